This is an optimization exercise on Yosys and OpenROAD, whose aim is small area, a short achievable clock period and few clock cycles per item, not a production implementation. RTL that was checked went through simulation tests only; none was proved equivalent to the original. Order is by start time. A run may have started before the one above it ended, and the first run may already hold edits. The series may have gaps, and a smaller design here may also do less where the tests do not look. The RTL of runs 11, 12 and 20 was laid out without a check of its function. Power is estimated from default activity; no workload was simulated.

==> flow/design.v <==
module md_iter_unit #(
  parameter int unsigned WIDTH = 32
) (
  input  logic             clk,
  input  logic             rst_n,
  input  logic             start,
  input  logic [2:0]       funct3,
  input  logic [WIDTH-1:0] op1,
  input  logic [WIDTH-1:0] op2,
  input  logic             flush,
  output logic             busy,
  output logic             done,
  output logic [WIDTH-1:0] result,
  output logic             zero
);
  localparam int unsigned CntW = $clog2(WIDTH + 1);
  typedef enum logic [1:0] {StIdle, StDivide, StDone} state_e;
  state_e             state_q, state_d;
  logic [WIDTH-1:0]   result_q, result_d;
  logic [WIDTH:0]     rem_q, rem_d;
  logic [WIDTH-1:0]   quo_q, quo_d;
  logic [WIDTH-1:0]   div_q, div_d;
  logic [CntW-1:0]    cnt_q, cnt_d;
  logic               qneg_q, qneg_d;
  logic               rneg_q, rneg_d;
  logic               is_rem_q, is_rem_d;
  logic               accept;
  logic               is_mul;
  logic               div_zero;
  logic               div_ovf;
  logic               short_op;
  logic               last_iter;
  logic               signed_div;
  logic               neg1, neg2;
  logic [WIDTH-1:0]   abs1, abs2;
  logic [WIDTH:0]     mul_a, mul_b;
  logic [2*WIDTH+1:0] prod;
  logic [WIDTH-1:0]   mul_res;
  logic [WIDTH:0]     rem_shift;
  logic [WIDTH-1:0]   quo_shift;
  logic [WIDTH:0]     trial;
  logic [WIDTH:0]     rem_next;
  logic [WIDTH-1:0]   quo_next;
  always_comb begin
    accept     = start && !flush && (state_q == StIdle || state_q == StDone);
    is_mul     = !funct3[2];
    signed_div = !funct3[0];
    div_zero   = (op2 == '0);
    div_ovf    = signed_div && (op1 == {1'b1, {(WIDTH-1){1'b0}}}) && (op2 == '1);
    short_op   = is_mul || div_zero || div_ovf;
    neg1       = signed_div && op1[WIDTH-1];
    neg2       = signed_div && op2[WIDTH-1];
    abs1       = neg1 ? (~op1 + 1'b1) : op1;
    abs2       = neg2 ? (~op2 + 1'b1) : op2;
    last_iter  = (cnt_q == CntW'(WIDTH - 1));
  end
  always_comb begin
    mul_a = {(funct3 == 3'b001 || funct3 == 3'b010) && op1[WIDTH-1], op1};
    mul_b = {(funct3 == 3'b001) && op2[WIDTH-1], op2};
    prod  = {{(WIDTH+1){mul_a[WIDTH]}}, mul_a} * {{(WIDTH+1){mul_b[WIDTH]}}, mul_b};
    mul_res = (funct3[1:0] == 2'b00) ? prod[WIDTH-1:0] : prod[2*WIDTH-1:WIDTH];
  end
  always_comb begin
    rem_shift = {rem_q[WIDTH-1:0], quo_q[WIDTH-1]};
    quo_shift = {quo_q[WIDTH-2:0], 1'b0};
    trial     = rem_shift - {1'b0, div_q};
    rem_next  = trial[WIDTH] ? rem_shift : trial;
    quo_next  = {quo_shift[WIDTH-1:1], !trial[WIDTH]};
  end
  always_ff @(posedge clk or negedge rst_n) begin
    if (!rst_n) begin
      state_q  <= StIdle;
      result_q <= '0;
      rem_q    <= '0;
      quo_q    <= '0;
      div_q    <= '0;
      cnt_q    <= '0;
      qneg_q   <= 1'b0;
      rneg_q   <= 1'b0;
      is_rem_q <= 1'b0;
    end else begin
      state_q  <= state_d;
      result_q <= result_d;
      rem_q    <= rem_d;
      quo_q    <= quo_d;
      div_q    <= div_d;
      cnt_q    <= cnt_d;
      qneg_q   <= qneg_d;
      rneg_q   <= rneg_d;
      is_rem_q <= is_rem_d;
    end
  end
  always_comb begin
    state_d = state_q;
    unique case (state_q)
      StIdle, StDone: begin
        if (accept) begin
          state_d = short_op ? StDone : StDivide;
        end else begin
          state_d = StIdle;
        end
      end
      StDivide: begin
        if (flush) begin
          state_d = StIdle;
        end else if (last_iter) begin
          state_d = StDone;
        end
      end
      default: state_d = StIdle;
    endcase
  end
  always_comb begin
    result_d = result_q;
    rem_d    = rem_q;
    quo_d    = quo_q;
    div_d    = div_q;
    cnt_d    = cnt_q;
    qneg_d   = qneg_q;
    rneg_d   = rneg_q;
    is_rem_d = is_rem_q;
    if (accept) begin
      if (is_mul) begin
        result_d = mul_res;
      end else if (div_zero) begin
        result_d = funct3[1] ? op1 : '1;
      end else if (div_ovf) begin
        result_d = funct3[1] ? '0 : {1'b1, {(WIDTH-1){1'b0}}};
      end else begin
        rem_d    = '0;
        quo_d    = abs1;
        div_d    = abs2;
        cnt_d    = '0;
        qneg_d   = neg1 ^ neg2;
        rneg_d   = neg1;
        is_rem_d = funct3[1];
      end
    end else if (state_q == StDivide && !flush) begin
      rem_d = rem_next;
      quo_d = quo_next;
      cnt_d = cnt_q + 1'b1;
      if (last_iter) begin
        if (is_rem_q) begin
          result_d = rneg_q ? (~rem_next[WIDTH-1:0] + 1'b1) : rem_next[WIDTH-1:0];
        end else begin
          result_d = qneg_q ? (~quo_next + 1'b1) : quo_next;
        end
      end
    end
  end
  always_comb begin
    busy   = (state_q == StDivide);
    done   = (state_q == StDone);
    result = result_q;
    zero   = (result_q == '0);
  end
endmodule
==> flow/run.sh <==
#!/bin/bash
# synth_recipe.tcl (not shown) runs the flow's synth.tcl, then flattens the netlist and writes it again
# the make line also repeats each setting of config.mk as NAME=value (left out here)
make -C /OpenROAD-flow-scripts/flow DESIGN_CONFIG=/design/flow/config.mk WORK_HOME=/design/flow/orfs CLKGATE_MAP_FILE= SYNTH_SCRIPT=/design/flow/synth_recipe.tcl finish
==> flow/config.mk <==
export PLATFORM = sky130hd
export DESIGN_NAME = md_iter_unit
export DESIGN_NICKNAME = md_iter_unit
export VERILOG_FILES = /design/flow/design.v
export SDC_FILE = /design/flow/constraint.sdc
export NUM_CORES = 4
export LEC_CHECK = 0
export CAP_MARGIN = 20
export CORE_MARGIN = 2
export CORE_UTILIZATION = 40
export PLACE_DENSITY = 0.6
export SLEW_MARGIN = 20
==> flow/constraint.sdc <==
create_clock -name core_clock -period 10.5 [get_ports {clk}]
set_input_delay 2.1000 -clock core_clock [delete_from_list [all_inputs] [get_ports {clk}]]
set_output_delay 2.1000 -clock core_clock [all_outputs]
set_load 0.01 [all_outputs]
==> results of run 1 <==
[metal layers]
layer	track usage (%)	vias up	part of all wire, %
met5	0	-	0
met4	8.10	0	3.6
met3	3.07	272	7.1
met2	43.2	1538	46
met1	37.0	21300	43
li1	-	18100	-
[cell families after synthesis]
| family | Yosys count |
|---|---|
| AO/OA/AOI/OAI | 708 |
| XOR/XNOR | 204 |
| adder cells (fa/ha/maj) | 1376 |
| buffers and inverters | 1591 |
| flip-flops | 139 |
| multiplexers | 32 |
| AND/OR/NAND/NOR | 1796 |
[placed cells by master, fill, tap and decap left out, types with 26 or more instances in the layout]
cell type,instances
a21o_1,37
a21oi_1,188
a31oi_1,26
and2_1,302
and3_1,26
buf_12,33
buf_2,33
buf_4,400
clkdlybuf4s50_1,67
dfrtp_1,139
fa_1,1123
ha_1,250
inv_1,1225
mux2i_1,31
nand2_1,938
nand3_1,70
nand4_1,29
nor2_1,224
nor3_1,48
o21ai_0,191
o31ai_1,29
xnor2_1,133
xor2_1,69
[timing repair]
item	CTS	global route
endpoints found under the setup margin	3	19
setup buffers	0	4
hold buffers	0	0
gates resized for setup	3	20
pin swaps	2	6
[area by class of cell]
cell class / count / share of cell area (%)
Antenna cell: 5 / 0.0223
Sequential cell: 139 / 6.21
Timing Repair Buffer: 539 / 8.19
Inverter: 1233 / 8.27
Clock inverter: 11 / 0.279
Tap cell: 1637 / 3.65
Multi-Input combinational cell: 4116 / 72.5
Clock buffer: 21 / 0.857
[worst register-to-register path: cells and delay by family, from the launching register on]
kind                       cells  cell delay (ns)
buffers and inverters          3             0.67
adders and majority gates      3             0.97
DFF                            1             0.42
AOI/OAI and AO/OA              7             2.07
xor gates and xnor gates       1             0.38
and+or+nand+nor                7             1.23
[cell usage after synthesis, drive strengths merged, types with 11 or more instances]
cell	count	area share (%)
nor2b	24	0.30
a211oi	21	0.32
o21bai	15	0.23
clkbuf	281	2.1
nand4	29	0.36
inv	1231	9.2
a21oi	193	2.0
mux2i	31	0.62
buf	77	0.60
or2	14	0.18
nand2b	19	0.24
ha	250	6.3
o211ai	25	0.38
a21o	37	0.56
o221ai	15	0.26
nor4	25	0.31
o41ai	12	0.21
nand3	70	0.70
or4	17	0.26
or3	20	0.25
o31ai	31	0.49
xor2	69	1.2
a31oi	28	0.38
o21ai	213	2.1
nor2	226	1.7
fa	1126	45
xnor2	135	2.4
and2	304	3.8
dfrtp	139	7.0
a221oi	11	0.19
nor3	49	0.49
o21a	13	0.20
and3	26	0.33
nand2	941	7.1
[per-stage QoR]
stage | setup slack (ns) | hold slack, ns | std cells | instance area, um^2
after CTS | -0.0000959 | 0.485 | 7691 | 55900
after global placement | -0.403 | 0.466 | 7659 | 55300
after floorplan | 0.0169 | 0.450 | 5846 | 50000
final | 0.310 | 0.482 | 7701 | 56000
after global routing | -0.0219 | 0.508 | 7698 | 56000
after detailed placement | -0.505 | 0.472 | 7659 | 55300
[state kept, by name, indices dropped and copies added, names as in the netlist]
name      flops
rneg_q        1
quo_q        32
result_q     32
qneg_q        1
rem_q        32
state_q       2
div_q        32
is_rem_q      1
cnt_q         6
[worst max path at each step]
stage	start	end	slack, ns	cells past startpoint
6_report	op2[0]	result_q[15]	0.31	31
3_5_place_dp	funct3[0]	result_q[24]	-0.51	36
3_3_place_gp	funct3[0]	result_q[29]	-0.40	33
4_1_cts	funct3[1]	result_q[24]	-0.0001	36
5_1_grt	funct3[0]	result_q[24]	-0.02	36
2_1_floorplan	funct3[0]	result_q[29]	0.02	33
==> summary.txt, run 1 <==
Outcome
  • Status: complete, no violations

Cells and area
  • Layout area overhead: 12.1%
  • Fill cell count: 12200
  • Sequential cell area: 0.00348 mm^2
  • Fraction of layout cells with a size suffix above 1: 9.28%
  • Final net count: 7493
  • Fin util: 45.2%
  • Multi-input gate area: 0.0406 mm^2

Yosys
  • Post-synthesis mux area share: 0.643%
  • Post-synth ARST share: 100%
  • Compound-cell area share of the yosys netlist: 9.00%
  • Post-synth EDFFs: 0
  • Mapped Nets: 7293
  • Synth Instances: 5846
  • Synth Warn #: 1
  • Area share of fa/ha/maj cells after synthesis: 51.3%
  • Top FF cell, synth: dfrtp_1
  • Largest family of logic cells by synthesized area: adder cells
  • Unique masters post-synth: 89
  • Xor-xnor portion of the synthesized cell area: 3.57%
  • Sequential fraction of the synthesis area: 6.95%
  • Simple-gate share of the synthesized area: 16.5%
  • Synthesized flop and latch total: 139
  • Syn Area/Cell: 8.56 um^2
  • Post-Syn Area: 0.0500 mm^2

Setup path
  • WP data required: 10.83 ns
  • Setup crit end kind: flop
  • Crit-path max cell delay: 0.58 ns
  • CP most frequent cell: fa_1
  • Worst reg-to-reg path cell count: 21
  • Startpoint types: input pin
  • FF-to-FF setup slack: 4.63 ns
  • Reg-to-reg critical path endpoint: result_q[22]
  • Crit path buf inv count: 10
  • Crit-path leading delay family: adder cells
  • CP max FO: 12
  • Worst R2R Start: quo_q[31]
  • Setup CP Type: input pin to flop
  • Slowest CP cell: fa_1
  • Crit path DAT: 10.52 ns

Floorplan
  • I/O pin count: 106
  • Chip Height: 358 um
  • Rows: 129
  • Core box area: 0.124 mm^2
  • Die ar.: 0.128 mm^2
  • Initial Util: 40.3%
  • Die Wd: 358 um

STA
  • Worst Tran Pin Value: 1.14 ns
  • Final cycle utilization of the critical path: 97.0%
  • Pins Over Slew Limit: 0
  • Max Freq: 98.1 MHz
  • Max Clock Skew: 0.0133 ns
  • Setup total negative slack: 0 ns
  • Max transition margin: 23.9%
  • Hold Violations, Final: 0
  • Final setup vio count: 0
  • Minimum clock period: 10.19 ns

Hold path
  • Cells on Worst Hold Path: 2
  • Hold Crit Start: div_q[19]
  • Hold EP: div_q[19]
  • Worst Hold Class: flop to flop

Detailed routing
  • Iter 0 DRT Violations: 3609
  • Avg WL per Cell: 21.4 um
  • Vias: 41300
  • WL final: 165 mm
  • Vias per std cell: 5.36
  • DRC Markers: 0
  • First drt pass iteration count: 5
  • ANT nets after route: 0

Run
  • Max Cap Viol: 0

Place
  • Placer Congestion: 0.986
  • HPWL after DPL: 140 mm
  • Port bufs: 105

Clock tree
  • TritonCTS clock tree: done
  • CTS sink cnt: 139
  • Clock latency on the worst-skew pair: 0.45 ns
  • Clock transition at path regs: 0.06 ns
  • Root Buffer: clkbuf_16
  • CTS H-tree lvls: 4
  • CTS Buf Count: 17
  • Clock Path Buffers: 2

GRT
  • First-pass GRT wire length: 259 mm
  • Initial antenna violation count: 10
  • Total grt overflow: 0
  • Vias in the first global route: 43000
  • Largest net degree at the start of global routing: 108
  • GRT Util Overall: 26.5%
Testbench counts, summed over its fixed seeds: cycles 367,808, items 24,000.
Power of run 1 is left out: the tool's default activity adds up to more than one toggle a clock period on the data nets, which glitch-free logic cannot reach.
==> run 2: changes to the inputs <==
==> flow/design.v (replaced) <==
module md_iter_unit #(
  parameter int unsigned WIDTH = 32
) (
  input  logic             clk,
  input  logic             rst_n,
  input  logic             start,
  input  logic [2:0]       funct3,
  input  logic [WIDTH-1:0] op1,
  input  logic [WIDTH-1:0] op2,
  input  logic             flush,
  output logic             busy,
  output logic             done,
  output logic [WIDTH-1:0] result,
  output logic             zero
);
  typedef enum logic [2:0] {
    StIdle = 3'd0,
    StPrep = 3'd1,
    StMul  = 3'd2,
    StDiv  = 3'd3,
    StFix  = 3'd4,
    StDone = 3'd5
  } state_e;
  state_e      state_q, state_d;
  logic [31:0] xr_q, xr_d;       
  logic [33:0] yr_q, yr_d;       
  logic [63:0] acc_q, acc_d;     
  logic [2:0]  f_q, f_d;         
  logic [5:0]  cnt_q, cnt_d;     
  logic        xs_q, xs_d;       
  logic        dneg_q, dneg_d;   
  logic        fix_q, fix_d;     
  logic accept;
  assign accept = start && !flush && (state_q == StIdle || state_q == StDone);
  function automatic logic [5:0] width32(input logic [31:0] v);
    logic [5:0] w;
    w = 6'd0;
    for (int i = 0; i < 32; i++) begin
      if (v[i]) w = 6'(i + 1);
    end
    width32 = w;
  endfunction
  function automatic logic is_ones_then_zeros(input logic [31:0] v);
    logic ok;
    ok = 1'b1;
    for (int i = 1; i < 32; i++) begin
      if (!v[i] && v[i-1]) ok = 1'b0;
    end
    is_ones_then_zeros = ok;
  endfunction
  logic       is_mul;
  logic       sx, sy;
  logic [5:0] wxr, wyr;
  logic [5:0] wxd, wyd;
  logic [6:0] sdiv;
  logic       yzero;
  logic       swap;
  logic [5:0] wsm;
  logic [4:0] ndig;
  logic [32:0] mplier;
  logic [31:0] mcand;
  logic        mcand_s;
  logic [33:0] sh_in;
  logic [5:0]  sh_amt;
  logic [33:0] sh_out;
  logic [31:0] xneg;
  always_comb begin
    is_mul = !f_q[2];
    if (is_mul) begin
      sx = (f_q[1:0] != 2'b11) && xr_q[31];
      sy = !f_q[1] && yr_q[31];
    end else begin
      sx = !f_q[0] && xr_q[31];
      sy = !f_q[0] && yr_q[31];
    end
    wxr = width32(sx ? ~xr_q : xr_q);
    wyr = width32(sy ? ~yr_q[31:0] : yr_q[31:0]);
    wxd = wxr + 6'(sx && is_ones_then_zeros(xr_q));
    wyd = wyr + 6'(sy && is_ones_then_zeros(yr_q[31:0]));
    sdiv  = {1'b0, wxd} - {1'b0, wyd};
    yzero = (yr_q[31:0] == 32'd0);
    swap    = (wxr < wyr);
    wsm     = (swap ? wxr : wyr) + 6'd1;    
    ndig    = 5'((wsm + 6'd1) >> 1);        
    mplier  = swap ? {sx, xr_q} : {sy, yr_q[31:0]};
    mcand   = swap ? yr_q[31:0] : xr_q;
    mcand_s = swap ? sy : sx;
    if (is_mul) begin
      sh_in  = {mplier[32], mplier};
      sh_amt = 6'd34 - {ndig, 1'b0};
    end else begin
      sh_in  = {sy, sy, yr_q[31:0]};
      sh_amt = sdiv[5:0];
    end
    sh_out = sh_in << sh_amt;
    xneg   = ~xr_q + 32'd1;
  end
  logic [2:0]  bd;
  logic        pp_neg, pp_two, pp_zero;
  logic [33:0] pp_mag;
  logic [33:0] pp;
  logic [63:0] acc_mul;
  always_comb begin
    bd      = yr_q[33:31];
    pp_zero = (bd == 3'b000) || (bd == 3'b111);
    pp_two  = (bd == 3'b011) || (bd == 3'b100);
    pp_neg  = bd[2] && !pp_zero;
    if (pp_zero)     pp_mag = 34'd0;
    else if (pp_two) pp_mag = {xs_q, xr_q, 1'b0};
    else             pp_mag = {xs_q, xs_q, xr_q};
    pp      = pp_neg ? ~pp_mag : pp_mag;
    acc_mul = {acc_q[61:0], 2'b00} + {{30{pp[33]}}, pp} + 64'(pp_neg);
  end
  logic [33:0] trial;
  logic        q_bit;
  logic [31:0] rem_next;
  logic [31:0] quo_next;
  always_comb begin
    trial    = {2'b00, xr_q} + (dneg_q ? yr_q : ~yr_q) + 34'(!dneg_q);
    q_bit    = !trial[33];
    rem_next = q_bit ? trial[31:0] : xr_q;
    quo_next = {acc_q[30:0], q_bit};
  end
  always_comb begin
    state_d = state_q;
    xr_d    = xr_q;
    yr_d    = yr_q;
    acc_d   = acc_q;
    f_d     = f_q;
    cnt_d   = cnt_q;
    xs_d    = xs_q;
    dneg_d  = dneg_q;
    fix_d   = fix_q;
    unique case (state_q)
      StPrep: begin
        if (is_mul) begin
          xr_d    = mcand;
          xs_d    = mcand_s;
          yr_d    = sh_out;
          acc_d   = 64'd0;
          cnt_d   = 6'(ndig) - 6'd1;
          state_d = StMul;
        end else if (yzero) begin
          xr_d    = f_q[1] ? xr_q : 32'hFFFF_FFFF;
          state_d = StDone;
        end else if (sdiv[6]) begin
          xr_d    = f_q[1] ? xr_q : 32'd0;
          state_d = StDone;
        end else begin
          xr_d    = sx ? xneg : xr_q;
          yr_d    = sh_out;
          acc_d   = 64'd0;
          cnt_d   = sdiv[5:0];
          dneg_d  = sy;
          fix_d   = f_q[1] ? sx : (sx ^ sy);
          state_d = StDiv;
        end
      end
      StMul: begin
        acc_d = acc_mul;
        yr_d  = {yr_q[31:0], 2'b00};
        cnt_d = cnt_q - 6'd1;
        if (cnt_q == 6'd0) begin
          xr_d    = (f_q[1:0] == 2'b00) ? acc_mul[31:0] : acc_mul[63:32];
          state_d = StDone;
        end
      end
      StDiv: begin
        acc_d = {32'd0, quo_next};
        xr_d  = rem_next;
        yr_d  = {yr_q[33], yr_q[33:1]};
        cnt_d = cnt_q - 6'd1;
        if (cnt_q == 6'd0) begin
          if (!f_q[1]) xr_d = quo_next;
          state_d = fix_q ? StFix : StDone;
        end
      end
      StFix: begin
        xr_d    = xneg;
        state_d = StDone;
      end
      default: begin
        state_d = StIdle;
      end
    endcase
    if (state_q == StPrep || state_q == StMul || state_q == StDiv || state_q == StFix) begin
      if (flush) state_d = StIdle;
    end
    if (accept) begin
      xr_d    = op1;
      yr_d    = {2'b00, op2};
      f_d     = funct3;
      state_d = StPrep;
    end
  end
  always_ff @(posedge clk or negedge rst_n) begin
    if (!rst_n) begin
      state_q <= StIdle;
    end else begin
      state_q <= state_d;
    end
  end
  always_ff @(posedge clk) begin
    xr_q   <= xr_d;
    yr_q   <= yr_d;
    acc_q  <= acc_d;
    f_q    <= f_d;
    cnt_q  <= cnt_d;
    xs_q   <= xs_d;
    dneg_q <= dneg_d;
    fix_q  <= fix_d;
  end
  always_comb begin
    busy   = (state_q == StPrep) || (state_q == StMul) || (state_q == StDiv) ||
             (state_q == StFix);
    done   = (state_q == StDone);
    result = xr_q;
    zero   = (xr_q == 32'd0);
  end
endmodule
==> run 2 against run 1 <==
Via count decreased by 43%. Cell area decreased by 59%. Non-clock buffer count decreased by 353. Largest cell class unchanged. Final cell count decreased by 56%. Core utilization decreased by 0.44 points. Sequential cell count increased by 4. Still clean on timing, DRC and antenna. Critical path type is now flop to flop.
==> summary.txt, run 2 <==
Outcome
  • Status: complete, no violations

Yosys
  • Synth top cells by count: nor2_1 (286), nand2_1 (231), o21ai_0 (211)
  • Synthesized flop and latch total: 143
  • Synth area leader: edfxtp_1
  • Unique masters post-synth: 103
  • Syn Area/Cell: 7.54 um^2
  • Post-synth top area share: 20.2%
  • Top FF cell, synth: edfxtp_1
  • Post-synth ARST share: 2.10%
  • Ranking of synthesized cells by area: edfxtp_1 (20%), ha_1 (6.9%), nor2_1 (5.2%)
  • Mapped Nets: 2910
  • Leading cell type by number of instances after synthesis: nor2_1
  • Synth Instances: 2724
  • Sequential fraction of the synthesis area: 20.7%
  • Synth Warn #: 1
  • Post-synth EDFFs: 138
  • Post-Syn Area: 0.0205 mm^2

Setup path
  • WP data required: 10.85 ns
  • Crit-path max cell delay: 0.87 ns
  • Setup CP Type: flop to flop
  • Worst reg-to-reg path cell count: 24
  • Crit path buf inv count: 1
  • CP most frequent cell: nor2_1
  • Crit-path leading delay family: compound AO/OA/AOI/OAI gates
  • Setup crit end kind: flop
  • Crit. Startpoint: f_q[1]
  • Slowest CP cell: o32ai_1
  • FF-to-FF setup slack: 2.35 ns
  • Reg-to-reg critical path endpoint: yr_q[4]
  • Startpoint types: flop
  • CP max FO: 32
  • Crit path DAT: 8.50 ns
  • CP Cell Sequence: o21ai_4, nand2_2, o32ai_1, a21oi_1, nor2_1, ha_1, a21o_1, a21o_1, a21o_1, nor2_1, buf_4, nor2_2, nor2_1, a21oi_1, ha_1, nor2_1, o21ai_0, a22oi_1, a311oi_1, o211ai_1, nand4_4, nor2_1, a31oi_1, nor2_1
  • Worst R2R Start: f_q[1]

Cells and area
  • Most common cell after layout, fill and taps aside: nor2_1
  • Commonest cells after routing, fill and taps aside: nor2_1 (280), nand2_1 (230), a21oi_1 (209), o21ai_0 (209), edfxtp_1 (138)
  • Layout area overhead: 11.2%
  • Most flops, register: acc_q
  • Fraction of layout cells with a size suffix above 1: 7.67%
  • Max reg flops: 62
  • Fill cell count: 5126
  • Final net count: 2884
  • Largest regs: acc_q (62), yr_q (34), xr_q (32)

Detailed routing
  • Avg WL per Cell: 30.6 um
  • First drt pass iteration count: 9
  • WL final: 104 mm
  • Vias per std cell: 6.88
  • Vias: 23300
  • ANT nets after route: 0
  • Iter 0 DRT Violations: 3895
  • DRC Markers: 0

STA
  • Minimum clock period: 8.15 ns
  • Max Clock Skew: 0.0231 ns
  • Pins Over Slew Limit: 0
  • Max Freq: 123 MHz
  • Final setup vio count: 0
  • Final cycle utilization of the critical path: 77.6%
  • RSZ-0062 raised after global routing: no
  • Worst Tran Pin Value: 1.17 ns
  • Hold Violations, Final: 0
  • Max transition margin: 21.4%
  • Setup total negative slack: 0 ns

Run
  • Max Cap Viol: 0

Clock tree
  • CTS H-tree lvls: 4
  • Root Buffer: clkbuf_16
  • Clock latency on the worst-skew pair: 0.52 ns
  • CTS resizes: 0
  • TritonCTS clock tree: done
  • Clock Path Buffers: 2
  • Setup bufs post-CTS: 0
  • CTS Buf Count: 17
  • Hold buffers post-CTS: 0
  • Clock transition at path regs: 0.08 ns
  • CTS sink cnt: 143

GRT
  • Largest net degree at the start of global routing: 73
  • Total grt overflow: 0
  • Initial antenna violation count: 2
  • GRT Util Overall: 38.3%
  • First-pass GRT wire length: 149 mm
  • Vias in the first global route: 21200

Floorplan
  • Rows: 83
  • Die ar.: 0.0532 mm^2
  • Chip Height: 231 um
  • Core box area: 0.0510 mm^2
  • Initial Util: 40.3%
  • Die Wd: 231 um
  • I/O pin count: 106

Hold path
  • Hold EP: acc_q[30]
  • Hold Crit Start: acc_q[29]
  • Worst Hold Class: flop to flop
  • Cells on Worst Hold Path: 1

Place
  • Placer Congestion: 1.07
  • HPWL after DPL: 76.8 mm
  • Port bufs: 105
## run 2: area by class of cell
type	count	area, um^2	share of cell area, %
diodes	3	7.51	0.0329
clock buffers	18	429	1.88
clock inverters	14	200	0.877
inverters	62	235	1.03
multi-input cells	2288	15200	66.5
flip-flops and latches	143	4260	18.7
well taps	680	851	3.73
repair buffers	186	1660	7.27
## run 2: kinds of logic (layout without fill, tap and decap cells)
| logic type | count (synthesis) | count (layout) | synth area share [%] |
|---|---|---|---|
| mux | 118 | 118 | 6.22 |
| buf+inv | 293 | 280 | 5.71 |
| compound gates | 944 | 944 | 30.7 |
| other cells | 0 | 3 | 0 |
| fa+ha+maj | 115 | 115 | 7.08 |
| flops | 143 | 143 | 20.7 |
| simple gates | 910 | 910 | 21.0 |
| xor+xnor | 201 | 201 | 8.57 |
## run 2: layer usage
| metal | up-vias | wire [um] | GRT usage, % |
|---|---|---|---|
| li1 | 10200 | - | - |
| met1 | 11300 | 44300 | 54.4 |
| met5 | - | 13 | 0 |
| met3 | 260 | 13700 | 12.5 |
| met2 | 1588 | 41200 | 52.3 |
| met4 | 2 | 4720 | 16.2 |
## run 2: metrics by stage
stage	cells	setup WS, ns	area (um^2)	util (%)	hold WS (ns)
3_5_place_dp	3358	2.79	22200	43.5	0.611
2_1_floorplan	2724	3.29	20500	-	0.568
4_1_cts	3390	2.75	22800	44.7	0.626
3_3_place_gp	3358	2.80	22200	43.5	0.594
6_report	3394	2.35	22800	44.8	0.633
5_1_grt	3391	2.17	22800	44.8	0.650
## run 2: worst max-delay path by stage
stage	cells past startpoint	slack (ns)	to
after floorplan	23	3.29	yr_q[32]
after global placement	23	2.80	yr_q[4]
after detailed placement	23	2.79	yr_q[4]
after CTS	23	2.75	yr_q[4]
after global routing	23	2.17	yr_q[4]
final	24	2.35	yr_q[4]
## run 2: worst register-to-register path: cells and delay by family, from the launching register on
kind / cells / cell delay, ns
buffers and inverters: 1 / 0.25
AOI/OAI and AO/OA: 12 / 3.58
adders and majority gates: 2 / 0.57
and+or+nand+nor: 9 / 2.94
DFF: 1 / 0.66
Testbench counts for the RTL of run 2, summed over its fixed seeds: cycles 201,716, items 24,000.
Power of run 2 is left out for the same reason.
==> run 3: changes to the inputs <==
==> flow/design.v (replaced) <==
module md_iter_unit #(
  parameter int unsigned WIDTH = 32
) (
  input  logic             clk,
  input  logic             rst_n,
  input  logic             start,
  input  logic [2:0]       funct3,
  input  logic [WIDTH-1:0] op1,
  input  logic [WIDTH-1:0] op2,
  input  logic             flush,
  output logic             busy,
  output logic             done,
  output logic [WIDTH-1:0] result,
  output logic             zero
);
  typedef enum logic [2:0] {
    StIdle = 3'd0,
    StPrep = 3'd1,
    StMul  = 3'd2,
    StDiv  = 3'd3,
    StFix  = 3'd4,
    StDone = 3'd5
  } state_e;
  state_e      state_q, state_d;
  logic [31:0] xr_q, xr_d;       
  logic [35:0] yr_q, yr_d;       
  logic [63:0] acc_q, acc_d;     
  logic [2:0]  f_q, f_d;         
  logic [5:0]  cnt_q, cnt_d;     
  logic        sx_q, sx_d;       
  logic        sy_q, sy_d;       
  logic [5:0]  wx_q, wx_d;       
  logic [5:0]  wy_q, wy_d;
  logic        mx_q, mx_d;       
  logic        my_q, my_d;
  logic        xs_q, xs_d;       
  logic        fix_q, fix_d;     
  logic accept;
  assign accept = start && !flush && (state_q == StIdle || state_q == StDone);
  function automatic logic [5:0] width32(input logic [31:0] v);
    logic [5:0] w;
    w = 6'd0;
    for (int i = 0; i < 32; i++) begin
      if (v[i]) w = 6'(i + 1);
    end
    width32 = w;
  endfunction
  function automatic logic ones_then_zeros(input logic [31:0] v);
    logic ok;
    ok = 1'b1;
    for (int i = 1; i < 32; i++) begin
      if (!v[i] && v[i-1]) ok = 1'b0;
    end
    ones_then_zeros = ok;
  endfunction
  logic sx_in, sy_in;
  always_comb begin
    if (!funct3[2]) begin
      sx_in = (funct3[1:0] != 2'b11) && op1[31];
      sy_in = !funct3[1] && op2[31];
    end else begin
      sx_in = !funct3[0] && op1[31];
      sy_in = !funct3[0] && op2[31];
    end
  end
  logic        is_mul;
  logic [6:0]  sdiv;
  logic        yzero;
  logic        swap;
  logic [5:0]  wsm;
  logic [3:0]  nstep;
  logic [32:0] mplier;
  logic [31:0] mcand;
  logic        mcand_s;
  logic [35:0] sh_in;
  logic [5:0]  sh_amt;
  logic [35:0] sh_out;
  logic [31:0] xneg;
  always_comb begin
    is_mul  = !f_q[2];
    sdiv    = {1'b0, wx_q} + 7'(mx_q) - {1'b0, wy_q} - 7'(my_q);
    yzero   = (wy_q == 6'd0) && !sy_q;
    swap    = (wx_q < wy_q);
    wsm     = (swap ? wx_q : wy_q) + 6'd1;   
    nstep   = 4'((wsm + 6'd3) >> 2);         
    mplier  = swap ? {sx_q, xr_q} : {sy_q, yr_q[31:0]};
    mcand   = swap ? yr_q[31:0] : xr_q;
    mcand_s = swap ? sy_q : sx_q;
    if (is_mul) begin
      sh_in  = {{3{mplier[32]}}, mplier};
      sh_amt = 6'd36 - {nstep, 2'b00};
    end else begin
      sh_in  = {{4{sy_q}}, yr_q[31:0]};
      sh_amt = sdiv[5:0];
    end
    sh_out = sh_in << sh_amt;
    xneg   = ~xr_q + 32'd1;
  end
  function automatic logic [34:0] booth_pp(input logic [2:0] bd, input logic [32:0] x);
    logic z, two, neg;
    logic [33:0] mag;
    z   = (bd == 3'b000) || (bd == 3'b111);
    two = (bd == 3'b011) || (bd == 3'b100);
    neg = bd[2] && !z;
    if (z)        mag = 34'd0;
    else if (two) mag = {x, 1'b0};
    else          mag = {x[32], x};
    booth_pp = {neg, neg ? ~mag : mag};
  endfunction
  logic [34:0] pph, ppl;
  logic [63:0] t1, t2, t3, csa_s, csa_c;
  logic [63:0] acc_mul;
  always_comb begin
    pph     = booth_pp(yr_q[35:33], {xs_q, xr_q});
    ppl     = booth_pp(yr_q[33:31], {xs_q, xr_q});
    t1      = {acc_q[59:0], 1'b0, pph[34], 1'b0, ppl[34]};
    t2      = {{28{pph[33]}}, pph[33:0], 2'b00};
    t3      = {{30{ppl[33]}}, ppl[33:0]};
    csa_s   = t1 ^ t2 ^ t3;
    csa_c   = {((t1[62:0] & t2[62:0]) | (t1[62:0] & t3[62:0]) | (t2[62:0] & t3[62:0])), 1'b0};
    acc_mul = csa_s + csa_c;
  end
  logic [33:0] trial;
  logic        q_bit;
  logic [31:0] rem_next;
  logic [31:0] quo_next;
  always_comb begin
    trial    = {2'b00, xr_q} + (sy_q ? yr_q[33:0] : ~yr_q[33:0]) + 34'(!sy_q);
    q_bit    = !trial[33];
    rem_next = q_bit ? trial[31:0] : xr_q;
    quo_next = {acc_q[30:0], q_bit};
  end
  always_comb begin
    state_d = state_q;
    xr_d    = xr_q;
    yr_d    = yr_q;
    acc_d   = acc_q;
    f_d     = f_q;
    cnt_d   = cnt_q;
    sx_d    = sx_q;
    sy_d    = sy_q;
    wx_d    = wx_q;
    wy_d    = wy_q;
    mx_d    = mx_q;
    my_d    = my_q;
    xs_d    = xs_q;
    fix_d   = fix_q;
    unique case (state_q)
      StPrep: begin
        if (is_mul) begin
          xr_d    = mcand;
          xs_d    = mcand_s;
          yr_d    = sh_out;
          acc_d   = 64'd0;
          cnt_d   = 6'(nstep) - 6'd1;
          state_d = StMul;
        end else if (yzero) begin
          xr_d    = f_q[1] ? xr_q : 32'hFFFF_FFFF;
          state_d = StDone;
        end else if (sdiv[6]) begin
          xr_d    = f_q[1] ? xr_q : 32'd0;
          state_d = StDone;
        end else begin
          xr_d    = sx_q ? xneg : xr_q;
          yr_d    = sh_out;
          acc_d   = 64'd0;
          cnt_d   = sdiv[5:0];
          fix_d   = f_q[1] ? sx_q : (sx_q ^ sy_q);
          state_d = StDiv;
        end
      end
      StMul: begin
        acc_d = acc_mul;
        yr_d  = {yr_q[31:0], 4'b0000};
        cnt_d = cnt_q - 6'd1;
        if (cnt_q == 6'd0) begin
          xr_d    = (f_q[1:0] == 2'b00) ? acc_mul[31:0] : acc_mul[63:32];
          state_d = StDone;
        end
      end
      StDiv: begin
        acc_d = {32'd0, quo_next};
        xr_d  = rem_next;
        yr_d  = {yr_q[35], yr_q[35:1]};
        cnt_d = cnt_q - 6'd1;
        if (cnt_q == 6'd0) begin
          if (!f_q[1]) xr_d = quo_next;
          state_d = fix_q ? StFix : StDone;
        end
      end
      StFix: begin
        xr_d    = xneg;
        state_d = StDone;
      end
      default: begin
        state_d = StIdle;
      end
    endcase
    if (state_q == StPrep || state_q == StMul || state_q == StDiv || state_q == StFix) begin
      if (flush) state_d = StIdle;
    end
    if (accept) begin
      xr_d    = op1;
      yr_d    = {4'b0000, op2};
      f_d     = funct3;
      sx_d    = sx_in;
      sy_d    = sy_in;
      wx_d    = width32(sx_in ? ~op1 : op1);
      wy_d    = width32(sy_in ? ~op2 : op2);
      mx_d    = sx_in && ones_then_zeros(op1);
      my_d    = sy_in && ones_then_zeros(op2);
      state_d = StPrep;
    end
  end
  always_ff @(posedge clk or negedge rst_n) begin
    if (!rst_n) begin
      state_q <= StIdle;
    end else begin
      state_q <= state_d;
    end
  end
  always_ff @(posedge clk) begin
    xr_q  <= xr_d;
    yr_q  <= yr_d;
    acc_q <= acc_d;
    f_q   <= f_d;
    cnt_q <= cnt_d;
    sx_q  <= sx_d;
    sy_q  <= sy_d;
    wx_q  <= wx_d;
    wy_q  <= wy_d;
    mx_q  <= mx_d;
    my_q  <= my_d;
    xs_q  <= xs_d;
    fix_q <= fix_d;
  end
  always_comb begin
    busy   = (state_q == StPrep) || (state_q == StMul) || (state_q == StDiv) ||
             (state_q == StFix);
    done   = (state_q == StDone);
    result = xr_q;
    zero   = (xr_q == 32'd0);
  end
endmodule
==> run 3 against run 2 <==
Still clean. Core utilization down 0.77 points. Non-clock buffer count down 42. Cell area up 8.1%. Maximum frequency up 13%. Final cell count up 4.6%. Critical path type unchanged.
==> summary.txt, run 3 <==
STA
  • Max Clock Skew: 0.0237 ns
  • Minimum clock period: 7.18 ns
  • Hold slack final: 0.672 ns
  • Final setup vio count: 0
  • Max transition margin: 22.2%
  • RSZ-0062 raised after global routing: no
  • Hold Violations, Final: 0
  • Worst Tran Pin Value: 1.16 ns
  • Max Freq: 139 MHz
  • Setup total negative slack: 0 ns
  • Final cycle utilization of the critical path: 68.4%
  • Pins Over Slew Limit: 0

Hold path
  • Worst Hold Class: flop to flop

Cells and area
  • Fraction of layout cells with a size suffix above 1: 5.69%
  • Most flops, register: acc_q
  • Largest regs: acc_q (60), yr_q (36), xr_q (32)
  • Commonest cells after routing, fill and taps aside: a21oi_1 (302), nor2_1 (250), o21ai_0 (220), nand2_1 (211), edfxtp_1 (151)
  • Final net count: 3032
  • Layout area overhead: 9.34%
  • Final Non-Filler Cells: 3551
  • Design area: 0.0247 mm^2
  • Max reg flops: 60
  • Most common cell after layout, fill and taps aside: a21oi_1

Detailed routing
  • WL final: 91.2 mm
  • Vias per std cell: 6.52
  • First drt pass iteration count: 6
  • Avg WL per Cell: 25.7 um
  • Iter 0 DRT Violations: 2595
  • Vias: 23100
  • ANT nets after route: 0
  • DRC Markers: 0

Clock tree
  • TritonCTS clock tree: done
  • Setup bufs post-CTS: 0
  • Hold buffers post-CTS: 0
  • Root Buffer: clkbuf_16
  • CTS H-tree lvls: 4
  • Clock Path Buffers: 2
  • CTS Buf Count: 17
  • Clock latency on the worst-skew pair: 0.52 ns
  • CTS sink cnt: 158
  • Clock transition at path regs: 0.08 ns
  • CTS resizes: 0

Floorplan
  • Die ar.: 0.0583 mm^2
  • Rows: 87
  • Initial Util: 40.2%
  • Chip Height: 242 um
  • I/O pin count: 106
  • Core box area: 0.0561 mm^2
  • Die Wd: 242 um

Yosys
  • Synthesized flop and latch total: 158
  • Post-synth ARST share: 1.90%
  • Mapped Nets: 3105
  • Top FF cell, synth: edfxtp_1
  • Synth area leader: edfxtp_1
  • Sequential fraction of the synthesis area: 20.8%
  • Post-synth top area share: 20.1%
  • Synth top cells by count: a21oi_1 (302), nor2_1 (253), o21ai_0 (222)
  • Leading cell type by number of instances after synthesis: a21oi_1
  • Ranking of synthesized cells by area: edfxtp_1 (20%), a21oi_1 (6.7%), ha_1 (6.5%)
  • Synth Instances: 2854
  • Syn Area/Cell: 7.91 um^2
  • Post-synth EDFFs: 151
  • Unique masters post-synth: 99
  • Post-Syn Area: 0.0226 mm^2
  • Synth Warn #: 1

Setup path
  • WP data required: 10.72 ns
  • Crit-path max cell delay: 0.89 ns
  • Slowest CP cell: a2111oi_0
  • Setup CP Type: flop to flop
  • Crit path buf inv count: 1
  • Crit path DAT: 7.40 ns
  • Startpoint types: flop
  • CP Cell Sequence: buf_4, nor2_1, nand2_1, o21ai_0, fa_1, ha_1, nand2_1, or3_1, o211ai_1, nand3_1, a2111oi_0, a41oi_1, a2111oi_0, a311oi_1, or3_1, nand3_1, o211ai_1
  • CP max FO: 43
  • Setup crit end kind: flop
  • Crit-path leading delay family: compound AO/OA/AOI/OAI gates

GRT
  • Total grt overflow: 0
  • GRT Util Overall: 30.4%
  • Initial antenna violation count: 7
  • First-pass GRT wire length: 136 mm
  • Largest net degree at the start of global routing: 62
  • Vias in the first global route: 21900

Place
  • HPWL after DPL: 69.3 mm
  • Placed cell count: 3518
  • Port bufs: 105
  • Placed cell areas: 0.0241 mm^2
  • Placer Congestion: 1.01

Run
  • Max Cap Viol: 0

Outcome
  • Status: complete, no violations
run 3: cell count changes in the layout (fill, tap and decap cells not counted), sizes merged, moves of 20 or more:
cell	delta
nand3	-21
a22oi	+29
a21oi	+94
a31oi	-38
nor2	-35
nand2	-22
buf	-41
nor2b	-22
and2	+20
fa	+61
xor2	+23
run 3: cells by family (layout without fill, tap and decap cells):
family	Yosys count	after routing	share of synthesized area (%)
AO/OA/AOI/OAI	1008	1008	28.6
AND/OR/NAND/NOR	812	812	17.0
buffers and inverters	313	253	5.30
XOR/XNOR	241	241	9.47
adder cells (fa/ha/maj)	180	180	12.1
flip-flops	158	158	20.8
multiplexers	142	142	6.72
other	0	1	0
run 3: worst paths after layout:
kind	cells after the start	to	slack (ns)	startpoint
max in group asynchronous	1	state_q[0]	8.54	rst_n
worst min register to register	1	cnt_q[0]	0.67	cnt_q[0]
worst min-delay path	1	cnt_q[0]	0.67	cnt_q[0]
min in group asynchronous	1	state_q[2]	1.79	rst_n
worst max register to register	17	xr_q[31]	3.32	yr_q[33]
worst max-delay path	17	xr_q[31]	3.32	yr_q[33]
run 3: final cells by class:
cell class	instances	area, um^2
well taps	756	946
clock buffers	17	425
fillers	5629	31400
inverters	77	289
clock inverters	15	190
repair buffers	144	1340
flip-flops and latches	158	4700
multi-input cells	2383	16800
diodes	1	2.50
run 3: worst reg2reg max path, stage by stage (launching register included):
cell and delay [ns]:
dfxtp_2 0.33, buf_4 0.59, nor2_1 0.11, nand2_1 0.78
o21ai_0 0.31, fa_1 0.53, ha_1 0.37, nand2_1 0.11
or3_1 0.40, o211ai_1 0.45, nand3_1 0.29, a2111oi_0 0.89
a41oi_1 0.32, a2111oi_0 0.68, a311oi_1 0.21, or3_1 0.33
nand3_1 0.10, o211ai_1 0.10
run 3: metrics by stage:
step / setup slack (ns) / utilization [%]
final: 3.32 / 44.0
after global routing: 2.86 / 44.0
after detailed placement: 3.56 / 42.9
after global placement: 3.65 / 42.9
after floorplan: 2.12 / -
after CTS: 3.52 / 44.0
run 3: metal layers:
| metal | track usage, % | share of wire [%] |
|---|---|---|
| met1 | 40.3 | 42 |
| met2 | 46.9 | 44 |
| met3 | 6.36 | 9.0 |
| met4 | 14.8 | 4.8 |
| met5 | 0 | 0.038 |
Testbench counts for the RTL of run 3, summed over its fixed seeds: cycles 160,242, items 24,000.
Power of run 3 is left out for the same reason.
==> run 4: changes to the inputs <==
--- a/flow/config.mk
+++ b/flow/config.mk
@@ -10,3 +10,4 @@
 export CORE_UTILIZATION = 40
 export PLACE_DENSITY = 0.6
+export SETUP_SLACK_MARGIN = 5
 export SLEW_MARGIN = 20
==> run 4 against run 3 <==
Setup slack better by 1.6 ns. Synthesized area is the same. Clock-buffer cell count stayed put. Final cell count increased by 1.4%. Wire length fell by 2.4%. Worst hold slack got worse by 0.13 ns. Core utilization rose by 1.5 points. Maximum frequency increased by 29%. Non-clock buffer count is 49 higher. Clock skew down 0.0085 ns. Die area stayed put. Sequential share of layout area down 0.60 points. Still clean.
==> summary.txt, run 4 <==
GRT
  • Total grt overflow: 0
  • Vias in the first global route: 21900
  • GRT Util Overall: 29.6%
  • Initial antenna violation count: 0
  • First-pass GRT wire length: 134 mm
  • Largest net degree at the start of global routing: 75

STA
  • Worst Tran Pin Value: 1.00 ns
  • RSZ-0062 raised after global routing: yes
  • Max Clock Skew: 0.0151 ns
  • Max transition margin: 33.0%
  • Max Freq: 180 MHz
  • Setup WS post-layout: 4.95 ns
  • Minimum clock period: 5.55 ns
  • Pins Over Slew Limit: 0
  • Setup total negative slack: 0 ns
  • Final setup vio count: 0
  • Hold Violations, Final: 0
  • Final cycle utilization of the critical path: 52.9%

Cells and area
  • Fill cell count: 5537
  • Final Non-Filler Cells: 3601
  • Max reg flops: 60
  • Final net count: 3082
  • Fraction of layout cells with a size suffix above 1: 9.07%
  • Fin util: 45.5%
  • Layout area overhead: 13.1%
  • Most flops, register: acc_q
  • Most common cell after layout, fill and taps aside: a21oi_1
  • Largest regs: acc_q (60), yr_q (36), xr_q (32)
  • Commonest cells after routing, fill and taps aside: a21oi_1 (298), nor2_1 (249), o21ai_0 (209), nand2_1 (207), edfxtp_1 (151)

Detailed routing
  • WL final: 89.0 mm
  • First drt pass iteration count: 6
  • DRC Markers: 0
  • Iter 0 DRT Violations: 3010
  • ANT nets after route: 0
  • Vias per std cell: 6.45
  • Vias: 23200
  • Avg WL per Cell: 24.7 um

Run
  • Max Cap Viol: 0

Place
  • HPWL after DPL: 66.9 mm
  • DP Worst Slack: 3.37 ns
  • Placer Congestion: 0.982
  • Placed cell count: 3526
  • Port bufs: 105

Setup path
  • Setup crit end kind: output pin
  • Crit path DAT: 3.45 ns
  • CP max FO: 13
  • Setup CP Type: flop to output pin
  • WP data required: 8.40 ns
  • Startpoint types: flop

Yosys
  • Post-synth ARST share: 1.90%
  • Leading cell type by number of instances after synthesis: a21oi_1
  • Synth top cells by count: a21oi_1 (302), nor2_1 (253), o21ai_0 (222)
  • Synth Instances: 2854
  • Synthesized flop and latch total: 158
  • Syn Area/Cell: 7.91 um^2
  • Post-synth top area share: 20.1%
  • Synth Warn #: 1
  • Top FF cell, synth: edfxtp_1
  • Post-Syn Area: 0.0226 mm^2
  • Unique masters post-synth: 99
  • Post-synth EDFFs: 151
  • Mapped Nets: 3105
  • Sequential fraction of the synthesis area: 20.8%
  • Synth area leader: edfxtp_1
  • Ranking of synthesized cells by area: edfxtp_1 (20%), a21oi_1 (6.7%), ha_1 (6.5%)

Floorplan
  • I/O pin count: 106
  • Core box area: 0.0561 mm^2
  • Die ar.: 0.0583 mm^2
  • Rows: 87
  • Die Wd: 242 um
  • Initial Util: 40.2%
  • Chip Height: 242 um

Clock tree
  • CTS sink cnt: 158
  • CTS H-tree lvls: 4
  • Clock Path Buffers: 2
  • Hold buffers post-CTS: 0
  • CTS Buf Count: 17
  • Root Buffer: clkbuf_16
  • TritonCTS clock tree: done
  • Clock latency on the worst-skew pair: 0.51 ns
  • Clock transition at path regs: 0.08 ns

Hold path
  • Worst Hold Class: flop to flop

Outcome
  • Status: complete, no violations
==> run 4: metrics by stage <==
step / hold WS (ns) / cell area [um^2]
after floorplan: 0.539 / 22600
after global placement: 0.510 / 24100
after detailed placement: 0.510 / 24100
after CTS: 0.533 / 25100
after global routing: 0.560 / 25500
final: 0.546 / 25500
==> run 4: layout make-up <==
cell class | count | area (um^2) | share of cell area, %
multi-input cells | 2383 | 17100 | 67.2
flip-flops and latches | 158 | 4710 | 18.4
repair buffers | 193 | 1810 | 7.08
well taps | 756 | 946 | 3.71
clock buffers | 17 | 425 | 1.67
inverters | 77 | 294 | 1.15
clock inverters | 15 | 194 | 0.760
repair inverters | 1 | 5.00 | 0.0196
diodes | 1 | 2.50 | 0.00980
==> run 4: path summary, 6_finish.rpt <==
check                         start  cells after the start          to  slack [ns]
max in group asynchronous     rst_n                      1  state_q[0]        8.52
max                         xr_q[5]                      8        zero        4.95
min                        yr_q[35]                      2    yr_q[35]        0.55
min in group asynchronous     rst_n                      1  state_q[2]        1.79
min reg2reg                yr_q[35]                      2    yr_q[35]        0.55
max reg2reg                yr_q[33]                     20    xr_q[24]        5.13
==> run 4: what timing repair did <==
item | in CTS | in global routing
hold endpoints to repair | 0 | 0
cloned | 0 | 2
setup buffers | 21 | 19
pin swaps | 6 | 19
endpoints found under the setup margin | 73 | 57
gates resized for setup | 46 | 58
==> run 4: per-layer routing <==
metal  GRT usage (%)  up-vias  part of all wire, %
met5               0        -                    0
met3            6.07      303                   10
met4            14.4        0                  5.1
li1                -    10500                    -
met1            39.2    11100                   41
met2            45.9     1320                   44
==> run 4: logic make-up after synthesis <==
| logic type | Yosys count | share of synthesized area, % |
|---|---|---|
| compound gates | 1008 | 28.6 |
| xor+xnor | 241 | 9.47 |
| fa+ha+maj | 180 | 12.1 |
| buf+inv | 313 | 5.30 |
| flops | 158 | 20.8 |
| mux | 142 | 6.72 |
| simple gates | 812 | 17.0 |
==> run 4: critical path, stage by stage, from the launching register on <==
cell,delay (ns)
edfxtp_1,0.69
nor2_1,0.19
nand2_1,0.09
or4_4,0.46
nand2b_4,0.17
or4_4,0.43
or4_4,0.47
nor3_4,0.25
buf_2,0.18
Power of run 4 is left out for the same reason.
==> run 5: changes to the inputs <==
--- a/flow/design.v
+++ b/flow/design.v
@@ -36,4 +36,5 @@
   logic        xs_q, xs_d;       
   logic        fix_q, fix_d;     
+  logic [5:0]  bc_q, bc_d;       
   logic accept;
   assign accept = start && !flush && (state_q == StIdle || state_q == StDone);
@@ -97,14 +98,59 @@
     xneg   = ~xr_q + 32'd1;
   end
-  function automatic logic [34:0] booth_pp(input logic [2:0] bd, input logic [32:0] x);
+  function automatic logic [2:0] booth_dec(input logic [2:0] bd);
     logic z, two, neg;
-    logic [33:0] mag;
     z   = (bd == 3'b000) || (bd == 3'b111);
     two = (bd == 3'b011) || (bd == 3'b100);
     neg = bd[2] && !z;
-    if (z)        mag = 34'd0;
-    else if (two) mag = {x, 1'b0};
-    else          mag = {x[32], x};
-    booth_pp = {neg, neg ? ~mag : mag};
+    booth_dec = {z, two, neg};
+  endfunction
+  function automatic logic [34:0] booth_pp(input logic [2:0] bc, input logic [32:0] x);
+    logic [33:0] mag;
+    if (bc[2])      mag = 34'd0;
+    else if (bc[1]) mag = {x, 1'b0};
+    else            mag = {x[32], x};
+    booth_pp = {bc[0], bc[0] ? ~mag : mag};
+  endfunction
+  function automatic logic [63:0] bk_add64(input logic [63:0] x, input logic [63:0] y);
+    logic [63:0] p, g, pp, gg;
+    p  = x ^ y;
+    g  = x & y;
+    pp = p;
+    gg = g;
+    for (int i = 1; i <= 6; i++) begin
+      for (int j = (1 << i) - 1; j < 64; j += (1 << i)) begin
+        gg[j] = gg[j] | (pp[j] & gg[j - (1 << (i-1))]);
+        pp[j] = pp[j] & pp[j - (1 << (i-1))];
+      end
+    end
+    for (int i = 6; i > 0; i--) begin
+      for (int j = (1 << i) + (1 << (i-1)) - 1; j < 64; j += (1 << i)) begin
+        gg[j] = gg[j] | (pp[j] & gg[j - (1 << (i-1))]);
+        pp[j] = pp[j] & pp[j - (1 << (i-1))];
+      end
+    end
+    bk_add64 = p ^ {gg[62:0], 1'b0};
+  endfunction
+  function automatic logic [33:0] bk_add34(input logic [33:0] x, input logic [33:0] y,
+                                           input logic ci);
+    logic [33:0] p, g, pp, gg;
+    p  = x ^ y;
+    g  = x & y;
+    pp = p;
+    gg = g;
+    gg[0] = g[0] | (p[0] & ci);
+    for (int i = 1; i <= 6; i++) begin
+      for (int j = (1 << i) - 1; j < 34; j += (1 << i)) begin
+        gg[j] = gg[j] | (pp[j] & gg[j - (1 << (i-1))]);
+        pp[j] = pp[j] & pp[j - (1 << (i-1))];
+      end
+    end
+    for (int i = 6; i > 0; i--) begin
+      for (int j = (1 << i) + (1 << (i-1)) - 1; j < 34; j += (1 << i)) begin
+        gg[j] = gg[j] | (pp[j] & gg[j - (1 << (i-1))]);
+        pp[j] = pp[j] & pp[j - (1 << (i-1))];
+      end
+    end
+    bk_add34 = p ^ {gg[32:0], ci};
   endfunction
   logic [34:0] pph, ppl;
@@ -112,6 +158,6 @@
   logic [63:0] acc_mul;
   always_comb begin
-    pph     = booth_pp(yr_q[35:33], {xs_q, xr_q});
-    ppl     = booth_pp(yr_q[33:31], {xs_q, xr_q});
+    pph     = booth_pp(bc_q[5:3], {xs_q, xr_q});
+    ppl     = booth_pp(bc_q[2:0], {xs_q, xr_q});
     t1      = {acc_q[59:0], 1'b0, pph[34], 1'b0, ppl[34]};
     t2      = {{28{pph[33]}}, pph[33:0], 2'b00};
@@ -119,5 +165,5 @@
     csa_s   = t1 ^ t2 ^ t3;
     csa_c   = {((t1[62:0] & t2[62:0]) | (t1[62:0] & t3[62:0]) | (t2[62:0] & t3[62:0])), 1'b0};
-    acc_mul = csa_s + csa_c;
+    acc_mul = bk_add64(csa_s, csa_c);
   end
   logic [33:0] trial;
@@ -126,5 +172,5 @@
   logic [31:0] quo_next;
   always_comb begin
-    trial    = {2'b00, xr_q} + (sy_q ? yr_q[33:0] : ~yr_q[33:0]) + 34'(!sy_q);
+    trial    = bk_add34({2'b00, xr_q}, sy_q ? yr_q[33:0] : ~yr_q[33:0], !sy_q);
     q_bit    = !trial[33];
     rem_next = q_bit ? trial[31:0] : xr_q;
@@ -146,4 +192,5 @@
     xs_d    = xs_q;
     fix_d   = fix_q;
+    bc_d    = {booth_dec(yr_q[31:29]), booth_dec(yr_q[29:27])};
     unique case (state_q)
       StPrep: begin
@@ -152,4 +199,5 @@
           xs_d    = mcand_s;
           yr_d    = sh_out;
+          bc_d    = {booth_dec(sh_out[35:33]), booth_dec(sh_out[33:31])};
           acc_d   = 64'd0;
           cnt_d   = 6'(nstep) - 6'd1;
@@ -234,4 +282,5 @@
     xs_q  <= xs_d;
     fix_q <= fix_d;
+    bc_q  <= bc_d;
   end
   always_comb begin
==> run 5 against run 4 <==
Still clean on timing, DRC and antenna. Worst hold slack lost 0.069 ns. Global-route usage grew 1.5 points. Critical path type is now flop to flop. Clock-buffer cell count grew 2. First-iteration DRC count shrank 18%. Highest routed layer is now met5. Critical endpoint is now xr_q[31].
==> summary.txt, run 5 <==
Outcome
  • Status: complete, no violations

Cells and area
  • Fraction of layout cells with a size suffix above 1: 10.2%
  • Most common cell after layout, fill and taps aside: nor2_1
  • Largest regs: acc_q (60), yr_q (36), xr_q (32)
  • Layout area overhead: 15.3%
  • Most flops, register: acc_q
  • Final net count: 3075
  • Fin util: 46.6%
  • Commonest cells after routing, fill and taps aside: nor2_1 (309), a21oi_1 (215), nand2_1 (209), mux2i_1 (155), edfxtp_1 (151)
  • Antenna diode count: 0
  • Max reg flops: 60

Place
  • HPWL after DPL: 64.4 mm
  • DP Worst Slack: 3.62 ns
  • Placer Congestion: 0.985
  • Port bufs: 105

Run
  • Max Cap Viol: 0

Clock tree
  • Root Buffer: clkbuf_16
  • CTS H-tree lvls: 4
  • CTS sink cnt: 164
  • Clock Path Buffers: 2
  • Clock transition at path regs: 0.07 ns
  • TritonCTS clock tree: done
  • Hold buffers post-CTS: 0
  • Clock latency on the worst-skew pair: 0.51 ns
  • CTS Buf Count: 17

Floorplan
  • I/O pin count: 106
  • Die Wd: 240 um
  • Core box area: 0.0550 mm^2
  • Die ar.: 0.0574 mm^2
  • Chip Height: 240 um
  • Initial Util: 40.4%
  • Rows: 86

Yosys
  • Post-synth EDFFs: 151
  • Syn Area/Cell: 8.15 um^2
  • Synthesized flop and latch total: 164
  • Sequential fraction of the synthesis area: 21.7%
  • Post-synth ARST share: 1.83%
  • Ranking of synthesized cells by area: edfxtp_1 (20%), fa_1 (9.7%), mux2i_1 (7.0%)
  • Post-Syn Area: 0.0222 mm^2
  • Synth top cells by count: nor2_1 (314), a21oi_1 (221), nand2_1 (210)
  • Post-synth top area share: 20.4%
  • Mapped Nets: 3019
  • Leading cell type by number of instances after synthesis: nor2_1
  • Synth Instances: 2724
  • Unique masters post-synth: 100
  • Synth Warn #: 1
  • Top FF cell, synth: edfxtp_1
  • Synth area leader: edfxtp_1

Detailed routing
  • First drt pass iteration count: 6
  • Avg WL per Cell: 25.3 um
  • Iter 0 DRT Violations: 2482
  • Vias: 22200
  • Vias per std cell: 6.27
  • WL final: 89.7 mm
  • DRC Markers: 0
  • ANT nets after route: 0

STA
  • Minimum clock period: 6.06 ns
  • Max transition margin: 30.0%
  • Setup WS post-layout: 4.44 ns
  • Setup total negative slack: 0 ns
  • Pins Over Slew Limit: 0
  • Max Clock Skew: 0.0121 ns
  • Hold Violations, Final: 0
  • Final cycle utilization of the critical path: 57.7%
  • Worst Tran Pin Value: 1.05 ns
  • Final setup vio count: 0
  • Max Freq: 165 MHz
  • RSZ-0062 raised after global routing: yes

GRT
  • First-pass GRT wire length: 133 mm
  • Initial antenna violation count: 4
  • Largest net degree at the start of global routing: 94
  • Total grt overflow: 0
  • Vias in the first global route: 21300
  • GRT Util Overall: 31.1%

Setup path
  • Worst R2R Start: bc_q[4]
  • FF-to-FF setup slack: 4.44 ns
  • Setup CP Type: flop to flop
  • Crit-path leading delay family: compound AO/OA/AOI/OAI gates
  • Worst reg-to-reg path cell count: 27
  • Setup crit end kind: flop
  • WP data required: 10.75 ns
  • Slowest CP cell: fa_1
  • Reg-to-reg critical path endpoint: xr_q[31]
  • Crit path DAT: 6.30 ns
  • Startpoint types: flop
  • Crit-path max cell delay: 0.50 ns
  • Crit path buf inv count: 1
  • CP max FO: 16

Hold path
  • Worst Hold Class: flop to flop
  • Hold Crit Start: yr_q[34]
  • Hold EP: yr_q[34]
  • Cells on Worst Hold Path: 2
run 5: worst register-to-register path: cells and delay by family (launching register included):
| kind | cells | cell delay [ns] |
|---|---|---|
| compound gates | 12 | 2.31 |
| fa+ha+maj | 3 | 1.13 |
| xor+xnor | 5 | 0.80 |
| simple gates | 5 | 0.74 |
| flops | 1 | 0.40 |
| buf+inv | 1 | 0.34 |
| mux | 1 | 0.10 |
run 5: how the worst max path moves through the flow:
stage | start | to | cells after the start
after CTS | bc_q[4] | xr_q[31] | 31
after global placement | bc_q[1] | xr_q[31] | 28
after global routing | xr_q[13] | xr_q[31] | 29
after detailed placement | bc_q[1] | xr_q[31] | 28
after floorplan | bc_q[2] | xr_q[31] | 27
final | bc_q[4] | xr_q[31] | 27
run 5: logic make-up (layout without fill, tap and decap cells):
family | after synthesis | after routing | share of synthesized area (%)
buffers and inverters | 356 | 425 | 6.20
AO/OA/AOI/OAI | 774 | 774 | 22.7
XOR/XNOR | 200 | 200 | 7.95
multiplexers | 174 | 174 | 7.96
AND/OR/NAND/NOR | 832 | 832 | 17.2
flip-flops | 164 | 164 | 21.7
adder cells (fa/ha/maj) | 224 | 224 | 16.3
run 5: metrics by stage:
| step | instances | hold slack, ns | cell area (um^2) |
|---|---|---|---|
| final | 3541 | 0.478 | 25600 |
| after CTS | 3517 | 0.480 | 25300 |
| after global routing | 3541 | 0.506 | 25600 |
| after global placement | 3412 | 0.465 | 23800 |
| after detailed placement | 3412 | 0.471 | 23800 |
| after floorplan | 2724 | 0.444 | 22300 |
run 5: layout make-up:
cell class / instances / area, um^2
Multi-Input combinational cell: 2204 / 16400
Clock buffer: 19 / 443
Timing Repair inverter: 1 / 5.00
Sequential cell: 164 / 4820
Timing Repair Buffer: 250 / 2350
Tap cell: 748 / 936
Clock inverter: 13 / 150
Fill cell: 5398 / 29400
Inverter: 142 / 537
run 5: what timing repair did:
action	in CTS	in global routing
setup endpoints to repair	52	56
setup buffers	69	23
gates cloned	4	0
hold endpoints to repair	0	0
pin swaps	9	29
resized for setup	36	32
run 5: metal layers:
metal  track usage (%)  share of wire [%]
met1              41.6                 41
met2              48.6                 45
met3              5.88                9.6
met4              14.1                4.7
met5                 0             0.0078
Testbench counts for the RTL of run 5, summed over its fixed seeds: cycles 160,242, items 24,000.
Power of run 5 is left out for the same reason.
==> run 6: changes to the inputs <==
--- a/flow/design.v
+++ b/flow/design.v
@@ -20,5 +20,6 @@
     StDiv  = 3'd3,
     StFix  = 3'd4,
-    StDone = 3'd5
+    StDone = 3'd5,
+    StMfix = 3'd6
   } state_e;
   state_e      state_q, state_d;
@@ -37,4 +38,6 @@
   logic        fix_q, fix_d;     
   logic [5:0]  bc_q, bc_d;       
+  logic [1:0]  rsel_q, rsel_d;   
+  logic [1:0]  kq_q, kq_d;       
   logic accept;
   assign accept = start && !flush && (state_q == StIdle || state_q == StDone);
@@ -96,5 +99,6 @@
     end
     sh_out = sh_in << sh_amt;
-    xneg   = ~xr_q + 32'd1;
+    neg_in = (rsel_q == 2'd1) ? acc_q[31:0] : xr_q;
+    xneg   = ~neg_in + 32'd1;
   end
   function automatic logic [2:0] booth_dec(input logic [2:0] bd);
@@ -112,58 +116,21 @@
     booth_pp = {bc[0], bc[0] ? ~mag : mag};
   endfunction
-  function automatic logic [63:0] bk_add64(input logic [63:0] x, input logic [63:0] y);
-    logic [63:0] p, g, pp, gg;
-    p  = x ^ y;
-    g  = x & y;
-    pp = p;
-    gg = g;
-    for (int i = 1; i <= 6; i++) begin
-      for (int j = (1 << i) - 1; j < 64; j += (1 << i)) begin
-        gg[j] = gg[j] | (pp[j] & gg[j - (1 << (i-1))]);
-        pp[j] = pp[j] & pp[j - (1 << (i-1))];
-      end
-    end
-    for (int i = 6; i > 0; i--) begin
-      for (int j = (1 << i) + (1 << (i-1)) - 1; j < 64; j += (1 << i)) begin
-        gg[j] = gg[j] | (pp[j] & gg[j - (1 << (i-1))]);
-        pp[j] = pp[j] & pp[j - (1 << (i-1))];
-      end
-    end
-    bk_add64 = p ^ {gg[62:0], 1'b0};
-  endfunction
-  function automatic logic [33:0] bk_add34(input logic [33:0] x, input logic [33:0] y,
-                                           input logic ci);
-    logic [33:0] p, g, pp, gg;
-    p  = x ^ y;
-    g  = x & y;
-    pp = p;
-    gg = g;
-    gg[0] = g[0] | (p[0] & ci);
-    for (int i = 1; i <= 6; i++) begin
-      for (int j = (1 << i) - 1; j < 34; j += (1 << i)) begin
-        gg[j] = gg[j] | (pp[j] & gg[j - (1 << (i-1))]);
-        pp[j] = pp[j] & pp[j - (1 << (i-1))];
-      end
-    end
-    for (int i = 6; i > 0; i--) begin
-      for (int j = (1 << i) + (1 << (i-1)) - 1; j < 34; j += (1 << i)) begin
-        gg[j] = gg[j] | (pp[j] & gg[j - (1 << (i-1))]);
-        pp[j] = pp[j] & pp[j - (1 << (i-1))];
-      end
-    end
-    bk_add34 = p ^ {gg[32:0], ci};
-  endfunction
   logic [34:0] pph, ppl;
-  logic [63:0] t1, t2, t3, csa_s, csa_c;
+  logic [37:0] t1, t2, t3, csa_s, csa_c;
+  logic [37:0] sum_low;
+  logic [27:0] up_add;
   logic [63:0] acc_mul;
   always_comb begin
     pph     = booth_pp(bc_q[5:3], {xs_q, xr_q});
     ppl     = booth_pp(bc_q[2:0], {xs_q, xr_q});
-    t1      = {acc_q[59:0], 1'b0, pph[34], 1'b0, ppl[34]};
-    t2      = {{28{pph[33]}}, pph[33:0], 2'b00};
-    t3      = {{30{ppl[33]}}, ppl[33:0]};
+    t1      = {2'b00, acc_q[31:0], 1'b0, pph[34], 1'b0, ppl[34]};
+    t2      = {{2{pph[33]}}, pph[33:0], 2'b00};
+    t3      = {{4{ppl[33]}}, ppl[33:0]};
     csa_s   = t1 ^ t2 ^ t3;
-    csa_c   = {((t1[62:0] & t2[62:0]) | (t1[62:0] & t3[62:0]) | (t2[62:0] & t3[62:0])), 1'b0};
-    acc_mul = bk_add64(csa_s, csa_c);
+    csa_c   = {((t1[36:0] & t2[36:0]) | (t1[36:0] & t3[36:0]) | (t2[36:0] & t3[36:0])), 1'b0};
+    sum_low = csa_s + csa_c;
+    if (state_q == StMfix) up_add = acc_q[63:36] + {{26{kq_q[1]}}, kq_q};
+    else                   up_add = acc_q[59:32] + {{22{kq_q[1]}}, kq_q, 4'b0000};
+    acc_mul = {up_add, sum_low[35:0]};
   end
   logic [33:0] trial;
@@ -171,6 +138,7 @@
   logic [31:0] rem_next;
   logic [31:0] quo_next;
-  always_comb begin
-    trial    = bk_add34({2'b00, xr_q}, sy_q ? yr_q[33:0] : ~yr_q[33:0], !sy_q);
+  logic [31:0] neg_in;
+  always_comb begin
+    trial    = {2'b00, xr_q} + (sy_q ? yr_q[33:0] : ~yr_q[33:0]) + 34'(!sy_q);
     q_bit    = !trial[33];
     rem_next = q_bit ? trial[31:0] : xr_q;
@@ -193,4 +161,6 @@
     fix_d   = fix_q;
     bc_d    = {booth_dec(yr_q[31:29]), booth_dec(yr_q[29:27])};
+    rsel_d  = rsel_q;
+    kq_d    = kq_q;
     unique case (state_q)
       StPrep: begin
@@ -201,11 +171,11 @@
           bc_d    = {booth_dec(sh_out[35:33]), booth_dec(sh_out[33:31])};
           acc_d   = 64'd0;
+          kq_d    = 2'b00;
           cnt_d   = 6'(nstep) - 6'd1;
+          rsel_d  = (f_q[1:0] == 2'b00) ? 2'd1 : 2'd2;
           state_d = StMul;
-        end else if (yzero) begin
-          xr_d    = f_q[1] ? xr_q : 32'hFFFF_FFFF;
-          state_d = StDone;
-        end else if (sdiv[6]) begin
-          xr_d    = f_q[1] ? xr_q : 32'd0;
+        end else if (yzero || sdiv[6]) begin
+          acc_d   = {32'd0, {32{yzero}}};
+          rsel_d  = f_q[1] ? 2'd0 : 2'd1;
           state_d = StDone;
         end else begin
@@ -215,4 +185,5 @@
           cnt_d   = sdiv[5:0];
           fix_d   = f_q[1] ? sx_q : (sx_q ^ sy_q);
+          rsel_d  = f_q[1] ? 2'd0 : 2'd1;
           state_d = StDiv;
         end
@@ -220,10 +191,14 @@
       StMul: begin
         acc_d = acc_mul;
+        kq_d  = sum_low[37:36];
         yr_d  = {yr_q[31:0], 4'b0000};
         cnt_d = cnt_q - 6'd1;
         if (cnt_q == 6'd0) begin
-          xr_d    = (f_q[1:0] == 2'b00) ? acc_mul[31:0] : acc_mul[63:32];
-          state_d = StDone;
+          state_d = (rsel_q == 2'd2 && sum_low[37:36] != 2'b00) ? StMfix : StDone;
         end
+      end
+      StMfix: begin
+        acc_d[63:36] = up_add;
+        state_d      = StDone;
       end
       StDiv: begin
@@ -233,5 +208,4 @@
         cnt_d = cnt_q - 6'd1;
         if (cnt_q == 6'd0) begin
-          if (!f_q[1]) xr_d = quo_next;
           state_d = fix_q ? StFix : StDone;
         end
@@ -239,4 +213,5 @@
       StFix: begin
         xr_d    = xneg;
+        rsel_d  = 2'd0;
         state_d = StDone;
       end
@@ -245,5 +220,6 @@
       end
     endcase
-    if (state_q == StPrep || state_q == StMul || state_q == StDiv || state_q == StFix) begin
+    if (state_q == StPrep || state_q == StMul || state_q == StDiv || state_q == StFix ||
+        state_q == StMfix) begin
       if (flush) state_d = StIdle;
     end
@@ -254,6 +230,7 @@
       sx_d    = sx_in;
       sy_d    = sy_in;
-      wx_d    = width32(sx_in ? ~op1 : op1);
-      wy_d    = width32(sy_in ? ~op2 : op2);
+      wx_d    = (op1[31] && !sx_in) ? 6'd32 : width32(op1 ^ {32{op1[31]}});
+      wy_d    = (op2[31] && !sy_in) ? 6'd32 : width32(op2 ^ {32{op2[31]}});
+      rsel_d  = 2'd0;
       mx_d    = sx_in && ones_then_zeros(op1);
       my_d    = sy_in && ones_then_zeros(op2);
@@ -281,13 +258,23 @@
     my_q  <= my_d;
     xs_q  <= xs_d;
+    kq_q  <= kq_d;
     fix_q <= fix_d;
     bc_q  <= bc_d;
+    rsel_q <= rsel_d;
   end
   always_comb begin
     busy   = (state_q == StPrep) || (state_q == StMul) || (state_q == StDiv) ||
-             (state_q == StFix);
+             (state_q == StFix) || (state_q == StMfix);
     done   = (state_q == StDone);
-    result = xr_q;
-    zero   = (xr_q == 32'd0);
+    unique case (rsel_q)
+      2'd1:    result = acc_q[31:0];
+      2'd2:    result = acc_q[63:32];
+      default: result = xr_q;
+    endcase
+    unique case (rsel_q)
+      2'd1:    zero = (acc_q[31:0] == 32'd0);
+      2'd2:    zero = (acc_q[63:32] == 32'd0);
+      default: zero = (xr_q == 32'd0);
+    endcase
   end
 endmodule
==> flow/flow/run.sh (new file) <==
#!/bin/bash
set -euo pipefail
MARGIN=$(cat flow/margin.txt)
bash standard.sh SETUP_SLACK_MARGIN=$MARGIN finish > flow_standard.log 2>&1
==> flow/flow/margin.txt (new file) <==
6.5
==> flow/standard.sh (new file) <==
#!/bin/bash
# synth_recipe.tcl (not shown) runs the flow's synth.tcl, then flattens the netlist and writes it again
# the make line also repeats each setting of config.mk as NAME=value (left out here)
make -C /OpenROAD-flow-scripts/flow DESIGN_CONFIG=/design/flow/config.mk WORK_HOME=/design/flow/orfs CLKGATE_MAP_FILE= SYNTH_SCRIPT=/design/flow/synth_recipe.tcl "${@:-finish}"
--- a/flow/config.mk
+++ b/flow/config.mk
@@ -10,4 +10,3 @@
 export CORE_UTILIZATION = 40
 export PLACE_DENSITY = 0.6
-export SETUP_SLACK_MARGIN = 5
 export SLEW_MARGIN = 20
removed: flow/run.sh
==> run 6 against run 5 <==
Still clean on timing, DRC and antenna. Final cell count grew 8.1%. Sequential cell count up 8. Worst hold slack gained 0.022 ns. Synthesized cell count grew 4.2%. Critical path type is now flop to output pin. Synthesized area increased by 0.63%. Non-clock buffer count up 183. Largest cell class unchanged. Core utilization up 6.5 points. Highest routed layer unchanged.
==> summary.txt, run 6 <==
Cells and area
  • Commonest cells after routing, fill and taps aside: nor2_1 (283), nand2_1 (273), buf_4 (235), a21oi_1 (188), edfxtp_1 (157)
  • Most flops, register: acc_q
  • Most common cell after layout, fill and taps aside: nor2_1
  • Layout area overhead: 31.0%
  • Fill cell count: 5110
  • Largest regs: acc_q (64), yr_q (36), xr_q (32)
  • Final net count: 3299
  • Design area: 0.0293 mm^2
  • Fin util: 53.0%
  • Fraction of layout cells with a size suffix above 1: 24.8%
  • Max reg flops: 64

GRT
  • GRT Util Overall: 32.7%
  • Vias in the first global route: 22800
  • Total grt overflow: 0
  • Initial antenna violation count: 3
  • First-pass GRT wire length: 141 mm
  • Largest net degree at the start of global routing: 73

Outcome
  • Status: complete, no violations

Yosys
  • Post-synthesis mux area share: 7.19%
  • Ranking of synthesized cells by area: edfxtp_1 (21%), ha_1 (7.0%), mux2i_1 (6.2%)
  • Synth top cells by count: nor2_1 (294), nand2_1 (284), a21oi_1 (220)
  • Post-Syn Area: 0.0223 mm^2
  • Sequential fraction of the synthesis area: 22.5%
  • Mapped Nets: 3072
  • Largest family of logic cells by synthesized area: compound AO/OA/AOI/OAI gates
  • Post-synth top area share: 21.1%
  • Compound-cell area share of the yosys netlist: 25.6%
  • Area share of fa/ha/maj cells after synthesis: 10.4%
  • Synth area leader: edfxtp_1
  • Simple-gate share of the synthesized area: 19.6%
  • Xor-xnor portion of the synthesized cell area: 9.04%
  • Unique masters post-synth: 107
  • Leading cell type by number of instances after synthesis: nor2_1
  • Synthesized flop and latch total: 172
  • Post-synth EDFFs: 157
  • Synth Instances: 2838
  • Post-synth ARST share: 1.74%
  • Syn Area/Cell: 7.87 um^2
  • Top FF cell, synth: edfxtp_1
  • Synth Warn #: 1

Detailed routing
  • DR top layer: met5
  • Avg WL per Cell: 25.8 um
  • ANT nets after route: 0
  • Vias: 24600
  • Vias per std cell: 6.42
  • M1 WL: 37.7 mm
  • First drt pass iteration count: 6
  • DR WL met2: 44.4 mm
  • Wire length on met3: 10.2 mm
  • Iter 0 DRT Violations: 2791
  • WL final: 98.8 mm
  • DRC Markers: 0

Place
  • Port bufs: 105
  • HPWL after DPL: 63.5 mm
  • Placer Congestion: 0.998
  • Placed cell areas: 0.0238 mm^2

STA
  • Final cycle utilization of the critical path: 42.6%
  • Hold slack final: 0.500 ns
  • Hold Violations, Final: 0
  • Max Freq: 224 MHz
  • Pins Over Slew Limit: 0
  • Max transition margin: 25.1%
  • Max Clock Skew: 0.0225 ns
  • Minimum clock period: 4.47 ns
  • RSZ-0062 raised after global routing: yes
  • Final setup vio count: 0
  • Worst Tran Pin Value: 1.10 ns
  • Setup total negative slack: 0 ns

Clock tree
  • TritonCTS clock tree: done
  • Root Buffer: clkbuf_16
  • Clock latency on the worst-skew pair: 0.52 ns
  • Clock Path Buffers: 2
  • Clock transition at path regs: 0.09 ns
  • CTS sink cnt: 172
  • CTS H-tree lvls: 4
  • CTS Buf Count: 17
  • Hold buffers post-CTS: 0

Hold path
  • Worst Hold Class: flop to flop
  • Cells on Worst Hold Path: 2

Setup path
  • CP max FO: 3
  • Crit path DAT: 2.37 ns
  • Startpoint types: flop
  • WP data required: 8.40 ns
  • Worst reg-to-reg path cell count: 19
  • Setup CP Type: flop to output pin
  • Setup crit end kind: output pin

Floorplan
  • Rows: 86
  • Die ar.: 0.0578 mm^2
  • I/O pin count: 106
  • Initial Util: 40.5%
  • Chip Height: 240 um
  • Die Wd: 240 um
  • Core box area: 0.0552 mm^2

Run
  • Max Cap Viol: 0
==> run 6: cell types whose count changed after synthesis, moves of 15 or more <==
cell,previous run,this run
nand2_1,210,284
a221oi_1,30,45
mux2i_1,156,139
fa_1,108,38
o21ai_0,156,183
inv_1,140,87
nor2_1,314,294
xnor2_1,99,134
a22oi_1,6,50
==> run 6: layout make-up <==
cell class	count	area, um^2	area share (%)
antenna	1	2.50	0.00855
inverter	92	360	1.23
clock buffer	18	429	1.47
tap	748	936	3.20
sequential	172	5050	17.2
multi-input combinational	2349	18000	61.6
timing repair buffer	433	4330	14.8
clock inverter	14	146	0.500
==> run 6: stage by stage <==
step                cells  setup WS, ns
finish               3827          6.03
detailed placement   3504          5.06
CTS                  3704          6.07
global route         3826          5.95
floorplan            2838          4.50
global placement     3504          5.11
==> run 6: final timing paths <==
check	slack, ns	endpoint	start
min in group asynchronous	1.77	state_q[0]	rst_n
max in group asynchronous	8.57	state_q[1]	rst_n
hold reg to reg	0.50	rsel_q[1]	rsel_q[1]
setup / recovery	6.03	zero	xr_q[5]
setup reg to reg	6.11	xr_q[9]	sy_q
hold / removal	0.50	rsel_q[1]	rsel_q[1]
==> run 6: critical path, stage by stage (launching register included) <==
cell and delay, ns:
edfxtp_1 0.41, buf_8 0.16, or4_4 0.54, nor4_4 0.23, nand4_1 0.23, o21ai_2 0.12, buf_2 0.15
==> run 6: timing repair <==
item | in CTS | in global routing
setup buffers | 148 | 110
setup endpoints to repair | 209 | 171
gates cloned | 20 | 12
gates resized for setup | 418 | 303
pin swaps | 69 | 146
==> run 6: kinds of logic (layout without fill, tap and decap cells) <==
logic type,after synthesis,count (layout)
other cells,0,1
buf+inv,320,557
fa+ha+maj,163,163
mux,153,153
xor+xnor,229,229
simple gates,944,946
compound gates,857,858
flops,172,172
==> run 6: metal layers <==
layer	global-route usage, %	vias up
li1	-	10900
met4	19.9	2
met1	40.5	11800
met5	0	-
met2	51.4	1474
met3	7.63	345
Testbench counts for the RTL of run 6, summed over its fixed seeds: cycles 160,991, items 24,000.
Power of run 6 is left out for the same reason.
==> run 7: changes to the inputs <==
==> flow/run.sh (new file) <==
#!/bin/bash
# synth_recipe.tcl (not shown) runs the flow's synth.tcl, then flattens the netlist and writes it again
# the make line also repeats each setting of config.mk as NAME=value (left out here)
make -C /OpenROAD-flow-scripts/flow DESIGN_CONFIG=/design/flow/config.mk WORK_HOME=/design/flow/orfs CLKGATE_MAP_FILE= SYNTH_SCRIPT=/design/flow/synth_recipe.tcl finish
--- a/flow/config.mk
+++ b/flow/config.mk
@@ -10,3 +10,4 @@
 export CORE_UTILIZATION = 40
 export PLACE_DENSITY = 0.6
+export SETUP_SLACK_MARGIN = 5
 export SLEW_MARGIN = 20
removed: flow/flow/run.sh
removed: flow/flow/margin.txt
removed: flow/standard.sh
==> run 7 against run 6 <==
Die area did not move. Register-to-register slack got worse by 0.72 ns. Non-clock buffer count fell by 287. Core utilization fell by 8.9 points. Sequential cell count did not move. Critical path depth rose by 3. Critical endpoint unchanged.
==> summary.txt, run 7 <==
Setup path
  • Setup crit end kind: output pin
  • CP max FO: 66
  • Worst reg-to-reg path cell count: 16
  • Crit path DAT: 3.25 ns
  • Reg-to-reg critical path endpoint: state_q[1]
  • Setup CP Type: flop to output pin
  • Worst R2R Start: xr_q[3]
  • Startpoint types: flop
  • WP data required: 8.40 ns
  • FF-to-FF setup slack: 5.39 ns

Yosys
  • Unique masters post-synth: 107
  • Syn Area/Cell: 7.87 um^2
  • Post-Syn Area: 0.0223 mm^2
  • Top FF cell, synth: edfxtp_1
  • Synth top cells by count: nor2_1 (294), nand2_1 (284), a21oi_1 (220)
  • Post-synth top area share: 21.1%
  • Compound-cell area share of the yosys netlist: 25.6%
  • Sequential fraction of the synthesis area: 22.5%
  • Post-synth EDFFs: 157
  • Synth area leader: edfxtp_1
  • Synthesized flop and latch total: 172
  • Simple-gate share of the synthesized area: 19.6%
  • Post-synthesis mux area share: 7.19%
  • Synth Instances: 2838
  • Largest family of logic cells by synthesized area: compound AO/OA/AOI/OAI gates
  • Mapped Nets: 3072
  • Post-synth ARST share: 1.74%
  • Leading cell type by number of instances after synthesis: nor2_1
  • Area share of fa/ha/maj cells after synthesis: 10.4%
  • Ranking of synthesized cells by area: edfxtp_1 (21%), ha_1 (7.0%), mux2i_1 (6.2%)
  • Xor-xnor portion of the synthesized cell area: 9.04%
  • Synth Warn #: 1

GRT
  • Initial antenna violation count: 0
  • GRT Util Overall: 29.4%
  • Vias in the first global route: 21300
  • First-pass GRT wire length: 129 mm
  • Total grt overflow: 0
  • Largest net degree at the start of global routing: 78

STA
  • Max Freq: 187 MHz
  • Hold slack final: 0.504 ns
  • Hold Violations, Final: 0
  • Max transition margin: 34.2%
  • Final cycle utilization of the critical path: 50.9%
  • Worst Tran Pin Value: 0.983 ns
  • RSZ-0062 raised after global routing: no
  • Final setup vio count: 0
  • Minimum clock period: 5.35 ns
  • Pins Over Slew Limit: 0
  • Setup total negative slack: 0 ns
  • Max Clock Skew: 0.0139 ns

Place
  • Placer Congestion: 1.00
  • HPWL after DPL: 63.0 mm
  • Port bufs: 105

Detailed routing
  • Iter 0 DRT Violations: 2322
  • Avg WL per Cell: 24.2 um
  • DRC Markers: 0
  • ANT nets after route: 0
  • WL final: 85.6 mm
  • Vias: 22500
  • First drt pass iteration count: 8
  • Vias per std cell: 6.36

Clock tree
  • Root Buffer: clkbuf_16
  • CTS sink cnt: 172
  • Clock Path Buffers: 2
  • Clock transition at path regs: 0.07 ns
  • CTS H-tree lvls: 4
  • TritonCTS clock tree: done
  • CTS Buf Count: 17
  • Hold buffers post-CTS: 0
  • Clock latency on the worst-skew pair: 0.51 ns

Run
  • Max Cap Viol: 0

Cells and area
  • Fraction of layout cells with a size suffix above 1: 5.49%
  • Largest regs: acc_q (64), yr_q (36), xr_q (32)
  • Layout area overhead: 8.92%
  • Fill cell count: 5575
  • Antenna diode count: 0
  • Multi-input gate area: 0.0161 mm^2
  • Most flops, register: acc_q
  • Commonest cells after routing, fill and taps aside: nor2_1 (292), nand2_1 (284), a21oi_1 (220), o21ai_0 (182), edfxtp_1 (157)
  • Fin util: 44.1%
  • Final net count: 3009
  • Sequential cell area: 0.00503 mm^2
  • Most common cell after layout, fill and taps aside: nor2_1
  • Max reg flops: 64

Hold path
  • Cells on Worst Hold Path: 2
  • Worst Hold Class: flop to flop
  • Hold EP: rsel_q[1]
  • Hold Crit Start: rsel_q[1]

Floorplan
  • Die Wd: 240 um
  • Core box area: 0.0552 mm^2
  • I/O pin count: 106
  • Chip Height: 240 um
  • Initial Util: 40.5%
  • Die ar.: 0.0578 mm^2
  • Rows: 86

Outcome
  • Status: complete, no violations
run 7: how the worst max path moves through the flow:
stage | to | startpoint
final | zero | rsel_q[0]
after global routing | zero | rsel_q[0]
after CTS | zero | rsel_q[0]
after detailed placement | yr_q[7] | start
after global placement | yr_q[3] | start
after floorplan | xr_q[0] | sy_q
run 7: worst max-delay path: stages (launching register included):
cell	delay, ns
dfxtp_1	0.40
inv_1	0.08
ha_2	0.34
buf_8	0.29
nor4b_1	0.28
nand4_1	0.12
nor4_1	0.25
nand4_1	0.19
o21ai_0	0.16
clkdlybuf4s50_1	0.59
run 7: timing repair:
item	CTS	global route
setup buffers	0	0
endpoints found under the setup margin	1	1
resized for setup	1	2
run 7: final cells by class:
type	instances	area share, %
Sequential cell	172	20.7
Tap cell	748	3.85
Clock inverter	14	0.453
Clock buffer	17	1.75
Timing Repair Buffer	146	5.62
Inverter	92	1.42
Multi-Input combinational cell	2346	66.2
run 7: through the flow:
stage,cells,worst slack (ns),instance area [um^2]
3_5_place_dp,3504,4.89,23800
3_3_place_gp,3504,4.91,23800
6_report,3535,5.15,24300
5_1_grt,3535,5.01,24300
4_1_cts,3535,5.08,24300
2_1_floorplan,2838,4.50,22400
run 7: layer usage:
| metal | up-vias | GRT usage, % | wire length (um) |
|---|---|---|---|
| met2 | 1090 | 47.1 | 38400 |
| met1 | 10900 | 37.4 | 35300 |
| met4 | 0 | 16.4 | 4540 |
| met5 | - | 0 | 0 |
| met3 | 223 | 5.17 | 7300 |
| li1 | 10300 | - | - |
run 7: logic make-up after synthesis:
group	count (synthesis)
mux	153
fa+ha+maj	163
simple gates	944
compound gates	857
xor+xnor	229
flops	172
buf+inv	320
Power of run 7 is not shown: the default activity estimate is doubtful for this run.
==> run 8: changes to the inputs <==
--- a/flow/design.v
+++ b/flow/design.v
@@ -119,5 +119,6 @@
   logic [37:0] t1, t2, t3, csa_s, csa_c;
   logic [37:0] sum_low;
-  logic [27:0] up_add;
+  logic [27:0] up_add, up_in, up_t, up_inc;
+  logic        up_run;
   logic [63:0] acc_mul;
   always_comb begin
@@ -130,6 +131,12 @@
     csa_c   = {((t1[36:0] & t2[36:0]) | (t1[36:0] & t3[36:0]) | (t2[36:0] & t3[36:0])), 1'b0};
     sum_low = csa_s + csa_c;
-    if (state_q == StMfix) up_add = acc_q[63:36] + {{26{kq_q[1]}}, kq_q};
-    else                   up_add = acc_q[59:32] + {{22{kq_q[1]}}, kq_q, 4'b0000};
+    up_in  = (state_q == StMfix) ? acc_q[63:36] : {acc_q[59:36], {4{!kq_q[1]}}};
+    up_t   = kq_q[1] ? ~up_in : up_in;
+    up_run = 1'b1;
+    for (int i = 0; i < 28; i++) begin
+      up_inc[i] = up_in[i] ^ (up_run && (kq_q != 2'b00));
+      up_run    = up_run && up_t[i];
+    end
+    up_add = (state_q == StMfix) ? up_inc : {up_inc[27:4], acc_q[35:32]};
     acc_mul = {up_add, sum_low[35:0]};
   end
@@ -148,19 +155,19 @@
     state_d = state_q;
     xr_d    = xr_q;
-    yr_d    = yr_q;
-    acc_d   = acc_q;
-    f_d     = f_q;
-    cnt_d   = cnt_q;
-    sx_d    = sx_q;
+    yr_d    = {yr_q[31:0], 4'b0000};
+    acc_d   = acc_mul;
+    cnt_d   = cnt_q - 6'd1;
     sy_d    = sy_q;
-    wx_d    = wx_q;
-    wy_d    = wy_q;
-    mx_d    = mx_q;
-    my_d    = my_q;
     xs_d    = xs_q;
     fix_d   = fix_q;
     bc_d    = {booth_dec(yr_q[31:29]), booth_dec(yr_q[29:27])};
     rsel_d  = rsel_q;
-    kq_d    = kq_q;
+    kq_d    = sum_low[37:36];
+    f_d     = funct3;
+    sx_d    = sx_in;
+    wx_d    = (op1[31] && !sx_in) ? 6'd32 : width32(op1 ^ {32{op1[31]}});
+    wy_d    = (op2[31] && !sy_in) ? 6'd32 : width32(op2 ^ {32{op2[31]}});
+    mx_d    = sx_in && ones_then_zeros(op1);
+    my_d    = sy_in && ones_then_zeros(op2);
     unique case (state_q)
       StPrep: begin
@@ -190,8 +197,4 @@
       end
       StMul: begin
-        acc_d = acc_mul;
-        kq_d  = sum_low[37:36];
-        yr_d  = {yr_q[31:0], 4'b0000};
-        cnt_d = cnt_q - 6'd1;
         if (cnt_q == 6'd0) begin
           state_d = (rsel_q == 2'd2 && sum_low[37:36] != 2'b00) ? StMfix : StDone;
@@ -199,6 +202,6 @@
       end
       StMfix: begin
-        acc_d[63:36] = up_add;
-        state_d      = StDone;
+        acc_d   = {up_add, acc_q[35:0]};
+        state_d = StDone;
       end
       StDiv: begin
@@ -206,5 +209,4 @@
         xr_d  = rem_next;
         yr_d  = {yr_q[35], yr_q[35:1]};
-        cnt_d = cnt_q - 6'd1;
         if (cnt_q == 6'd0) begin
           state_d = fix_q ? StFix : StDone;
@@ -224,16 +226,10 @@
       if (flush) state_d = StIdle;
     end
-    if (accept) begin
+    if (state_q == StIdle || state_q == StDone) begin
       xr_d    = op1;
       yr_d    = {4'b0000, op2};
-      f_d     = funct3;
-      sx_d    = sx_in;
       sy_d    = sy_in;
-      wx_d    = (op1[31] && !sx_in) ? 6'd32 : width32(op1 ^ {32{op1[31]}});
-      wy_d    = (op2[31] && !sy_in) ? 6'd32 : width32(op2 ^ {32{op2[31]}});
       rsel_d  = 2'd0;
-      mx_d    = sx_in && ones_then_zeros(op1);
-      my_d    = sy_in && ones_then_zeros(op2);
-      state_d = StPrep;
+      state_d = accept ? StPrep : StIdle;
     end
   end
@@ -267,14 +263,14 @@
              (state_q == StFix) || (state_q == StMfix);
     done   = (state_q == StDone);
-    unique case (rsel_q)
-      2'd1:    result = acc_q[31:0];
-      2'd2:    result = acc_q[63:32];
-      default: result = xr_q;
-    endcase
-    unique case (rsel_q)
-      2'd1:    zero = (acc_q[31:0] == 32'd0);
-      2'd2:    zero = (acc_q[63:32] == 32'd0);
-      default: zero = (xr_q == 32'd0);
-    endcase
+    if (rsel_q[0]) begin
+      result = acc_q[31:0];
+      zero   = (acc_q[31:0] == 32'd0);
+    end else if (rsel_q[1]) begin
+      result = acc_q[63:32];
+      zero   = (acc_q[63:32] == 32'd0);
+    end else begin
+      result = xr_q;
+      zero   = (xr_q == 32'd0);
+    end
   end
 endmodule
==> flow/flow/run.sh (new file) <==
#!/bin/bash
set -euo pipefail
MARGIN=$(cat flow/margin.txt)
bash standard.sh SETUP_SLACK_MARGIN=$MARGIN finish > flow_standard.log 2>&1
==> flow/flow/margin.txt (new file) <==
5.5
==> flow/standard.sh (new file) <==
#!/bin/bash
# synth_recipe.tcl (not shown) runs the flow's synth.tcl, then flattens the netlist and writes it again
# the make line also repeats each setting of config.mk as NAME=value (left out here)
make -C /OpenROAD-flow-scripts/flow DESIGN_CONFIG=/design/flow/config.mk WORK_HOME=/design/flow/orfs CLKGATE_MAP_FILE= SYNTH_SCRIPT=/design/flow/synth_recipe.tcl "${@:-finish}"
--- a/flow/config.mk
+++ b/flow/config.mk
@@ -10,4 +10,3 @@
 export CORE_UTILIZATION = 40
 export PLACE_DENSITY = 0.6
-export SETUP_SLACK_MARGIN = 5
 export SLEW_MARGIN = 20
removed: flow/run.sh
==> run 8 against run 7 <==
Non-clock buffer count rose by 46. Clock skew rose by 0.0034 ns. Core utilization rose by 0.95 points. Global-route usage rose by 2.7 points. Maximum frequency rose by 5.8%. Via count rose by 4.5%. Critical endpoint unchanged. Still clean. Sequential cell count did not move. Clock-buffer cell count did not move. Critical path depth fell by 4. Die area fell by 1.6%. Final cell count rose by 3.1%.
==> summary.txt, run 8 <==
Place
  • Placed cell count: 3579
  • Placer Congestion: 0.981
  • HPWL after DPL: 69.0 mm
  • Port bufs: 105

Detailed routing
  • Vias per std cell: 6.44
  • WL final: 93.4 mm
  • Iter 0 DRT Violations: 2984
  • Avg WL per Cell: 25.6 um
  • ANT nets after route: 0
  • First drt pass iteration count: 7
  • Vias: 23500
  • DRC Markers: 0

GRT
  • Total grt overflow: 0
  • GRT Util Overall: 32.1%
  • Largest net degree at the start of global routing: 70
  • Vias in the first global route: 21600
  • First-pass GRT wire length: 138 mm
  • Initial antenna violation count: 2

Run
  • Max Cap Viol: 0

Cells and area
  • Fraction of layout cells with a size suffix above 1: 7.56%
  • Commonest cells after routing, fill and taps aside: nor2_1 (385), nand2_1 (288), a21oi_1 (259), mux2i_1 (189), o21ai_0 (183)
  • Final net count: 3141
  • Antenna diode count: 0
  • Max reg flops: 64
  • Most flops, register: acc_q
  • Most common cell after layout, fill and taps aside: nor2_1
  • Final Non-Filler Cells: 3646
  • Largest regs: acc_q (64), yr_q (36), xr_q (32)
  • Layout area overhead: 10.7%

Clock tree
  • CTS H-tree lvls: 4
  • CTS Buf Count: 17
  • Clock transition at path regs: 0.08 ns
  • TritonCTS clock tree: done
  • Hold buffers post-CTS: 0
  • Clock latency on the worst-skew pair: 0.52 ns
  • Root Buffer: clkbuf_16
  • CTS sink cnt: 172
  • Clock Path Buffers: 2

Yosys
  • Post-synth top area share: 9.71%
  • Unique masters post-synth: 106
  • Synth Warn #: 1
  • Ranking of synthesized cells by area: edfxtp_1 (9.7%), dfxtp_1 (8.9%), mux2i_1 (8.7%)
  • Top FF cell, synth: dfxtp_1
  • Post-synth ARST share: 1.74%
  • Sequential fraction of the synthesis area: 19.0%
  • Mapped Nets: 3176
  • Syn Area/Cell: 7.39 um^2
  • Synth top cells by count: nor2_1 (390), nand2_1 (289), a21oi_1 (260)
  • Leading cell type by number of instances after synthesis: nor2_1
  • Post-synth EDFFs: 71
  • Synth Instances: 2972
  • Synth area leader: edfxtp_1
  • Post-Syn Area: 0.0220 mm^2
  • Synthesized flop and latch total: 172

Setup path
  • WP data required: 8.40 ns
  • Setup crit end kind: output pin
  • Setup CP Type: flop to output pin
  • CP max FO: 5
  • Crit path DAT: 2.95 ns
  • Startpoint types: flop

STA
  • Max Freq: 198 MHz
  • Worst Tran Pin Value: 1.16 ns
  • Max Clock Skew: 0.0173 ns
  • Final setup vio count: 0
  • RSZ-0062 raised after global routing: yes
  • Setup total negative slack: 0 ns
  • Minimum clock period: 5.05 ns
  • Final cycle utilization of the critical path: 48.1%
  • Max transition margin: 22.6%
  • Pins Over Slew Limit: 0
  • Hold Violations, Final: 0

Floorplan
  • Die ar.: 0.0568 mm^2
  • Die Wd: 238 um
  • Initial Util: 40.7%
  • Core box area: 0.0540 mm^2
  • Rows: 85
  • Chip Height: 238 um
  • I/O pin count: 106

Outcome
  • Status: complete, no violations

Hold path
  • Worst Hold Class: flop to flop
[run 8: cell types whose count changed in the layout (fill, tap and decap cells not counted), moves of 29 or more]
cell | previous run | this run
xor2_1 | 94 | 128
edfxtp_1 | 157 | 71
buf_4 | 40 | 83
nor2_1 | 292 | 385
a21oi_1 | 220 | 259
mux2i_1 | 139 | 189
a22oi_1 | 50 | 17
a221oi_1 | 45 | 16
dfxtp_1 | 9 | 91
[run 8: repair_timing]
action	in CTS	in global routing
setup buffers	7	26
cloned	1	1
pin swaps	1	3
endpoints found under the setup margin	41	46
gates resized for setup	11	17
[run 8: cells by family (layout without fill, tap and decap cells)]
logic type / after synthesis / count (layout) / share of synthesized area (%)
adders and majority gates: 133 / 133 / 8.84
and+or+nand+nor: 1031 / 1031 / 21.5
buffers and inverters: 321 / 297 / 5.83
xor gates and xnor gates: 240 / 240 / 9.57
DFF: 172 / 172 / 19.0
AOI/OAI and AO/OA: 856 / 857 / 25.0
muxes: 219 / 220 / 10.3
[run 8: final timing paths]
| kind | startpoint | to | slack [ns] | depth (start not counted) |
|---|---|---|---|---|
| max | acc_q[21] | zero | 5.45 | 5 |
| min | yr_q[35] | yr_q[35] | 0.55 | 2 |
| max reg2reg | wx_q[0] | bc_q[4] | 5.61 | 14 |
| min reg2reg | yr_q[35] | yr_q[35] | 0.55 | 2 |
| max in group asynchronous | rst_n | state_q[1] | 8.58 | 1 |
| min in group asynchronous | rst_n | state_q[0] | 1.77 | 1 |
[run 8: critical path, cell delays in order (launching register included)]
cell and delay (ns):
edfxtp_1 0.54, or4_1 0.63, nor4b_2 0.26, nand4_1 0.29, o21ai_2 0.16, clkdlybuf4s50_1 0.56
[run 8: stage by stage]
stage	hold slack (ns)	util, %	setup slack, ns	instance area (um^2)
6_report	0.546	45.0	5.45	24300
5_1_grt	0.570	45.0	5.38	24300
4_1_cts	0.541	44.5	5.31	24000
3_5_place_dp	0.521	43.2	5.20	23300
3_3_place_gp	0.505	43.2	5.30	23300
2_1_floorplan	0.468	-	5.81	22000
[run 8: cell type report]
class                   instances  area (um^2)
inverters                      73          278
well taps                     696          871
fillers                      5457        29700
flip-flops and latches        172         4180
repair buffers                192         1720
multi-input cells            2481        16700
clock buffers                  17          425
clock inverters                15          165
[run 8: layer usage]
layer	up-vias	routed length [um]	GRT usage, %	share of wire, %
li1	10700	-	-	-
met2	1435	40900	49.9	44
met5	-	13	0	0.014
met4	2	5150	16.6	5.5
met3	267	9700	6.54	10
met1	11100	37600	42.0	40
Testbench counts for the RTL of run 8, summed over its fixed seeds: cycles 160,991, items 24,000.
Power of run 8 is not shown: default switching activity piles up to over one toggle a cycle in this logic, so the estimate is an artifact.
==> run 9: changes to the inputs <==
--- a/flow/design.v
+++ b/flow/design.v
@@ -21,5 +21,6 @@
     StFix  = 3'd4,
     StDone = 3'd5,
-    StMfix = 3'd6
+    StMfix = 3'd6,
+    StCor  = 3'd7
   } state_e;
   state_e      state_q, state_d;
@@ -37,4 +38,5 @@
   logic        xs_q, xs_d;       
   logic        fix_q, fix_d;     
+  logic        rneg_q, rneg_d;   
   logic [5:0]  bc_q, bc_d;       
   logic [1:0]  rsel_q, rsel_d;   
@@ -81,4 +83,5 @@
   logic [35:0] sh_out;
   logic [31:0] xneg;
+  logic [31:0] neg_in;
   always_comb begin
     is_mul  = !f_q[2];
@@ -142,13 +145,8 @@
   end
   logic [33:0] trial;
-  logic        q_bit;
-  logic [31:0] rem_next;
-  logic [31:0] quo_next;
-  logic [31:0] neg_in;
-  always_comb begin
-    trial    = {2'b00, xr_q} + (sy_q ? yr_q[33:0] : ~yr_q[33:0]) + 34'(!sy_q);
-    q_bit    = !trial[33];
-    rem_next = q_bit ? trial[31:0] : xr_q;
-    quo_next = {acc_q[30:0], q_bit};
+  logic        add_d;
+  always_comb begin
+    add_d = rneg_q ^ sy_q;
+    trial = {rneg_q, rneg_q, xr_q} + (add_d ? yr_q[33:0] : ~yr_q[33:0]) + 34'(!add_d);
   end
   always_comb begin
@@ -161,4 +159,5 @@
     xs_d    = xs_q;
     fix_d   = fix_q;
+    rneg_d  = trial[33];
     bc_d    = {booth_dec(yr_q[31:29]), booth_dec(yr_q[29:27])};
     rsel_d  = rsel_q;
@@ -192,4 +191,5 @@
           cnt_d   = sdiv[5:0];
           fix_d   = f_q[1] ? sx_q : (sx_q ^ sy_q);
+          rneg_d  = 1'b0;
           rsel_d  = f_q[1] ? 2'd0 : 2'd1;
           state_d = StDiv;
@@ -206,10 +206,16 @@
       end
       StDiv: begin
-        acc_d = {32'd0, quo_next};
-        xr_d  = rem_next;
-        yr_d  = {yr_q[35], yr_q[35:1]};
+        acc_d = {32'd0, acc_q[30:0], !trial[33]};
+        xr_d  = trial[31:0];
         if (cnt_q == 6'd0) begin
-          state_d = fix_q ? StFix : StDone;
+          yr_d    = yr_q;
+          state_d = (!rsel_q[0] && trial[33]) ? StCor : (fix_q ? StFix : StDone);
+        end else begin
+          yr_d  = {yr_q[35], yr_q[35:1]};
         end
+      end
+      StCor: begin
+        xr_d    = trial[31:0];
+        state_d = fix_q ? StFix : StDone;
       end
       StFix: begin
@@ -223,5 +229,5 @@
     endcase
     if (state_q == StPrep || state_q == StMul || state_q == StDiv || state_q == StFix ||
-        state_q == StMfix) begin
+        state_q == StMfix || state_q == StCor) begin
       if (flush) state_d = StIdle;
     end
@@ -256,4 +262,5 @@
     kq_q  <= kq_d;
     fix_q <= fix_d;
+    rneg_q <= rneg_d;
     bc_q  <= bc_d;
     rsel_q <= rsel_d;
@@ -261,5 +268,5 @@
   always_comb begin
     busy   = (state_q == StPrep) || (state_q == StMul) || (state_q == StDiv) ||
-             (state_q == StFix) || (state_q == StMfix);
+             (state_q == StFix) || (state_q == StMfix) || (state_q == StCor);
     done   = (state_q == StDone);
     if (rsel_q[0]) begin
==> flow/run.sh (new file) <==
#!/bin/bash
# synth_recipe.tcl (not shown) runs the flow's synth.tcl, then flattens the netlist and writes it again
# the make line also repeats each setting of config.mk as NAME=value (left out here)
make -C /OpenROAD-flow-scripts/flow DESIGN_CONFIG=/design/flow/config.mk WORK_HOME=/design/flow/orfs CLKGATE_MAP_FILE= SYNTH_SCRIPT=/design/flow/synth_recipe.tcl finish
--- a/flow/config.mk
+++ b/flow/config.mk
@@ -10,3 +10,4 @@
 export CORE_UTILIZATION = 40
 export PLACE_DENSITY = 0.6
+export SETUP_SLACK_MARGIN = 5
 export SLEW_MARGIN = 20
removed: flow/flow/run.sh
removed: flow/flow/margin.txt
removed: flow/standard.sh
==> run 9 against run 8 <==
Critical path depth grew 1. Non-clock buffer count shrank 29. Critical endpoint unchanged. Wire length shrank 5.4%. Synthesized cell count shrank 2.2%. Final cell count shrank 2.2%. Setup slack lost 0.30 ns. Worst hold slack lost 0.041 ns. Clock-buffer cell count grew 2. Global-route usage shrank 1.5 points. Still clean on timing, DRC and antenna. Synthesized area shrank 0.14%. Clock skew shrank 0.0058 ns. Critical path type unchanged.
==> summary.txt, run 9 <==
Hold path
  • Cells on Worst Hold Path: 1
  • Hold EP: cnt_q[0]
  • Hold Crit Start: cnt_q[0]
  • Worst Hold Class: flop to flop

Cells and area
  • Most common cell after layout, fill and taps aside: nor2_1
  • Max reg flops: 64
  • Layout area overhead: 9.37%
  • Commonest cells after routing, fill and taps aside: nor2_1 (340), nand2_1 (285), a21oi_1 (262), mux2i_1 (188), o21ai_0 (166)
  • Final net count: 3060
  • Fraction of layout cells with a size suffix above 1: 6.07%
  • Antenna diode count: 0
  • Fill cell count: 5382
  • Largest regs: acc_q (64), yr_q (36), xr_q (32)
  • Most flops, register: acc_q

Clock tree
  • CTS sink cnt: 173
  • Hold buffers post-CTS: 0
  • CTS H-tree lvls: 4
  • CTS Buf Count: 17
  • Clock Path Buffers: 2
  • Setup bufs post-CTS: 0
  • Clock latency on the worst-skew pair: 0.51 ns
  • Root Buffer: clkbuf_16
  • CTS resizes: 0
  • Clock transition at path regs: 0.08 ns
  • TritonCTS clock tree: done

Yosys
  • Unique masters post-synth: 99
  • Post-synth ARST share: 1.73%
  • Synth area leader: edfxtp_1
  • Mapped Nets: 3113
  • Synthesized flop and latch total: 173
  • Sequential fraction of the synthesis area: 20.6%
  • Synth Warn #: 1
  • Post-Syn Area: 0.0219 mm^2
  • Synth Instances: 2908
  • Post-synth EDFFs: 103
  • Post-synth top area share: 14.1%
  • Syn Area/Cell: 7.54 um^2
  • Ranking of synthesized cells by area: edfxtp_1 (14%), mux2i_1 (8.6%), xnor2_1 (6.5%)
  • Synth top cells by count: nor2_1 (344), nand2_1 (286), a21oi_1 (262)
  • Top FF cell, synth: edfxtp_1
  • Leading cell type by number of instances after synthesis: nor2_1

Floorplan
  • Core box area: 0.0540 mm^2
  • Rows: 85
  • Die Wd: 238 um
  • Initial Util: 40.6%
  • I/O pin count: 106
  • Chip Height: 238 um
  • Die ar.: 0.0567 mm^2

Run
  • Max Cap Viol: 0

STA
  • Minimum clock period: 5.36 ns
  • Max transition margin: 22.8%
  • Max Freq: 187 MHz
  • Pins Over Slew Limit: 0
  • RSZ-0062 raised after global routing: no
  • Worst Tran Pin Value: 1.16 ns
  • Setup total negative slack: 0 ns
  • Hold Violations, Final: 0
  • Final cycle utilization of the critical path: 51.0%
  • Final setup vio count: 0
  • Max Clock Skew: 0.0115 ns

Setup path
  • Crit path DAT: 3.26 ns
  • Startpoint types: flop
  • WP data required: 8.40 ns
  • CP max FO: 9
  • Worst R2R Start: wy_q[0]
  • FF-to-FF setup slack: 5.38 ns
  • Worst reg-to-reg path cell count: 15
  • Setup crit end kind: output pin
  • Reg-to-reg critical path endpoint: yr_q[25]
  • Setup CP Type: flop to output pin

Outcome
  • Status: complete, no violations

GRT
  • GRT Util Overall: 30.6%
  • First-pass GRT wire length: 131 mm
  • Largest net degree at the start of global routing: 63
  • Total grt overflow: 0
  • Vias in the first global route: 21100
  • Initial antenna violation count: 1

Detailed routing
  • WL final: 88.3 mm
  • ANT nets after route: 0
  • First drt pass iteration count: 6
  • DRC Markers: 0
  • Vias: 22700
  • Iter 0 DRT Violations: 2787
  • Avg WL per Cell: 24.8 um
  • Vias per std cell: 6.38

Place
  • Port bufs: 105
  • Placer Congestion: 1.00
  • HPWL after DPL: 66.3 mm
[run 9: cell count changes after synthesis, moves of 11 or more]
cell	previous run	this run
xnor2_1	112	163
nor2_1	390	344
xor2_1	128	89
edfxtp_1	71	103
dfxtp_1	98	67
nand3_1	60	91
a211oi_1	40	21
o21ai_0	184	166
inv_1	69	83
nand4_1	28	16
a222oi_1	16	5
[run 9: per-layer routing]
metal / global-route usage (%) / vias up / routed length [um]
met5: 0 / - / 13
met1: 41.3 / 10800 / 36700
li1: - / 10300 / -
met2: 46.2 / 1341 / 37700
met4: 16.1 / 2 / 5020
met3: 5.85 / 262 / 8900
[run 9: worst max-delay path by stage]
stage / startpoint / end / slack [ns] / depth (start not counted)
finish: xr_q[28] / zero / 5.14 / 6
global route: bc_q[4] / state_q[0] / 5.06 / 18
floorplan: wy_q[0] / xr_q[0] / 5.85 / 13
global placement: bc_q[1] / state_q[0] / 5.16 / 18
detailed placement: bc_q[1] / state_q[0] / 5.10 / 18
CTS: bc_q[1] / state_q[0] / 5.04 / 18
[run 9: cell type report]
type / instances / area [um^2] / share of cell area [%]
clock buffers: 19 / 454 / 1.89
clock inverters: 13 / 100 / 0.417
flip-flops and latches: 173 / 4520 / 18.8
inverters: 90 / 340 / 1.42
multi-input cells: 2410 / 16200 / 67.6
well taps: 696 / 871 / 3.63
repair buffers: 163 / 1490 / 6.20
[run 9: cell families after synthesis]
family / count (synthesis) / synth area share (%)
buf+inv: 325 / 5.87
xor+xnor: 254 / 10.2
compound gates: 813 / 23.7
flops: 173 / 20.6
mux: 208 / 9.99
fa+ha+maj: 134 / 8.91
simple gates: 1001 / 20.8
[run 9: critical path, stage by stage (launching register included)]
cell and delay [ns]:
edfxtp_1 0.63, nor4_1 0.45, nand3_1 0.14, nor4_2 0.60, a41oi_1 0.08, o21ai_0 0.24
clkdlybuf4s50_1 0.59
[run 9: through the flow]
step	hold WS (ns)	util, %	cell area (um^2)	worst slack, ns	cells
after global placement	0.469	43.3	23400	5.16	3532
after CTS	0.495	44.4	24000	5.04	3564
after floorplan	0.436	-	21900	5.85	2908
after detailed placement	0.473	43.3	23400	5.10	3532
final	0.505	44.4	24000	5.14	3564
after global routing	0.513	44.4	24000	5.06	3564
Testbench counts for the RTL of run 9, summed over its fixed seeds: cycles 162,402, items 24,000.
Power of run 9 is left out for the same reason.
==> run 10: changes to the inputs <==
==> flow/flow/run.sh (new file) <==
#!/bin/bash
# Standard ORFS layout with two changes in how it is made (clock, constraints and steps stay
# the design's): port buffers use buf_4 rather than the cell buffer_ports picks by default,
# and repair_timing is asked to leave the setup margin in flow/margin.txt.
set -euo pipefail
MARGIN=$(cat flow/margin.txt)
bash standard.sh SETUP_SLACK_MARGIN=$MARGIN \
  "BUFFER_PORTS_ARGS=-buffer_cell sky130_fd_sc_hd__buf_4" finish > flow_standard.log 2>&1
==> flow/flow/margin.txt (new file) <==
5
==> flow/standard.sh (new file) <==
#!/bin/bash
# synth_recipe.tcl (not shown) runs the flow's synth.tcl, then flattens the netlist and writes it again
# the make line also repeats each setting of config.mk as NAME=value (left out here)
make -C /OpenROAD-flow-scripts/flow DESIGN_CONFIG=/design/flow/config.mk WORK_HOME=/design/flow/orfs CLKGATE_MAP_FILE= SYNTH_SCRIPT=/design/flow/synth_recipe.tcl "${@:-finish}"
--- a/flow/config.mk
+++ b/flow/config.mk
@@ -10,4 +10,3 @@
 export CORE_UTILIZATION = 40
 export PLACE_DENSITY = 0.6
-export SETUP_SLACK_MARGIN = 5
 export SLEW_MARGIN = 20
removed: flow/run.sh
==> run 10 against run 9 <==
Critical path depth increased by 12. Die area unchanged. Clock-buffer cell count increased by 4. Highest routed layer unchanged. Via count decreased by 0.65%. Clock skew increased by 0.0063 ns. Cell area decreased by 0.86%. Largest cell class unchanged. Core utilization decreased by 0.38 points. Synthesized cell count unchanged. Final cell count about the same. Setup slack improved by 0.076 ns. Non-clock buffer count increased by 1.
==> summary.txt, run 10 <==
Floorplan
  • Rows: 85
  • Initial Util: 40.6%
  • I/O pin count: 106
  • Core box area: 0.0540 mm^2
  • Die ar.: 0.0567 mm^2
  • Chip Height: 238 um
  • Die Wd: 238 um

Hold path
  • Worst Hold Class: flop to flop

Cells and area
  • Antenna diode count: 0
  • Most common cell after layout, fill and taps aside: nor2_1
  • Most flops, register: acc_q
  • Layout area overhead: 8.43%
  • Largest regs: acc_q (64), yr_q (36), xr_q (32)
  • Design area: 0.0238 mm^2
  • Max reg flops: 64
  • Final net count: 3061
  • Fill cell count: 5468
  • Commonest cells after routing, fill and taps aside: nor2_1 (340), nand2_1 (285), a21oi_1 (262), mux2i_1 (188), o21ai_0 (166)
  • Fraction of layout cells with a size suffix above 1: 9.62%

STA
  • Setup WS post-layout: 5.22 ns
  • Minimum clock period: 5.28 ns
  • Max Clock Skew: 0.0178 ns
  • Hold slack final: 0.494 ns
  • Setup total negative slack: 0 ns
  • Pins Over Slew Limit: 0
  • Max Freq: 189 MHz
  • Final setup vio count: 0
  • Max transition margin: 33.7%
  • Hold Violations, Final: 0
  • Worst Tran Pin Value: 0.984 ns
  • Final cycle utilization of the critical path: 50.3%
  • RSZ-0062 raised after global routing: no

Setup path
  • CP max FO: 11
  • Crit path DAT: 5.71 ns
  • Setup crit end kind: flop
  • WP data required: 10.93 ns
  • Setup CP Type: flop to flop
  • Startpoint types: flop

Run
  • Max Cap Viol: 0

Detailed routing
  • ANT nets after route: 0
  • DR top layer: met5
  • DRC Markers: 0
  • Wire length on met3: 8.86 mm
  • WL final: 86.1 mm
  • Avg WL per Cell: 24.2 um
  • First drt pass iteration count: 8
  • M1 WL: 35.9 mm
  • Vias: 22600
  • Iter 0 DRT Violations: 2614
  • DR WL met2: 37.1 mm
  • Vias per std cell: 6.33

Clock tree
  • Root Buffer: clkbuf_16
  • Clock transition at path regs: 0.08 ns
  • CTS H-tree lvls: 4
  • Clock latency on the worst-skew pair: 0.51 ns
  • CTS sink cnt: 173
  • Clock Path Buffers: 2
  • TritonCTS clock tree: done
  • Hold buffers post-CTS: 0
  • CTS Buf Count: 17

Place
  • DP Worst Slack: 5.08 ns
  • Port bufs: 105
  • HPWL after DPL: 63.1 mm
  • Placed cell areas: 0.0231 mm^2
  • Placer Congestion: 0.950

GRT
  • Total grt overflow: 0
  • Largest net degree at the start of global routing: 73
  • Initial antenna violation count: 2
  • GRT Util Overall: 30.0%
  • First-pass GRT wire length: 130 mm
  • Vias in the first global route: 21000

Outcome
  • Status: complete, no violations

Yosys
  • Leading cell type by number of instances after synthesis: nor2_1
  • Sequential fraction of the synthesis area: 20.6%
  • Post-synth ARST share: 1.73%
  • Top FF cell, synth: edfxtp_1
  • Synth Instances: 2908
  • Post-Syn Area: 0.0219 mm^2
  • Synth area leader: edfxtp_1
  • Post-synth top area share: 14.1%
  • Syn Area/Cell: 7.54 um^2
  • Synth top cells by count: nor2_1 (344), nand2_1 (286), a21oi_1 (262)
  • Synth Warn #: 1
  • Ranking of synthesized cells by area: edfxtp_1 (14%), mux2i_1 (8.6%), xnor2_1 (6.5%)
  • Post-synth EDFFs: 103
  • Synthesized flop and latch total: 173
  • Unique masters post-synth: 99
  • Mapped Nets: 3113
[run 10: path summary, 6_finish.rpt]
path                           from         end  slack (ns)  depth (start not counted)
hold reg to reg            cnt_q[0]    cnt_q[0]        0.49                          1
hold / removal             cnt_q[0]    cnt_q[0]        0.49                          1
max in group asynchronous     rst_n  state_q[1]        8.97                          1
setup reg to reg           xr_q[19]  state_q[1]        5.22                         18
min in group asynchronous     rst_n  state_q[2]        1.39                          1
setup / recovery           xr_q[19]  state_q[1]        5.22                         18
[run 10: cell families after synthesis]
logic type	count (synthesis)	synth area share [%]
compound gates	813	23.7
xor+xnor	254	10.2
fa+ha+maj	134	8.91
buf+inv	325	5.87
flops	173	20.6
mux	208	9.99
simple gates	1001	20.8
[run 10: through the flow]
step / util, % / cells
finish: 44.0 / 3565
global route: 44.0 / 3565
CTS: 43.9 / 3562
detailed placement: 42.8 / 3530
global placement: 42.8 / 3530
floorplan: - / 2908
[run 10: cell type report]
cell class                      count  area [um^2]  area share, %
Clock inverter                      9         63.8          0.268
Sequential cell                   173         4520           19.0
Multi-Input combinational cell   2410        16200           68.2
Clock buffer                       23          522           2.19
Timing Repair Buffer              164         1250           5.26
Inverter                           90          340           1.43
Tap cell                          696          871           3.66
[run 10: what timing repair did]
action                     in CTS  in global routing
setup buffers                   0                  3
setup endpoints to repair       0                  5
gates resized for setup         0                  6
[run 10: routing by layer]
metal  global-route usage [%]  vias to the layer above
met3                     6.12                      222
met5                        0                        -
met2                     45.6                     1233
met4                     13.4                        2
li1                         -                    10400
met1                     40.9                    10800
[run 10: critical path, cell delays in order (launching register included)]
cell and delay, ns:
edfxtp_1 0.88, mux2i_1 0.17, nor2_1 0.15, xor2_1 0.19
fa_1 0.44, ha_1 0.39, a21o_1 0.19, a21o_1 0.18
a221oi_1 0.40, o211ai_1 0.14, a311oi_1 0.63, o31ai_1 0.18
a21oi_1 0.31, o31ai_1 0.13, a21oi_1 0.18, xor2_1 0.21
nor2_1 0.07, a22oi_2 0.19, o2bb2ai_1 0.16
Power of run 10 is left out for the same reason.
==> run 11: changes to the inputs <==
--- a/flow/design.v
+++ b/flow/design.v
@@ -34,6 +34,6 @@
   logic [5:0]  wx_q, wx_d;       
   logic [5:0]  wy_q, wy_d;
-  logic        mx_q, mx_d;       
-  logic        my_q, my_d;
+  logic [5:0]  ex_q, ex_d;       
+  logic [5:0]  ey_q, ey_d;
   logic        xs_q, xs_d;       
   logic        fix_q, fix_d;     
@@ -42,6 +42,10 @@
   logic [1:0]  rsel_q, rsel_d;   
   logic [1:0]  kq_q, kq_d;       
+  logic mfix_done;
+  logic ready;
   logic accept;
-  assign accept = start && !flush && (state_q == StIdle || state_q == StDone);
+  assign mfix_done = (state_q == StMfix) && (kq_q == 2'b00);
+  assign ready     = (state_q == StIdle) || (state_q == StDone) || mfix_done;
+  assign accept    = start && !flush && ready;
   function automatic logic [5:0] width32(input logic [31:0] v);
     logic [5:0] w;
@@ -86,5 +90,5 @@
   always_comb begin
     is_mul  = !f_q[2];
-    sdiv    = {1'b0, wx_q} + 7'(mx_q) - {1'b0, wy_q} - 7'(my_q);
+    sdiv    = {1'b0, ex_q} - {1'b0, ey_q};
     yzero   = (wy_q == 6'd0) && !sy_q;
     swap    = (wx_q < wy_q);
@@ -167,6 +171,6 @@
     wx_d    = (op1[31] && !sx_in) ? 6'd32 : width32(op1 ^ {32{op1[31]}});
     wy_d    = (op2[31] && !sy_in) ? 6'd32 : width32(op2 ^ {32{op2[31]}});
-    mx_d    = sx_in && ones_then_zeros(op1);
-    my_d    = sy_in && ones_then_zeros(op2);
+    ex_d    = wx_d + 6'(sx_in && ones_then_zeros(op1));
+    ey_d    = wy_d + 6'(sy_in && ones_then_zeros(op2));
     unique case (state_q)
       StPrep: begin
@@ -198,5 +202,5 @@
       StMul: begin
         if (cnt_q == 6'd0) begin
-          state_d = (rsel_q == 2'd2 && sum_low[37:36] != 2'b00) ? StMfix : StDone;
+          state_d = rsel_q[1] ? StMfix : StDone;
         end
       end
@@ -228,9 +232,8 @@
       end
     endcase
-    if (state_q == StPrep || state_q == StMul || state_q == StDiv || state_q == StFix ||
-        state_q == StMfix || state_q == StCor) begin
+    if (!ready) begin
       if (flush) state_d = StIdle;
     end
-    if (state_q == StIdle || state_q == StDone) begin
+    if (ready) begin
       xr_d    = op1;
       yr_d    = {4'b0000, op2};
@@ -257,6 +260,6 @@
     wx_q  <= wx_d;
     wy_q  <= wy_d;
-    mx_q  <= mx_d;
-    my_q  <= my_d;
+    ex_q  <= ex_d;
+    ey_q  <= ey_d;
     xs_q  <= xs_d;
     kq_q  <= kq_d;
@@ -267,7 +270,6 @@
   end
   always_comb begin
-    busy   = (state_q == StPrep) || (state_q == StMul) || (state_q == StDiv) ||
-             (state_q == StFix) || (state_q == StMfix) || (state_q == StCor);
-    done   = (state_q == StDone);
+    busy   = !ready;
+    done   = (state_q == StDone) || mfix_done;
     if (rsel_q[0]) begin
       result = acc_q[31:0];
==> flow/flow/run.sh (replaced) <==
#!/bin/bash
# Standard ORFS layout with two changes in how it is made (clock, constraints and steps stay
# the design's): port buffers use buf_2 rather than the cell buffer_ports picks by default,
# and repair_timing is asked to leave the setup margin in flow/margin.txt.
set -euo pipefail
MARGIN=$(cat flow/margin.txt)
bash standard.sh SETUP_SLACK_MARGIN=$MARGIN \
  "BUFFER_PORTS_ARGS=-buffer_cell sky130_fd_sc_hd__buf_2" finish > flow_standard.log 2>&1
==> flow/flow/margin.txt (replaced) <==
5.5
==> run 11 against run 10 <==
Die area increased by 2.7%. Clock skew about the same. Clock-buffer cell count decreased by 3. Critical path depth decreased by 4. Wire length increased by 4.5%. Final cell count increased by 3.2%. Critical path type unchanged. Highest routed layer is now met4.
==> summary.txt, run 11 <==
Setup path
  • Crit path buf inv count: 4
  • CP Cell Sequence: inv_1, ha_1, inv_1, fa_1, inv_1, nor2_2, buf_4, nor2_1, a22oi_1, mux2i_1, mux2i_1, a22oi_1, a222oi_1, o21ai_0
  • Setup CP Type: flop to flop
  • Slowest CP cell: a22oi_1
  • WP data required: 10.73 ns
  • Crit-path leading delay family: compound AO/OA/AOI/OAI gates
  • Crit path DAT: 5.20 ns
  • CP max FO: 45
  • Crit-path max cell delay: 0.76 ns
  • Setup crit end kind: flop
  • CP most frequent cell: inv_1
  • Startpoint types: flop

Cells and area
  • Fin util: 44.5%
  • Most flops, register: acc_q
  • Fill cell count: 5545
  • Final net count: 3117
  • Largest regs: acc_q (64), yr_q (36), xr_q (32)
  • Design area: 0.0247 mm^2
  • Fraction of layout cells with a size suffix above 1: 11.8%
  • Commonest cells after routing, fill and taps aside: nor2_1 (324), nand2_1 (278), o21ai_0 (194), a21oi_1 (192), mux2i_1 (192)
  • Final Non-Filler Cells: 3678
  • Antenna diode count: 0
  • Layout area overhead: 9.42%
  • Most common cell after layout, fill and taps aside: nor2_1
  • Max reg flops: 64

Floorplan
  • Chip Height: 241 um
  • I/O pin count: 106
  • Die Wd: 241 um
  • Die ar.: 0.0582 mm^2
  • Initial Util: 40.7%
  • Core box area: 0.0554 mm^2
  • Rows: 86

Detailed routing
  • ANT nets after route: 0
  • DRC Markers: 0
  • Vias per std cell: 6.36
  • Iter 0 DRT Violations: 2700
  • Avg WL per Cell: 24.5 um
  • WL final: 90.0 mm
  • First drt pass iteration count: 6
  • Vias: 23400

Pwr
  • Pwr Total: 8.13 mW
  • Leak: 9.74 nW
  • Worst VDD drop: 0.242 mV
  • Pwr dens: 330 mW/mm^2

Place
  • Port bufs: 105
  • Placed cell areas: 0.0234 mm^2
  • Placed cell count: 3591
  • Placer Congestion: 0.998
  • HPWL after DPL: 64.5 mm
  • DP Worst Slack: 4.21 ns

Yosys
  • Mapped Nets: 3146
  • Top FF cell, synth: edfxtp_1
  • Leading cell type by number of instances after synthesis: nor2_1
  • Post-synth top area share: 13.7%
  • Ranking of synthesized cells by area: edfxtp_1 (14%), mux2i_1 (8.5%), dfxtp_1 (6.8%)
  • Synth Warn #: 1
  • Post-synth EDFFs: 103
  • Sequential fraction of the synthesis area: 20.9%
  • Synth area leader: edfxtp_1
  • Post-synth ARST share: 1.64%
  • Post-Syn Area: 0.0225 mm^2
  • Synthesized flop and latch total: 183
  • Syn Area/Cell: 7.65 um^2
  • Synth Instances: 2946
  • Unique masters post-synth: 105
  • Synth top cells by count: nor2_1 (330), nand2_1 (278), o21ai_0 (199)

GRT
  • Largest net degree at the start of global routing: 70
  • Vias in the first global route: 21700
  • GRT Util Overall: 30.4%
  • Initial antenna violation count: 1
  • Total grt overflow: 0
  • First-pass GRT wire length: 134 mm

STA
  • Minimum clock period: 4.96 ns
  • Max Freq: 201 MHz
  • Hold slack final: 0.528 ns
  • Final cycle utilization of the critical path: 47.3%
  • Max Clock Skew: 0.0177 ns
  • Worst Tran Pin Value: 1.05 ns
  • Max transition margin: 29.7%
  • RSZ-0062 raised after global routing: yes
  • Pins Over Slew Limit: 0
  • Final setup vio count: 0
  • Hold Violations, Final: 0
  • Setup total negative slack: 0 ns
  • Setup WS post-layout: 5.54 ns

Clock tree
  • CTS Buf Count: 17
  • Clock Path Buffers: 2
  • Clock transition at path regs: 0.07 ns
  • Root Buffer: clkbuf_16
  • Hold buffers post-CTS: 0
  • Clock latency on the worst-skew pair: 0.52 ns
  • TritonCTS clock tree: done
  • CTS sink cnt: 183
  • CTS H-tree lvls: 4

Outcome
  • Status: complete, no violations

Hold path
  • Worst Hold Class: flop to flop

Run
  • Max Cap Viol: 0
==> run 11: area by class of cell <==
| cell class | instances | area (um^2) | share of cell area (%) |
|---|---|---|---|
| clock buffers | 20 | 479 | 1.94 |
| clock inverters | 12 | 101 | 0.411 |
| inverters | 89 | 340 | 1.38 |
| multi-input cells | 2429 | 16700 | 67.8 |
| flip-flops and latches | 183 | 4720 | 19.1 |
| well taps | 748 | 936 | 3.80 |
| repair buffers | 197 | 1350 | 5.49 |
==> run 11: worst min-delay path: cells and delay by family (launching register included) <==
kind	cells	cell delay [ns]
compound gates	1	0.09
simple gates	1	0.08
flops	1	0.33
==> run 11: final timing paths <==
kind                          start         end  slack [ns]  cells past startpoint
max in group asynchronous     rst_n  state_q[1]        9.01                      1
max reg2reg                 ex_q[0]    yr_q[30]        5.54                     14
max                         ex_q[0]    yr_q[30]        5.54                     14
min                        yr_q[35]    yr_q[35]        0.53                      2
min reg2reg                yr_q[35]    yr_q[35]        0.53                      2
min in group asynchronous     rst_n  state_q[0]        1.38                      1
==> run 11: timing repair <==
action                                  in CTS  in global routing
gates resized for setup                     25                 41
gates cloned                                 3                  1
setup buffers                                8                 43
pin swaps                                    0                 14
endpoints found under the setup margin      62                 43
==> run 11: logic make-up after synthesis <==
group                      count (synthesis)  synth area share, %
adders and majority gates                129                 8.33
AOI/OAI and AO/OA                        831                 24.3
buffers and inverters                    337                 6.04
and+or+nand+nor                          993                 20.3
DFF                                      183                 20.9
muxes                                    214                 9.98
xor gates and xnor gates                 259                 10.2
==> run 11: report_power, final <==
| part | switching [mW] | internal (mW) |
|---|---|---|
| Sequential | 0.500 | 1.13 |
| Combinational | 3.35 | 2.48 |
| Clock | 0.336 | 0.339 |
==> run 11: layer usage <==
metal	GRT usage (%)	share of wire (%)	vias up
li1	-	-	10700
met3	5.83	9.1	233
met2	48.2	45	1255
met5	0	0	-
met4	16.1	5.4	0
met1	39.1	41	11200
==> run 12: changes to the inputs <==
==> flow/flow/margin.txt (replaced) <==
6.0
==> run 12 against run 11 <==
Non-clock buffer count is 115 higher. Still clean. Largest cell class unchanged. Critical endpoint is now zero. Die area is the same. Total power is 10% higher. Highest routed layer is now met5. Largest power group unchanged. Clock-buffer cell count up 2. Combinational power increased by 15%. Sequential cell count unchanged.
==> summary.txt, run 12 <==
Cells and area
  • Final net count: 3232
  • Most flops, register: acc_q
  • Max reg flops: 64
  • Commonest cells after routing, fill and taps aside: nor2_1 (318), nand2_1 (276), mux2i_1 (191), o21ai_0 (188), a21oi_1 (178)
  • Fill cell count: 5364
  • Largest regs: acc_q (64), yr_q (36), xr_q (32)
  • Fraction of layout cells with a size suffix above 1: 18.1%
  • Sequential cell area: 0.00473 mm^2
  • Design area: 0.0264 mm^2
  • Layout area overhead: 17.4%
  • Most common cell after layout, fill and taps aside: nor2_1
  • Multi-input gate area: 0.0173 mm^2

Yosys
  • Top FF cell, synth: edfxtp_1
  • Sequential fraction of the synthesis area: 20.9%
  • Syn Area/Cell: 7.65 um^2
  • Synth area leader: edfxtp_1
  • Synth top cells by count: nor2_1 (330), nand2_1 (278), o21ai_0 (199)
  • Leading cell type by number of instances after synthesis: nor2_1
  • Unique masters post-synth: 105
  • Post-synth top area share: 13.7%
  • Synth Instances: 2946
  • Post-Syn Area: 0.0225 mm^2
  • Ranking of synthesized cells by area: edfxtp_1 (14%), mux2i_1 (8.5%), dfxtp_1 (6.8%)
  • Post-synth EDFFs: 103
  • Synthesized flop and latch total: 183
  • Post-synth ARST share: 1.64%
  • Synth Warn #: 1
  • Mapped Nets: 3146

Setup path
  • Startpoint types: flop
  • CP Cell Sequence: nor4_2, and3_1, nand4_1, or4_1, a21oi_1, a41o_1, buf_2
  • Crit path buf inv count: 1
  • CP max FO: 4
  • Setup CP Type: flop to output pin
  • Crit path DAT: 2.69 ns
  • WP data required: 8.40 ns
  • FF-to-FF setup slack: 5.86 ns
  • Crit-path leading delay family: simple AND/OR/NAND/NOR gates
  • Crit-path max cell delay: 0.56 ns
  • Slowest CP cell: edfxtp_1
  • Setup crit end kind: output pin

Floorplan
  • Core box area: 0.0554 mm^2
  • Die ar.: 0.0582 mm^2
  • Die Wd: 241 um
  • I/O pin count: 106
  • Rows: 86
  • Chip Height: 241 um
  • Initial Util: 40.7%

Place
  • Placer Congestion: 0.994
  • HPWL after DPL: 64.7 mm
  • Port bufs: 105
  • Placed cell areas: 0.0235 mm^2
  • DP Worst Slack: 4.51 ns

GRT
  • Largest net degree at the start of global routing: 70
  • Total grt overflow: 0
  • GRT Util Overall: 31.2%
  • Vias in the first global route: 22300
  • Initial antenna violation count: 2
  • First-pass GRT wire length: 137 mm

Outcome
  • Status: complete, no violations

Clock tree
  • CTS Buf Count: 17
  • Clock Path Buffers: 2
  • CTS sink cnt: 183
  • Root Buffer: clkbuf_16
  • Clock latency on the worst-skew pair: 0.51 ns
  • CTS H-tree lvls: 4
  • Clock transition at path regs: 0.08 ns
  • TritonCTS clock tree: done

Detailed routing
  • WL final: 94.0 mm
  • Vias per std cell: 6.37
  • Iter 0 DRT Violations: 2751
  • DRC Markers: 0
  • Vias: 24200
  • First drt pass iteration count: 7
  • Avg WL per Cell: 24.8 um
  • ANT nets after route: 0

STA
  • Max transition margin: 27.1%
  • Minimum clock period: 4.79 ns
  • Max Freq: 209 MHz
  • RSZ-0062 raised after global routing: yes
  • Final cycle utilization of the critical path: 45.7%
  • Worst Tran Pin Value: 1.07 ns
  • Max Clock Skew: 0.0126 ns
  • Hold slack final: 0.541 ns
  • Final setup vio count: 0
  • Setup total negative slack: 0 ns
  • Hold Violations, Final: 0
  • Pins Over Slew Limit: 0
  • Setup WS post-layout: 5.71 ns

Pwr
  • Pwr Total: 8.96 mW
  • Leak: 10.5 nW
  • Pwr dens: 339 mW/mm^2
  • Worst VDD drop: 0.234 mV

Run
  • Max Cap Viol: 0

Hold path
  • Worst Hold Class: flop to flop
[run 12: cell count changes in the layout (fill, tap and decap cells not counted), moves of 7 or more]
cell,change
buf_4,+92
buf_6,+16
a21oi_1,-14
a21oi_2,+13
ha_4,+11
ha_1,-9
buf_2,-7
[run 12: worst paths after layout]
path / from / to / cells after the start
min in group asynchronous: rst_n / state_q[2] / 1
setup reg to reg: xr_q[10] / acc_q[32] / 21
setup / recovery: xr_q[10] / zero / 7
max in group asynchronous: rst_n / state_q[0] / 1
hold reg to reg: yr_q[34] / yr_q[34] / 2
hold / removal: yr_q[34] / yr_q[34] / 2
[run 12: where the power goes]
group	internal, mW	total (mW)	switching, mW
sequential	1.13	1.60	0.473
clock	0.355	0.683	0.328
combinational	2.96	6.68	3.72
total	4.45	8.96	4.52
[run 12: cells by family after synthesis]
family | synth area share (%)
buffers and inverters | 6.04
DFF | 20.9
and+or+nand+nor | 20.3
xor gates and xnor gates | 10.2
AOI/OAI and AO/OA | 24.3
adders and majority gates | 8.33
muxes | 9.98
[run 12: worst reg2reg max path, cell delays in order (launching register included)]
cell      delay, ns
edfxtp_1       0.56
buf_6          0.19
buf_6          0.12
mux2i_1        0.13
nor2_1         0.07
xnor2_1        0.22
fa_1           0.49
ha_4           0.25
a21o_1         0.16
a21o_1         0.17
a21o_1         0.20
a21oi_2        0.14
o21bai_1       0.10
a32oi_1        0.27
nand2_1        0.10
a41oi_2        0.28
o31a_1         0.31
buf_4          0.16
o21ai_2        0.07
nand2_1        0.09
nor4_1         0.05
a211o_1        0.30
[run 12: layout make-up]
class | instances | area share, %
antenna | 2 | 0.0189
clock buffer | 22 | 1.96
clock inverter | 10 | 0.303
inverter | 89 | 1.32
multi-input combinational | 2429 | 65.5
sequential | 183 | 17.9
tap | 748 | 3.54
timing repair buffer | 312 | 9.42
[run 12: metal layers]
metal | wire length (um) | GRT usage (%) | up-vias
met4 | 5360 | 16.6 | 2
met5 | 13 | 0 | -
met1 | 37800 | 39.9 | 11700
met2 | 42100 | 49.5 | 1282
li1 | - | - | 10900
met3 | 8730 | 6.14 | 275
[run 12: per-stage QoR]
step / utilization [%] / cells
after global placement: 42.3 / 3597
final: 47.7 / 3795
after CTS: 45.5 / 3715
after detailed placement: 42.3 / 3597
after global routing: 47.7 / 3793
after floorplan: - / 2946
[run 12: what timing repair did]
| action | CTS | global route |
|---|---|---|
| hold buffers | 0 | 0 |
| setup endpoints to repair | 86 | 57 |
| setup buffers | 82 | 74 |
| gates resized for setup | 104 | 117 |
| hold endpoints to repair | 0 | 0 |
| pin swaps | 36 | 77 |
| cloned | 4 | 4 |
==> run 13: changes to the inputs <==
==> flow/design.v: back to that of run 8 <==
==> flow/flow/margin.txt (replaced) <==
5.5
==> run 13 against run 12 <==
Synthesized cell count increased by 0.88%. Clock skew grew 0.0065 ns. Non-clock buffer count is 118 lower. Via count fell by 3.8%.
==> summary.txt, run 13 <==
Detailed routing
  • Wire length on met3: 8.31 mm
  • Iter 0 DRT Violations: 2682
  • WL final: 91.0 mm
  • ANT nets after route: 0
  • DR top layer: met5
  • Vias per std cell: 6.38
  • M1 WL: 38.6 mm
  • First drt pass iteration count: 7
  • DRC Markers: 0
  • Vias: 23300
  • Avg WL per Cell: 24.9 um
  • DR WL met2: 40.3 mm

GRT
  • GRT Util Overall: 31.3%
  • Vias in the first global route: 21800
  • Total grt overflow: 0
  • First-pass GRT wire length: 136 mm
  • Initial antenna violation count: 1
  • Largest net degree at the start of global routing: 69

Yosys
  • Leading cell type by number of instances after synthesis: nor2_1
  • Post-Syn Area: 0.0220 mm^2
  • Syn Area/Cell: 7.39 um^2
  • Mapped Nets: 3176
  • Unique masters post-synth: 106
  • Synth Instances: 2972
  • Synth Warn #: 1
  • Post-synth ARST share: 1.74%
  • Synth top cells by count: nor2_1 (390), nand2_1 (289), a21oi_1 (260)
  • Synthesized flop and latch total: 172
  • Sequential fraction of the synthesis area: 19.0%
  • Top FF cell, synth: dfxtp_1
  • Post-synth EDFFs: 71
  • Post-synth top area share: 9.71%
  • Ranking of synthesized cells by area: edfxtp_1 (9.7%), dfxtp_1 (8.9%), mux2i_1 (8.7%)
  • Synth area leader: edfxtp_1

Setup path
  • Crit path DAT: 2.88 ns
  • FF-to-FF setup slack: 5.76 ns
  • Setup crit end kind: output pin
  • Startpoint types: flop
  • CP max FO: 9
  • WP data required: 8.40 ns
  • Setup CP Type: flop to output pin

Place
  • Port bufs: 105
  • Placer Congestion: 1.00
  • DP Worst Slack: 5.32 ns
  • HPWL after DPL: 67.1 mm

Clock tree
  • Clock transition at path regs: 0.08 ns
  • CTS Buf Count: 17
  • CTS H-tree lvls: 4
  • CTS sink cnt: 172
  • Hold buffers post-CTS: 0
  • Root Buffer: clkbuf_16
  • Clock latency on the worst-skew pair: 0.52 ns
  • Clock Path Buffers: 2
  • TritonCTS clock tree: done

Cells and area
  • Fraction of layout cells with a size suffix above 1: 10.8%
  • Multi-input gate area: 0.0166 mm^2
  • Commonest cells after routing, fill and taps aside: nor2_1 (384), nand2_1 (289), a21oi_1 (260), mux2i_1 (190), o21ai_0 (184)
  • Final net count: 3142
  • Largest regs: acc_q (64), yr_q (36), xr_q (32)
  • Most common cell after layout, fill and taps aside: nor2_1
  • Fill cell count: 5525
  • Max reg flops: 64
  • Most flops, register: acc_q
  • Layout area overhead: 8.13%
  • Antenna diode count: 0
  • Sequential cell area: 0.00418 mm^2

STA
  • Final setup vio count: 0
  • RSZ-0062 raised after global routing: no
  • Setup total negative slack: 0 ns
  • Pins Over Slew Limit: 0
  • Max Freq: 201 MHz
  • Minimum clock period: 4.98 ns
  • Final cycle utilization of the critical path: 47.4%
  • Worst Tran Pin Value: 1.14 ns
  • Max transition margin: 23.3%
  • Setup WS post-layout: 5.52 ns
  • Hold Violations, Final: 0
  • Max Clock Skew: 0.0191 ns

Outcome
  • Status: complete, no violations

Run
  • Max Cap Viol: 0

Floorplan
  • I/O pin count: 106
  • Initial Util: 40.7%
  • Core box area: 0.0540 mm^2
  • Die Wd: 238 um
  • Rows: 85
  • Die ar.: 0.0568 mm^2
  • Chip Height: 238 um

Hold path
  • Worst Hold Class: flop to flop
run 13: cell type report:
cell class	count	area share [%]
clock inverters	15	0.611
flip-flops and latches	172	17.6
clock buffers	17	1.79
inverters	73	1.18
multi-input cells	2480	69.9
repair buffers	194	5.30
well taps	696	3.67
run 13: what timing repair did:
item / in CTS / in global routing
resized for setup: 2 / 10
cloned: 0 / 1
pin swaps: 0 / 1
setup buffers: 0 / 38
endpoints found under the setup margin: 5 / 28
run 13: kinds of logic (layout without fill, tap and decap cells):
logic type                 after synthesis  in the layout  share of synthesized area [%]
xor gates and xnor gates               240            240                           9.57
and+or+nand+nor                       1031           1031                           21.5
DFF                                    172            172                           19.0
adders and majority gates              133            133                           8.84
buffers and inverters                  321            299                           5.83
AOI/OAI and AO/OA                      856            857                           25.0
muxes                                  219            219                           10.3
run 13: path summary, 6_finish.rpt:
| path | endpoint | cells past startpoint | startpoint |
|---|---|---|---|
| max | zero | 7 | xr_q[24] |
| max reg2reg | bc_q[4] | 15 | wy_q[0] |
| min | yr_q[35] | 2 | yr_q[35] |
| min reg2reg | yr_q[35] | 2 | yr_q[35] |
| min in group asynchronous | state_q[0] | 1 | rst_n |
| max in group asynchronous | state_q[2] | 1 | rst_n |
run 13: critical path, stage by stage, from the launching register on:
cell	delay [ns]
edfxtp_1	0.71
nor4_1	0.49
nand3_1	0.15
nor2_1	0.13
and4_1	0.34
a31oi_1	0.06
o21ai_0	0.28
buf_2	0.20
run 13: metrics by stage:
step / hold WS (ns) / instance area, um^2 / utilization [%] / cells
floorplan: 0.468 / 22000 / - / 2972
global placement: 0.518 / 22800 / 42.2 / 3576
detailed placement: 0.521 / 22800 / 42.2 / 3576
CTS: 0.547 / 23400 / 43.2 / 3608
global route: 0.586 / 23800 / 44.0 / 3647
finish: 0.544 / 23800 / 44.0 / 3647
run 13: routing by layer:
metal	vias up	GRT usage, %
li1	10700	-
met1	11200	41.8
met2	1197	49.2
met3	209	6.35
met4	2	13.0
met5	-	0
Testbench counts for the RTL of run 13, summed over its fixed seeds: cycles 160,991, items 24,000.
Power of run 13 is not shown: default switching activity piles up to over one toggle a cycle in this logic, so the estimate is an artifact.
==> run 14: changes to the inputs <==
--- a/flow/config.mk
+++ b/flow/config.mk
@@ -8,5 +8,5 @@
 export CAP_MARGIN = 20
 export CORE_MARGIN = 2
-export CORE_UTILIZATION = 40
-export PLACE_DENSITY = 0.6
+export CORE_UTILIZATION = 60
+export PLACE_DENSITY = 0.75
 export SLEW_MARGIN = 20
==> run 14 against run 13 <==
Maximum frequency up 0.74%. Critical path depth up 2. Register-to-register slack got worse by 0.11 ns. Clock-buffer cell count rose by 2. Cell area decreased by 1.1%. Wire length down 4.2%. Still clean. Sequential cell count is the same. Critical endpoint unchanged. Sequential share of layout area rose by 0.20 points. Die area decreased by 33%. Synthesized cell count unchanged. Core utilization grew 21 points.
==> summary.txt, run 14 <==
Cells and area
  • Fraction of layout cells with a size suffix above 1: 10.8%
  • Layout area overhead: 6.98%
  • Sequential cell area: 0.00418 mm^2
  • Commonest cells after routing, fill and taps aside: nor2_1 (386), nand2_1 (289), a21oi_1 (260), mux2i_1 (190), o21ai_0 (184)
  • Multi-input gate area: 0.0166 mm^2
  • Most flops, register: acc_q
  • Largest regs: acc_q (64), yr_q (36), xr_q (32)
  • Most common cell after layout, fill and taps aside: nor2_1
  • Fill cell count: 3268
  • Final net count: 3148
  • Max reg flops: 64

Yosys
  • Area share of fa/ha/maj cells after synthesis: 8.84%
  • Syn Area/Cell: 7.39 um^2
  • Largest family of logic cells by synthesized area: compound AO/OA/AOI/OAI gates
  • Post-synthesis mux area share: 10.3%
  • Xor-xnor portion of the synthesized cell area: 9.57%
  • Synth area leader: edfxtp_1
  • Synthesized flop and latch total: 172
  • Leading cell type by number of instances after synthesis: nor2_1
  • Post-synth top area share: 9.71%
  • Mapped Nets: 3176
  • Post-synth EDFFs: 71
  • Simple-gate share of the synthesized area: 21.5%
  • Unique masters post-synth: 106
  • Compound-cell area share of the yosys netlist: 25.0%
  • Top FF cell, synth: dfxtp_1
  • Post-Syn Area: 0.0220 mm^2
  • Synth top cells by count: nor2_1 (390), nand2_1 (289), a21oi_1 (260)
  • Synth Warn #: 1
  • Synth Instances: 2972
  • Post-synth ARST share: 1.74%
  • Sequential fraction of the synthesis area: 19.0%
  • Ranking of synthesized cells by area: edfxtp_1 (9.7%), dfxtp_1 (8.9%), mux2i_1 (8.7%)

Setup path
  • Crit path to: zero
  • Crit. Startpoint: xr_q[2]
  • CP Cell Sequence: buf_4, nor4_1, and3_1, nand4_1, nor2_1, and4_1, a31oi_1, o21ai_0, buf_2
  • Setup crit end kind: output pin
  • Crit path DAT: 2.84 ns
  • WP data required: 8.40 ns
  • FF-to-FF setup slack: 5.65 ns
  • Crit-path max cell delay: 0.54 ns
  • Reg-to-reg critical path endpoint: state_q[1]
  • Setup CP Type: flop to output pin
  • Slowest CP cell: edfxtp_1
  • Startpoint types: flop
  • CP max FO: 7
  • Worst R2R Start: xr_q[14]
  • Worst reg-to-reg path cell count: 16

GRT
  • Vias in the first global route: 22000
  • Total grt overflow: 0
  • First-pass GRT wire length: 130 mm
  • Initial antenna violation count: 3
  • GRT Util Overall: 44.2%
  • Largest net degree at the start of global routing: 70

STA
  • Max Freq: 202 MHz
  • Setup total negative slack: 0 ns
  • Hold Violations, Final: 0
  • Pins Over Slew Limit: 0
  • RSZ-0062 raised after global routing: no
  • Max transition margin: 24.7%
  • Max Clock Skew: 0.0260 ns
  • Final setup vio count: 0
  • Worst Tran Pin Value: 1.12 ns
  • Minimum clock period: 4.94 ns
  • Final cycle utilization of the critical path: 47.1%

Detailed routing
  • WL final: 87.2 mm
  • ANT nets after route: 0
  • First drt pass iteration count: 9
  • Vias per std cell: 6.99
  • DRC Markers: 0
  • Iter 0 DRT Violations: 3710
  • Avg WL per Cell: 25.4 um
  • Vias: 23900

Floorplan
  • Die Wd: 195 um
  • I/O pin count: 106
  • Die ar.: 0.0382 mm^2
  • Chip Height: 195 um
  • Core box area: 0.0363 mm^2
  • Rows: 70
  • Initial Util: 60.4%

Hold path
  • Worst Hold Class: flop to flop

Clock tree
  • CTS H-tree lvls: 4
  • Clock latency on the worst-skew pair: 0.49 ns
  • Root Buffer: clkbuf_16
  • CTS sink cnt: 172
  • Hold buffers post-CTS: 0
  • TritonCTS clock tree: done
  • Clock Path Buffers: 2
  • Clock transition at path regs: 0.08 ns
  • CTS Buf Count: 17

Outcome
  • Status: complete, no violations

Place
  • Placer Congestion: 1.03
  • HPWL after DPL: 63.3 mm
  • Port bufs: 105

Run
  • Max Cap Viol: 0
-- run 14: cell counts after synthesis --
No cell type changed its count.
-- run 14: timing repair --
item | 4_1_cts | 5_1_grt
gates cloned | 0 | 1
pin swaps | 0 | 1
setup endpoints to repair | 3 | 23
setup buffers | 0 | 45
resized for setup | 1 | 7
-- run 14: logic make-up after synthesis --
| kind of cell | after synthesis |
|---|---|
| AO/OA/AOI/OAI | 856 |
| XOR/XNOR | 240 |
| adder cells (fa/ha/maj) | 133 |
| buffers and inverters | 321 |
| flip-flops | 172 |
| multiplexers | 219 |
| AND/OR/NAND/NOR | 1031 |
-- run 14: final cells by class --
| cell class | count | area share, % |
|---|---|---|
| clock buffers | 19 | 1.93 |
| clock inverters | 13 | 0.623 |
| well taps | 468 | 2.49 |
| multi-input cells | 2480 | 70.5 |
| diodes | 1 | 0.0106 |
| flip-flops and latches | 172 | 17.8 |
| repair buffers | 200 | 5.43 |
| inverters | 73 | 1.19 |
-- run 14: per-layer routing --
metal,vias up,global-route usage (%),share of wire (%)
met4,2,29.5,8.0
li1,10700,-,-
met2,1749,69.2,43
met3,452,10.3,12
met5,-,0,0.018
met1,11100,54.3,37
-- run 14: metrics by stage --
step / setup slack (ns) / instances / util, % / area, um^2 / hold WS (ns)
6_report: 5.56 / 3426 / 64.7 / 23500 / 0.560
5_1_grt: 5.45 / 3425 / 64.6 / 23500 / 0.581
4_1_cts: 5.52 / 3379 / 63.5 / 23100 / 0.544
3_5_place_dp: 5.39 / 3347 / 61.9 / 22500 / 0.524
3_3_place_gp: 5.51 / 3347 / 61.9 / 22500 / 0.511
2_1_floorplan: 5.81 / 2972 / - / 22000 / 0.468
-- run 14: how the worst min path moves through the flow --
| stage | start | end | slack, ns | cells past startpoint |
|---|---|---|---|---|
| 2_1_floorplan | f_q[0] | rsel_q[1] | 0.47 | 2 |
| 3_3_place_gp | yr_q[35] | yr_q[35] | 0.51 | 2 |
| 3_5_place_dp | yr_q[35] | yr_q[35] | 0.52 | 2 |
| 4_1_cts | yr_q[35] | yr_q[35] | 0.54 | 2 |
| 5_1_grt | rsel_q[1] | rsel_q[1] | 0.58 | 2 |
| 6_report | rsel_q[1] | rsel_q[1] | 0.56 | 2 |
-- run 14: worst max-delay path, delay by kind of cell, from the launching register on --
family | cells | cell delay, ns
buf+inv | 2 | 0.43
flops | 1 | 0.54
simple gates | 5 | 0.99
compound gates | 2 | 0.42
Power of run 14 is left out for the same reason.
==> run 15: changes to the inputs <==
--- a/flow/config.mk
+++ b/flow/config.mk
@@ -6,7 +6,9 @@
 export NUM_CORES = 4
 export LEC_CHECK = 0
-export CAP_MARGIN = 20
+export CAP_MARGIN = 10
 export CORE_MARGIN = 2
-export CORE_UTILIZATION = 60
-export PLACE_DENSITY = 0.75
-export SLEW_MARGIN = 20
+export CORE_UTILIZATION = 40
+export CTS_BUF_LIST = sky130_fd_sc_hd__clkbuf_4 sky130_fd_sc_hd__clkbuf_8
+export CTS_CLUSTER_SIZE = 30
+export PLACE_DENSITY = 0.6
+export SLEW_MARGIN = 10
==> run 15 against run 14 <==
Setup slack better by 0.10 ns. Synthesized cell count did not move. Via count shrank 3.1%. Cell area grew 0.87%. Sequential share of layout area is 0.16 points lower. Highest routed layer is now met4. Die area is 49% higher. Final cell count grew 6.9%. Register-to-register slack better by 0.05 ns. Wire length up 4.3%. Maximum frequency is 2.2% higher. Critical path depth down 2.
==> summary.txt, run 15 <==
Yosys
  • Synth top cells by count: nor2_1 (390), nand2_1 (289), a21oi_1 (260)
  • Syn Area/Cell: 7.39 um^2
  • Sequential fraction of the synthesis area: 19.0%
  • Unique masters post-synth: 106
  • Mapped Nets: 3176
  • Post-Syn Area: 0.0220 mm^2
  • Post-synth top area share: 9.71%
  • Post-synth ARST share: 1.74%
  • Leading cell type by number of instances after synthesis: nor2_1
  • Top FF cell, synth: dfxtp_1
  • Ranking of synthesized cells by area: edfxtp_1 (9.7%), dfxtp_1 (8.9%), mux2i_1 (8.7%)
  • Synth Warn #: 1
  • Synthesized flop and latch total: 172
  • Synth area leader: edfxtp_1
  • Synth Instances: 2972
  • Post-synth EDFFs: 71

Clock tree
  • TritonCTS clock tree: done
  • Clock Path Buffers: 2
  • Root Buffer: clkbuf_8
  • Clock transition at path regs: 0.12 ns
  • CTS H-tree lvls: 4
  • CTS sink cnt: 172
  • Hold buffers post-CTS: 0
  • CTS Buf Count: 17
  • Clock latency on the worst-skew pair: 0.62 ns

Place
  • Port bufs: 105
  • HPWL after DPL: 67.1 mm
  • Placed cell areas: 0.0228 mm^2
  • Placer Congestion: 1.00

STA
  • Final cycle utilization of the critical path: 46.1%
  • Worst Tran Pin Value: 1.28 ns
  • Hold Violations, Final: 0
  • Max Clock Skew: 0.0223 ns
  • Setup total negative slack: 0 ns
  • Max transition margin: 14.5%
  • Pins Over Slew Limit: 0
  • Final setup vio count: 0
  • RSZ-0062 raised after global routing: no
  • Minimum clock period: 4.84 ns
  • Max Freq: 207 MHz

Floorplan
  • Rows: 85
  • Die Wd: 238 um
  • Chip Height: 238 um
  • Initial Util: 40.7%
  • Core box area: 0.0540 mm^2
  • Die ar.: 0.0568 mm^2
  • I/O pin count: 106

Hold path
  • Worst Hold Class: flop to flop

Detailed routing
  • M1 WL: 39.0 mm
  • Avg WL per Cell: 24.8 um
  • ANT nets after route: 0
  • DR top layer: met4
  • DRC Markers: 0
  • First drt pass iteration count: 6
  • DR WL met2: 39.8 mm
  • Iter 0 DRT Violations: 2691
  • Vias per std cell: 6.33
  • WL final: 90.9 mm
  • Wire length on met3: 8.05 mm
  • Vias: 23200

GRT
  • Largest net degree at the start of global routing: 69
  • Initial antenna violation count: 0
  • GRT Util Overall: 31.4%
  • Total grt overflow: 0
  • First-pass GRT wire length: 136 mm
  • Vias in the first global route: 21900

Run
  • Max Cap Viol: 0

Setup path
  • CP max FO: 11
  • Setup crit end kind: output pin
  • WP data required: 8.40 ns
  • Startpoint types: flop
  • Crit path DAT: 2.74 ns
  • Setup CP Type: flop to output pin

Cells and area
  • Final net count: 3159
  • Fin util: 43.9%
  • Most flops, register: acc_q
  • Antenna diode count: 0
  • Largest regs: acc_q (64), yr_q (36), xr_q (32)
  • Design area: 0.0237 mm^2
  • Most common cell after layout, fill and taps aside: nor2_1
  • Commonest cells after routing, fill and taps aside: nor2_1 (384), nand2_1 (289), a21oi_1 (260), mux2i_1 (190), o21ai_0 (184)
  • Layout area overhead: 7.91%
  • Fraction of layout cells with a size suffix above 1: 11.3%
  • Max reg flops: 64

Outcome
  • Status: complete, no violations
run 15: cell counts after synthesis:
Identical to the previous run, type by type.
run 15: what timing repair did:
action,4_1_cts,5_1_grt
gates resized for setup,3,10
setup buffers,1,53
setup endpoints to repair,6,29
pin swaps,0,1
gates cloned,0,1
run 15: stage by stage:
stage / setup slack [ns] / hold WS (ns) / std cells
2_1_floorplan: 5.81 / 0.468 / 2972
3_3_place_gp: 5.39 / 0.518 / 3576
3_5_place_dp: 5.35 / 0.520 / 3577
4_1_cts: 5.39 / 0.549 / 3610
5_1_grt: 5.51 / 0.605 / 3664
6_report: 5.66 / 0.556 / 3664
run 15: cells by family (layout without fill, tap and decap cells):
group / after synthesis / after routing / share of synthesized area (%)
simple gates: 1031 / 1031 / 21.5
compound gates: 856 / 857 / 25.0
buf+inv: 321 / 316 / 5.83
xor+xnor: 240 / 240 / 9.57
mux: 219 / 219 / 10.3
flops: 172 / 172 / 19.0
fa+ha+maj: 133 / 133 / 8.84
run 15: worst max-delay path, cell delays in order, from the launching register on:
cell and delay, ns:
edfxtp_1 0.69, nor4_1 0.37, nand3_1 0.15, nor2_1 0.13, and4_1 0.32, a31oi_1 0.06
o21ai_0 0.21, buf_2 0.18
run 15: layer usage:
layer  up-vias  global-route usage (%)
met5         -                       0
met2      1188                    48.8
met3       224                    6.19
li1      10700                       -
met1     11100                    41.8
met4         0                    14.5
run 15: layout make-up:
cell class                      count  area [um^2]
Fill cell                        5573        30300
Inverter                           73          280
Sequential cell                   172         4180
Clock buffer                       17          234
Clock inverter                     15          166
Multi-Input combinational cell   2480        16600
Timing Repair Buffer              211         1390
Tap cell                          696          871
run 15: final timing paths:
kind / from / depth (start not counted) / slack (ns) / endpoint
max: xr_q[21] / 7 / 5.66 / zero
min: yr_q[35] / 2 / 0.56 / yr_q[35]
max reg2reg: wy_q[0] / 15 / 5.70 / bc_q[4]
min reg2reg: yr_q[35] / 2 / 0.56 / yr_q[35]
max in group asynchronous: rst_n / 1 / 9.12 / state_q[2]
min in group asynchronous: rst_n / 1 / 1.26 / state_q[2]
Power of run 15 is left out for the same reason.
==> run 16: changes to the inputs <==
--- a/flow/config.mk
+++ b/flow/config.mk
@@ -9,6 +9,6 @@
 export CORE_MARGIN = 2
 export CORE_UTILIZATION = 40
-export CTS_BUF_LIST = sky130_fd_sc_hd__clkbuf_4 sky130_fd_sc_hd__clkbuf_8
-export CTS_CLUSTER_SIZE = 30
+export CTS_BUF_LIST = sky130_fd_sc_hd__clkbuf_8
+export CTS_CLUSTER_SIZE = 20
 export PLACE_DENSITY = 0.6
 export SLEW_MARGIN = 10
==> run 16 against run 15 <==
Synthesized cell count unchanged. Critical path depth unchanged. Clock-buffer cell count unchanged. Largest cell class unchanged. Clock skew unchanged. Synthesized area unchanged. Sequential cell count unchanged. Global-route usage unchanged. Via count unchanged. Sequential share of layout area unchanged. Register-to-register slack about the same. Die area unchanged.
==> summary.txt, run 16 <==
Detailed routing
  • ANT nets after route: 0
  • First drt pass iteration count: 6
  • Vias per std cell: 6.33
  • DRC Markers: 0
  • Vias: 23200
  • Iter 0 DRT Violations: 2691
  • WL final: 90.9 mm
  • Avg WL per Cell: 24.8 um

Cells and area
  • Antenna diode count: 0
  • Max reg flops: 64
  • Most common cell after layout, fill and taps aside: nor2_1
  • Most flops, register: acc_q
  • Fraction of layout cells with a size suffix above 1: 11.3%
  • Commonest cells after routing, fill and taps aside: nor2_1 (384), nand2_1 (289), a21oi_1 (260), mux2i_1 (190), o21ai_0 (184)
  • Largest regs: acc_q (64), yr_q (36), xr_q (32)
  • Final net count: 3159
  • Layout area overhead: 7.91%

STA
  • Pins Over Slew Limit: 0
  • Final cycle utilization of the critical path: 46.1%
  • Max Clock Skew: 0.0223 ns
  • Max Freq: 207 MHz
  • Max transition margin: 14.5%
  • Hold Violations, Final: 0
  • Worst Tran Pin Value: 1.28 ns
  • Minimum clock period: 4.84 ns
  • RSZ-0062 raised after global routing: no
  • Final setup vio count: 0
  • Setup total negative slack: 0 ns

Yosys
  • Synth area leader: edfxtp_1
  • Ranking of synthesized cells by area: edfxtp_1 (9.7%), dfxtp_1 (8.9%), mux2i_1 (8.7%)
  • Post-synth ARST share: 1.74%
  • Synth top cells by count: nor2_1 (390), nand2_1 (289), a21oi_1 (260)
  • Sequential fraction of the synthesis area: 19.0%
  • Post-synth EDFFs: 71
  • Simple-gate share of the synthesized area: 21.5%
  • Compound-cell area share of the yosys netlist: 25.0%
  • Top FF cell, synth: dfxtp_1
  • Synthesized flop and latch total: 172
  • Post-synth top area share: 9.71%
  • Largest family of logic cells by synthesized area: compound AO/OA/AOI/OAI gates
  • Syn Area/Cell: 7.39 um^2
  • Post-synthesis mux area share: 10.3%
  • Post-Syn Area: 0.0220 mm^2
  • Mapped Nets: 3176
  • Leading cell type by number of instances after synthesis: nor2_1
  • Area share of fa/ha/maj cells after synthesis: 8.84%
  • Synth Warn #: 1
  • Unique masters post-synth: 106
  • Xor-xnor portion of the synthesized cell area: 9.57%
  • Synth Instances: 2972

GRT
  • GRT Util Overall: 31.4%
  • Initial antenna violation count: 0
  • Largest net degree at the start of global routing: 69
  • First-pass GRT wire length: 136 mm
  • Vias in the first global route: 21900
  • Total grt overflow: 0

Floorplan
  • Die ar.: 0.0568 mm^2
  • Rows: 85
  • I/O pin count: 106
  • Initial Util: 40.7%
  • Die Wd: 238 um
  • Chip Height: 238 um
  • Core box area: 0.0540 mm^2

Clock tree
  • CTS H-tree lvls: 4
  • Clock Path Buffers: 2
  • Clock transition at path regs: 0.12 ns
  • Clock latency on the worst-skew pair: 0.62 ns
  • Root Buffer: clkbuf_8
  • Hold buffers post-CTS: 0
  • CTS sink cnt: 172
  • CTS Buf Count: 17
  • TritonCTS clock tree: done

Hold path
  • Hold EP: yr_q[35]
  • Cells on Worst Hold Path: 2
  • Worst Hold Class: flop to flop
  • Hold Crit Start: yr_q[35]

Setup path
  • WP data required: 8.40 ns
  • CP max FO: 11
  • FF-to-FF setup slack: 5.70 ns
  • Setup CP Type: flop to output pin
  • Startpoint types: flop
  • Reg-to-reg critical path endpoint: bc_q[4]
  • Setup crit end kind: output pin
  • Crit. Startpoint: xr_q[21]
  • Crit path DAT: 2.74 ns
  • Worst reg-to-reg path cell count: 15
  • Worst R2R Start: wy_q[0]

Outcome
  • Status: complete, no violations

Run
  • Max Cap Viol: 0

Place
  • Placer Congestion: 1.00
  • HPWL after DPL: 67.1 mm
  • Port bufs: 105
-- run 16: routing by layer --
metal  share of wire (%)  wire [um]  track usage (%)
met2                  44      39800             48.8
met4                 4.5       4110             14.5
met1                  43      39000             41.8
met3                 8.9       8050             6.19
met5                   0          0                0
-- run 16: cells by family after synthesis --
group,after synthesis
fa+ha+maj,133
simple gates,1031
xor+xnor,240
mux,219
flops,172
buf+inv,321
compound gates,856
-- run 16: worst max path at each step --
stage                 end  slack, ns  cells past startpoint
2_1_floorplan     xr_q[0]       5.81                     15
3_3_place_gp   state_q[1]       5.39                     16
3_5_place_dp   state_q[1]       5.35                     16
4_1_cts              done       5.39                      4
5_1_grt              zero       5.51                      7
6_report             zero       5.66                      7
-- run 16: cell type report --
| class | instances | area [um^2] |
|---|---|---|
| clock buffers | 17 | 234 |
| inverters | 73 | 280 |
| multi-input cells | 2480 | 16600 |
| repair buffers | 211 | 1390 |
| fillers | 5573 | 30300 |
| well taps | 696 | 871 |
| clock inverters | 15 | 166 |
| flip-flops and latches | 172 | 4180 |
-- run 16: repair_timing --
action                                  CTS  global route
gates resized for setup                   3            10
pin swaps                                 0             1
setup buffers                             1            53
endpoints found under the setup margin    6            29
gates cloned                              0             1
-- run 16: critical path, cell delays in order, from the launching register on --
cell and delay, ns:
edfxtp_1 0.69, nor4_1 0.37, nand3_1 0.15, nor2_1 0.13
and4_1 0.32, a31oi_1 0.06, o21ai_0 0.21, buf_2 0.18
-- run 16: metrics by stage --
| stage | std cells | cell area, um^2 | utilization [%] | setup WS [ns] | hold slack [ns] |
|---|---|---|---|---|---|
| finish | 3664 | 23700 | 43.9 | 5.66 | 0.556 |
| global route | 3664 | 23700 | 43.9 | 5.51 | 0.605 |
| CTS | 3610 | 23200 | 42.9 | 5.39 | 0.549 |
| detailed placement | 3577 | 22800 | 42.2 | 5.35 | 0.520 |
| global placement | 3576 | 22800 | 42.2 | 5.39 | 0.518 |
| floorplan | 2972 | 22000 | - | 5.81 | 0.468 |
Power of run 16 is left out for the same reason.
==> run 17: changes to the inputs <==
--- a/flow/design.v
+++ b/flow/design.v
@@ -33,6 +33,6 @@
   logic [5:0]  wx_q, wx_d;       
   logic [5:0]  wy_q, wy_d;
-  logic        mx_q, mx_d;       
-  logic        my_q, my_d;
+  logic [5:0]  ex_q, ex_d;       
+  logic [5:0]  ey_q, ey_d;
   logic        xs_q, xs_d;       
   logic        fix_q, fix_d;     
@@ -40,6 +40,10 @@
   logic [1:0]  rsel_q, rsel_d;   
   logic [1:0]  kq_q, kq_d;       
+  logic mfix_done;
+  logic ready;
   logic accept;
-  assign accept = start && !flush && (state_q == StIdle || state_q == StDone);
+  assign mfix_done = (state_q == StMfix) && (kq_q == 2'b00);
+  assign ready     = (state_q == StIdle) || (state_q == StDone) || mfix_done;
+  assign accept    = start && !flush && ready;
   function automatic logic [5:0] width32(input logic [31:0] v);
     logic [5:0] w;
@@ -83,5 +87,5 @@
   always_comb begin
     is_mul  = !f_q[2];
-    sdiv    = {1'b0, wx_q} + 7'(mx_q) - {1'b0, wy_q} - 7'(my_q);
+    sdiv    = {1'b0, ex_q} - {1'b0, ey_q};
     yzero   = (wy_q == 6'd0) && !sy_q;
     swap    = (wx_q < wy_q);
@@ -168,6 +172,6 @@
     wx_d    = (op1[31] && !sx_in) ? 6'd32 : width32(op1 ^ {32{op1[31]}});
     wy_d    = (op2[31] && !sy_in) ? 6'd32 : width32(op2 ^ {32{op2[31]}});
-    mx_d    = sx_in && ones_then_zeros(op1);
-    my_d    = sy_in && ones_then_zeros(op2);
+    ex_d    = wx_d + 6'(sx_in && ones_then_zeros(op1));
+    ey_d    = wy_d + 6'(sy_in && ones_then_zeros(op2));
     unique case (state_q)
       StPrep: begin
@@ -198,5 +202,5 @@
       StMul: begin
         if (cnt_q == 6'd0) begin
-          state_d = (rsel_q == 2'd2 && sum_low[37:36] != 2'b00) ? StMfix : StDone;
+          state_d = rsel_q[1] ? StMfix : StDone;
         end
       end
@@ -222,9 +226,8 @@
       end
     endcase
-    if (state_q == StPrep || state_q == StMul || state_q == StDiv || state_q == StFix ||
-        state_q == StMfix) begin
+    if (!ready) begin
       if (flush) state_d = StIdle;
     end
-    if (state_q == StIdle || state_q == StDone) begin
+    if (ready) begin
       xr_d    = op1;
       yr_d    = {4'b0000, op2};
@@ -251,6 +254,6 @@
     wx_q  <= wx_d;
     wy_q  <= wy_d;
-    mx_q  <= mx_d;
-    my_q  <= my_d;
+    ex_q  <= ex_d;
+    ey_q  <= ey_d;
     xs_q  <= xs_d;
     kq_q  <= kq_d;
@@ -260,7 +263,6 @@
   end
   always_comb begin
-    busy   = (state_q == StPrep) || (state_q == StMul) || (state_q == StDiv) ||
-             (state_q == StFix) || (state_q == StMfix);
-    done   = (state_q == StDone);
+    busy   = !ready;
+    done   = (state_q == StDone) || mfix_done;
     if (rsel_q[0]) begin
       result = acc_q[31:0];
==> run 17 against run 16 <==
Via count decreased by 3.8%. Core utilization increased by 0.27 points. Register-to-register slack got worse by 0.09 ns. First-iteration DRC count decreased by 8.2%. Critical path type is now flop to flop. Still clean on timing, DRC and antenna. Sequential cell count increased by 10.
==> summary.txt, run 17 <==
Outcome
  • Status: complete, no violations

Detailed routing
  • Vias: 22300
  • ANT nets after route: 0
  • Iter 0 DRT Violations: 2471
  • Avg WL per Cell: 24.0 um
  • Vias per std cell: 6.24
  • WL final: 85.7 mm
  • First drt pass iteration count: 6
  • DRC Markers: 0

STA
  • Final setup vio count: 0
  • Max Freq: 204 MHz
  • Hold Violations, Final: 0
  • Max transition margin: 28.1%
  • Setup total negative slack: 0 ns
  • Max Clock Skew: 0.0251 ns
  • Final cycle utilization of the critical path: 46.6%
  • RSZ-0062 raised after global routing: yes
  • Worst Tran Pin Value: 1.07 ns
  • Minimum clock period: 4.89 ns
  • Pins Over Slew Limit: 0

Cells and area
  • Commonest cells after routing, fill and taps aside: nor2_1 (310), nand2_1 (242), a21oi_1 (226), mux2i_1 (195), o21ai_0 (178)
  • Max reg flops: 64
  • Layout area overhead: 9.49%
  • Fraction of layout cells with a size suffix above 1: 12.0%
  • Most flops, register: acc_q
  • Final net count: 3065
  • Largest regs: acc_q (64), yr_q (36), xr_q (32)
  • Antenna diode count: 0
  • Most common cell after layout, fill and taps aside: nor2_1

Floorplan
  • Die ar.: 0.0560 mm^2
  • Rows: 85
  • Die Wd: 237 um
  • Initial Util: 40.3%
  • I/O pin count: 106
  • Chip Height: 237 um
  • Core box area: 0.0537 mm^2

Clock tree
  • TritonCTS clock tree: done
  • CTS Buf Count: 17
  • CTS sink cnt: 182
  • Root Buffer: clkbuf_8
  • Clock transition at path regs: 0.12 ns
  • Clock latency on the worst-skew pair: 0.60 ns
  • CTS H-tree lvls: 4
  • Clock Path Buffers: 2

GRT
  • First-pass GRT wire length: 129 mm
  • Vias in the first global route: 20900
  • GRT Util Overall: 29.9%
  • Initial antenna violation count: 1
  • Largest net degree at the start of global routing: 70
  • Total grt overflow: 0

Yosys
  • Synth Warn #: 1
  • Synth Instances: 2862
  • Area share of fa/ha/maj cells after synthesis: 8.61%
  • Post-synth ARST share: 1.65%
  • Synth top cells by count: nor2_1 (315), nand2_1 (242), a21oi_1 (231)
  • Simple-gate share of the synthesized area: 20.3%
  • Syn Area/Cell: 7.57 um^2
  • Xor-xnor portion of the synthesized cell area: 10.5%
  • Leading cell type by number of instances after synthesis: nor2_1
  • Ranking of synthesized cells by area: dfxtp_1 (10%), edfxtp_1 (9.8%), mux2i_1 (9.1%)
  • Post-Syn Area: 0.0217 mm^2
  • Top FF cell, synth: dfxtp_1
  • Post-synthesis mux area share: 9.70%
  • Compound-cell area share of the yosys netlist: 25.0%
  • Largest family of logic cells by synthesized area: compound AO/OA/AOI/OAI gates
  • Post-synth EDFFs: 71
  • Synth area leader: dfxtp_1
  • Unique masters post-synth: 101
  • Post-synth top area share: 9.98%
  • Sequential fraction of the synthesis area: 20.2%
  • Synthesized flop and latch total: 182
  • Mapped Nets: 3061

Setup path
  • Worst reg-to-reg path cell count: 17
  • Crit-path max cell delay: 0.84 ns
  • Crit. Startpoint: xr_q[16]
  • Crit path buf inv count: 0
  • WP data required: 10.87 ns
  • FF-to-FF setup slack: 5.61 ns
  • Crit-path leading delay family: compound AO/OA/AOI/OAI gates
  • Setup CP Type: flop to flop
  • Startpoint types: flop
  • Reg-to-reg critical path endpoint: acc_q[35]
  • Slowest CP cell: edfxtp_1
  • CP max FO: 9
  • Setup crit end kind: flop
  • Worst R2R Start: xr_q[16]
  • CP Cell Sequence: mux2i_1, nor2_1, xor2_1, fa_1, ha_1, a21o_1, a21o_1, a21oi_1, o21ai_0, a221oi_1, o41ai_2, a41o_1, a2111oi_4, o31ai_1, a21oi_1, xor2_1, nor2_1
  • Crit path DAT: 5.26 ns

Hold path
  • Cells on Worst Hold Path: 2
  • Hold Crit Start: yr_q[35]
  • Hold EP: yr_q[35]
  • Worst Hold Class: flop to flop

Place
  • Placer Congestion: 0.998
  • HPWL after DPL: 63.1 mm
  • Port bufs: 105

Run
  • Max Cap Viol: 0
[run 17: logic make-up (layout without fill, tap and decap cells)]
family / count (synthesis) / in the layout
simple gates: 940 / 941
fa+ha+maj: 128 / 128
xor+xnor: 260 / 260
flops: 182 / 182
compound gates: 828 / 828
mux: 207 / 207
buf+inv: 317 / 333
[run 17: cell type report]
| class | instances | area, um^2 |
|---|---|---|
| well taps | 696 | 871 |
| flip-flops and latches | 182 | 4380 |
| clock buffers | 18 | 248 |
| inverters | 84 | 323 |
| fillers | 5382 | 30000 |
| clock inverters | 14 | 133 |
| repair buffers | 217 | 1460 |
| multi-input cells | 2364 | 16300 |
[run 17: through the flow]
stage                     cell area, um^2  worst slack [ns]  utilization, %  hold slack, ns  instances
after floorplan                     21700              5.55               -           0.467       2862
after global placement              22600              4.56            42.1           0.507       3485
after detailed placement            22600              4.41            42.1           0.516       3485
after CTS                           23100              5.40            43.0           0.546       3520
after global routing                23700              5.41            44.1           0.606       3575
final                               23700              5.61            44.1           0.553       3575
[run 17: worst max path at each step]
stage          depth (start not counted)  slack, ns        end
6_report                              17       5.61  acc_q[35]
5_1_grt                               17       5.41  acc_q[35]
4_1_cts                               18       5.40  acc_q[35]
3_5_place_dp                          18       4.41    ey_q[4]
3_3_place_gp                          18       4.56    ey_q[4]
2_1_floorplan                         17       5.55    ey_q[4]
[run 17: worst min-delay path, cell delays in order, from the launching register on]
cell and delay [ns]:
dfxtp_1 0.36, a222oi_1 0.09, nor2_1 0.08
[run 17: timing repair]
action / in CTS / in global routing
gates cloned: 1 / 1
hold buffers: 0 / 0
pin swaps: 1 / 5
setup endpoints to repair: 59 / 69
setup buffers: 2 / 54
resized for setup: 19 / 39
[run 17: routing by layer]
| layer | track usage, % | wire length [um] |
|---|---|---|
| met1 | 40.3 | 36600 |
| met3 | 4.84 | 7210 |
| met4 | 13.7 | 3690 |
| met5 | 0 | 0 |
| met2 | 47.0 | 38300 |
Testbench counts for the RTL of run 17, summed over its fixed seeds: cycles 160,991, items 24,000.
Power of run 17 is not shown: the default activity estimate is doubtful for this run.
==> run 18: changes to the inputs <==
==> flow/flow/margin.txt (replaced) <==
6.0
--- a/flow/config.mk
+++ b/flow/config.mk
@@ -9,6 +9,4 @@
 export CORE_MARGIN = 2
 export CORE_UTILIZATION = 40
-export CTS_BUF_LIST = sky130_fd_sc_hd__clkbuf_8
-export CTS_CLUSTER_SIZE = 20
 export PLACE_DENSITY = 0.6
 export SLEW_MARGIN = 10
==> run 18 against run 17 <==
Clock skew is 0.0045 ns lower. Maximum frequency grew 5.7%. Core utilization is 3.8 points higher. Register-to-register slack gained 0.42 ns. Final cell count rose by 2.5%. Critical endpoint is now ey_q[4]. Largest cell class unchanged.
==> summary.txt, run 18 <==
Outcome
  • Status: complete, no violations

STA
  • Max Freq: 216 MHz
  • Worst Tran Pin Value: 0.871 ns
  • Pins Over Slew Limit: 0
  • Max Clock Skew: 0.0205 ns
  • Final setup vio count: 0
  • Minimum clock period: 4.63 ns
  • Setup WS post-layout: 5.87 ns
  • Setup total negative slack: 0 ns
  • Final cycle utilization of the critical path: 44.1%
  • RSZ-0062 raised after global routing: yes
  • Max transition margin: 41.0%
  • Hold Violations, Final: 0

Clock tree
  • Root Buffer: clkbuf_16
  • Hold buffers post-CTS: 0
  • Clock latency on the worst-skew pair: 0.52 ns
  • Clock transition at path regs: 0.09 ns
  • CTS sink cnt: 182
  • Clock Path Buffers: 2
  • TritonCTS clock tree: done
  • CTS Buf Count: 17
  • CTS H-tree lvls: 4

Cells and area
  • Layout area overhead: 18.8%
  • Fraction of layout cells with a size suffix above 1: 17.6%
  • Commonest cells after routing, fill and taps aside: nor2_1 (305), nand2_1 (242), a21oi_1 (217), mux2i_1 (194), o21ai_0 (169)
  • Most common cell after layout, fill and taps aside: nor2_1
  • Fin util: 47.9%
  • Max reg flops: 64
  • Fill cell count: 5208
  • Largest regs: acc_q (64), yr_q (36), xr_q (32)
  • Antenna diode count: 0
  • Final net count: 3153
  • Most flops, register: acc_q

Floorplan
  • Initial Util: 40.3%
  • Die Wd: 237 um
  • Rows: 85
  • I/O pin count: 106
  • Core box area: 0.0537 mm^2
  • Chip Height: 237 um
  • Die ar.: 0.0560 mm^2

Place
  • Placer Congestion: 1.00
  • HPWL after DPL: 64.1 mm
  • DP Worst Slack: 4.73 ns
  • Port bufs: 105

Yosys
  • Synth Instances: 2862
  • Sequential fraction of the synthesis area: 20.2%
  • Synthesized flop and latch total: 182
  • Synth Warn #: 1
  • Unique masters post-synth: 101
  • Post-synth ARST share: 1.65%
  • Post-synth top area share: 9.98%
  • Mapped Nets: 3061
  • Leading cell type by number of instances after synthesis: nor2_1
  • Synth area leader: dfxtp_1
  • Top FF cell, synth: dfxtp_1
  • Area share of fa/ha/maj cells after synthesis: 8.61%
  • Syn Area/Cell: 7.57 um^2
  • Ranking of synthesized cells by area: dfxtp_1 (10%), edfxtp_1 (9.8%), mux2i_1 (9.1%)
  • Post-Syn Area: 0.0217 mm^2
  • Post-synthesis mux area share: 9.70%
  • Simple-gate share of the synthesized area: 20.3%
  • Post-synth EDFFs: 71
  • Largest family of logic cells by synthesized area: compound AO/OA/AOI/OAI gates
  • Xor-xnor portion of the synthesized cell area: 10.5%
  • Compound-cell area share of the yosys netlist: 25.0%
  • Synth top cells by count: nor2_1 (315), nand2_1 (242), a21oi_1 (231)

Setup path
  • Crit-path max cell delay: 0.44 ns
  • Crit-path leading delay family: compound AO/OA/AOI/OAI gates
  • Setup crit end kind: flop
  • CP Cell Sequence: buf_2, inv_1, a2111o_1, a31oi_1, o21bai_1, a2111oi_2, nor3_2, a21oi_2, o21ai_1, nand3_1, a21oi_1, o211a_1, o32ai_2, ha_2, ha_4, nand3_2, xnor2_1
  • Startpoint types: input pin
  • Setup CP Type: input pin to flop
  • Slowest CP cell: a2111o_1
  • WP data required: 10.91 ns
  • CP max FO: 6
  • Crit path DAT: 5.04 ns
  • Worst reg-to-reg path cell count: 19
  • Cell count along the critical path: 17
  • Crit path buf inv count: 2

Hold path
  • Cells on Worst Hold Path: 2
  • Worst Hold Class: flop to flop

Run
  • Max Cap Viol: 0

GRT
  • Largest net degree at the start of global routing: 69
  • GRT Util Overall: 32.0%
  • Initial antenna violation count: 1
  • First-pass GRT wire length: 136 mm
  • Total grt overflow: 0
  • Vias in the first global route: 21300

Detailed routing
  • Iter 0 DRT Violations: 2651
  • ANT nets after route: 0
  • First drt pass iteration count: 9
  • Avg WL per Cell: 25.4 um
  • WL final: 93.2 mm
  • Vias: 23200
  • Vias per std cell: 6.33
  • DRC Markers: 0
==> run 18: changes by cell type in the layout (fill, tap and decap cells not counted), sizes merged <==
cell      change
buf          +78
clkbuf        +6
inv           -5
bufbuf        +3
clkinv        +3
clkinvlp      +2
and3b         +1
bufinv        +1
nor2b         -1
==> run 18: layer usage <==
metal | wire length, um | track usage [%] | vias up
met5 | 0 | 0 | -
met4 | 5270 | 16.3 | 0
met3 | 8880 | 5.47 | 275
met2 | 40800 | 49.6 | 1208
met1 | 38200 | 42.7 | 11100
li1 | - | - | 10600
==> run 18: cells by family after synthesis <==
| family | Yosys count |
|---|---|
| adders and majority gates | 128 |
| AOI/OAI and AO/OA | 828 |
| muxes | 207 |
| xor gates and xnor gates | 260 |
| DFF | 182 |
| buffers and inverters | 317 |
| and+or+nand+nor | 940 |
==> run 18: what timing repair did <==
item | in CTS | in global routing
setup buffers | 74 | 63
gates resized for setup | 98 | 139
gates cloned | 3 | 5
pin swaps | 31 | 65
setup endpoints to repair | 111 | 104
==> run 18: cell type report <==
class	count	area, um^2	share of cell area [%]
repair buffers	305	2530	9.82
clock inverters	15	211	0.822
multi-input cells	2364	17000	66.0
well taps	696	871	3.38
flip-flops and latches	182	4390	17.1
inverters	84	330	1.28
clock buffers	17	425	1.65
==> run 18: stage by stage <==
stage,hold slack (ns),std cells,instance area (um^2)
final,0.543,3663,25700
after global routing,0.578,3663,25700
after CTS,0.537,3595,24400
after detailed placement,0.514,3486,22700
after global placement,0.505,3486,22700
after floorplan,0.467,2862,21800
==> run 18: worst register-to-register path: cells and delay by family, from the launching register on <==
kind | cells | cell delay (ns)
XOR/XNOR | 2 | 0.32
adder cells (fa/ha/maj) | 2 | 0.78
AO/OA/AOI/OAI | 10 | 2.20
AND/OR/NAND/NOR | 2 | 0.11
flip-flops | 1 | 0.41
multiplexers | 1 | 0.12
buffers and inverters | 2 | 0.29
==> run 18: worst paths after layout <==
kind	start	slack, ns	end
max	op2[4]	5.87	ey_q[4]
min	yr_q[35]	0.54	yr_q[35]
max reg2reg	xr_q[4]	6.03	acc_q[35]
min reg2reg	yr_q[35]	0.54	yr_q[35]
max in group asynchronous	rst_n	9.02	state_q[0]
min in group asynchronous	rst_n	1.37	state_q[2]
Power of run 18 is not shown: the default activity estimate is doubtful for this run.
==> run 19: changes to the inputs <==
--- a/flow/design.v
+++ b/flow/design.v
@@ -35,4 +35,5 @@
   logic [5:0]  ex_q, ex_d;       
   logic [5:0]  ey_q, ey_d;
+  logic [3:0]  nst_q, nst_d;     
   logic        xs_q, xs_d;       
   logic        fix_q, fix_d;     
@@ -62,5 +63,10 @@
     ones_then_zeros = ok;
   endfunction
-  logic sx_in, sy_in;
+  logic        sx_in, sy_in;
+  logic [5:0]  wx_in, wy_in;
+  logic        swap_in;
+  logic [5:0]  wm_in;
+  logic [36:0] mext_in;
+  logic [4:0]  win_in;
   always_comb begin
     if (!funct3[2]) begin
@@ -71,14 +77,14 @@
       sy_in = !funct3[0] && op2[31];
     end
+    wx_in   = (op1[31] && !sx_in) ? 6'd32 : width32(op1 ^ {32{op1[31]}});
+    wy_in   = (op2[31] && !sy_in) ? 6'd32 : width32(op2 ^ {32{op2[31]}});
+    swap_in = !funct3[2] && (wx_in < wy_in);
+    wm_in   = swap_in ? wx_in : wy_in;
+    mext_in = swap_in ? {{4{sx_in}}, op1, 1'b0} : {{4{sy_in}}, op2, 1'b0};
+    win_in  = 5'(mext_in >> {wm_in[5:2], 2'b00});
   end
   logic        is_mul;
   logic [6:0]  sdiv;
   logic        yzero;
-  logic        swap;
-  logic [5:0]  wsm;
-  logic [3:0]  nstep;
-  logic [32:0] mplier;
-  logic [31:0] mcand;
-  logic        mcand_s;
   logic [35:0] sh_in;
   logic [5:0]  sh_amt;
@@ -89,17 +95,6 @@
     sdiv    = {1'b0, ex_q} - {1'b0, ey_q};
     yzero   = (wy_q == 6'd0) && !sy_q;
-    swap    = (wx_q < wy_q);
-    wsm     = (swap ? wx_q : wy_q) + 6'd1;   
-    nstep   = 4'((wsm + 6'd3) >> 2);         
-    mplier  = swap ? {sx_q, xr_q} : {sy_q, yr_q[31:0]};
-    mcand   = swap ? yr_q[31:0] : xr_q;
-    mcand_s = swap ? sy_q : sx_q;
-    if (is_mul) begin
-      sh_in  = {{3{mplier[32]}}, mplier};
-      sh_amt = 6'd36 - {nstep, 2'b00};
-    end else begin
-      sh_in  = {{4{sy_q}}, yr_q[31:0]};
-      sh_amt = sdiv[5:0];
-    end
+    sh_in  = {{4{sy_q}}, yr_q[31:0]};
+    sh_amt = is_mul ? {4'd9 - nst_q, 2'b00} : sdiv[5:0];
     sh_out = sh_in << sh_amt;
     neg_in = (rsel_q == 2'd1) ? acc_q[31:0] : xr_q;
@@ -170,20 +165,18 @@
     f_d     = funct3;
     sx_d    = sx_in;
-    wx_d    = (op1[31] && !sx_in) ? 6'd32 : width32(op1 ^ {32{op1[31]}});
-    wy_d    = (op2[31] && !sy_in) ? 6'd32 : width32(op2 ^ {32{op2[31]}});
-    ex_d    = wx_d + 6'(sx_in && ones_then_zeros(op1));
-    ey_d    = wy_d + 6'(sy_in && ones_then_zeros(op2));
+    wx_d    = wx_in;
+    wy_d    = wy_in;
+    ex_d    = wx_in + 6'(sx_in && ones_then_zeros(op1));
+    ey_d    = wy_in + 6'(sy_in && ones_then_zeros(op2));
+    nst_d   = wm_in[5:2];
     unique case (state_q)
       StPrep: begin
         if (is_mul) begin
-          xr_d    = mcand;
-          xs_d    = mcand_s;
           yr_d    = sh_out;
           bc_d    = {booth_dec(sh_out[35:33]), booth_dec(sh_out[33:31])};
-          acc_d   = 64'd0;
-          kq_d    = 2'b00;
-          cnt_d   = 6'(nstep) - 6'd1;
+          cnt_d   = 6'(nst_q) - 6'd1;
           rsel_d  = (f_q[1:0] == 2'b00) ? 2'd1 : 2'd2;
-          state_d = StMul;
+          if (nst_q == 4'd0) state_d = (f_q[1:0] == 2'b00) ? StDone : StMfix;
+          else               state_d = StMul;
         end else if (yzero || sdiv[6]) begin
           acc_d   = {32'd0, {32{yzero}}};
@@ -230,7 +223,11 @@
     end
     if (ready) begin
-      xr_d    = op1;
-      yr_d    = {4'b0000, op2};
-      sy_d    = sy_in;
+      xr_d    = swap_in ? op2 : op1;
+      yr_d    = {4'b0000, swap_in ? op1 : op2};
+      sy_d    = swap_in ? sx_in : sy_in;
+      xs_d    = swap_in ? sy_in : sx_in;
+      bc_d    = {booth_dec(win_in[4:2]), booth_dec(win_in[2:0])};
+      acc_d   = 64'd0;
+      kq_d    = 2'b00;
       rsel_d  = 2'd0;
       state_d = accept ? StPrep : StIdle;
@@ -256,4 +253,5 @@
     ex_q  <= ex_d;
     ey_q  <= ey_d;
+    nst_q <= nst_d;
     xs_q  <= xs_d;
     kq_q  <= kq_d;
==> flow/flow/margin.txt (replaced) <==
5.5
==> run 19 against run 18 <==
Synthesized area up 4.4%. Still clean on timing, DRC and antenna. Largest cell class unchanged. Clock skew fell by 0.0095 ns. Clock-buffer cell count is 2 higher. First-iteration DRC count grew 9.7%. Core utilization shrank 1.5 points. Critical endpoint is now bc_q[4]. Wire length is 10% higher. Non-clock buffer count down 76.
==> summary.txt, run 19 <==
Cells and area
  • Most common cell after layout, fill and taps aside: nor2_1
  • Fraction of layout cells with a size suffix above 1: 15.8%
  • Final Non-Filler Cells: 3854
  • Most flops, register: acc_q
  • Largest regs: acc_q (64), yr_q (36), xr_q (32)
  • Max reg flops: 64
  • Final net count: 3283
  • Layout area overhead: 15.3%
  • Fin util: 46.4%
  • Fill cell count: 5611
  • Commonest cells after routing, fill and taps aside: nor2_1 (303), nand2_1 (298), mux2i_1 (253), a21oi_1 (207), o21ai_0 (171)

Run
  • Max Cap Viol: 0

GRT
  • Largest net degree at the start of global routing: 68
  • First-pass GRT wire length: 152 mm
  • Vias in the first global route: 23600
  • Initial antenna violation count: 2
  • GRT Util Overall: 33.8%
  • Total grt overflow: 0

Detailed routing
  • ANT nets after route: 0
  • First drt pass iteration count: 8
  • WL final: 103 mm
  • DRC Markers: 0
  • Iter 0 DRT Violations: 2907
  • Vias: 25100
  • Vias per std cell: 6.51
  • Avg WL per Cell: 26.6 um

Yosys
  • Post-synthesis mux area share: 12.7%
  • Unique masters post-synth: 109
  • Synth top cells by count: nand2_1 (334), nor2_1 (329), mux2i_1 (256)
  • Synthesized flop and latch total: 180
  • Synth Warn #: 1
  • Xor-xnor portion of the synthesized cell area: 9.24%
  • Sequential fraction of the synthesis area: 17.6%
  • Post-Syn Area: 0.0226 mm^2
  • Mapped Nets: 3280
  • Ranking of synthesized cells by area: dfxtp_1 (13%), mux2i_1 (11%), xnor2_1 (6.0%)
  • Simple-gate share of the synthesized area: 21.4%
  • Area share of fa/ha/maj cells after synthesis: 8.25%
  • Post-synth EDFFs: 35
  • Synth area leader: dfxtp_1
  • Top FF cell, synth: dfxtp_1
  • Largest family of logic cells by synthesized area: compound AO/OA/AOI/OAI gates
  • Post-synth ARST share: 1.67%
  • Leading cell type by number of instances after synthesis: nand2_1
  • Compound-cell area share of the yosys netlist: 24.9%
  • Synth Instances: 3081
  • Post-synth top area share: 12.6%
  • Syn Area/Cell: 7.34 um^2

STA
  • Hold slack final: 0.526 ns
  • RSZ-0062 raised after global routing: yes
  • Pins Over Slew Limit: 0
  • Hold Violations, Final: 0
  • Final cycle utilization of the critical path: 59.8%
  • Max transition margin: 15.2%
  • Minimum clock period: 6.28 ns
  • Setup total negative slack: 0 ns
  • Worst Tran Pin Value: 1.26 ns
  • Max Freq: 159 MHz
  • Max Clock Skew: 0.0111 ns
  • Final setup vio count: 0

Setup path
  • Crit. Startpoint: op2[4]
  • WP data required: 10.88 ns
  • CP max FO: 6
  • Startpoint types: input pin
  • Worst reg-to-reg path cell count: 13
  • Reg-to-reg critical path endpoint: xr_q[31]
  • Worst R2R Start: sy_q
  • Setup CP Type: input pin to flop
  • Setup crit end kind: flop
  • Crit path to: bc_q[4]
  • Crit path DAT: 6.66 ns
  • FF-to-FF setup slack: 5.60 ns

Clock tree
  • Root Buffer: clkbuf_16
  • Clock transition at path regs: 0.07 ns
  • Clock Path Buffers: 2
  • TritonCTS clock tree: done
  • CTS sink cnt: 180
  • Clock latency on the worst-skew pair: 0.50 ns
  • CTS Buf Count: 17
  • CTS H-tree lvls: 4

Hold path
  • Worst Hold Class: flop to flop

Floorplan
  • I/O pin count: 106
  • Die ar.: 0.0584 mm^2
  • Core box area: 0.0562 mm^2
  • Chip Height: 242 um
  • Die Wd: 242 um
  • Initial Util: 40.2%
  • Rows: 87

Place
  • Port bufs: 105
  • HPWL after DPL: 72.2 mm
  • Placer Congestion: 1.03
  • Placed cell count: 3731

Outcome
  • Status: complete, no violations
run 19: per-stage QoR:
step	setup WS [ns]	instance area, um^2
after CTS	4.29	25400
after global routing	4.08	26100
final	4.22	26100
after floorplan	3.98	22700
after global placement	2.55	23400
after detailed placement	2.44	23400
run 19: area by class of cell:
type	count	area [um^2]	share of cell area, %
timing repair buffer	229	2050	7.85
tap	756	946	3.63
clock buffer	19	464	1.78
inverter	81	310	1.19
antenna	1	2.50	0.00960
sequential	180	3980	15.3
clock inverter	13	135	0.519
multi-input combinational	2575	18200	69.8
run 19: worst min-delay path by stage:
| stage | slack (ns) | to | start | depth (start not counted) |
|---|---|---|---|---|
| 2_1_floorplan | 0.45 | cnt_q[0] | nst_q[0] | 1 |
| 3_3_place_gp | 0.49 | rsel_q[0] | rsel_q[0] | 2 |
| 3_5_place_dp | 0.50 | rsel_q[0] | rsel_q[0] | 2 |
| 4_1_cts | 0.52 | rsel_q[0] | rsel_q[0] | 2 |
| 5_1_grt | 0.55 | rsel_q[0] | rsel_q[0] | 2 |
| 6_report | 0.53 | rsel_q[0] | rsel_q[0] | 2 |
run 19: logic make-up (layout without fill, tap and decap cells):
family	Yosys count	after routing
compound gates	881	882
xor+xnor	237	237
fa+ha+maj	128	128
buf+inv	331	342
flops	180	180
mux	277	277
other cells	0	1
simple gates	1047	1051
run 19: per-layer routing:
layer	track usage [%]	routed length, um	up-vias
li1	-	-	11200
met1	42.2	39600	11900
met2	52.6	44200	1571
met3	8.19	11500	418
met4	20.5	7380	2
met5	0.735	11	-
run 19: critical path: stages:
cell      delay (ns)
buf_12          0.10
or3_4           0.40
nor2_2          0.09
nor3_1          0.04
or3_1           0.32
a22oi_2         0.17
o22ai_1         0.10
a22o_1          0.22
a221o_1         0.36
a21boi_1        0.16
o22ai_2         0.12
a21oi_2         0.22
inv_2           0.07
ha_4            0.28
nor2_4          0.04
nor2_4          0.12
or2_4           0.19
buf_4           0.12
a21oi_2         0.06
a311o_1         0.27
or3b_4          0.39
a211oi_4        0.33
nor3_1          0.09
a211o_1         0.28
run 19: repair_timing:
item	CTS	global route
gates cloned	14	3
gates resized for setup	145	124
hold buffers	0	0
pin swaps	70	52
setup endpoints to repair	119	115
setup buffers	47	26
Testbench counts for the RTL of run 19, summed over its fixed seeds: cycles 147,735, items 24,000.
Power of run 19 is not shown: the default activity estimate is doubtful for this run.
==> run 20: changes to the inputs <==
--- a/flow/design.v
+++ b/flow/design.v
@@ -67,6 +67,5 @@
   logic        swap_in;
   logic [5:0]  wm_in;
-  logic [36:0] mext_in;
-  logic [4:0]  win_in;
+  logic [4:0]  winx_in, winy_in;
   always_comb begin
     if (!funct3[2]) begin
@@ -81,6 +80,6 @@
     swap_in = !funct3[2] && (wx_in < wy_in);
     wm_in   = swap_in ? wx_in : wy_in;
-    mext_in = swap_in ? {{4{sx_in}}, op1, 1'b0} : {{4{sy_in}}, op2, 1'b0};
-    win_in  = 5'(mext_in >> {wm_in[5:2], 2'b00});
+    winx_in = 5'({{4{sx_in}}, op1, 1'b0} >> {wx_in[5:2], 2'b00});
+    winy_in = 5'({{4{sy_in}}, op2, 1'b0} >> {wy_in[5:2], 2'b00});
   end
   logic        is_mul;
@@ -227,5 +226,6 @@
       sy_d    = swap_in ? sx_in : sy_in;
       xs_d    = swap_in ? sy_in : sx_in;
-      bc_d    = {booth_dec(win_in[4:2]), booth_dec(win_in[2:0])};
+      bc_d    = swap_in ? {booth_dec(winx_in[4:2]), booth_dec(winx_in[2:0])}
+                        : {booth_dec(winy_in[4:2]), booth_dec(winy_in[2:0])};
       acc_d   = 64'd0;
       kq_d    = 2'b00;
==> run 20 against run 19 <==
First-iteration DRC count decreased by 11%. Maximum frequency up 26%. Setup slack gained 1.3 ns. Clock skew up 0.0015 ns. Wire length decreased by 4.0%. Final cell count fell by 1.7%. Register-to-register slack better by 0.19 ns. Die area rose by 3.9%. Cell area decreased by 2.2%. Via count shrank 1.5%. Non-clock buffer count decreased by 59. Critical path type unchanged. Highest routed layer unchanged.
==> summary.txt, run 20 <==
Cells and area
  • Fraction of layout cells with a size suffix above 1: 12.6%
  • Max reg flops: 64
  • Largest regs: acc_q (64), yr_q (36), xr_q (32)
  • Fill cell count: 5888
  • Final net count: 3210
  • Most flops, register: acc_q
  • Layout area overhead: 8.53%
  • Commonest cells after routing, fill and taps aside: nor2_1 (284), nand2_1 (284), mux2i_1 (265), o21ai_0 (232), a21oi_1 (188)

Yosys
  • Sequential fraction of the synthesis area: 16.9%
  • Ranking of synthesized cells by area: dfxtp_1 (12%), mux2i_1 (12%), o21ai_0 (5.0%)
  • Post-synth EDFFs: 35
  • Synthesized flop and latch total: 180
  • Top FF cell, synth: dfxtp_1
  • Syn Area/Cell: 7.59 um^2
  • Leading cell type by number of instances after synthesis: nor2_1
  • Post-synth top area share: 12.1%
  • Synth Instances: 3096
  • Synth top cells by count: nor2_1 (291), nand2_1 (289), mux2i_1 (274)
  • Unique masters post-synth: 112
  • Synth area leader: dfxtp_1
  • Post-synth ARST share: 1.67%
  • Mapped Nets: 3295
  • Post-Syn Area: 0.0235 mm^2
  • Synth Warn #: 1

Clock tree
  • Root Buffer: clkbuf_16
  • CTS H-tree lvls: 4
  • CTS sink cnt: 180
  • TritonCTS clock tree: done
  • CTS Buf Count: 17
  • Clock Path Buffers: 2
  • Clock latency on the worst-skew pair: 0.50 ns
  • Hold buffers post-CTS: 0
  • Clock transition at path regs: 0.07 ns

STA
  • Max transition margin: 26.5%
  • Hold Violations, Final: 0
  • Max Freq: 201 MHz
  • Final setup vio count: 0
  • Pins Over Slew Limit: 0
  • Worst Tran Pin Value: 1.10 ns
  • Setup total negative slack: 0 ns
  • Minimum clock period: 4.97 ns
  • RSZ-0062 raised after global routing: yes
  • Max Clock Skew: 0.0126 ns
  • Final cycle utilization of the critical path: 47.3%

Setup path
  • WP data required: 10.71 ns
  • CP max FO: 11
  • Crit. Startpoint: op2[20]
  • Slowest CP cell: o21ai_1
  • FF-to-FF setup slack: 5.79 ns
  • Setup CP Type: input pin to flop
  • Crit-path leading delay family: compound AO/OA/AOI/OAI gates
  • Crit path buf inv count: 2
  • CP most frequent cell: nand2_4
  • Worst reg-to-reg path cell count: 15
  • Startpoint types: input pin
  • Crit path to: xs_q
  • CP Cell Sequence: buf_2, or2_4, o32a_1, a211o_1, nand2_4, nand2_4, ha_4, and4_1, nand2_1, o211a_4, buf_4, o21ai_1
  • Cell count along the critical path: 12
  • Reg-to-reg critical path endpoint: kq_q[1]
  • Crit path DAT: 5.18 ns
  • Worst R2R Start: bc_q[1]
  • Setup crit end kind: flop
  • Crit-path max cell delay: 0.45 ns

GRT
  • Vias in the first global route: 23500
  • Largest net degree at the start of global routing: 68
  • Total grt overflow: 0
  • Initial antenna violation count: 4
  • First-pass GRT wire length: 146 mm
  • GRT Util Overall: 31.5%

Hold path
  • Hold Crit Start: yr_q[34]
  • Worst Hold Class: flop to flop

Detailed routing
  • Iter 0 DRT Violations: 2573
  • Vias per std cell: 6.52
  • DRC Markers: 0
  • First drt pass iteration count: 8
  • WL final: 98.6 mm
  • Vias: 24700
  • Avg WL per Cell: 26.0 um
  • ANT nets after route: 0

Floorplan
  • Rows: 88
  • Die ar.: 0.0607 mm^2
  • Core box area: 0.0579 mm^2
  • Chip Height: 246 um
  • I/O pin count: 106
  • Die Wd: 246 um
  • Initial Util: 40.6%

Place
  • HPWL after DPL: 72.0 mm
  • Port bufs: 105
  • Placer Congestion: 0.971

Outcome
  • Status: complete, no violations

Run
  • Max Cap Viol: 0
## run 20: logic make-up (layout without fill, tap and decap cells)
family | after synthesis | after routing | share of synthesized area (%)
compound gates | 895 | 897 | 25.0
xor+xnor | 236 | 236 | 8.90
fa+ha+maj | 128 | 128 | 7.94
buf+inv | 355 | 281 | 6.20
flops | 180 | 180 | 16.9
mux | 324 | 324 | 15.3
other cells | 0 | 1 | 0
simple gates | 978 | 978 | 19.8
## run 20: repair_timing
action	4_1_cts	5_1_grt
pin swaps	6	8
endpoints found under the hold margin	0	0
cloned	4	1
setup endpoints to repair	86	117
setup buffers	8	14
resized for setup	43	54
## run 20: how the worst min path moves through the flow
| stage | endpoint | slack (ns) | depth (start not counted) |
|---|---|---|---|
| floorplan | acc_q[39] | 0.46 | 2 |
| global placement | yr_q[33] | 0.52 | 2 |
| detailed placement | yr_q[33] | 0.54 | 2 |
| CTS | yr_q[33] | 0.55 | 2 |
| global route | yr_q[33] | 0.58 | 2 |
| finish | yr_q[33] | 0.56 | 2 |
## run 20: tightest hold or removal path, cell delays in order (launching register included)
cell      delay [ns]
dfxtp_1         0.30
o221ai_1        0.14
a21oi_1         0.06
## run 20: final cells by class
class / count / area, um^2 / share of cell area, %
diodes: 1 / 2.50 / 0.00982
multi-input cells: 2563 / 18500 / 72.5
well taps: 765 / 957 / 3.75
inverters: 79 / 305 / 1.20
repair buffers: 170 / 1200 / 4.69
clock buffers: 20 / 457 / 1.79
flip-flops and latches: 180 / 3980 / 15.6
clock inverters: 12 / 118 / 0.461
## run 20: metal layers
metal / routed length [um] / track usage [%]
met2: 45000 / 51.0
met1: 39800 / 40.0
met3: 7950 / 4.32
met4: 5770 / 18.3
met5: 21 / 0
## run 20: per-stage QoR
step / utilization, % / hold slack [ns] / cell area [um^2] / setup slack (ns) / instances
2_1_floorplan: - / 0.458 / 23600 / 5.48 / 3096
3_3_place_gp: 41.9 / 0.523 / 24200 / 3.94 / 3730
3_5_place_dp: 41.9 / 0.542 / 24200 / 3.89 / 3730
4_1_cts: 43.4 / 0.554 / 25100 / 5.51 / 3774
5_1_grt: 44.0 / 0.584 / 25500 / 5.45 / 3789
6_report: 44.0 / 0.555 / 25500 / 5.53 / 3790
Power of run 20 is not shown: the default activity estimate is doubtful for this run.
==> run 21: changes to the inputs <==
--- a/flow/design.v
+++ b/flow/design.v
@@ -33,6 +33,6 @@
   logic [5:0]  wx_q, wx_d;       
   logic [5:0]  wy_q, wy_d;
-  logic [5:0]  ex_q, ex_d;       
-  logic [5:0]  ey_q, ey_d;
+  logic        mx_q, mx_d;       
+  logic        my_q, my_d;
   logic [3:0]  nst_q, nst_d;     
   logic        xs_q, xs_d;       
@@ -65,7 +65,11 @@
   logic        sx_in, sy_in;
   logic [5:0]  wx_in, wy_in;
+  logic [31:0] vx_in, vy_in;    
+  logic [32:0] sfx_x, sfx_y;    
   logic        swap_in;
-  logic [5:0]  wm_in;
-  logic [4:0]  winx_in, winy_in;
+  logic [8:0]  ohx, ohy;        
+  logic [3:0]  jx, jy;
+  logic [36:0] extx, exty;
+  logic [4:0]  winx, winy;
   always_comb begin
     if (!funct3[2]) begin
@@ -76,10 +80,35 @@
       sy_in = !funct3[0] && op2[31];
     end
-    wx_in   = (op1[31] && !sx_in) ? 6'd32 : width32(op1 ^ {32{op1[31]}});
-    wy_in   = (op2[31] && !sy_in) ? 6'd32 : width32(op2 ^ {32{op2[31]}});
-    swap_in = !funct3[2] && (wx_in < wy_in);
-    wm_in   = swap_in ? wx_in : wy_in;
-    winx_in = 5'({{4{sx_in}}, op1, 1'b0} >> {wx_in[5:2], 2'b00});
-    winy_in = 5'({{4{sy_in}}, op2, 1'b0} >> {wy_in[5:2], 2'b00});
+    vx_in = sx_in ? ~op1 : op1;
+    vy_in = sy_in ? ~op2 : op2;
+    wx_in = width32(vx_in);
+    wy_in = width32(vy_in);
+    sfx_x[32] = 1'b0;
+    sfx_y[32] = 1'b0;
+    for (int k = 31; k >= 0; k--) begin
+      sfx_x[k] = sfx_x[k+1] | vx_in[k];
+      sfx_y[k] = sfx_y[k+1] | vy_in[k];
+    end
+    swap_in = 1'b0;
+    for (int k = 0; k < 32; k++) begin
+      swap_in = swap_in | (vy_in[k] & !sfx_x[k]);
+    end
+    swap_in = swap_in && !funct3[2];
+    for (int j = 0; j < 9; j++) begin
+      ohx[j] = !((4*j + 3 <= 31) ? sfx_x[4*j+3] : 1'b0) && ((j == 0) ? 1'b1 : sfx_x[4*j-1]);
+      ohy[j] = !((4*j + 3 <= 31) ? sfx_y[4*j+3] : 1'b0) && ((j == 0) ? 1'b1 : sfx_y[4*j-1]);
+    end
+    extx = {{4{sx_in}}, op1, 1'b0};
+    exty = {{4{sy_in}}, op2, 1'b0};
+    jx   = 4'd0;
+    jy   = 4'd0;
+    winx = 5'd0;
+    winy = 5'd0;
+    for (int j = 0; j < 9; j++) begin
+      if (ohx[j]) jx = 4'(j);
+      if (ohy[j]) jy = 4'(j);
+      winx = winx | ({5{ohx[j]}} & extx[4*j +: 5]);
+      winy = winy | ({5{ohy[j]}} & exty[4*j +: 5]);
+    end
   end
   logic        is_mul;
@@ -92,5 +121,5 @@
   always_comb begin
     is_mul  = !f_q[2];
-    sdiv    = {1'b0, ex_q} - {1'b0, ey_q};
+    sdiv    = {1'b0, wx_q} + 7'(mx_q) - {1'b0, wy_q} - 7'(my_q);
     yzero   = (wy_q == 6'd0) && !sy_q;
     sh_in  = {{4{sy_q}}, yr_q[31:0]};
@@ -166,7 +195,7 @@
     wx_d    = wx_in;
     wy_d    = wy_in;
-    ex_d    = wx_in + 6'(sx_in && ones_then_zeros(op1));
-    ey_d    = wy_in + 6'(sy_in && ones_then_zeros(op2));
-    nst_d   = wm_in[5:2];
+    mx_d    = sx_in && ones_then_zeros(op1);
+    my_d    = sy_in && ones_then_zeros(op2);
+    nst_d   = swap_in ? jx : jy;
     unique case (state_q)
       StPrep: begin
@@ -226,6 +255,6 @@
       sy_d    = swap_in ? sx_in : sy_in;
       xs_d    = swap_in ? sy_in : sx_in;
-      bc_d    = swap_in ? {booth_dec(winx_in[4:2]), booth_dec(winx_in[2:0])}
-                        : {booth_dec(winy_in[4:2]), booth_dec(winy_in[2:0])};
+      bc_d    = swap_in ? {booth_dec(winx[4:2]), booth_dec(winx[2:0])}
+                        : {booth_dec(winy[4:2]), booth_dec(winy[2:0])};
       acc_d   = 64'd0;
       kq_d    = 2'b00;
@@ -251,6 +280,6 @@
     wx_q  <= wx_d;
     wy_q  <= wy_d;
-    ex_q  <= ex_d;
-    ey_q  <= ey_d;
+    mx_q  <= mx_d;
+    my_q  <= my_d;
     nst_q <= nst_d;
     xs_q  <= xs_d;
==> run 21 against run 20 <==
Still clean. Via count is 7.7% lower. Clock-buffer cell count fell by 3. Final cell count decreased by 3.1%. Sequential share of layout area rose by 0.64 points. Worst hold slack got worse by 0.082 ns. Clock skew barely moved. Non-clock buffer count fell by 19. First-iteration DRC count is 9.1% lower. Critical endpoint is now bc_q[1]. Highest routed layer unchanged.
==> summary.txt, run 21 <==
Floorplan
  • Initial Util: 40.4%
  • Die Wd: 240 um
  • Core box area: 0.0550 mm^2
  • Chip Height: 240 um
  • Rows: 86
  • Die ar.: 0.0574 mm^2
  • I/O pin count: 106

Pwr
  • Leak: 9.76 nW
  • Pwr Total: 6.34 mW
  • Worst VDD drop: 0.149 mV
  • Pwr dens: 264 mW/mm^2

Cells and area
  • Fraction of layout cells with a size suffix above 1: 9.47%
  • Largest regs: acc_q (64), yr_q (36), xr_q (32)
  • Design area: 0.0240 mm^2
  • Fill cell count: 5645
  • Max reg flops: 64
  • Layout area overhead: 8.04%
  • Commonest cells after routing, fill and taps aside: nor2_1 (312), mux2i_1 (283), a21oi_1 (250), nand2_1 (250), o21ai_0 (199)
  • Most flops, register: acc_q
  • Antenna diode count: 0
  • Fin util: 43.6%
  • Final net count: 3108
  • Most common cell after layout, fill and taps aside: nor2_1

Yosys
  • Post-synth ARST share: 1.70%
  • Sequential fraction of the synthesis area: 17.5%
  • Post-synth EDFFs: 35
  • Unique masters post-synth: 97
  • Mapped Nets: 3175
  • Synth Warn #: 1
  • Leading cell type by number of instances after synthesis: nor2_1
  • Synth top cells by count: nor2_1 (313), mux2i_1 (284), a21oi_1 (252), nand2_1 (252), o21ai_0 (204)
  • Syn Area/Cell: 7.45 um^2
  • Synthesized flop and latch total: 176
  • Post-Syn Area: 0.0222 mm^2
  • Post-synth top area share: 12.8%
  • Ranking of synthesized cells by area: mux2i_1 (13%), dfxtp_1 (12%), xnor2_1 (6.7%)
  • Synth Instances: 2978
  • Synth area leader: mux2i_1
  • Top FF cell, synth: dfxtp_1

STA
  • Max Freq: 202 MHz
  • RSZ-0062 raised after global routing: yes
  • Final cycle utilization of the critical path: 47.2%
  • Max transition margin: 29.3%
  • Setup total negative slack: 0 ns
  • Worst Tran Pin Value: 1.06 ns
  • Setup WS post-layout: 5.54 ns
  • Minimum clock period: 4.96 ns
  • Pins Over Slew Limit: 0
  • Max Clock Skew: 0.0124 ns
  • Hold Violations, Final: 0
  • Final setup vio count: 0

GRT
  • Initial antenna violation count: 1
  • Total grt overflow: 0
  • Largest net degree at the start of global routing: 74
  • First-pass GRT wire length: 132 mm
  • Vias in the first global route: 22000
  • GRT Util Overall: 30.3%

Setup path
  • Slowest CP cell: o31ai_1
  • Crit path DAT: 5.37 ns
  • Startpoint types: input pin
  • WP data required: 10.91 ns
  • CP max FO: 35
  • Setup crit end kind: flop
  • Worst reg-to-reg path cell count: 17
  • CP Cell Sequence: clkbuf_4, mux2_4, nor2_4, buf_8, or4_1, nand4b_1, o31a_1, or3_1, o31ai_1, nor2_1, a21oi_1, mux2i_1, mux2_2
  • Crit-path max cell delay: 0.65 ns
  • Setup CP Type: input pin to flop

Place
  • DP Worst Slack: 3.14 ns
  • Placer Congestion: 1.02
  • Placed cell areas: 0.0230 mm^2
  • Port bufs: 105
  • HPWL after DPL: 65.2 mm

Detailed routing
  • WL final: 88.0 mm
  • DRC Markers: 0
  • Avg WL per Cell: 24.0 um
  • Vias per std cell: 6.21
  • ANT nets after route: 0
  • First drt pass iteration count: 6
  • Iter 0 DRT Violations: 2340
  • Vias: 22800

Clock tree
  • Root Buffer: clkbuf_16
  • CTS H-tree lvls: 4
  • Clock latency on the worst-skew pair: 0.52 ns
  • Hold buffers post-CTS: 0
  • CTS sink cnt: 176
  • TritonCTS clock tree: done
  • CTS Buf Count: 17
  • Clock transition at path regs: 0.08 ns
  • Clock Path Buffers: 2

Outcome
  • Status: complete, no violations

Run
  • Max Cap Viol: 0

Hold path
  • Worst Hold Class: flop to flop
  • Cells on Worst Hold Path: 2
run 21: cell types whose count changed after synthesis, sizes merged, moves of 19 or more:
cell    before  now
xnor2      117  169
o22ai       79   19
o21ai      246  224
clkbuf     202  179
a21oi      189  254
a21o        35   56
nor2       292  314
nor3        62   83
a22o         4   23
mux4        25    4
nand2      291  254
run 21: worst max-delay path, delay by kind of cell:
family | cells | cell delay (ns)
AOI/OAI and AO/OA | 3 | 1.01
buffers and inverters | 2 | 0.41
and+or+nand+nor | 5 | 1.21
muxes | 3 | 0.61
run 21: what timing repair did:
| item | CTS | global route |
|---|---|---|
| resized for setup | 30 | 25 |
| endpoints found under the setup margin | 112 | 78 |
| pin swaps | 4 | 2 |
| setup buffers | 3 | 4 |
| gates cloned | 2 | 1 |
run 21: logic make-up after synthesis:
group                      Yosys count  synth area share (%)
DFF                                176                  17.5
and+or+nand+nor                    904                  18.7
AOI/OAI and AO/OA                  873                  24.9
xor gates and xnor gates           274                  10.9
buffers and inverters              326                  5.88
adders and majority gates          126                  8.35
muxes                              299                  13.8
run 21: power breakdown:
group | switching (mW) | internal, mW
Clock | 0.376 | 0.333
Combinational | 2.62 | 1.89
Sequential | 0.294 | 0.825
run 21: per-layer routing:
| metal | vias to the layer above | share of wire [%] | GRT usage, % |
|---|---|---|---|
| met2 | 1069 | 44 | 48.1 |
| met5 | - | 0.0091 | 0 |
| met4 | 2 | 6.1 | 18.3 |
| met3 | 245 | 7.4 | 4.79 |
| li1 | 10600 | - | - |
| met1 | 10900 | 42 | 38.6 |
run 21: worst paths after layout:
check                          start          to  slack [ns]
max                        funct3[2]     bc_q[1]        5.54
min                         yr_q[35]    yr_q[35]        0.47
max reg2reg                  bc_q[1]     kq_q[1]        5.71
min reg2reg                 yr_q[35]    yr_q[35]        0.47
max in group asynchronous      rst_n  state_q[1]        9.04
min in group asynchronous      rst_n  state_q[0]        1.36
run 21: metrics by stage:
stage / cells / hold slack (ns)
2_1_floorplan: 2978 / 0.440
3_3_place_gp: 3630 / 0.456
3_5_place_dp: 3630 / 0.457
4_1_cts: 3667 / 0.467
5_1_grt: 3672 / 0.503
6_report: 3672 / 0.473
run 21: final cells by class:
type                            count  area (um^2)  area share (%)
Multi-Input combinational cell   2478        17200            71.7
Sequential cell                   176         3900            16.3
Timing Repair Buffer              151          962            4.01
Tap cell                          748          936            3.90
Clock buffer                       17          425            1.77
Inverter                           86          340            1.42
Clock inverter                     15          215           0.897
Timing Repair inverter              1         8.76          0.0365
Testbench counts for the RTL of run 21, summed over its fixed seeds: cycles 147,735, items 24,000.
==> run 22: changes to the inputs <==
==> flow/flow/margin.txt (replaced) <==
5.75
==> run 22 against run 21 <==
Sequential power about the same. Highest routed layer is now met4. Critical path depth decreased by 5. Worst hold slack improved by 0.0078 ns. Maximum frequency increased by 4.0%. Sequential cell count unchanged. Largest power group unchanged. Die area unchanged. Final cell count increased by 0.82%. Register-to-register slack improved by 0.18 ns. Clock skew increased by 0.010 ns. Clock power increased by 2%. Total power increased by 1.2%.
==> summary.txt, run 22 <==
Cells and area
  • Most common cell after layout, fill and taps aside: nor2_1
  • Largest regs: acc_q (64), yr_q (36), xr_q (32)
  • Final net count: 3137
  • Fraction of layout cells with a size suffix above 1: 11.3%
  • Layout area overhead: 10.4%
  • Max reg flops: 64
  • Fin util: 44.6%
  • Commonest cells after routing, fill and taps aside: nor2_1 (309), mux2i_1 (281), nand2_1 (250), a21oi_1 (249), o21ai_0 (198)
  • Design area: 0.0245 mm^2
  • Fill cell count: 5577
  • Most flops, register: acc_q
  • Final Non-Filler Cells: 3702

Place
  • HPWL after DPL: 65.7 mm
  • Placed cell count: 3631
  • Placed cell areas: 0.0230 mm^2
  • DP Worst Slack: 3.35 ns
  • Placer Congestion: 1.01
  • Port bufs: 105

Pwr
  • Pwr dens: 262 mW/mm^2
  • Leak: 9.98 nW
  • Pwr Total: 6.41 mW
  • Worst VDD drop: 0.139 mV

Setup path
  • FF-to-FF setup slack: 5.89 ns
  • WP data required: 8.40 ns
  • Crit. Startpoint: acc_q[46]
  • Reg-to-reg critical path endpoint: xr_q[0]
  • Worst reg-to-reg path cell count: 15
  • Setup crit end kind: output pin
  • Worst R2R Start: sy_q
  • Crit path DAT: 2.66 ns
  • Startpoint types: flop
  • CP max FO: 2
  • Setup CP Type: flop to output pin

Clock tree
  • CTS sink cnt: 176
  • Clock transition at path regs: 0.10 ns
  • CTS Buf Count: 17
  • Clock latency on the worst-skew pair: 0.54 ns
  • TritonCTS clock tree: done
  • Hold buffers post-CTS: 0
  • Clock Path Buffers: 2
  • CTS H-tree lvls: 4
  • Root Buffer: clkbuf_16

STA
  • Max Freq: 210 MHz
  • RSZ-0062 raised after global routing: yes
  • Worst Tran Pin Value: 1.13 ns
  • Minimum clock period: 4.76 ns
  • Hold slack final: 0.481 ns
  • Setup total negative slack: 0 ns
  • Pins Over Slew Limit: 0
  • Setup WS post-layout: 5.74 ns
  • Hold Violations, Final: 0
  • Final setup vio count: 0
  • Max Clock Skew: 0.0228 ns
  • Final cycle utilization of the critical path: 45.4%
  • Max transition margin: 24.9%

Yosys
  • Mapped Nets: 3175
  • Synth area leader: mux2i_1
  • Syn Area/Cell: 7.45 um^2
  • Area share of fa/ha/maj cells after synthesis: 8.35%
  • Synth top cells by count: nor2_1 (313), mux2i_1 (284), a21oi_1 (252), nand2_1 (252), o21ai_0 (204)
  • Largest family of logic cells by synthesized area: compound AO/OA/AOI/OAI gates
  • Xor-xnor portion of the synthesized cell area: 10.9%
  • Leading cell type by number of instances after synthesis: nor2_1
  • Synth Instances: 2978
  • Synthesized flop and latch total: 176
  • Post-synth EDFFs: 35
  • Post-Syn Area: 0.0222 mm^2
  • Sequential fraction of the synthesis area: 17.5%
  • Compound-cell area share of the yosys netlist: 24.9%
  • Unique masters post-synth: 97
  • Ranking of synthesized cells by area: mux2i_1 (13%), dfxtp_1 (12%), xnor2_1 (6.7%)
  • Top FF cell, synth: dfxtp_1
  • Simple-gate share of the synthesized area: 18.7%
  • Post-synth top area share: 12.8%
  • Post-synth ARST share: 1.70%
  • Synth Warn #: 1
  • Post-synthesis mux area share: 13.8%

Floorplan
  • Rows: 86
  • Die ar.: 0.0574 mm^2
  • Core box area: 0.0550 mm^2
  • Initial Util: 40.4%
  • Chip Height: 240 um
  • Die Wd: 240 um
  • I/O pin count: 106

Hold path
  • Cells on Worst Hold Path: 2
  • Hold EP: yr_q[35]
  • Worst Hold Class: flop to flop
  • Hold Crit Start: yr_q[35]

Detailed routing
  • WL final: 90.1 mm
  • DRC Markers: 0
  • ANT nets after route: 0
  • Vias: 22900
  • Avg WL per Cell: 24.3 um
  • Iter 0 DRT Violations: 2314
  • Vias per std cell: 6.20
  • First drt pass iteration count: 6

GRT
  • GRT Util Overall: 31.0%
  • Largest net degree at the start of global routing: 69
  • Initial antenna violation count: 0
  • Total grt overflow: 0
  • First-pass GRT wire length: 134 mm
  • Vias in the first global route: 21900

Outcome
  • Status: complete, no violations

Run
  • Max Cap Viol: 0
[run 22: repair_timing]
action / CTS / global route
pin swaps: 6 / 10
gates resized for setup: 56 / 40
cloned: 6 / 4
setup buffers: 11 / 17
setup endpoints to repair: 118 / 110
endpoints found under the hold margin: 0 / 0
[run 22: metal layers]
metal | track usage [%] | vias up | routed length [um]
met5 | 0 | - | 0
met1 | 39.8 | 11000 | 38000
li1 | - | 10700 | -
met4 | 19.9 | 0 | 5700
met3 | 4.07 | 245 | 6160
met2 | 48.9 | 1027 | 40300
[run 22: cell families after synthesis]
kind of cell	count (synthesis)
buf+inv	326
compound gates	873
flops	176
fa+ha+maj	126
simple gates	904
xor+xnor	274
mux	299
[run 22: report_power, final]
group          total, mW  leakage [nW]  switching, mW  internal (mW)
logic               4.57          8.12           2.64           1.93
registers           1.12          1.55          0.293          0.825
clock network      0.726         0.309          0.394          0.333
total               6.41          9.98           3.33           3.09
[run 22: worst max-delay path by stage]
stage | endpoint | depth (start not counted)
4_1_cts | xr_q[24] | 16
2_1_floorplan | xr_q[13] | 12
3_5_place_dp | xr_q[24] | 14
5_1_grt | zero | 8
6_report | zero | 8
3_3_place_gp | xr_q[24] | 14
[run 22: critical path, cell delays in order (launching register included)]
cell,delay (ns)
dfxtp_4,0.36
or2_4,0.26
or3_4,0.35
nor3_4,0.12
nand4_1,0.12
or4_4,0.47
a21oi_2,0.16
a31o_2,0.18
buf_6,0.12
[run 22: final cells by class]
class | instances | area [um^2] | area share [%]
flip-flops and latches | 176 | 3910 | 15.9
well taps | 748 | 936 | 3.82
repair inverters | 1 | 8.76 | 0.0357
clock inverters | 15 | 220 | 0.899
inverters | 86 | 340 | 1.39
diodes | 1 | 2.50 | 0.0102
clock buffers | 17 | 425 | 1.74
multi-input cells | 2479 | 17300 | 70.8
repair buffers | 179 | 1320 | 5.40
==> run 23: changes to the inputs <==
==> flow/flow/margin.txt (replaced) <==
5.25
==> run 23 against run 22 <==
Highest routed layer is now met5. Via count shrank 0.47%. First-iteration DRC count rose by 3.3%. Maximum frequency shrank 7.0%. Sequential share of layout area rose by 0.42 points. Final cell count down 0.95%. Worst hold slack lost 0.012 ns. Core utilization down 1.2 points. Die area unchanged. Wire length down 2.8%. Still clean on timing, DRC and antenna.
==> summary.txt, run 23 <==
STA
  • Setup WS post-layout: 5.38 ns
  • Max Freq: 195 MHz
  • Setup total negative slack: 0 ns
  • Max transition margin: 31.2%
  • Minimum clock period: 5.12 ns
  • Hold slack final: 0.469 ns
  • Hold Violations, Final: 0
  • Final cycle utilization of the critical path: 48.8%
  • Pins Over Slew Limit: 0
  • RSZ-0062 raised after global routing: no
  • Worst Tran Pin Value: 1.03 ns
  • Max Clock Skew: 0.0129 ns
  • Final setup vio count: 0

Yosys
  • Post-synth top area share: 12.8%
  • Sequential fraction of the synthesis area: 17.5%
  • Mapped Nets: 3175
  • Leading cell type by number of instances after synthesis: nor2_1
  • Synth top cells by count: nor2_1 (313), mux2i_1 (284), a21oi_1 (252), nand2_1 (252), o21ai_0 (204)
  • Ranking of synthesized cells by area: mux2i_1 (13%), dfxtp_1 (12%), xnor2_1 (6.7%)
  • Synth Instances: 2978
  • Post-synth ARST share: 1.70%
  • Top FF cell, synth: dfxtp_1
  • Synth Warn #: 1
  • Synthesized flop and latch total: 176
  • Post-synth EDFFs: 35
  • Syn Area/Cell: 7.45 um^2
  • Synth area leader: mux2i_1
  • Post-Syn Area: 0.0222 mm^2
  • Unique masters post-synth: 97

Place
  • DP Worst Slack: 3.14 ns
  • Port bufs: 105
  • Placer Congestion: 1.02
  • HPWL after DPL: 65.2 mm

GRT
  • GRT Util Overall: 30.2%
  • Total grt overflow: 0
  • Vias in the first global route: 21900
  • GRT met1 Usage: 38.6%
  • GR peak layer: met2
  • Met3 usage: 4.63%
  • Initial antenna violation count: 1
  • First-pass GRT wire length: 132 mm
  • Global routing usage on met2: 48.1%
  • Largest net degree at the start of global routing: 74

Clock tree
  • Clock latency on the worst-skew pair: 0.52 ns
  • CTS Buf Count: 17
  • Root Buffer: clkbuf_16
  • CTS H-tree lvls: 4
  • CTS sink cnt: 176
  • Clock Path Buffers: 2
  • Clock transition at path regs: 0.09 ns
  • Hold buffers post-CTS: 0
  • TritonCTS clock tree: done

Floorplan
  • Die Wd: 240 um
  • Core box area: 0.0550 mm^2
  • Die ar.: 0.0574 mm^2
  • Chip Height: 240 um
  • Initial Util: 40.4%
  • Rows: 86
  • I/O pin count: 106

Detailed routing
  • First drt pass iteration count: 6
  • Iter 0 DRT Violations: 2390
  • Avg WL per Cell: 23.9 um
  • Vias: 22800
  • Vias per std cell: 6.23
  • ANT nets after route: 0
  • DRC Markers: 0
  • WL final: 87.6 mm

Cells and area
  • Max reg flops: 64
  • Fraction of layout cells with a size suffix above 1: 9.04%
  • Largest regs: acc_q (64), yr_q (36), xr_q (32)
  • Commonest cells after routing, fill and taps aside: nor2_1 (312), mux2i_1 (283), a21oi_1 (251), nand2_1 (250), o21ai_0 (201)
  • Most common cell after layout, fill and taps aside: nor2_1
  • Antenna diode count: 0
  • Final net count: 3103
  • Most flops, register: acc_q
  • Layout area overhead: 7.32%

Setup path
  • Setup crit end kind: flop
  • WP data required: 10.74 ns
  • CP max FO: 34
  • Setup CP Type: input pin to flop
  • Startpoint types: input pin
  • Crit path DAT: 5.37 ns

Outcome
  • Status: complete, no violations

Pwr
  • Pwr dens: 265 mW/mm^2
  • Leak: 9.71 nW
  • Pwr Total: 6.31 mW
  • Worst VDD drop: 0.148 mV

Run
  • Max Cap Viol: 0

Hold path
  • Worst Hold Class: flop to flop
## run 23: cell counts after synthesis
No cell type changed its count.
## run 23: where the power goes
group,switching (mW),internal [mW]
clock,0.378,0.333
combinational,2.61,1.88
sequential,0.292,0.825
total,3.28,3.03
## run 23: metrics by stage
stage                     std cells  util [%]  cell area, um^2
after global routing           3667      43.3            23800
after global placement         3630      41.8            23000
after CTS                      3664      43.2            23700
after detailed placement       3630      41.8            23000
after floorplan                2978         -            22200
final                          3667      43.3            23800
## run 23: worst paths after layout
check,from,slack [ns],end,cells past startpoint
setup / recovery,funct3[2],5.38,xr_q[24],14
min in group asynchronous,rst_n,1.36,state_q[0],1
max in group asynchronous,rst_n,9.04,state_q[1],1
hold reg to reg,yr_q[35],0.47,yr_q[35],2
setup reg to reg,wy_q[0],5.41,bc_q[1],15
hold / removal,yr_q[35],0.47,yr_q[35],2
## run 23: area by class of cell
type	instances	area, um^2
Clock buffer	17	425
Clock inverter	15	215
Fill cell	5652	31200
Inverter	86	338
Multi-Input combinational cell	2477	17100
Sequential cell	176	3900
Tap cell	748	936
Timing Repair Buffer	148	891
## run 23: logic make-up after synthesis
group | after synthesis | synth area share (%)
AOI/OAI and AO/OA | 873 | 24.9
xor gates and xnor gates | 274 | 10.9
adders and majority gates | 126 | 8.35
buffers and inverters | 326 | 5.88
DFF | 176 | 17.5
muxes | 299 | 13.8
and+or+nand+nor | 904 | 18.7
## run 23: metal layers
layer  vias to the layer above  routed length, um  share of wire [%]
met5                         -                  8             0.0091
met3                       237               6860                7.8
met1                     10900              36700                 42
li1                      10600                  -                  -
met4                         2               5230                6.0
met2                      1146              38800                 44
## run 23: critical path, stage by stage
cell,delay (ns)
buf_2,0.22
o21ai_4,0.28
nand2_8,0.19
clkinv_8,0.19
a32o_2,0.28
o21ai_2,0.11
or3_4,0.43
nor3b_4,0.29
o21ai_2,0.21
a31oi_4,0.37
buf_6,0.25
mux2i_1,0.24
a22o_1,0.16
a21oi_1,0.04
## run 23: timing repair
item | CTS | global route
pin swaps | 1 | 3
gates cloned | 1 | 0
endpoints found under the setup margin | 110 | 75
gates resized for setup | 17 | 18
setup buffers | 1 | 3
==> run 24: changes to the inputs <==
==> flow/flow/margin.txt (replaced) <==
6.0
==> run 24 against run 23 <==
Global-route usage is 0.63 points higher. Cell area up 11%. Still clean on timing, DRC and antenna. Clock skew is 0.00064 ns lower. Register-to-register slack improved by 0.72 ns. Core utilization increased by 4.6 points. Largest cell class unchanged. Setup slack better by 0.46 ns. Combinational power grew 7.1%. Clock-buffer cell count did not move. Highest routed layer is now met4. First-iteration DRC count shrank 4.9%.
==> summary.txt, run 24 <==
Outcome
  • Status: complete, no violations

Clock tree
  • Clock transition at path regs: 0.08 ns
  • Clock latency on the worst-skew pair: 0.51 ns
  • Clock Path Buffers: 2
  • CTS sink cnt: 176
  • TritonCTS clock tree: done
  • CTS Buf Count: 17
  • CTS H-tree lvls: 4
  • Root Buffer: clkbuf_16

GRT
  • Largest net degree at the start of global routing: 75
  • GRT Util Overall: 30.8%
  • Vias in the first global route: 22100
  • Total grt overflow: 0
  • Initial antenna violation count: 0
  • First-pass GRT wire length: 134 mm

Detailed routing
  • DR WL met2: 42.0 mm
  • Vias per std cell: 6.20
  • ANT nets after route: 0
  • Iter 0 DRT Violations: 2274
  • Vias: 23500
  • Avg WL per Cell: 24.4 um
  • DRC Markers: 0
  • First drt pass iteration count: 6
  • WL final: 92.8 mm
  • DR top layer: met4
  • M1 WL: 38.1 mm
  • Wire length on met3: 6.67 mm

STA
  • Final cycle utilization of the critical path: 44.4%
  • Max transition margin: 30.3%
  • Setup WS post-layout: 5.84 ns
  • RSZ-0062 raised after global routing: yes
  • Minimum clock period: 4.66 ns
  • Hold Violations, Final: 0
  • Final setup vio count: 0
  • Max Clock Skew: 0.0123 ns
  • Setup total negative slack: 0 ns
  • Pins Over Slew Limit: 0
  • Max Freq: 214 MHz
  • Worst Tran Pin Value: 1.05 ns

Yosys
  • Post-synth top area share: 12.8%
  • Post-synth ARST share: 1.70%
  • Leading cell type by number of instances after synthesis: nor2_1
  • Synth Warn #: 1
  • Syn Area/Cell: 7.45 um^2
  • Synth top cells by count: nor2_1 (313), mux2i_1 (284), a21oi_1 (252), nand2_1 (252), o21ai_0 (204)
  • Sequential fraction of the synthesis area: 17.5%
  • Ranking of synthesized cells by area: mux2i_1 (13%), dfxtp_1 (12%), xnor2_1 (6.7%)
  • Post-synth EDFFs: 35
  • Synth Instances: 2978
  • Post-Syn Area: 0.0222 mm^2
  • Synthesized flop and latch total: 176
  • Synth area leader: mux2i_1
  • Mapped Nets: 3175
  • Unique masters post-synth: 97
  • Top FF cell, synth: dfxtp_1

Floorplan
  • Chip Height: 240 um
  • Core box area: 0.0550 mm^2
  • I/O pin count: 106
  • Initial Util: 40.4%
  • Die ar.: 0.0574 mm^2
  • Rows: 86
  • Die Wd: 240 um

Place
  • DP Worst Slack: 3.09 ns
  • Placer Congestion: 1.04
  • HPWL after DPL: 65.0 mm
  • Port bufs: 105

Setup path
  • WP data required: 8.40 ns
  • Setup CP Type: flop to output pin
  • Crit path DAT: 2.56 ns
  • Reg-to-reg critical path endpoint: bc_q[2]
  • Worst R2R Start: wx_q[0]
  • CP Cell Sequence: or2_4, or3_1, nor3_2, nand4_1, or4_4, a21oi_2, a31o_2, buf_6
  • Crit path buf inv count: 1
  • FF-to-FF setup slack: 6.13 ns
  • Setup crit end kind: output pin
  • Worst reg-to-reg path cell count: 15
  • Startpoint types: flop
  • Crit. Startpoint: acc_q[46]
  • Crit-path leading delay family: simple AND/OR/NAND/NOR gates
  • Crit-path max cell delay: 0.48 ns
  • CP max FO: 2
  • Slowest CP cell: or4_4

Cells and area
  • Most flops, register: acc_q
  • Commonest cells after routing, fill and taps aside: nor2_1 (302), mux2i_1 (255), nand2_1 (248), a21oi_1 (229), xnor2_1 (166)
  • Fin util: 47.9%
  • Fraction of layout cells with a size suffix above 1: 17.5%
  • Largest regs: acc_q (64), yr_q (36), xr_q (32)
  • Max reg flops: 64
  • Fill cell count: 5388
  • Layout area overhead: 18.6%
  • Final net count: 3236
  • Most common cell after layout, fill and taps aside: nor2_1
  • Antenna diode count: 0

Pwr
  • Leak: 10.7 nW
  • Pwr dens: 252 mW/mm^2
  • Worst VDD drop: 0.149 mV
  • Pwr Total: 6.63 mW

Hold path
  • Hold EP: yr_q[34]
  • Worst Hold Class: flop to flop
  • Hold Crit Start: yr_q[35]
  • Cells on Worst Hold Path: 2

Run
  • Max Cap Viol: 0
-- run 24: cell counts after synthesis --
Identical to the previous run, type by type.
-- run 24: timing repair --
item	in CTS	in global routing
gates cloned	12	12
endpoints found under the setup margin	136	122
resized for setup	118	217
pin swaps	24	59
setup buffers	40	74
hold buffers	0	0
-- run 24: worst max path at each step --
stage | to | slack, ns | depth (start not counted)
detailed placement | xr_q[6] | 3.09 | 13
CTS | zero | 5.83 | 8
finish | zero | 5.84 | 8
global placement | xr_q[24] | 3.24 | 14
global route | zero | 5.78 | 8
floorplan | xr_q[13] | 5.65 | 12
-- run 24: cell type report --
class                   instances  area, um^2  share of cell area (%)
clock buffers                  17         425                    1.62
clock inverters                15         218                   0.827
inverters                      86         359                    1.36
multi-input cells            2483       18000                    68.4
flip-flops and latches        176        3920                    14.9
well taps                     748         936                    3.55
repair buffers                272        2440                    9.26
repair inverters                3        26.3                  0.0998
-- run 24: logic make-up after synthesis --
group | after synthesis | share of synthesized area [%]
muxes | 299 | 13.8
buffers and inverters | 326 | 5.88
xor gates and xnor gates | 274 | 10.9
adders and majority gates | 126 | 8.35
and+or+nand+nor | 904 | 18.7
AOI/OAI and AO/OA | 873 | 24.9
DFF | 176 | 17.5
-- run 24: per-stage QoR --
step | instances | area, um^2 | hold WS, ns
finish | 3800 | 26300 | 0.465
global route | 3800 | 26300 | 0.486
CTS | 3714 | 24800 | 0.465
detailed placement | 3630 | 23000 | 0.455
global placement | 3630 | 23000 | 0.456
floorplan | 2978 | 22200 | 0.440
-- run 24: routing by layer --
metal	vias to the layer above	GRT usage, %
met4	0	18.9
li1	10900	-
met3	255	4.24
met1	11200	39.2
met5	-	0
met2	1173	49.4
-- run 24: report_power, final --
group	internal (mW)	leakage (nW)	switching, mW
Clock	0.333	0.309	0.379
Combinational	2.08	8.86	2.72
Sequential	0.825	1.55	0.288
-- run 24: worst min-delay path, stage by stage (launching register included) --
cell and delay (ns):
dfxtp_1 0.31, nand2_1 0.06, a21oi_1 0.05
==> run 25: changes to the inputs <==
==> flow/flow/margin.txt (replaced) <==
5.75
--- a/flow/config.mk
+++ b/flow/config.mk
@@ -6,7 +6,7 @@
 export NUM_CORES = 4
 export LEC_CHECK = 0
-export CAP_MARGIN = 10
+export CAP_MARGIN = 5
 export CORE_MARGIN = 2
 export CORE_UTILIZATION = 40
 export PLACE_DENSITY = 0.6
-export SLEW_MARGIN = 10
+export SLEW_MARGIN = 5
==> run 25 against run 24 <==
Cell area decreased by 6.9%. Worst hold slack improved by 0.016 ns. Non-clock buffer count fell by 93. Largest cell class unchanged. Via count shrank 2.5%. Combinational power down 5.0%. Clock-buffer cell count is the same. Final cell count shrank 2.6%. Setup slack lost 0.10 ns. Total power decreased by 3.3%.
==> summary.txt, run 25 <==
Clock tree
  • CTS sink cnt: 176
  • CTS Buf Count: 17
  • Clock latency on the worst-skew pair: 0.54 ns
  • Clock transition at path regs: 0.10 ns
  • CTS H-tree lvls: 4
  • TritonCTS clock tree: done
  • Clock Path Buffers: 2
  • Root Buffer: clkbuf_16

Place
  • Placer Congestion: 1.01
  • Port bufs: 105
  • HPWL after DPL: 65.7 mm

STA
  • Worst Tran Pin Value: 1.13 ns
  • Hold Violations, Final: 0
  • Max Clock Skew: 0.0228 ns
  • Final setup vio count: 0
  • Max transition margin: 24.9%
  • Minimum clock period: 4.76 ns
  • Pins Over Slew Limit: 0
  • Setup total negative slack: 0 ns
  • Max Freq: 210 MHz
  • Final cycle utilization of the critical path: 45.4%
  • RSZ-0062 raised after global routing: yes

Yosys
  • Post-synth ARST share: 1.70%
  • Synth Instances: 2978
  • Ranking of synthesized cells by area: mux2i_1 (13%), dfxtp_1 (12%), xnor2_1 (6.7%)
  • Synthesized flop and latch total: 176
  • Post-synth EDFFs: 35
  • Sequential fraction of the synthesis area: 17.5%
  • Leading cell type by number of instances after synthesis: nor2_1
  • Mapped Nets: 3175
  • Synth top cells by count: nor2_1 (313), mux2i_1 (284), a21oi_1 (252), nand2_1 (252), o21ai_0 (204)
  • Post-Syn Area: 0.0222 mm^2
  • Synth area leader: mux2i_1
  • Top FF cell, synth: dfxtp_1
  • Synth Warn #: 1
  • Syn Area/Cell: 7.45 um^2
  • Post-synth top area share: 12.8%
  • Unique masters post-synth: 97

Setup path
  • CP max FO: 2
  • Worst reg-to-reg path cell count: 15
  • Worst R2R Start: sy_q
  • WP data required: 8.40 ns
  • FF-to-FF setup slack: 5.89 ns
  • Setup CP Type: flop to output pin
  • Startpoint types: flop
  • Setup crit end kind: output pin
  • Crit path DAT: 2.66 ns
  • Reg-to-reg critical path endpoint: xr_q[0]

Pwr
  • Pwr Total: 6.41 mW
  • Leak: 9.98 nW
  • Worst VDD drop: 0.139 mV
  • Pwr dens: 262 mW/mm^2

Cells and area
  • Most flops, register: acc_q
  • Largest regs: acc_q (64), yr_q (36), xr_q (32)
  • Commonest cells after routing, fill and taps aside: nor2_1 (309), mux2i_1 (281), nand2_1 (250), a21oi_1 (249), o21ai_0 (198)
  • Max reg flops: 64
  • Fraction of layout cells with a size suffix above 1: 11.3%
  • Most common cell after layout, fill and taps aside: nor2_1
  • Layout area overhead: 10.4%
  • Final net count: 3137

Detailed routing
  • WL final: 90.1 mm
  • Avg WL per Cell: 24.3 um
  • Vias: 22900
  • DRC Markers: 0
  • First drt pass iteration count: 6
  • ANT nets after route: 0
  • Iter 0 DRT Violations: 2314
  • Vias per std cell: 6.20

Floorplan
  • Die ar.: 0.0574 mm^2
  • Rows: 86
  • Die Wd: 240 um
  • Initial Util: 40.4%
  • Core box area: 0.0550 mm^2
  • I/O pin count: 106
  • Chip Height: 240 um

Hold path
  • Cells on Worst Hold Path: 2
  • Worst Hold Class: flop to flop
  • Hold Crit Start: yr_q[35]
  • Hold EP: yr_q[35]

Run
  • Max Cap Viol: 0

GRT
  • Largest net degree at the start of global routing: 69
  • GRT Util Overall: 31.0%
  • Initial antenna violation count: 0
  • Vias in the first global route: 21900
  • Total grt overflow: 0
  • First-pass GRT wire length: 134 mm

Outcome
  • Status: complete, no violations
[run 25: cell counts after synthesis]
No cell type changed its count.
[run 25: repair_timing]
action / in CTS / in global routing
cloned: 6 / 4
endpoints found under the setup margin: 118 / 110
gates resized for setup: 56 / 40
setup buffers: 11 / 17
hold endpoints to repair: 0 / 0
pin swaps: 6 / 10
hold buffers: 0 / 0
[run 25: kinds of logic after synthesis]
family / count (synthesis) / synth area share, %
AO/OA/AOI/OAI: 873 / 24.9
multiplexers: 299 / 13.8
XOR/XNOR: 274 / 10.9
adder cells (fa/ha/maj): 126 / 8.35
AND/OR/NAND/NOR: 904 / 18.7
buffers and inverters: 326 / 5.88
flip-flops: 176 / 17.5
[run 25: power breakdown]
part           internal, mW  switching, mW
combinational          1.93           2.64
clock                 0.333          0.394
sequential            0.825          0.293
[run 25: worst max path at each step]
stage,startpoint,end,slack (ns),depth (start not counted)
2_1_floorplan,op1[29],xr_q[13],5.65,12
3_3_place_gp,funct3[2],xr_q[24],3.48,14
3_5_place_dp,funct3[2],xr_q[24],3.35,14
4_1_cts,funct3[2],xr_q[24],5.75,16
5_1_grt,acc_q[46],zero,5.69,8
6_report,acc_q[46],zero,5.74,8
[run 25: layout make-up]
class	instances	area [um^2]
clock inverter	15	220
antenna	1	2.50
fill	5577	30500
inverter	86	340
sequential	176	3910
multi-input combinational	2479	17300
clock buffer	17	425
timing repair inverter	1	8.76
timing repair buffer	179	1320
tap	748	936
[run 25: per-layer routing]
layer  track usage (%)  part of all wire (%)  vias up
met3              4.07                   6.8      245
met5                 0                     0        -
met4              19.9                   6.3        0
met2              48.9                    45     1027
met1              39.8                    42    11000
li1                  -                     -    10700
[run 25: per-stage QoR]
stage | utilization (%) | cell area (um^2) | hold slack, ns | cells | setup WS [ns]
5_1_grt | 44.6 | 24500 | 0.506 | 3701 | 5.69
4_1_cts | 43.9 | 24100 | 0.473 | 3680 | 5.75
3_3_place_gp | 41.9 | 23000 | 0.457 | 3631 | 3.48
2_1_floorplan | - | 22200 | 0.440 | 2978 | 5.65
3_5_place_dp | 41.9 | 23000 | 0.459 | 3631 | 3.35
6_report | 44.6 | 24500 | 0.481 | 3702 | 5.74
[run 25: worst max-delay path, cell delays in order (launching register included)]
cell,delay (ns)
dfxtp_4,0.36
or2_4,0.26
or3_4,0.35
nor3_4,0.12
nand4_1,0.12
or4_4,0.47
a21oi_2,0.16
a31o_2,0.18
buf_6,0.12

[port drivers added, routing unchanged]
How much do the figures lean on ideal ports? The routed layouts below were timed once more, with nothing changed but the port constraints.
Step 1 (the two cells are an assumption about what drives the block):
set clk [get_ports {clk}]
set_driving_cell -lib_cell sky130_fd_sc_hd__clkbuf_16 $clk
set_driving_cell -lib_cell sky130_fd_sc_hd__buf_2 [delete_from_list [all_inputs] $clk]
Step 2, shift: input delay + t, output delay - t, t = (earliest + latest rising clock arrival at the registers) / 2. This alone moves slack from input paths to output paths.
a / b / c = ideal ports / drivers / drivers and shift; a / b = the first two.
| run | shift t [ns] | setup slack, ns | worst setup path after step 2 | slew at the worst register clock pin (ns) | pins driven straight from the clock port |
|---|---|---|---|---|---|
| run 1 | 0.494 | 0.310 / 0.323 / -0.172 | input to register | 0.07 / 0.07 | 1 |
| run 2 | 0.566 | 2.353 / 2.353 / 2.353 | register to register | 0.09 / 0.09 | 1 |
| run 3 | 0.569 | 3.319 / 3.319 / 3.319 | register to register | 0.09 / 0.09 | 1 |
| run 4 | 0.564 | 4.950 / 4.885 / 4.669 | input to register | 0.08 / 0.08 | 1 |
| run 5 | 0.574 | 4.444 / 4.444 / 4.271 | input to register | 0.08 / 0.08 | 1 |
| run 6 | 0.573 | 6.028 / 5.968 / 5.983 | input to register | 0.09 / 0.09 | 1 |
| run 7 | 0.566 | 5.153 / 5.089 / 4.853 | input to register | 0.08 / 0.08 | 1 |
| run 8 | 0.570 | 5.447 / 5.388 / 5.406 | input to register | 0.09 / 0.09 | 1 |
| run 9 | 0.568 | 5.144 / 5.081 / 5.377 | register to register | 0.08 / 0.08 | 1 |
| run 10 | 0.569 | 5.220 / 5.220 / 5.220 | register to register | 0.08 / 0.08 | 1 |
| run 11 | 0.568 | 5.535 / 5.491 / 5.094 | input to register | 0.08 / 0.08 | 1 |
| run 12 | 0.560 | 5.706 / 5.646 / 5.249 | input to register | 0.08 / 0.08 | 1 |
| run 13 | 0.570 | 5.520 / 5.461 / 5.762 | register to register | 0.09 / 0.09 | 1 |
| run 14 | 0.530 | 5.557 / 5.506 / 5.649 | register to register | 0.09 / 0.09 | 1 |
| run 15 | 0.665 | 5.662 / 5.604 / 5.701 | register to register | 0.12 / 0.12 | 1 |
| run 16 | 0.665 | 5.662 / 5.604 / 5.701 | register to register | 0.12 / 0.12 | 1 |
| run 17 | 0.653 | 5.609 / 5.609 / 5.133 | input to register | 0.12 / 0.12 | 1 |
| run 18 | 0.570 | 5.871 / 5.830 / 5.311 | input to register | 0.09 / 0.09 | 1 |
| run 19 | 0.553 | 4.219 / 4.177 / 3.624 | input to register | 0.08 / 0.08 | 1 |
| run 20 | 0.552 | 5.531 / 5.546 / 4.994 | input to register | 0.08 / 0.08 | 1 |
| run 21 | 0.574 | 5.545 / 5.584 / 5.010 | input to register | 0.09 / 0.09 | 1 |
| run 22 | 0.593 | 5.736 / 5.675 / 5.263 | input to register | 0.10 / 0.10 | 1 |
| run 23 | 0.567 | 5.379 / 5.376 / 4.848 | input to register | 0.09 / 0.09 | 1 |
| run 24 | 0.565 | 5.837 / 5.776 / 5.314 | input to register | 0.09 / 0.09 | 1 |
| run 25 | 0.593 | 5.736 / 5.675 / 5.263 | input to register | 0.10 / 0.10 | 1 |
With both steps, setup timing fails in run 1, where it was met with ideal ports. The setup slack of run 19, which loses most, moves by -0.042 ns with the drivers and by -0.595 ns with both steps.
